What follows belongs to an exercise in optimizing a design on an open flow for a short achievable clock period and few clock cycles per item; a production flow would make more cautious choices.
Function was checked by simulation only, so behaviour that the tests miss may differ from the original.
The runs stand in the order in which they began. Some may have run side by side, so a run need not build on the results above it, and the first need not be the original design.
Not every run is shown, and edits may drop behaviour that the tests do not exercise.

==> design/flow/config.mk <==
export PLATFORM = sky130hd
export DESIGN_NAME = maze_generator
export DESIGN_NICKNAME = maze_generator
export VERILOG_FILES = /design/flow/design.v
export SDC_FILE = /design/flow/constraint.sdc
export NUM_CORES = 4
export LEC_CHECK = 0
export CAP_MARGIN = 20
export CORE_MARGIN = 2
export CORE_UTILIZATION = 40
export SLEW_MARGIN = 20
==> design/flow/run.sh <==
#!/bin/bash
# synth_recipe.tcl (not shown) runs the flow's synth.tcl, then flattens the netlist and writes it again
# the make line also repeats each setting of config.mk as NAME=value (left out here)
make -C /OpenROAD-flow-scripts/flow DESIGN_CONFIG=/design/flow/config.mk WORK_HOME=/design/flow/orfs CLKGATE_MAP_FILE= SYNTH_SCRIPT=/design/flow/synth_recipe.tcl finish
==> design/flow/design.v <==
module maze_generator #(
  parameter logic [15:0] DEFAULT_SEED = 16'hACE1
) (
  input  logic         clk,
  input  logic         resetn,
  input  logic         start,
  input  logic [15:0]  seed,
  output logic [624:0] maze,
  output logic         load,
  output logic         busy
);
  typedef enum logic [2:0] {IDLE, INIT, CHECK, CARVE, POP, DONE} state_t;
  localparam logic [624:0] FIRST_CELL = 625'(1) << 26;
  state_t       state;
  logic [143:0] visited;
  logic [7:0]   stack [144];
  logic [7:0]   sp;
  logic [15:0]  lfsr;
  logic [7:0]   top, ci, cj, nbr;
  logic [3:0]   avail;
  logic [1:0]   dir;
  logic [9:0]   cell_bit, wall_bit, nbr_bit;
  logic         lfsr_fb;
  function automatic logic [1:0] pick(input logic [3:0] a, input logic [1:0] r);
    logic [1:0] d;
    pick = r;
    for (int k = 3; k >= 0; k--) begin
      d = r + 2'(k);
      if (a[d]) pick = d;
    end
  endfunction
  always_comb begin
    top      = (sp != 8'd0) ? stack[sp - 8'd1] : 8'd0;
    ci       = top % 8'd12;
    cj       = top / 8'd12;
    avail[0] = (cj != 8'd0)  && !visited[top - 8'd12];
    avail[1] = (ci != 8'd11) && !visited[top + 8'd1];
    avail[2] = (cj != 8'd11) && !visited[top + 8'd12];
    avail[3] = (ci != 8'd0)  && !visited[top - 8'd1];
    dir      = pick(avail, lfsr[1:0]);
    cell_bit = 10'(cj) * 10'd50 + 10'(ci) * 10'd2 + 10'd26;
    lfsr_fb  = lfsr[15] ^ lfsr[13] ^ lfsr[12] ^ lfsr[10];
    case (dir)
      2'd0:    begin wall_bit = cell_bit - 10'd25; nbr_bit = cell_bit - 10'd50; nbr = top - 8'd12; end
      2'd1:    begin wall_bit = cell_bit + 10'd1;  nbr_bit = cell_bit + 10'd2;  nbr = top + 8'd1;  end
      2'd2:    begin wall_bit = cell_bit + 10'd25; nbr_bit = cell_bit + 10'd50; nbr = top + 8'd12; end
      default: begin wall_bit = cell_bit - 10'd1;  nbr_bit = cell_bit - 10'd2;  nbr = top - 8'd1;  end
    endcase
  end
  always_ff @(posedge clk or negedge resetn) begin
    if (!resetn) begin
      state   <= IDLE;
      maze    <= '0;
      load    <= 1'b0;
      busy    <= 1'b0;
      sp      <= 8'd0;
      visited <= '0;
      lfsr    <= DEFAULT_SEED;
    end else begin
      case (state)
        IDLE, DONE: if (start) begin
          state   <= INIT;
          maze    <= FIRST_CELL;
          visited <= 144'd1;
          sp      <= 8'd1;
          lfsr    <= (seed == 16'd0) ? DEFAULT_SEED : seed;
          busy    <= 1'b1;
          load    <= 1'b0;
        end
        INIT: state <= CHECK;
        CHECK: begin
          if (sp == 8'd0) begin
            state <= DONE;
            busy  <= 1'b0;
            load  <= 1'b1;
          end else if (|avail) begin
            state <= CARVE;
          end else begin
            state <= POP;
          end
        end
        CARVE: begin
          maze[wall_bit] <= 1'b1;
          maze[nbr_bit]  <= 1'b1;
          visited[nbr]   <= 1'b1;
          sp             <= sp + 8'd1;
          lfsr           <= {lfsr[14:0], lfsr_fb};
          state          <= CHECK;
        end
        POP: begin
          sp    <= sp - 8'd1;
          state <= CHECK;
        end
        default: state <= IDLE;
      endcase
    end
  end
  always_ff @(posedge clk) begin
    if ((state == IDLE || state == DONE) && start) stack[0] <= 8'd0;
    else if (state == CARVE)                       stack[sp] <= nbr;
  end
endmodule
==> design/flow/constraint.sdc <==
create_clock -name core_clock -period 12.0 [get_ports {clk}]
set_input_delay 2.4000 -clock core_clock [delete_from_list [all_inputs] [get_ports {clk}]]
set_output_delay 2.4000 -clock core_clock [all_outputs]
set_load 0.01 [all_outputs]
==> impl_metrics.env, run 1 <==
export IMPL_synth_top_flop_cell="sky130_fd_sc_hd__edfxtp_1"
export IMPL_global_route_wire_length_before_repair_um=434400
export IMPL_edff_count_synth=1152
export IMPL_gp_congestion=0.9974
export IMPL_crit_required_ns=12.79
export IMPL_worst_path_max_delay_cell="sky130_fd_sc_hd__and2_1"
export IMPL_setup_worst_path_end_class="register"
export IMPL_postSynthRegisterBits=1950
export IMPL_synth_cells_most_frequent="sky130_fd_sc_hd__edfxtp_1 (1,152), sky130_fd_sc_hd__dfrtp_1 (790), sky130_fd_sc_hd__nand2_1 (728)"
export IMPL_area_inside_the_core_boundary_um2=209600
export IMPL_via_count_of_the_first_global_routing_pass=56301
export IMPL_die_width_um=463.1
export IMPL_cp_slowest_stage_delay_ns=0.90
export IMPL_routed_via_count=58895
export IMPL_vias_per_cell=6.137
export IMPL_die_area_um2=214500
export IMPL_clock_skew_ns=0.05388
export IMPL_syn_cell_area_um2=84310
export IMPL_synth_top_cell_area_share_pct=41.03
export IMPL_max_clock_freq_mhz=86.17
export IMPL_complex_gate_fraction_of_the_synthesized_area_pct=12.13
export IMPL_synth_seq_area_share_pct=64.73
export IMPL_insertion_delay_ns=0.87
export IMPL_avgSynthCellArea_um2=14.20
export IMPL_worst_pin_slew_ns=1.236
export IMPL_wirelength_um=306300
export IMPL_yosys_top_cells_area="sky130_fd_sc_hd__edfxtp_1 (41%), sky130_fd_sc_hd__dfrtp_1 (23%), sky130_fd_sc_hd__mux4_2 (8.0%), sky130_fd_sc_hd__a22o_1 (3.5%), sky130_fd_sc_hd__nand2_1 (3.2%)"
export IMPL_timing_slew_headroom_pct=17.00
export IMPL_post_route_cells_drive_above_1_share_pct=14.96
export IMPL_clock_sinks=1950
export IMPL_antenna_violations_before_repair=10
export IMPL_cts_hold_buf=0
export IMPL_shortest_period_the_worst_path_allows_ns=11.60
export IMPL_initial_utilization_pct=40.23
export IMPL_yosysWarningCount=1
export IMPL_final_cell_count_no_fill=9596
export IMPL_synth_comb_area_leader="compound AO/OA/AOI/OAI gates"
export IMPL_cp_data_arrival_time_ns=12.39
export IMPL_clock_path_buffers=3
export IMPL_clk_root_buffer_cell="sky130_fd_sc_hd__clkbuf_16"
export IMPL_setup_viol_count_final=0
export IMPL_hold_path_class="register to register"
export IMPL_yosys_area_share_xor_xnor_pct=0.9483
export IMPL_dr_pass1_iters=8
export IMPL_port_buffers=645
export IMPL_critical_path_top_cell_by_count="sky130_fd_sc_hd__nor2_1"
export IMPL_route_antenna_remaining_nets=0
export IMPL_timing_max_transition_violations_final=0
export IMPL_critical_path_top_delay_family="simple AND/OR/NAND/NOR gates"
export IMPL_tritoncts="done"
export IMPL_critPathBufInv=5
export IMPL_synth_adder_area_share_pct=0.9557
export IMPL_cts_inserted_buffers=201
export IMPL_design_portCount=646
export IMPL_cap_violations=0
export IMPL_syn_to_final_growth_pct=20.62
export IMPL_grt_util_overall_pct=27.87
export IMPL_drc_markers=0
export IMPL_post_synth_mux_area_share_pct=10.82
export IMPL_detail_route_iter0_violations=7897
export IMPL_grt_setup_unrepaired="no"
export IMPL_most_instantiated_library_cell_after_synthesis="sky130_fd_sc_hd__edfxtp_1"
export IMPL_worst_path_max_fanout=38
export IMPL_detailed_place_hpwl_um=213900
export IMPL_grt_overflow=0
export IMPL_synth_cells=5939
export IMPL_clkTransAtPathRegs_ns=0.06
export IMPL_cts_htree_levels=4
export IMPL_postSynth_asyncResetShare_pct=40.92
export IMPL_fin_crit_sh_pct=96.71
export IMPL_path_class="register to register"
export IMPL_dieHeight_um=463.1
export IMPL_fp_row_count=168
export IMPL_outcome="no timing/DRC/antenna violations"
export IMPL_route_detailed_wl_per_inst_um=31.91
export IMPL_hold_violations=0
export IMPL_grt_start_max_net_pins=210
export IMPL_synth_lib_cells_used_distinct=109
export IMPL_yosysTopAreaCell="sky130_fd_sc_hd__edfxtp_1"
export IMPL_startpoint_kind_of_the_worst_setup_timing_path="register"
export IMPL_fin_nets=6692
export IMPL_post_synth_and_or_nand_nor_area_fraction_pct=7.668
export IMPL_placed_cells=9206
-- worst min-delay path, cell delays in order, from the launching register on --
cell                      delay [ns]
sky130_fd_sc_hd__dfrtp_1        0.34
sky130_fd_sc_hd__nand2_1        0.05
sky130_fd_sc_hd__nand2_1        0.05
-- flip-flops by register name (all words and copies together), names as in the netlist --
signal / cells
sp: 8
load: 1
maze: 625
busy: 1
stack: 1152
lfsr: 16
state: 3
visited: 144
-- metrics by stage --
stage          TNS (ns)  instance area, µm²  hold slack (ns)  util, %  worst slack (ns)
3_5_place_dp    -0.3257               94680           0.4669    45.18           -0.1077
6_report              0              101700           0.4763    48.52            0.3951
4_1_cts               0              101400           0.4819    48.40            0.1294
5_1_grt               0              101700           0.4982    48.52           0.02245
2_1_floorplan         0               84340           0.4458        -            0.1152
3_3_place_gp     -2.432               94610           0.4619    45.15           -0.1516
-- per-layer routing --
metal  track usage (%)  wire length, µm
met5                 0               48
met4             11.79            14860
met3             6.380            27210
met2             43.05           140400
met1             37.88           123700
-- layout by cell type (no fill, tap or decap), types with 95 or more instances in the layout --
cell	instances
sky130_fd_sc_hd__a22o_1	334
sky130_fd_sc_hd__buf_4	222
sky130_fd_sc_hd__nand2_1	727
sky130_fd_sc_hd__nor2_1	347
sky130_fd_sc_hd__edfxtp_1	1152
sky130_fd_sc_hd__nand3_1	105
sky130_fd_sc_hd__clkbuf_16	206
sky130_fd_sc_hd__mux2i_1	189
sky130_fd_sc_hd__a32o_1	95
sky130_fd_sc_hd__o21ai_0	303
sky130_fd_sc_hd__dfrtp_1	789
sky130_fd_sc_hd__clkdlybuf4s50_1	644
sky130_fd_sc_hd__mux4_2	299
-- what timing repair did --
item,4_1_cts,5_1_grt
resized for setup,2,20
setup endpoints to repair,17,669
pin swaps,0,1
setup buffers,0,1
cloned,0,1
-- worst paths after layout --
| kind | from | to | slack, ns | depth (start not counted) |
|---|---|---|---|---|
| worst min-delay path | lfsr[4] | lfsr[4] | 0.48 | 2 |
| worst min register to register | lfsr[4] | lfsr[4] | 0.48 | 2 |
| worst max-delay path | sp[2] | maze[115] | 0.40 | 31 |
| max in group asynchronous | resetn | maze[93] | 8.10 | 3 |
| min in group asynchronous | resetn | visited[2] | 1.63 | 1 |
| worst max register to register | sp[2] | maze[115] | 0.40 | 31 |
-- cells by family (layout without fill, tap and decap cells) --
group / count (synthesis) / in the layout
AO/OA/AOI/OAI: 1328 / 1328
flip-flops: 1950 / 1950
AND/OR/NAND/NOR: 1490 / 1490
XOR/XNOR: 87 / 87
adder cells (fa/ha/maj): 62 / 62
multiplexers: 520 / 520
other: 1 / 12
buffers and inverters: 501 / 1342
-- area by class of cell --
| class | count | area (µm²) |
|---|---|---|
| antenna | 8 | 20.02 |
| inverter | 64 | 247.7 |
| fill | 18070 | 107900 |
| clock inverter | 111 | 1200 |
| multi-input combinational | 3491 | 27760 |
| clock buffer | 264 | 5545 |
| timing repair buffer | 903 | 8833 |
| sequential | 1950 | 54580 |
| tap | 2805 | 3510 |
Testbench counts, summed over its fixed seeds: cycles 27,696, mazes 48.
Power of run 1 is left out: the tool's default activity adds up to more than one toggle a clock period on the data nets, which glitch-free logic cannot reach.
## Run 2: large edit since run 1, in outline
design/flow/design.v: 102 -> 1576 lines; modules unchanged: 0
  maze_generator: edited, 102 -> 1576 lines, shown in part
==> module maze_generator, changes in run 2, first 74 of 1648 lines <==
@@ -9,94 +9,1568 @@
   output logic         load,
   output logic         busy
 );
-  typedef enum logic [2:0] {IDLE, INIT, CHECK, CARVE, POP, DONE} state_t;
-  localparam logic [624:0] FIRST_CELL = 625'(1) << 26;
-  state_t       state;
-  logic [143:0] visited;
-  logic [7:0]   stack [144];
-  logic [7:0]   sp;
+  logic [143:0] vis;         
+  logic [143:0] vis_q;
+  logic [23:0]  P;           
+  logic [3:0]   AP;          
+  logic [23:0]  w0;
+  logic [3:0]   aw0;       
+  logic [23:0]  w1;
+  logic [3:0]   aw1;       
+  logic [23:0]  w2;
+  logic [3:0]   aw2;       
+  logic [23:0]  w3;
+  logic [3:0]   aw3;       
+  logic [23:0]  w4;
+  logic [3:0]   aw4;       
+  logic [23:0]  w5;
+  logic [3:0]   aw5;       
+  logic [23:0]  w6;
+  logic [3:0]   aw6;       
+  logic [23:0]  w7;
+  logic [3:0]   aw7;       
+  logic [7:0]   d0;
+  logic [7:0]   d1;
+  logic [7:0]   d2;
+  logic [7:0]   d3;
+  logic [7:0]   d4;
+  logic [7:0]   d5;
+  logic [7:0]   d6;
+  logic [7:0]   d7;
+  logic [7:0]   d8;
+  logic [7:0]   d9;
+  logic [7:0]   d10;
+  logic [7:0]   d11;
+  logic [7:0]   d12;
+  logic [7:0]   d13;
+  logic [7:0]   d14;
+  logic [7:0]   d15;
+  logic [7:0]   d16;
+  logic [7:0]   d17;
+  logic [7:0]   d18;
+  logic [7:0]   d19;
+  logic [7:0]   d20;
+  logic [7:0]   d21;
+  logic [7:0]   d22;
+  logic [7:0]   d23;
+  logic [7:0]   d24;
+  logic [7:0]   d25;
+  logic [7:0]   d26;
+  logic [7:0]   d27;
+  logic [7:0]   d28;
+  logic [7:0]   d29;
+  logic [7:0]   d30;
+  logic [7:0]   d31;
+  logic [7:0]   d32;
+  logic [7:0]   d33;
+  logic [7:0]   d34;
+  logic [7:0]   d35;
+  logic [7:0]   d36;
+  logic [7:0]   d37;
+  logic [7:0]   d38;
+  logic [7:0]   d39;
+  logic [7:0]   d40;
+  logic [7:0]   d41;
+  logic [7:0]   d42;
+  logic [7:0]   d43;
removed: design/flow/run.sh
==> design/flow/flow/run.sh (new file) <==
#!/bin/bash
# The standard layout, run in three parts. The SDC is unchanged; from
# clock tree synthesis on, the timing repair's setup margin is raised so that
# repair_timing keeps shortening paths that already meet the 12 ns period
# (aiming at 4 ns), looking at the worst 5% of endpoints.
set -euo pipefail
bash standard.sh synth > synth.log 2>&1
bash standard.sh floorplan place > place.log 2>&1
bash standard.sh SETUP_SLACK_MARGIN=8 TNS_END_PERCENT=5 cts grt route finish > finish.log 2>&1
==> design/flow/standard.sh (new file) <==
#!/bin/bash
# synth_recipe.tcl (not shown) runs the flow's synth.tcl, then flattens the netlist and writes it again
# the make line also repeats each setting of config.mk as NAME=value (left out here)
make -C /OpenROAD-flow-scripts/flow DESIGN_CONFIG=/design/flow/config.mk WORK_HOME=/design/flow/orfs CLKGATE_MAP_FILE= SYNTH_SCRIPT=/design/flow/synth_recipe.tcl "${@:-finish}"
--- a/design/flow/config.mk
+++ b/design/flow/config.mk
@@ -7,5 +7,5 @@
 export LEC_CHECK = 0
 export CAP_MARGIN = 20
 export CORE_MARGIN = 2
-export CORE_UTILIZATION = 40
+export CORE_UTILIZATION = 25
 export SLEW_MARGIN = 20
==> impl_metrics.env, run 2 <==
export IMPL_synth_top_cell_area_share_pct=18.98
export IMPL_synth_cells_most_frequent="sky130_fd_sc_hd__clkbuf_1 (3,170), sky130_fd_sc_hd__o22ai_1 (2,811), sky130_fd_sc_hd__a22oi_1 (2,098)"
export IMPL_avgSynthCellArea_um2=7.104
export IMPL_yosysTopAreaCell="sky130_fd_sc_hd__dfxtp_1"
export IMPL_flow_stopped_at="global routing"
export IMPL_cts_htree_levels=4
export IMPL_yosysWarningCount=1
export IMPL_detailed_place_hpwl_um=1153000
export IMPL_synth_lib_cells_used_distinct=117
export IMPL_tool_error="[ERROR GRT-0116] Global routing finished with congestion. Check the congestion regions in the DRC Viewer."
export IMPL_postSynth_asyncResetShare_pct=1.743
export IMPL_postSynthRegisterBits=1549
export IMPL_grt_util_overall_pct=69.47
export IMPL_cts_hold_buf=0
export IMPL_clk_root_buffer_cell="sky130_fd_sc_hd__clkbuf_16"
export IMPL_grt_start_max_net_pins=204
export IMPL_initial_utilization_pct=25.05
export IMPL_yosys_top_cells_area="sky130_fd_sc_hd__dfxtp_1 (19%), sky130_fd_sc_hd__o22ai_1 (11%), sky130_fd_sc_hd__a22oi_1 (10%), sky130_fd_sc_hd__a221oi_1 (9.5%), sky130_fd_sc_hd__clkbuf_1 (7.5%)"
export IMPL_fp_row_count=292
export IMPL_via_count_of_the_first_global_routing_pass=283673
export IMPL_dieHeight_um=799.1
export IMPL_gp_congestion=1.342
export IMPL_die_width_um=799.1
export IMPL_design_portCount=646
export IMPL_clock_sinks=1549
export IMPL_dpl_worst_slack_ns=3.682
export IMPL_cts_inserted_buffers=201
export IMPL_synth_seq_area_share_pct=19.87
export IMPL_edff_count_synth=24
export IMPL_most_instantiated_library_cell_after_synthesis="sky130_fd_sc_hd__clkbuf_1"
export IMPL_syn_cell_area_um2=158000
export IMPL_synth_top_flop_cell="sky130_fd_sc_hd__dfxtp_1"
export IMPL_synth_cells=22246
export IMPL_port_buffers=427
export IMPL_clock_path_buffers=4
export IMPL_outcome="aborted with a tool error"
export IMPL_grt_overflow=767
export IMPL_global_route_wire_length_before_repair_um=3071000
run 2: how the worst max path moves through the flow:
stage | startpoint | end | cells after the start
floorplan | P[4] | P[13] | 20
global placement | P[10] | vis_q[91] | 26
detailed placement | P[0] | vis_q[57] | 28
CTS | w7[5] | w6[7] | 22
run 2: timing repair:
item / in CTS
setup buffers: 381
gates resized for setup: 844
pin swaps: 159
gates cloned: 48
setup endpoints to repair: 1981
run 2: cell families after synthesis:
group,after synthesis,synth area share [%]
xor+xnor,12,0.06650
buf+inv,4881,12.57
other cells,2,0.004752
mux,50,0.3507
simple gates,4376,13.09
flops,1549,19.87
fa+ha+maj,19,0.1504
compound gates,11357,53.90
run 2: stage by stage:
| step | instance area, µm² | cells |
|---|---|---|
| 2_1_floorplan | 158900 | 22462 |
| 3_3_place_gp | 183200 | 30115 |
| 3_5_place_dp | 183600 | 30131 |
| 4_1_cts | 199000 | 30932 |
run 2: routing by layer:
layer / GRT overflow / global-route usage (%)
met1: 74 / 70.82
met2: 271 / 78.93
met3: 100 / 63.74
met4: 294 / 59.48
met5: 28 / 48.79
Testbench counts for the RTL of run 2, summed over its fixed seeds: cycles 6,929, mazes 48.
==> run 3: changes to the inputs <==
==> design/flow/run.sh (new file) <==
#!/bin/bash
# synth_recipe.tcl (not shown) runs the flow's synth.tcl, then flattens the netlist and writes it again
# the make line also repeats each setting of config.mk as NAME=value (left out here)
make -C /OpenROAD-flow-scripts/flow DESIGN_CONFIG=/design/flow/config.mk WORK_HOME=/design/flow/orfs CLKGATE_MAP_FILE= SYNTH_SCRIPT=/design/flow/synth_recipe.tcl finish
--- a/design/flow/config.mk
+++ b/design/flow/config.mk
@@ -8,4 +8,5 @@
 export CAP_MARGIN = 20
 export CORE_MARGIN = 2
 export CORE_UTILIZATION = 25
+export SETUP_SLACK_MARGIN = 5
 export SLEW_MARGIN = 20
removed: design/flow/flow/run.sh
removed: design/flow/standard.sh
==> impl_metrics.env, run 3 <==
export IMPL_outcome="aborted with a tool error"
export IMPL_flow_stopped_at="global routing"
export IMPL_tool_error="[ERROR GRT-0116] Global routing finished with congestion. Check the congestion regions in the DRC Viewer."
export IMPL_most_instantiated_library_cell_after_synthesis="sky130_fd_sc_hd__clkbuf_1"
export IMPL_syn_cell_area_um2=158000
export IMPL_avgSynthCellArea_um2=7.104
export IMPL_clock_sinks=1549
export IMPL_dieHeight_um=799.1
export IMPL_design_portCount=646
export IMPL_grt_overflow=39
export IMPL_gp_congestion=1.342
export IMPL_via_count_of_the_first_global_routing_pass=270192
export IMPL_cts_inserted_buffers=201
export IMPL_edff_count_synth=24
export IMPL_postSynthRegisterBits=1549
export IMPL_fp_row_count=292
export IMPL_placed_area_um2=183600
export IMPL_synth_cells=22246
export IMPL_yosysWarningCount=1
export IMPL_grt_util_overall_pct=65.35
export IMPL_yosys_top_cells_area="sky130_fd_sc_hd__dfxtp_1 (19%), sky130_fd_sc_hd__o22ai_1 (11%), sky130_fd_sc_hd__a22oi_1 (10%), sky130_fd_sc_hd__a221oi_1 (9.5%), sky130_fd_sc_hd__clkbuf_1 (7.5%)"
export IMPL_synth_top_flop_cell="sky130_fd_sc_hd__dfxtp_1"
export IMPL_global_route_wire_length_before_repair_um=2857000
export IMPL_synth_cells_most_frequent="sky130_fd_sc_hd__clkbuf_1 (3,170), sky130_fd_sc_hd__o22ai_1 (2,811), sky130_fd_sc_hd__a22oi_1 (2,098)"
export IMPL_cts_hold_buf=0
export IMPL_grt_start_max_net_pins=204
export IMPL_synth_seq_area_share_pct=19.87
export IMPL_synth_top_cell_area_share_pct=18.98
export IMPL_die_width_um=799.1
export IMPL_yosysTopAreaCell="sky130_fd_sc_hd__dfxtp_1"
export IMPL_placed_cells=30131
export IMPL_clk_root_buffer_cell="sky130_fd_sc_hd__clkbuf_16"
export IMPL_cts_htree_levels=4
export IMPL_port_buffers=427
export IMPL_initial_utilization_pct=25.05
export IMPL_clock_path_buffers=4
export IMPL_synth_lib_cells_used_distinct=117
export IMPL_postSynth_asyncResetShare_pct=1.743
export IMPL_detailed_place_hpwl_um=1153000
## run 3: worst min-delay path by stage
| stage | start | to | slack, ns | depth (start not counted) |
|---|---|---|---|---|
| after CTS | cellbit[13] | cellbit[13] | 0.45 | 2 |
| after detailed placement | cellbit[13] | cellbit[13] | 0.44 | 2 |
| after global placement | cellbit[13] | cellbit[13] | 0.44 | 2 |
| after floorplan | cellbit[13] | cellbit[13] | 0.47 | 2 |
## run 3: stage by stage
step / hold WS, ns / utilization, % / worst slack, ns
floorplan: 0.4659 / - / 7.497
global placement: 0.4372 / 29.03 / 2.549
detailed placement: 0.4410 / 29.09 / 3.682
CTS: 0.4500 / 30.28 / 5.003
## run 3: cell families after synthesis
logic type                 count (synthesis)  share of synthesized area [%]
DFF                                     1549                          19.87
other                                      2                       0.004752
muxes                                     50                         0.3507
and+or+nand+nor                         4376                          13.09
AOI/OAI and AO/OA                      11357                          53.90
buffers and inverters                   4881                          12.57
adders and majority gates                 19                         0.1504
xor gates and xnor gates                  12                        0.06650
## run 3: timing repair
action | 4_1_cts
setup buffers | 20
pin swaps | 11
setup endpoints to repair | 1511
endpoints found under the hold margin | 0
gates resized for setup | 98
gates cloned | 2
## run 3: routing by layer
metal | GRT overflow | track usage (%)
met2 | 4 | 74.25
met5 | 0 | 49.33
met4 | 16 | 57.57
met1 | 2 | 64.27
met3 | 17 | 62.31
==> run 4: changes to the inputs <==
--- a/design/flow/design.v
+++ b/design/flow/design.v
@@ -12,23 +12,14 @@
   logic [143:0] vis;         
   logic [143:0] vis_q;
   logic [23:0]  P;           
-  logic [3:0]   AP;          
   logic [23:0]  w0;
-  logic [3:0]   aw0;       
   logic [23:0]  w1;
-  logic [3:0]   aw1;       
   logic [23:0]  w2;
-  logic [3:0]   aw2;       
   logic [23:0]  w3;
-  logic [3:0]   aw3;       
   logic [23:0]  w4;
-  logic [3:0]   aw4;       
   logic [23:0]  w5;
-  logic [3:0]   aw5;       
   logic [23:0]  w6;
-  logic [3:0]   aw6;       
   logic [23:0]  w7;
-  logic [3:0]   aw7;       
   logic [7:0]   d0;
   logic [7:0]   d1;
   logic [7:0]   d2;
@@ -126,7 +117,10 @@
   logic [143:0] wr;          
   logic [143:0] wd;          
   assign vis = {vis_q[143:1], 1'b1};
-  wire [143:0] u = ~vis;
+  wire [143:0] av0 = {~vis[131], ~vis[130], ~vis[129], ~vis[128], ~vis[127], ~vis[126], ~vis[125], ~vis[124], ~vis[123], ~vis[122], ~vis[121], ~vis[120], ~vis[119], ~vis[118], ~vis[117], ~vis[116], ~vis[115], ~vis[114], ~vis[113], ~vis[112], ~vis[111], ~vis[110], ~vis[109], ~vis[108], ~vis[107], ~vis[106], ~vis[105], ~vis[104], ~vis[103], ~vis[102], ~vis[101], ~vis[100], ~vis[99], ~vis[98], ~vis[97], ~vis[96], ~vis[95], ~vis[94], ~vis[93], ~vis[92], ~vis[91], ~vis[90], ~vis[89], ~vis[88], ~vis[87], ~vis[86], ~vis[85], ~vis[84], ~vis[83], ~vis[82], ~vis[81], ~vis[80], ~vis[79], ~vis[78], ~vis[77], ~vis[76], ~vis[75], ~vis[74], ~vis[73], ~vis[72], ~vis[71], ~vis[70], ~vis[69], ~vis[68], ~vis[67], ~vis[66], ~vis[65], ~vis[64], ~vis[63], ~vis[62], ~vis[61], ~vis[60], ~vis[59], ~vis[58], ~vis[57], ~vis[56], ~vis[55], ~vis[54], ~vis[53], ~vis[52], ~vis[51], ~vis[50], ~vis[49], ~vis[48], ~vis[47], ~vis[46], ~vis[45], ~vis[44], ~vis[43], ~vis[42], ~vis[41], ~vis[40], ~vis[39], ~vis[38], ~vis[37], ~vis[36], ~vis[35], ~vis[34], ~vis[33], ~vis[32], ~vis[31], ~vis[30], ~vis[29], ~vis[28], ~vis[27], ~vis[26], ~vis[25], ~vis[24], ~vis[23], ~vis[22], ~vis[21], ~vis[20], ~vis[19], ~vis[18], ~vis[17], ~vis[16], ~vis[15], ~vis[14], ~vis[13], ~vis[12], ~vis[11], ~vis[10], ~vis[9], ~vis[8], ~vis[7], ~vis[6], ~vis[5], ~vis[4], ~vis[3], ~vis[2], ~vis[1], 1'b0, 1'b0, 1'b0, 1'b0, 1'b0, 1'b0, 1'b0, 1'b0, 1'b0, 1'b0, 1'b0, 1'b0, 1'b0};
+  wire [143:0] av1 = {1'b0, ~vis[143], ~vis[142], ~vis[141], ~vis[140], ~vis[139], ~vis[138], ~vis[137], ~vis[136], ~vis[135], ~vis[134], ~vis[133], 1'b0, ~vis[131], ~vis[130], ~vis[129], ~vis[128], ~vis[127], ~vis[126], ~vis[125], ~vis[124], ~vis[123], ~vis[122], ~vis[121], 1'b0, ~vis[119], ~vis[118], ~vis[117], ~vis[116], ~vis[115], ~vis[114], ~vis[113], ~vis[112], ~vis[111], ~vis[110], ~vis[109], 1'b0, ~vis[107], ~vis[106], ~vis[105], ~vis[104], ~vis[103], ~vis[102], ~vis[101], ~vis[100], ~vis[99], ~vis[98], ~vis[97], 1'b0, ~vis[95], ~vis[94], ~vis[93], ~vis[92], ~vis[91], ~vis[90], ~vis[89], ~vis[88], ~vis[87], ~vis[86], ~vis[85], 1'b0, ~vis[83], ~vis[82], ~vis[81], ~vis[80], ~vis[79], ~vis[78], ~vis[77], ~vis[76], ~vis[75], ~vis[74], ~vis[73], 1'b0, ~vis[71], ~vis[70], ~vis[69], ~vis[68], ~vis[67], ~vis[66], ~vis[65], ~vis[64], ~vis[63], ~vis[62], ~vis[61], 1'b0, ~vis[59], ~vis[58], ~vis[57], ~vis[56], ~vis[55], ~vis[54], ~vis[53], ~vis[52], ~vis[51], ~vis[50], ~vis[49], 1'b0, ~vis[47], ~vis[46], ~vis[45], ~vis[44], ~vis[43], ~vis[42], ~vis[41], ~vis[40], ~vis[39], ~vis[38], ~vis[37], 1'b0, ~vis[35], ~vis[34], ~vis[33], ~vis[32], ~vis[31], ~vis[30], ~vis[29], ~vis[28], ~vis[27], ~vis[26], ~vis[25], 1'b0, ~vis[23], ~vis[22], ~vis[21], ~vis[20], ~vis[19], ~vis[18], ~vis[17], ~vis[16], ~vis[15], ~vis[14], ~vis[13], 1'b0, ~vis[11], ~vis[10], ~vis[9], ~vis[8], ~vis[7], ~vis[6], ~vis[5], ~vis[4], ~vis[3], ~vis[2], ~vis[1]};
+  wire [143:0] av2 = {1'b0, 1'b0, 1'b0, 1'b0, 1'b0, 1'b0, 1'b0, 1'b0, 1'b0, 1'b0, 1'b0, 1'b0, ~vis[143], ~vis[142], ~vis[141], ~vis[140], ~vis[139], ~vis[138], ~vis[137], ~vis[136], ~vis[135], ~vis[134], ~vis[133], ~vis[132], ~vis[131], ~vis[130], ~vis[129], ~vis[128], ~vis[127], ~vis[126], ~vis[125], ~vis[124], ~vis[123], ~vis[122], ~vis[121], ~vis[120], ~vis[119], ~vis[118], ~vis[117], ~vis[116], ~vis[115], ~vis[114], ~vis[113], ~vis[112], ~vis[111], ~vis[110], ~vis[109], ~vis[108], ~vis[107], ~vis[106], ~vis[105], ~vis[104], ~vis[103], ~vis[102], ~vis[101], ~vis[100], ~vis[99], ~vis[98], ~vis[97], ~vis[96], ~vis[95], ~vis[94], ~vis[93], ~vis[92], ~vis[91], ~vis[90], ~vis[89], ~vis[88], ~vis[87], ~vis[86], ~vis[85], ~vis[84], ~vis[83], ~vis[82], ~vis[81], ~vis[80], ~vis[79], ~vis[78], ~vis[77], ~vis[76], ~vis[75], ~vis[74], ~vis[73], ~vis[72], ~vis[71], ~vis[70], ~vis[69], ~vis[68], ~vis[67], ~vis[66], ~vis[65], ~vis[64], ~vis[63], ~vis[62], ~vis[61], ~vis[60], ~vis[59], ~vis[58], ~vis[57], ~vis[56], ~vis[55], ~vis[54], ~vis[53], ~vis[52], ~vis[51], ~vis[50], ~vis[49], ~vis[48], ~vis[47], ~vis[46], ~vis[45], ~vis[44], ~vis[43], ~vis[42], ~vis[41], ~vis[40], ~vis[39], ~vis[38], ~vis[37], ~vis[36], ~vis[35], ~vis[34], ~vis[33], ~vis[32], ~vis[31], ~vis[30], ~vis[29], ~vis[28], ~vis[27], ~vis[26], ~vis[25], ~vis[24], ~vis[23], ~vis[22], ~vis[21], ~vis[20], ~vis[19], ~vis[18], ~vis[17], ~vis[16], ~vis[15], ~vis[14], ~vis[13], ~vis[12]};
+  wire [143:0] av3 = {~vis[142], ~vis[141], ~vis[140], ~vis[139], ~vis[138], ~vis[137], ~vis[136], ~vis[135], ~vis[134], ~vis[133], ~vis[132], 1'b0, ~vis[130], ~vis[129], ~vis[128], ~vis[127], ~vis[126], ~vis[125], ~vis[124], ~vis[123], ~vis[122], ~vis[121], ~vis[120], 1'b0, ~vis[118], ~vis[117], ~vis[116], ~vis[115], ~vis[114], ~vis[113], ~vis[112], ~vis[111], ~vis[110], ~vis[109], ~vis[108], 1'b0, ~vis[106], ~vis[105], ~vis[104], ~vis[103], ~vis[102], ~vis[101], ~vis[100], ~vis[99], ~vis[98], ~vis[97], ~vis[96], 1'b0, ~vis[94], ~vis[93], ~vis[92], ~vis[91], ~vis[90], ~vis[89], ~vis[88], ~vis[87], ~vis[86], ~vis[85], ~vis[84], 1'b0, ~vis[82], ~vis[81], ~vis[80], ~vis[79], ~vis[78], ~vis[77], ~vis[76], ~vis[75], ~vis[74], ~vis[73], ~vis[72], 1'b0, ~vis[70], ~vis[69], ~vis[68], ~vis[67], ~vis[66], ~vis[65], ~vis[64], ~vis[63], ~vis[62], ~vis[61], ~vis[60], 1'b0, ~vis[58], ~vis[57], ~vis[56], ~vis[55], ~vis[54], ~vis[53], ~vis[52], ~vis[51], ~vis[50], ~vis[49], ~vis[48], 1'b0, ~vis[46], ~vis[45], ~vis[44], ~vis[43], ~vis[42], ~vis[41], ~vis[40], ~vis[39], ~vis[38], ~vis[37], ~vis[36], 1'b0, ~vis[34], ~vis[33], ~vis[32], ~vis[31], ~vis[30], ~vis[29], ~vis[28], ~vis[27], ~vis[26], ~vis[25], ~vis[24], 1'b0, ~vis[22], ~vis[21], ~vis[20], ~vis[19], ~vis[18], ~vis[17], ~vis[16], ~vis[15], ~vis[14], ~vis[13], ~vis[12], 1'b0, ~vis[10], ~vis[9], ~vis[8], ~vis[7], ~vis[6], ~vis[5], ~vis[4], ~vis[3], ~vis[2], ~vis[1], 1'b0, 1'b0};
   wire [11:0] x0 = P[11:0];
   wire [11:0] y0 = P[23:12];
   wire [11:0] x1 = w0[11:0];
@@ -150,78 +144,15 @@
     for (int r = 0; r < 12; r++) row[r] = |(a[r*12 +: 12] & x);
     look = |(row & y);
   endfunction
-  wire [11:0] xp = x0, yp = y0;
-  wire [3:0] a0 = AP;
-  wire [3:0] adj1 = {|({1'b0, x1[11:1]} & xp) & |(y1 & yp), |(x1 & xp) & |({y1[10:0], 1'b0} & yp), |({x1[10:0], 1'b0} & xp) & |(y1 & yp), |(x1 & xp) & |({1'b0, y1[11:1]} & yp)};
-  wire [3:0] a1 = aw0 & ~adj1;
-  wire [3:0] adj2 = {|({1'b0, x2[11:1]} & xp) & |(y2 & yp), |(x2 & xp) & |({y2[10:0], 1'b0} & yp), |({x2[10:0], 1'b0} & xp) & |(y2 & yp), |(x2 & xp) & |({1'b0, y2[11:1]} & yp)};
-  wire [3:0] a2 = aw1 & ~adj2;
-  wire [3:0] adj3 = {|({1'b0, x3[11:1]} & xp) & |(y3 & yp), |(x3 & xp) & |({y3[10:0], 1'b0} & yp), |({x3[10:0], 1'b0} & xp) & |(y3 & yp), |(x3 & xp) & |({1'b0, y3[11:1]} & yp)};
-  wire [3:0] a3 = aw2 & ~adj3;
-  wire [3:0] adj4 = {|({1'b0, x4[11:1]} & xp) & |(y4 & yp), |(x4 & xp) & |({y4[10:0], 1'b0} & yp), |({x4[10:0], 1'b0} & xp) & |(y4 & yp), |(x4 & xp) & |({1'b0, y4[11:1]} & yp)};
-  wire [3:0] a4 = aw3 & ~adj4;
-  wire [3:0] adj5 = {|({1'b0, x5[11:1]} & xp) & |(y5 & yp), |(x5 & xp) & |({y5[10:0], 1'b0} & yp), |({x5[10:0], 1'b0} & xp) & |(y5 & yp), |(x5 & xp) & |({1'b0, y5[11:1]} & yp)};
-  wire [3:0] a5 = aw4 & ~adj5;
-  wire [3:0] adj6 = {|({1'b0, x6[11:1]} & xp) & |(y6 & yp), |(x6 & xp) & |({y6[10:0], 1'b0} & yp), |({x6[10:0], 1'b0} & xp) & |(y6 & yp), |(x6 & xp) & |({1'b0, y6[11:1]} & yp)};
-  wire [3:0] a6 = aw5 & ~adj6;
-  wire [3:0] adj7 = {|({1'b0, x7[11:1]} & xp) & |(y7 & yp), |(x7 & xp) & |({y7[10:0], 1'b0} & yp), |({x7[10:0], 1'b0} & xp) & |(y7 & yp), |(x7 & xp) & |({1'b0, y7[11:1]} & yp)};
-  wire [3:0] a7 = aw6 & ~adj7;
-  wire [3:0] adj8 = {|({1'b0, x8[11:1]} & xp) & |(y8 & yp), |(x8 & xp) & |({y8[10:0], 1'b0} & yp), |({x8[10:0], 1'b0} & xp) & |(y8 & yp), |(x8 & xp) & |({1'b0, y8[11:1]} & yp)};
-  wire [3:0] a8 = aw7 & ~adj8;
-  wire t0_nn = look(u, x0, {2'b0, y0[11:2]}), t0_ee = look(u, {x0[9:0], 2'b0}, y0), t0_ss = look(u, x0, {y0[9:0], 2'b0}), t0_ww = look(u, {2'b0, x0[11:2]}, y0);
-  wire t0_ne = look(u, {x0[10:0], 1'b0}, {1'b0, y0[11:1]}), t0_se = look(u, {x0[10:0], 1'b0}, {y0[10:0], 1'b0}), t0_sw = look(u, {1'b0, x0[11:1]}, {y0[10:0], 1'b0}), t0_nw = look(u, {1'b0, x0[11:1]}, {1'b0, y0[11:1]});
-  wire [3:0] q0_0 = {t0_nw, 1'b0, t0_ne, t0_nn};    
-  wire [3:0] q0_1 = {1'b0, t0_se, t0_ee, t0_ne};    
-  wire [3:0] q0_2 = {t0_sw, t0_ss, t0_se, 1'b0};    
-  wire [3:0] q0_3 = {t0_ww, t0_sw, 1'b0, t0_nw};    
-  wire t1_nn = look(u, x1, {2'b0, y1[11:2]}), t1_ee = look(u, {x1[9:0], 2'b0}, y1), t1_ss = look(u, x1, {y1[9:0], 2'b0}), t1_ww = look(u, {2'b0, x1[11:2]}, y1);
-  wire t1_ne = look(u, {x1[10:0], 1'b0}, {1'b0, y1[11:1]}), t1_se = look(u, {x1[10:0], 1'b0}, {y1[10:0], 1'b0}), t1_sw = look(u, {1'b0, x1[11:1]}, {y1[10:0], 1'b0}), t1_nw = look(u, {1'b0, x1[11:1]}, {1'b0, y1[11:1]});
-  wire [3:0] q1_0 = {t1_nw, 1'b0, t1_ne, t1_nn};    
-  wire [3:0] q1_1 = {1'b0, t1_se, t1_ee, t1_ne};    
-  wire [3:0] q1_2 = {t1_sw, t1_ss, t1_se, 1'b0};    
-  wire [3:0] q1_3 = {t1_ww, t1_sw, 1'b0, t1_nw};    
-  wire t2_nn = look(u, x2, {2'b0, y2[11:2]}), t2_ee = look(u, {x2[9:0], 2'b0}, y2), t2_ss = look(u, x2, {y2[9:0], 2'b0}), t2_ww = look(u, {2'b0, x2[11:2]}, y2);
-  wire t2_ne = look(u, {x2[10:0], 1'b0}, {1'b0, y2[11:1]}), t2_se = look(u, {x2[10:0], 1'b0}, {y2[10:0], 1'b0}), t2_sw = look(u, {1'b0, x2[11:1]}, {y2[10:0], 1'b0}), t2_nw = look(u, {1'b0, x2[11:1]}, {1'b0, y2[11:1]});
-  wire [3:0] q2_0 = {t2_nw, 1'b0, t2_ne, t2_nn};    
-  wire [3:0] q2_1 = {1'b0, t2_se, t2_ee, t2_ne};    
-  wire [3:0] q2_2 = {t2_sw, t2_ss, t2_se, 1'b0};    
-  wire [3:0] q2_3 = {t2_ww, t2_sw, 1'b0, t2_nw};    
-  wire t3_nn = look(u, x3, {2'b0, y3[11:2]}), t3_ee = look(u, {x3[9:0], 2'b0}, y3), t3_ss = look(u, x3, {y3[9:0], 2'b0}), t3_ww = look(u, {2'b0, x3[11:2]}, y3);
-  wire t3_ne = look(u, {x3[10:0], 1'b0}, {1'b0, y3[11:1]}), t3_se = look(u, {x3[10:0], 1'b0}, {y3[10:0], 1'b0}), t3_sw = look(u, {1'b0, x3[11:1]}, {y3[10:0], 1'b0}), t3_nw = look(u, {1'b0, x3[11:1]}, {1'b0, y3[11:1]});
-  wire [3:0] q3_0 = {t3_nw, 1'b0, t3_ne, t3_nn};    
-  wire [3:0] q3_1 = {1'b0, t3_se, t3_ee, t3_ne};    
-  wire [3:0] q3_2 = {t3_sw, t3_ss, t3_se, 1'b0};    
-  wire [3:0] q3_3 = {t3_ww, t3_sw, 1'b0, t3_nw};    
-  wire t4_nn = look(u, x4, {2'b0, y4[11:2]}), t4_ee = look(u, {x4[9:0], 2'b0}, y4), t4_ss = look(u, x4, {y4[9:0], 2'b0}), t4_ww = look(u, {2'b0, x4[11:2]}, y4);
-  wire t4_ne = look(u, {x4[10:0], 1'b0}, {1'b0, y4[11:1]}), t4_se = look(u, {x4[10:0], 1'b0}, {y4[10:0], 1'b0}), t4_sw = look(u, {1'b0, x4[11:1]}, {y4[10:0], 1'b0}), t4_nw = look(u, {1'b0, x4[11:1]}, {1'b0, y4[11:1]});
-  wire [3:0] q4_0 = {t4_nw, 1'b0, t4_ne, t4_nn};    
-  wire [3:0] q4_1 = {1'b0, t4_se, t4_ee, t4_ne};    
-  wire [3:0] q4_2 = {t4_sw, t4_ss, t4_se, 1'b0};    
-  wire [3:0] q4_3 = {t4_ww, t4_sw, 1'b0, t4_nw};    
-  wire t5_nn = look(u, x5, {2'b0, y5[11:2]}), t5_ee = look(u, {x5[9:0], 2'b0}, y5), t5_ss = look(u, x5, {y5[9:0], 2'b0}), t5_ww = look(u, {2'b0, x5[11:2]}, y5);
-  wire t5_ne = look(u, {x5[10:0], 1'b0}, {1'b0, y5[11:1]}), t5_se = look(u, {x5[10:0], 1'b0}, {y5[10:0], 1'b0}), t5_sw = look(u, {1'b0, x5[11:1]}, {y5[10:0], 1'b0}), t5_nw = look(u, {1'b0, x5[11:1]}, {1'b0, y5[11:1]});
-  wire [3:0] q5_0 = {t5_nw, 1'b0, t5_ne, t5_nn};    
-  wire [3:0] q5_1 = {1'b0, t5_se, t5_ee, t5_ne};    
-  wire [3:0] q5_2 = {t5_sw, t5_ss, t5_se, 1'b0};    
-  wire [3:0] q5_3 = {t5_ww, t5_sw, 1'b0, t5_nw};    
-  wire t6_nn = look(u, x6, {2'b0, y6[11:2]}), t6_ee = look(u, {x6[9:0], 2'b0}, y6), t6_ss = look(u, x6, {y6[9:0], 2'b0}), t6_ww = look(u, {2'b0, x6[11:2]}, y6);
-  wire t6_ne = look(u, {x6[10:0], 1'b0}, {1'b0, y6[11:1]}), t6_se = look(u, {x6[10:0], 1'b0}, {y6[10:0], 1'b0}), t6_sw = look(u, {1'b0, x6[11:1]}, {y6[10:0], 1'b0}), t6_nw = look(u, {1'b0, x6[11:1]}, {1'b0, y6[11:1]});
-  wire [3:0] q6_0 = {t6_nw, 1'b0, t6_ne, t6_nn};    
-  wire [3:0] q6_1 = {1'b0, t6_se, t6_ee, t6_ne};    
-  wire [3:0] q6_2 = {t6_sw, t6_ss, t6_se, 1'b0};    
-  wire [3:0] q6_3 = {t6_ww, t6_sw, 1'b0, t6_nw};    
-  wire t7_nn = look(u, x7, {2'b0, y7[11:2]}), t7_ee = look(u, {x7[9:0], 2'b0}, y7), t7_ss = look(u, x7, {y7[9:0], 2'b0}), t7_ww = look(u, {2'b0, x7[11:2]}, y7);
-  wire t7_ne = look(u, {x7[10:0], 1'b0}, {1'b0, y7[11:1]}), t7_se = look(u, {x7[10:0], 1'b0}, {y7[10:0], 1'b0}), t7_sw = look(u, {1'b0, x7[11:1]}, {y7[10:0], 1'b0}), t7_nw = look(u, {1'b0, x7[11:1]}, {1'b0, y7[11:1]});
-  wire [3:0] q7_0 = {t7_nw, 1'b0, t7_ne, t7_nn};    
-  wire [3:0] q7_1 = {1'b0, t7_se, t7_ee, t7_ne};    
-  wire [3:0] q7_2 = {t7_sw, t7_ss, t7_se, 1'b0};    
-  wire [3:0] q7_3 = {t7_ww, t7_sw, 1'b0, t7_nw};    
-  wire t8_nn = look(u, x8, {2'b0, y8[11:2]}), t8_ee = look(u, {x8[9:0], 2'b0}, y8), t8_ss = look(u, x8, {y8[9:0], 2'b0}), t8_ww = look(u, {2'b0, x8[11:2]}, y8);
-  wire t8_ne = look(u, {x8[10:0], 1'b0}, {1'b0, y8[11:1]}), t8_se = look(u, {x8[10:0], 1'b0}, {y8[10:0], 1'b0}), t8_sw = look(u, {1'b0, x8[11:1]}, {y8[10:0], 1'b0}), t8_nw = look(u, {1'b0, x8[11:1]}, {1'b0, y8[11:1]});
-  wire [3:0] q8_0 = {t8_nw, 1'b0, t8_ne, t8_nn};    
-  wire [3:0] q8_1 = {1'b0, t8_se, t8_ee, t8_ne};    
-  wire [3:0] q8_2 = {t8_sw, t8_ss, t8_se, 1'b0};    
-  wire [3:0] q8_3 = {t8_ww, t8_sw, 1'b0, t8_nw};    
+  wire [3:0] a0 = {look(av3, x0, y0), look(av2, x0, y0), look(av1, x0, y0), look(av0, x0, y0)};
+  wire [3:0] a1 = {look(av3, x1, y1), look(av2, x1, y1), look(av1, x1, y1), look(av0, x1, y1)};
+  wire [3:0] a2 = {look(av3, x2, y2), look(av2, x2, y2), look(av1, x2, y2), look(av0, x2, y2)};
+  wire [3:0] a3 = {look(av3, x3, y3), look(av2, x3, y3), look(av1, x3, y3), look(av0, x3, y3)};
+  wire [3:0] a4 = {look(av3, x4, y4), look(av2, x4, y4), look(av1, x4, y4), look(av0, x4, y4)};
+  wire [3:0] a5 = {look(av3, x5, y5), look(av2, x5, y5), look(av1, x5, y5), look(av0, x5, y5)};
+  wire [3:0] a6 = {look(av3, x6, y6), look(av2, x6, y6), look(av1, x6, y6), look(av0, x6, y6)};
+  wire [3:0] a7 = {look(av3, x7, y7), look(av2, x7, y7), look(av1, x7, y7), look(av0, x7, y7)};
+  wire [3:0] a8 = {look(av3, x8, y8), look(av2, x8, y8), look(av1, x8, y8), look(av0, x8, y8)};
   wire [8:0] alive = {|a8, |a7, |a6, |a5, |a4, |a3, |a2, |a1, |a0};
   wire [8:0] sel;         
   assign sel[0] = alive[0];
@@ -313,42 +244,6 @@
     assign R[c]  = RY[c / 12] & RX[c % 12];
     assign Dn[c] = DY[c / 12] & DX[c % 12];
   end
-  wire [3:0] nAP = ({4{g0[0]}} & q0_0) |
-      ({4{g0[1]}} & q0_1) |
-      ({4{g0[2]}} & q0_2) |
-      ({4{g0[3]}} & q0_3) |
-      ({4{g1[0]}} & q1_0) |
-      ({4{g1[1]}} & q1_1) |
-      ({4{g1[2]}} & q1_2) |
-      ({4{g1[3]}} & q1_3) |
-      ({4{g2[0]}} & q2_0) |
-      ({4{g2[1]}} & q2_1) |
-      ({4{g2[2]}} & q2_2) |
-      ({4{g2[3]}} & q2_3) |
-      ({4{g3[0]}} & q3_0) |
-      ({4{g3[1]}} & q3_1) |
-      ({4{g3[2]}} & q3_2) |
-      ({4{g3[3]}} & q3_3) |
-      ({4{g4[0]}} & q4_0) |
-      ({4{g4[1]}} & q4_1) |
-      ({4{g4[2]}} & q4_2) |
-      ({4{g4[3]}} & q4_3) |
-      ({4{g5[0]}} & q5_0) |
-      ({4{g5[1]}} & q5_1) |
-      ({4{g5[2]}} & q5_2) |
-      ({4{g5[3]}} & q5_3) |
-      ({4{g6[0]}} & q6_0) |
-      ({4{g6[1]}} & q6_1) |
-      ({4{g6[2]}} & q6_2) |
-      ({4{g6[3]}} & q6_3) |
-      ({4{g7[0]}} & q7_0) |
-      ({4{g7[1]}} & q7_1) |
-      ({4{g7[2]}} & q7_2) |
-      ({4{g7[3]}} & q7_3) |
-      ({4{g8[0]}} & q8_0) |
-      ({4{g8[1]}} & q8_1) |
-      ({4{g8[2]}} & q8_2) |
-      ({4{g8[3]}} & q8_3);
   function automatic logic [23:0] dec(input logic [7:0] v);
     dec = 24'd0;
     for (int i = 0; i < 12; i++) begin
@@ -363,30 +258,6 @@
       if (v[12 + i]) enc = enc | {4'(i), 4'd0};
     end
   endfunction
-  wire [23:0] dd0 = dec(d0);
-  wire [11:0] dx0 = dd0[11:0], dy0 = dd0[23:12];
-  wire [3:0] ad0 = {look(u, {1'b0, dx0[11:1]}, dy0), look(u, dx0, {dy0[10:0], 1'b0}), look(u, {dx0[10:0], 1'b0}, dy0), look(u, dx0, {1'b0, dy0[11:1]})};
-  wire [23:0] dd1 = dec(d1);
-  wire [11:0] dx1 = dd1[11:0], dy1 = dd1[23:12];
-  wire [3:0] ad1 = {look(u, {1'b0, dx1[11:1]}, dy1), look(u, dx1, {dy1[10:0], 1'b0}), look(u, {dx1[10:0], 1'b0}, dy1), look(u, dx1, {1'b0, dy1[11:1]})};
-  wire [23:0] dd2 = dec(d2);
-  wire [11:0] dx2 = dd2[11:0], dy2 = dd2[23:12];
-  wire [3:0] ad2 = {look(u, {1'b0, dx2[11:1]}, dy2), look(u, dx2, {dy2[10:0], 1'b0}), look(u, {dx2[10:0], 1'b0}, dy2), look(u, dx2, {1'b0, dy2[11:1]})};
-  wire [23:0] dd3 = dec(d3);
-  wire [11:0] dx3 = dd3[11:0], dy3 = dd3[23:12];
-  wire [3:0] ad3 = {look(u, {1'b0, dx3[11:1]}, dy3), look(u, dx3, {dy3[10:0], 1'b0}), look(u, {dx3[10:0], 1'b0}, dy3), look(u, dx3, {1'b0, dy3[11:1]})};
-  wire [23:0] dd4 = dec(d4);
-  wire [11:0] dx4 = dd4[11:0], dy4 = dd4[23:12];
-  wire [3:0] ad4 = {look(u, {1'b0, dx4[11:1]}, dy4), look(u, dx4, {dy4[10:0], 1'b0}), look(u, {dx4[10:0], 1'b0}, dy4), look(u, dx4, {1'b0, dy4[11:1]})};
-  wire [23:0] dd5 = dec(d5);
-  wire [11:0] dx5 = dd5[11:0], dy5 = dd5[23:12];
-  wire [3:0] ad5 = {look(u, {1'b0, dx5[11:1]}, dy5), look(u, dx5, {dy5[10:0], 1'b0}), look(u, {dx5[10:0], 1'b0}, dy5), look(u, dx5, {1'b0, dy5[11:1]})};
-  wire [23:0] dd6 = dec(d6);
-  wire [11:0] dx6 = dd6[11:0], dy6 = dd6[23:12];
-  wire [3:0] ad6 = {look(u, {1'b0, dx6[11:1]}, dy6), look(u, dx6, {dy6[10:0], 1'b0}), look(u, {dx6[10:0], 1'b0}, dy6), look(u, dx6, {1'b0, dy6[11:1]})};
-  wire [23:0] dd7 = dec(d7);
-  wire [11:0] dx7 = dd7[11:0], dy7 = dd7[23:12];
-  wire [3:0] ad7 = {look(u, {1'b0, dx7[11:1]}, dy7), look(u, dx7, {dy7[10:0], 1'b0}), look(u, {dx7[10:0], 1'b0}, dy7), look(u, dx7, {1'b0, dy7[11:1]})};
   wire [9:0] kb0 = 10'd1;
   wire [1:0] oc0_1 = {alive[0], ~alive[0]};
   wire [9:0] kb1 = 10'(oc0_1);
@@ -437,17 +308,7 @@
       ({24{alive[6] & kb6[0]}} & w5) |
       ({24{alive[7] & kb7[0]}} & w6) |
       ({24{alive[8] & kb8[0]}} & w7) |
-      ({24{hp[0]}} & dd0);
-  wire [3:0] aw0_n = ({4{alive[0] & kb0[0]}} & a0) |
-      ({4{alive[1] & kb1[0]}} & a1) |
-      ({4{alive[2] & kb2[0]}} & a2) |
-      ({4{alive[3] & kb3[0]}} & a3) |
-      ({4{alive[4] & kb4[0]}} & a4) |
-      ({4{alive[5] & kb5[0]}} & a5) |
-      ({4{alive[6] & kb6[0]}} & a6) |
-      ({4{alive[7] & kb7[0]}} & a7) |
-      ({4{alive[8] & kb8[0]}} & a8) |
-      ({4{hp[0]}} & ad0);
+      ({24{hp[0]}} & dec(d0));
   wire [23:0] w1_n = ({24{alive[1] & kb1[1]}} & w0) |
       ({24{alive[2] & kb2[1]}} & w1) |
       ({24{alive[3] & kb3[1]}} & w2) |
@@ -456,18 +317,8 @@
       ({24{alive[6] & kb6[1]}} & w5) |
       ({24{alive[7] & kb7[1]}} & w6) |
       ({24{alive[8] & kb8[1]}} & w7) |
-      ({24{hp[0]}} & dd1) |
-      ({24{hp[1]}} & dd0);
-  wire [3:0] aw1_n = ({4{alive[1] & kb1[1]}} & a1) |
-      ({4{alive[2] & kb2[1]}} & a2) |
-      ({4{alive[3] & kb3[1]}} & a3) |
-      ({4{alive[4] & kb4[1]}} & a4) |
-      ({4{alive[5] & kb5[1]}} & a5) |
-      ({4{alive[6] & kb6[1]}} & a6) |
-      ({4{alive[7] & kb7[1]}} & a7) |
-      ({4{alive[8] & kb8[1]}} & a8) |
-      ({4{hp[0]}} & ad1) |
-      ({4{hp[1]}} & ad0);
+      ({24{hp[0]}} & dec(d1)) |
+      ({24{hp[1]}} & dec(d0));
   wire [23:0] w2_n = ({24{alive[2] & kb2[2]}} & w1) |
       ({24{alive[3] & kb3[2]}} & w2) |
       ({24{alive[4] & kb4[2]}} & w3) |
@@ -475,119 +326,59 @@
       ({24{alive[6] & kb6[2]}} & w5) |
       ({24{alive[7] & kb7[2]}} & w6) |
       ({24{alive[8] & kb8[2]}} & w7) |
-      ({24{hp[0]}} & dd2) |
-      ({24{hp[1]}} & dd1) |
-      ({24{hp[2]}} & dd0);
-  wire [3:0] aw2_n = ({4{alive[2] & kb2[2]}} & a2) |
-      ({4{alive[3] & kb3[2]}} & a3) |
-      ({4{alive[4] & kb4[2]}} & a4) |
-      ({4{alive[5] & kb5[2]}} & a5) |
-      ({4{alive[6] & kb6[2]}} & a6) |
-      ({4{alive[7] & kb7[2]}} & a7) |
-      ({4{alive[8] & kb8[2]}} & a8) |
-      ({4{hp[0]}} & ad2) |
-      ({4{hp[1]}} & ad1) |
-      ({4{hp[2]}} & ad0);
+      ({24{hp[0]}} & dec(d2)) |
+      ({24{hp[1]}} & dec(d1)) |
+      ({24{hp[2]}} & dec(d0));
   wire [23:0] w3_n = ({24{alive[3] & kb3[3]}} & w2) |
       ({24{alive[4] & kb4[3]}} & w3) |
       ({24{alive[5] & kb5[3]}} & w4) |
       ({24{alive[6] & kb6[3]}} & w5) |
       ({24{alive[7] & kb7[3]}} & w6) |
       ({24{alive[8] & kb8[3]}} & w7) |
-      ({24{hp[0]}} & dd3) |
-      ({24{hp[1]}} & dd2) |
-      ({24{hp[2]}} & dd1) |
-      ({24{hp[3]}} & dd0);
-  wire [3:0] aw3_n = ({4{alive[3] & kb3[3]}} & a3) |
-      ({4{alive[4] & kb4[3]}} & a4) |
-      ({4{alive[5] & kb5[3]}} & a5) |
-      ({4{alive[6] & kb6[3]}} & a6) |
-      ({4{alive[7] & kb7[3]}} & a7) |
-      ({4{alive[8] & kb8[3]}} & a8) |
-      ({4{hp[0]}} & ad3) |
-      ({4{hp[1]}} & ad2) |
-      ({4{hp[2]}} & ad1) |
-      ({4{hp[3]}} & ad0);
+      ({24{hp[0]}} & dec(d3)) |
+      ({24{hp[1]}} & dec(d2)) |
+      ({24{hp[2]}} & dec(d1)) |
+      ({24{hp[3]}} & dec(d0));
   wire [23:0] w4_n = ({24{alive[4] & kb4[4]}} & w3) |
       ({24{alive[5] & kb5[4]}} & w4) |
       ({24{alive[6] & kb6[4]}} & w5) |
       ({24{alive[7] & kb7[4]}} & w6) |
       ({24{alive[8] & kb8[4]}} & w7) |
-      ({24{hp[0]}} & dd4) |
-      ({24{hp[1]}} & dd3) |
-      ({24{hp[2]}} & dd2) |
-      ({24{hp[3]}} & dd1) |
-      ({24{hp[4]}} & dd0);
-  wire [3:0] aw4_n = ({4{alive[4] & kb4[4]}} & a4) |
-      ({4{alive[5] & kb5[4]}} & a5) |
-      ({4{alive[6] & kb6[4]}} & a6) |
-      ({4{alive[7] & kb7[4]}} & a7) |
-      ({4{alive[8] & kb8[4]}} & a8) |
-      ({4{hp[0]}} & ad4) |
-      ({4{hp[1]}} & ad3) |
-      ({4{hp[2]}} & ad2) |
-      ({4{hp[3]}} & ad1) |
-      ({4{hp[4]}} & ad0);
+      ({24{hp[0]}} & dec(d4)) |
+      ({24{hp[1]}} & dec(d3)) |
+      ({24{hp[2]}} & dec(d2)) |
+      ({24{hp[3]}} & dec(d1)) |
+      ({24{hp[4]}} & dec(d0));
   wire [23:0] w5_n = ({24{alive[5] & kb5[5]}} & w4) |
       ({24{alive[6] & kb6[5]}} & w5) |
       ({24{alive[7] & kb7[5]}} & w6) |
       ({24{alive[8] & kb8[5]}} & w7) |
-      ({24{hp[0]}} & dd5) |
-      ({24{hp[1]}} & dd4) |
-      ({24{hp[2]}} & dd3) |
-      ({24{hp[3]}} & dd2) |
-      ({24{hp[4]}} & dd1) |
-      ({24{hp[5]}} & dd0);
-  wire [3:0] aw5_n = ({4{alive[5] & kb5[5]}} & a5) |
-      ({4{alive[6] & kb6[5]}} & a6) |
-      ({4{alive[7] & kb7[5]}} & a7) |
-      ({4{alive[8] & kb8[5]}} & a8) |
-      ({4{hp[0]}} & ad5) |
-      ({4{hp[1]}} & ad4) |
-      ({4{hp[2]}} & ad3) |
-      ({4{hp[3]}} & ad2) |
-      ({4{hp[4]}} & ad1) |
-      ({4{hp[5]}} & ad0);
+      ({24{hp[0]}} & dec(d5)) |
+      ({24{hp[1]}} & dec(d4)) |
+      ({24{hp[2]}} & dec(d3)) |
+      ({24{hp[3]}} & dec(d2)) |
+      ({24{hp[4]}} & dec(d1)) |
+      ({24{hp[5]}} & dec(d0));
   wire [23:0] w6_n = ({24{alive[6] & kb6[6]}} & w5) |
       ({24{alive[7] & kb7[6]}} & w6) |
       ({24{alive[8] & kb8[6]}} & w7) |
-      ({24{hp[0]}} & dd6) |
-      ({24{hp[1]}} & dd5) |
-      ({24{hp[2]}} & dd4) |
-      ({24{hp[3]}} & dd3) |
-      ({24{hp[4]}} & dd2) |
-      ({24{hp[5]}} & dd1) |
-      ({24{hp[6]}} & dd0);
-  wire [3:0] aw6_n = ({4{alive[6] & kb6[6]}} & a6) |
-      ({4{alive[7] & kb7[6]}} & a7) |
-      ({4{alive[8] & kb8[6]}} & a8) |
-      ({4{hp[0]}} & ad6) |
-      ({4{hp[1]}} & ad5) |
-      ({4{hp[2]}} & ad4) |
-      ({4{hp[3]}} & ad3) |
-      ({4{hp[4]}} & ad2) |
-      ({4{hp[5]}} & ad1) |
-      ({4{hp[6]}} & ad0);
+      ({24{hp[0]}} & dec(d6)) |
+      ({24{hp[1]}} & dec(d5)) |
+      ({24{hp[2]}} & dec(d4)) |
+      ({24{hp[3]}} & dec(d3)) |
+      ({24{hp[4]}} & dec(d2)) |
+      ({24{hp[5]}} & dec(d1)) |
+      ({24{hp[6]}} & dec(d0));
   wire [23:0] w7_n = ({24{alive[7] & kb7[7]}} & w6) |
       ({24{alive[8] & kb8[7]}} & w7) |
-      ({24{hp[0]}} & dd7) |
-      ({24{hp[1]}} & dd6) |
-      ({24{hp[2]}} & dd5) |
-      ({24{hp[3]}} & dd4) |
-      ({24{hp[4]}} & dd3) |
-      ({24{hp[5]}} & dd2) |
-      ({24{hp[6]}} & dd1) |
-      ({24{hp[7]}} & dd0);
-  wire [3:0] aw7_n = ({4{alive[7] & kb7[7]}} & a7) |
-      ({4{alive[8] & kb8[7]}} & a8) |
-      ({4{hp[0]}} & ad7) |
-      ({4{hp[1]}} & ad6) |
-      ({4{hp[2]}} & ad5) |
-      ({4{hp[3]}} & ad4) |
-      ({4{hp[4]}} & ad3) |
-      ({4{hp[5]}} & ad2) |
-      ({4{hp[6]}} & ad1) |
-      ({4{hp[7]}} & ad0);
+      ({24{hp[0]}} & dec(d7)) |
+      ({24{hp[1]}} & dec(d6)) |
+      ({24{hp[2]}} & dec(d5)) |
+      ({24{hp[3]}} & dec(d4)) |
+      ({24{hp[4]}} & dec(d3)) |
+      ({24{hp[5]}} & dec(d2)) |
+      ({24{hp[6]}} & dec(d1)) |
+      ({24{hp[7]}} & dec(d0));
   wire [7:0] wlast_enc = enc(w7);
   wire [7:0] d0_n = ({8{hp[0]}} & d8) | ({8{hp[1]}} & d7) | ({8{hp[2]}} & d6) | ({8{hp[3]}} & d5) | ({8{hp[4]}} & d4) | ({8{hp[5]}} & d3) | ({8{hp[6]}} & d2) | ({8{hp[7]}} & d1) | ({8{hp[8]}} & d0) | ({8{hp[9]}} & wlast_enc);
   wire [7:0] d1_n = ({8{hp[0]}} & d9) | ({8{hp[1]}} & d8) | ({8{hp[2]}} & d7) | ({8{hp[3]}} & d6) | ({8{hp[4]}} & d5) | ({8{hp[5]}} & d4) | ({8{hp[6]}} & d3) | ({8{hp[7]}} & d2) | ({8{hp[8]}} & d1) | ({8{hp[9]}} & d0);
@@ -708,23 +499,14 @@
     if (busy) begin
       vis_q <= vis | N;
       if (carve) P <= {NY, NX};
-      AP <= carve ? nAP : 4'b0000;
       w0 <= w0_n;
-      aw0 <= aw0_n;
       w1 <= w1_n;
-      aw1 <= aw1_n;
       w2 <= w2_n;
-      aw2 <= aw2_n;
       w3 <= w3_n;
-      aw3 <= aw3_n;
       w4 <= w4_n;
-      aw4 <= aw4_n;
       w5 <= w5_n;
-      aw5 <= aw5_n;
       w6 <= w6_n;
-      aw6 <= aw6_n;
       w7 <= w7_n;
-      aw7 <= aw7_n;
       d0 <= d0_n;
       d1 <= d1_n;
       d2 <= d2_n;
@@ -820,23 +602,14 @@
       vis_q[1]  <= ~first_down;
       vis_q[12] <= first_down;
       P  <= first_down ? {12'd2, 12'd1} : {12'd1, 12'd2};
-      AP <= 4'b0110;    
       w0 <= {12'd1, 12'd1};
-      aw0 <= 4'b0110;   
       w1 <= 24'd0;
-      aw1 <= 4'd0;
       w2 <= 24'd0;
-      aw2 <= 4'd0;
       w3 <= 24'd0;
-      aw3 <= 4'd0;
       w4 <= 24'd0;
-      aw4 <= 4'd0;
       w5 <= 24'd0;
-      aw5 <= 4'd0;
       w6 <= 24'd0;
-      aw6 <= 4'd0;
       w7 <= 24'd0;
-      aw7 <= 4'd0;
       d0 <= 8'hFF;
       d1 <= 8'hFF;
       d2 <= 8'hFF;
--- a/design/flow/config.mk
+++ b/design/flow/config.mk
@@ -8,5 +8,6 @@
 export CAP_MARGIN = 20
 export CORE_MARGIN = 2
 export CORE_UTILIZATION = 25
+export PLACE_DENSITY = 0.35
 export SETUP_SLACK_MARGIN = 5
 export SLEW_MARGIN = 20
==> impl_metrics.env, run 4 <==
export IMPL_outcome="no timing/DRC/antenna violations"
export IMPL_timing_max_transition_violations_final=0
export IMPL_crit_required_ns=12.83
export IMPL_die_width_um=728.4
export IMPL_path_class="register to register"
export IMPL_clock_path_buffers=4
export IMPL_postSynthRegisterBits=1513
export IMPL_final_cell_count_no_fill=22703
export IMPL_global_route_wire_length_before_repair_um=1338000
export IMPL_synth_lib_cells_used_distinct=111
export IMPL_yosysWarningCount=1
export IMPL_post_route_cells_drive_above_1_share_pct=11.43
export IMPL_hold_violations=0
export IMPL_avgSynthCellArea_um2=7.821
export IMPL_num_fill_cells=56137
export IMPL_grt_overflow=0
export IMPL_grt_util_overall_pct=34.89
export IMPL_timing_slew_headroom_pct=6.551
export IMPL_layout_common_cells="sky130_fd_sc_hd__nand2b_1 (2,381), sky130_fd_sc_hd__a22oi_1 (1,611), sky130_fd_sc_hd__a221o_1 (1,377), sky130_fd_sc_hd__dfxtp_1 (1,344), sky130_fd_sc_hd__a221oi_1 (883)"
export IMPL_setup_viol_count_final=0
export IMPL_finalHoldWorstSlack_ns=0.4508
export IMPL_postSynth_asyncResetShare_pct=1.785
export IMPL_detail_route_iter0_violations=27254
export IMPL_regToRegStartpoint="w7[6]"
export IMPL_worst_pin_slew_ns=1.400
export IMPL_antenna_violations_before_repair=161
export IMPL_cap_violations=0
export IMPL_insertion_delay_ns=1.03
export IMPL_clkTransAtPathRegs_ns=0.06
export IMPL_worst_path_max_fanout=31
export IMPL_grt_setup_unrepaired="yes"
export IMPL_clock_skew_ns=0.1124
export IMPL_shortest_period_the_worst_path_allows_ns=7.391
export IMPL_setup_worst_path_end_class="register"
export IMPL_via_count_of_the_first_global_routing_pass=147520
export IMPL_synth_top_cell_area_share_pct=22.31
export IMPL_drc_markers=0
export IMPL_routed_via_count=161224
export IMPL_dr_pass1_iters=12
export IMPL_grt_start_max_net_pins=186
export IMPL_setup_reg_to_reg_worst_slack_ns=4.61
export IMPL_final_setup_tns_ns=0
export IMPL_route_detailed_wl_per_inst_um=43.40
export IMPL_placed_cells=22106
export IMPL_fin_crit_sh_pct=61.60
export IMPL_cts_hold_buf=0
export IMPL_cp_data_arrival_time_ns=8.23
export IMPL_reg_top3="cellbit (143), vis_q (143)"
export IMPL_detailed_place_hpwl_um=615400
export IMPL_vias_per_cell=7.101
export IMPL_initial_utilization_pct=25.04
export IMPL_max_clock_freq_mhz=135.3
export IMPL_syn_to_final_growth_pct=13.84
export IMPL_final_core_utilization_pct=28.51
export IMPL_clock_sinks=1513
export IMPL_timing_rr_end="w7[3]"
export IMPL_setup_worst_path_end="w7[3]"
export IMPL_crit_path_start="w7[6]"
export IMPL_most_instantiated_library_cell_after_synthesis="sky130_fd_sc_hd__nand2b_1"
export IMPL_cts_htree_levels=4
export IMPL_wirelength_um=985400
export IMPL_synth_cells=16776
export IMPL_synth_top_flop_cell="sky130_fd_sc_hd__dfxtp_1"
export IMPL_clk_root_buffer_cell="sky130_fd_sc_hd__clkbuf_16"
export IMPL_gp_congestion=1.108
export IMPL_yosysTopAreaCell="sky130_fd_sc_hd__dfxtp_1"
export IMPL_dieHeight_um=728.4
export IMPL_syn_cell_area_um2=131200
export IMPL_worst_r2r_path_depth=20
export IMPL_tritoncts="done"
export IMPL_yosys_top_cells_area="sky130_fd_sc_hd__dfxtp_1 (22%), sky130_fd_sc_hd__nand2b_1 (11%), sky130_fd_sc_hd__a221o_1 (11%), sky130_fd_sc_hd__a22oi_1 (9.2%), sky130_fd_sc_hd__a221oi_1 (5.9%)"
export IMPL_fin_nets=15497
export IMPL_hold_path_class="register to register"
export IMPL_port_buffers=427
export IMPL_synth_seq_area_share_pct=23.38
export IMPL_synth_cells_most_frequent="sky130_fd_sc_hd__nand2b_1 (2,382), sky130_fd_sc_hd__clkbuf_1 (1,817), sky130_fd_sc_hd__a22oi_1 (1,611)"
export IMPL_design_portCount=646
export IMPL_commonest_non_fill_non_tap_cell_in_the_layout="sky130_fd_sc_hd__nand2b_1"
export IMPL_min_path_cells=1
export IMPL_fp_row_count=266
export IMPL_edff_count_synth=24
export IMPL_cts_inserted_buffers=210
export IMPL_die_area_um2=530600
export IMPL_area_inside_the_core_boundary_um2=523900
export IMPL_startpoint_kind_of_the_worst_setup_timing_path="register"
export IMPL_route_antenna_remaining_nets=0
-- run 4: changes by cell type after synthesis, sizes merged, moves of 916 or more --
cell / previous run / this run
o22ai: 2811 / 132
a21oi: 1140 / 224
clkbuf: 3172 / 1841
nand2b: 105 / 2382
a221o: 75 / 1378
a222oi: 1165 / 171
-- run 4: kinds of logic after synthesis --
| logic type | Yosys count | synth area share [%] |
|---|---|---|
| compound gates | 7045 | 44.59 |
| xor+xnor | 12 | 0.08011 |
| fa+ha+maj | 19 | 0.1812 |
| buf+inv | 3333 | 11.06 |
| flops | 1513 | 23.38 |
| mux | 7 | 0.06008 |
| other cells | 2 | 0.005724 |
| simple gates | 4845 | 20.64 |
-- run 4: worst min path at each step --
stage	startpoint	to	slack (ns)
CTS	cellbit[109]	cellbit[109]	0.46
finish	cellbit[37]	cellbit[37]	0.45
global placement	cellbit[28]	cellbit[28]	0.44
global route	maze[539]	maze[539]	0.47
floorplan	lfsr[14]	lfsr[14]	0.45
detailed placement	cellbit[37]	cellbit[37]	0.44
-- run 4: what timing repair did --
| item | in CTS | in global routing |
|---|---|---|
| gates cloned | 15 | 8 |
| setup buffers | 62 | 22 |
| pin swaps | 26 | 18 |
| resized for setup | 195 | 165 |
| setup endpoints to repair | 1510 | 1227 |
-- run 4: cell type report --
cell class | instances | area (µm²) | share of cell area, %
sequential | 1513 | 30860 | 20.66
tap | 6968 | 8718 | 5.837
inverter | 213 | 929.6 | 0.6224
clock buffer | 313 | 6243 | 4.180
multi-input combinational | 12154 | 88540 | 59.28
timing repair inverter | 1 | 7.507 | 0.005026
antenna | 103 | 257.7 | 0.1726
timing repair buffer | 1366 | 12870 | 8.614
clock inverter | 72 | 939.7 | 0.6291
-- run 4: critical path, cell delays in order, from the launching register on --
cell and delay (ns):
sky130_fd_sc_hd__dfxtp_2 0.31, sky130_fd_sc_hd__buf_4 0.20, sky130_fd_sc_hd__buf_4 0.24, sky130_fd_sc_hd__buf_4 0.30, sky130_fd_sc_hd__nand2b_1 0.15, sky130_fd_sc_hd__o2111ai_1 0.14
sky130_fd_sc_hd__o31ai_1 0.58, sky130_fd_sc_hd__nand4_1 0.23, sky130_fd_sc_hd__or3_1 0.68, sky130_fd_sc_hd__nor4_4 0.38, sky130_fd_sc_hd__buf_6 0.28, sky130_fd_sc_hd__inv_1 0.07
sky130_fd_sc_hd__ha_1 0.34, sky130_fd_sc_hd__mux2_2 0.39, sky130_fd_sc_hd__a221o_1 0.48, sky130_fd_sc_hd__nand2_1 0.55, sky130_fd_sc_hd__nand2_2 0.38, sky130_fd_sc_hd__nor2_4 0.47
sky130_fd_sc_hd__buf_4 0.31, sky130_fd_sc_hd__nor2_1 0.07, sky130_fd_sc_hd__o41a_1 0.56
-- run 4: through the flow --
| stage | area (µm²) | setup slack, ns |
|---|---|---|
| global route | 149200 | 4.986 |
| CTS | 148000 | 4.977 |
| floorplan | 132000 | 6.377 |
| global placement | 139000 | 0.5100 |
| detailed placement | 139100 | 1.430 |
| finish | 149400 | 4.609 |
-- run 4: routing by layer --
layer / GRT usage, % / vias up / share of wire [%]
li1: - / 63591 / -
met3: 11.54 / 3178 / 12
met5: 0.1633 / - / 0.032
met2: 49.57 / 12655 / 41
met1: 44.29 / 81768 / 39
met4: 23.99 / 32 / 8.5
Testbench counts for the RTL of run 4, summed over its fixed seeds: cycles 6,929, mazes 48.
Power of run 4 is not shown: the default activity estimate is doubtful for this run.
==> run 5: changes to the inputs <==
==> design/flow/design.v (replaced) <==
module maze_generator #(
  parameter logic [15:0] DEFAULT_SEED = 16'hACE1
) (
  input  logic         clk,
  input  logic         resetn,
  input  logic         start,
  input  logic [15:0]  seed,
  output logic [624:0] maze,
  output logic         load,
  output logic         busy
);
  logic [143:0] vis;         
  logic [143:0] vis_q;
  logic [23:0]  P;           
  logic [3:0]   AP;          
  logic [23:0]  w0;
  logic [3:0]   aw0;       
  logic [23:0]  w1;
  logic [3:0]   aw1;       
  logic [23:0]  w2;
  logic [3:0]   aw2;       
  logic [23:0]  w3;
  logic [3:0]   aw3;       
  logic [23:0]  w4;
  logic [3:0]   aw4;       
  logic [23:0]  w5;
  logic [3:0]   aw5;       
  logic [7:0]   d0;
  logic [7:0]   d1;
  logic [7:0]   d2;
  logic [7:0]   d3;
  logic [7:0]   d4;
  logic [7:0]   d5;
  logic [7:0]   d6;
  logic [7:0]   d7;
  logic [7:0]   d8;
  logic [7:0]   d9;
  logic [7:0]   d10;
  logic [7:0]   d11;
  logic [7:0]   d12;
  logic [7:0]   d13;
  logic [7:0]   d14;
  logic [7:0]   d15;
  logic [7:0]   d16;
  logic [7:0]   d17;
  logic [7:0]   d18;
  logic [7:0]   d19;
  logic [7:0]   d20;
  logic [7:0]   d21;
  logic [7:0]   d22;
  logic [7:0]   d23;
  logic [7:0]   d24;
  logic [7:0]   d25;
  logic [7:0]   d26;
  logic [7:0]   d27;
  logic [7:0]   d28;
  logic [7:0]   d29;
  logic [7:0]   d30;
  logic [7:0]   d31;
  logic [7:0]   d32;
  logic [7:0]   d33;
  logic [7:0]   d34;
  logic [7:0]   d35;
  logic [7:0]   d36;
  logic [7:0]   d37;
  logic [7:0]   d38;
  logic [7:0]   d39;
  logic [7:0]   d40;
  logic [7:0]   d41;
  logic [7:0]   d42;
  logic [7:0]   d43;
  logic [7:0]   d44;
  logic [7:0]   d45;
  logic [7:0]   d46;
  logic [7:0]   d47;
  logic [7:0]   d48;
  logic [7:0]   d49;
  logic [7:0]   d50;
  logic [7:0]   d51;
  logic [7:0]   d52;
  logic [7:0]   d53;
  logic [7:0]   d54;
  logic [7:0]   d55;
  logic [7:0]   d56;
  logic [7:0]   d57;
  logic [7:0]   d58;
  logic [7:0]   d59;
  logic [7:0]   d60;
  logic [7:0]   d61;
  logic [7:0]   d62;
  logic [7:0]   d63;
  logic [7:0]   d64;
  logic [7:0]   d65;
  logic [7:0]   d66;
  logic [7:0]   d67;
  logic [7:0]   d68;
  logic [7:0]   d69;
  logic [7:0]   d70;
  logic [7:0]   d71;
  logic [7:0]   d72;
  logic [7:0]   d73;
  logic [7:0]   d74;
  logic [7:0]   d75;
  logic [7:0]   d76;
  logic [7:0]   d77;
  logic [7:0]   d78;
  logic [7:0]   d79;
  logic [7:0]   d80;
  logic [7:0]   d81;
  logic [7:0]   d82;
  logic [7:0]   d83;
  logic [7:0]   d84;
  logic [7:0]   d85;
  logic [7:0]   d86;
  logic [7:0]   d87;
  logic [7:0]   d88;
  logic [7:0]   d89;
  logic [7:0]   d90;
  logic [7:0]   d91;
  logic [15:0]  lfsr;
  logic [7:0]   cnt;         
  logic         first;       
  logic [143:0] cellbit;     
  logic [143:0] wr;          
  logic [143:0] wd;          
  assign vis = {vis_q[143:1], 1'b1};
  wire [143:0] u = ~vis;
  wire [11:0] x0 = P[11:0];
  wire [11:0] y0 = P[23:12];
  wire [11:0] x1 = w0[11:0];
  wire [11:0] y1 = w0[23:12];
  wire [11:0] x2 = w1[11:0];
  wire [11:0] y2 = w1[23:12];
  wire [11:0] x3 = w2[11:0];
  wire [11:0] y3 = w2[23:12];
  wire [11:0] x4 = w3[11:0];
  wire [11:0] y4 = w3[23:12];
  wire [11:0] x5 = w4[11:0];
  wire [11:0] y5 = w4[23:12];
  wire [11:0] x6 = w5[11:0];
  wire [11:0] y6 = w5[23:12];
  function automatic logic look(input logic [143:0] a, input logic [11:0] x, input logic [11:0] y);
    logic [11:0] row;
    for (int r = 0; r < 12; r++) row[r] = |(a[r*12 +: 12] & x);
    look = |(row & y);
  endfunction
  wire [11:0] xp = x0, yp = y0;
  wire [3:0] a0 = AP;
  wire [3:0] adj1 = {|({1'b0, x1[11:1]} & xp) & |(y1 & yp), |(x1 & xp) & |({y1[10:0], 1'b0} & yp), |({x1[10:0], 1'b0} & xp) & |(y1 & yp), |(x1 & xp) & |({1'b0, y1[11:1]} & yp)};
  wire [3:0] a1 = aw0 & ~adj1;
  wire [3:0] adj2 = {|({1'b0, x2[11:1]} & xp) & |(y2 & yp), |(x2 & xp) & |({y2[10:0], 1'b0} & yp), |({x2[10:0], 1'b0} & xp) & |(y2 & yp), |(x2 & xp) & |({1'b0, y2[11:1]} & yp)};
  wire [3:0] a2 = aw1 & ~adj2;
  wire [3:0] adj3 = {|({1'b0, x3[11:1]} & xp) & |(y3 & yp), |(x3 & xp) & |({y3[10:0], 1'b0} & yp), |({x3[10:0], 1'b0} & xp) & |(y3 & yp), |(x3 & xp) & |({1'b0, y3[11:1]} & yp)};
  wire [3:0] a3 = aw2 & ~adj3;
  wire [3:0] adj4 = {|({1'b0, x4[11:1]} & xp) & |(y4 & yp), |(x4 & xp) & |({y4[10:0], 1'b0} & yp), |({x4[10:0], 1'b0} & xp) & |(y4 & yp), |(x4 & xp) & |({1'b0, y4[11:1]} & yp)};
  wire [3:0] a4 = aw3 & ~adj4;
  wire [3:0] adj5 = {|({1'b0, x5[11:1]} & xp) & |(y5 & yp), |(x5 & xp) & |({y5[10:0], 1'b0} & yp), |({x5[10:0], 1'b0} & xp) & |(y5 & yp), |(x5 & xp) & |({1'b0, y5[11:1]} & yp)};
  wire [3:0] a5 = aw4 & ~adj5;
  wire [3:0] adj6 = {|({1'b0, x6[11:1]} & xp) & |(y6 & yp), |(x6 & xp) & |({y6[10:0], 1'b0} & yp), |({x6[10:0], 1'b0} & xp) & |(y6 & yp), |(x6 & xp) & |({1'b0, y6[11:1]} & yp)};
  wire [3:0] a6 = aw5 & ~adj6;
  wire t0_nn = look(u, x0, {2'b0, y0[11:2]}), t0_ee = look(u, {x0[9:0], 2'b0}, y0), t0_ss = look(u, x0, {y0[9:0], 2'b0}), t0_ww = look(u, {2'b0, x0[11:2]}, y0);
  wire t0_ne = look(u, {x0[10:0], 1'b0}, {1'b0, y0[11:1]}), t0_se = look(u, {x0[10:0], 1'b0}, {y0[10:0], 1'b0}), t0_sw = look(u, {1'b0, x0[11:1]}, {y0[10:0], 1'b0}), t0_nw = look(u, {1'b0, x0[11:1]}, {1'b0, y0[11:1]});
  wire [3:0] q0_0 = {t0_nw, 1'b0, t0_ne, t0_nn};    
  wire [3:0] q0_1 = {1'b0, t0_se, t0_ee, t0_ne};    
  wire [3:0] q0_2 = {t0_sw, t0_ss, t0_se, 1'b0};    
  wire [3:0] q0_3 = {t0_ww, t0_sw, 1'b0, t0_nw};    
  wire t1_nn = look(u, x1, {2'b0, y1[11:2]}), t1_ee = look(u, {x1[9:0], 2'b0}, y1), t1_ss = look(u, x1, {y1[9:0], 2'b0}), t1_ww = look(u, {2'b0, x1[11:2]}, y1);
  wire t1_ne = look(u, {x1[10:0], 1'b0}, {1'b0, y1[11:1]}), t1_se = look(u, {x1[10:0], 1'b0}, {y1[10:0], 1'b0}), t1_sw = look(u, {1'b0, x1[11:1]}, {y1[10:0], 1'b0}), t1_nw = look(u, {1'b0, x1[11:1]}, {1'b0, y1[11:1]});
  wire [3:0] q1_0 = {t1_nw, 1'b0, t1_ne, t1_nn};    
  wire [3:0] q1_1 = {1'b0, t1_se, t1_ee, t1_ne};    
  wire [3:0] q1_2 = {t1_sw, t1_ss, t1_se, 1'b0};    
  wire [3:0] q1_3 = {t1_ww, t1_sw, 1'b0, t1_nw};    
  wire t2_nn = look(u, x2, {2'b0, y2[11:2]}), t2_ee = look(u, {x2[9:0], 2'b0}, y2), t2_ss = look(u, x2, {y2[9:0], 2'b0}), t2_ww = look(u, {2'b0, x2[11:2]}, y2);
  wire t2_ne = look(u, {x2[10:0], 1'b0}, {1'b0, y2[11:1]}), t2_se = look(u, {x2[10:0], 1'b0}, {y2[10:0], 1'b0}), t2_sw = look(u, {1'b0, x2[11:1]}, {y2[10:0], 1'b0}), t2_nw = look(u, {1'b0, x2[11:1]}, {1'b0, y2[11:1]});
  wire [3:0] q2_0 = {t2_nw, 1'b0, t2_ne, t2_nn};    
  wire [3:0] q2_1 = {1'b0, t2_se, t2_ee, t2_ne};    
  wire [3:0] q2_2 = {t2_sw, t2_ss, t2_se, 1'b0};    
  wire [3:0] q2_3 = {t2_ww, t2_sw, 1'b0, t2_nw};    
  wire t3_nn = look(u, x3, {2'b0, y3[11:2]}), t3_ee = look(u, {x3[9:0], 2'b0}, y3), t3_ss = look(u, x3, {y3[9:0], 2'b0}), t3_ww = look(u, {2'b0, x3[11:2]}, y3);
  wire t3_ne = look(u, {x3[10:0], 1'b0}, {1'b0, y3[11:1]}), t3_se = look(u, {x3[10:0], 1'b0}, {y3[10:0], 1'b0}), t3_sw = look(u, {1'b0, x3[11:1]}, {y3[10:0], 1'b0}), t3_nw = look(u, {1'b0, x3[11:1]}, {1'b0, y3[11:1]});
  wire [3:0] q3_0 = {t3_nw, 1'b0, t3_ne, t3_nn};    
  wire [3:0] q3_1 = {1'b0, t3_se, t3_ee, t3_ne};    
  wire [3:0] q3_2 = {t3_sw, t3_ss, t3_se, 1'b0};    
  wire [3:0] q3_3 = {t3_ww, t3_sw, 1'b0, t3_nw};    
  wire t4_nn = look(u, x4, {2'b0, y4[11:2]}), t4_ee = look(u, {x4[9:0], 2'b0}, y4), t4_ss = look(u, x4, {y4[9:0], 2'b0}), t4_ww = look(u, {2'b0, x4[11:2]}, y4);
  wire t4_ne = look(u, {x4[10:0], 1'b0}, {1'b0, y4[11:1]}), t4_se = look(u, {x4[10:0], 1'b0}, {y4[10:0], 1'b0}), t4_sw = look(u, {1'b0, x4[11:1]}, {y4[10:0], 1'b0}), t4_nw = look(u, {1'b0, x4[11:1]}, {1'b0, y4[11:1]});
  wire [3:0] q4_0 = {t4_nw, 1'b0, t4_ne, t4_nn};    
  wire [3:0] q4_1 = {1'b0, t4_se, t4_ee, t4_ne};    
  wire [3:0] q4_2 = {t4_sw, t4_ss, t4_se, 1'b0};    
  wire [3:0] q4_3 = {t4_ww, t4_sw, 1'b0, t4_nw};    
  wire t5_nn = look(u, x5, {2'b0, y5[11:2]}), t5_ee = look(u, {x5[9:0], 2'b0}, y5), t5_ss = look(u, x5, {y5[9:0], 2'b0}), t5_ww = look(u, {2'b0, x5[11:2]}, y5);
  wire t5_ne = look(u, {x5[10:0], 1'b0}, {1'b0, y5[11:1]}), t5_se = look(u, {x5[10:0], 1'b0}, {y5[10:0], 1'b0}), t5_sw = look(u, {1'b0, x5[11:1]}, {y5[10:0], 1'b0}), t5_nw = look(u, {1'b0, x5[11:1]}, {1'b0, y5[11:1]});
  wire [3:0] q5_0 = {t5_nw, 1'b0, t5_ne, t5_nn};    
  wire [3:0] q5_1 = {1'b0, t5_se, t5_ee, t5_ne};    
  wire [3:0] q5_2 = {t5_sw, t5_ss, t5_se, 1'b0};    
  wire [3:0] q5_3 = {t5_ww, t5_sw, 1'b0, t5_nw};    
  wire t6_nn = look(u, x6, {2'b0, y6[11:2]}), t6_ee = look(u, {x6[9:0], 2'b0}, y6), t6_ss = look(u, x6, {y6[9:0], 2'b0}), t6_ww = look(u, {2'b0, x6[11:2]}, y6);
  wire t6_ne = look(u, {x6[10:0], 1'b0}, {1'b0, y6[11:1]}), t6_se = look(u, {x6[10:0], 1'b0}, {y6[10:0], 1'b0}), t6_sw = look(u, {1'b0, x6[11:1]}, {y6[10:0], 1'b0}), t6_nw = look(u, {1'b0, x6[11:1]}, {1'b0, y6[11:1]});
  wire [3:0] q6_0 = {t6_nw, 1'b0, t6_ne, t6_nn};    
  wire [3:0] q6_1 = {1'b0, t6_se, t6_ee, t6_ne};    
  wire [3:0] q6_2 = {t6_sw, t6_ss, t6_se, 1'b0};    
  wire [3:0] q6_3 = {t6_ww, t6_sw, 1'b0, t6_nw};    
  wire [6:0] alive = {|a6, |a5, |a4, |a3, |a2, |a1, |a0};
  wire [6:0] sel;         
  assign sel[0] = alive[0];
  assign sel[1] = alive[1] & ~|alive[0:0];
  assign sel[2] = alive[2] & ~|alive[1:0];
  assign sel[3] = alive[3] & ~|alive[2:0];
  assign sel[4] = alive[4] & ~|alive[3:0];
  assign sel[5] = alive[5] & ~|alive[4:0];
  assign sel[6] = alive[6] & ~|alive[5:0];
  function automatic logic [3:0] pick(input logic [3:0] a, input logic [1:0] r);
    logic [3:0] rot, p;
    rot = (r == 2'd0) ? a : (r == 2'd1) ? {a[0], a[3:1]} :
          (r == 2'd2) ? {a[1:0], a[3:2]} : {a[2:0], a[3]};
    p = rot[0] ? 4'b0001 : rot[1] ? 4'b0010 : rot[2] ? 4'b0100 : rot[3] ? 4'b1000 : 4'b0000;
    pick = (r == 2'd0) ? p : (r == 2'd1) ? {p[2:0], p[3]} :
           (r == 2'd2) ? {p[1:0], p[3:2]} : {p[0], p[3:1]};
  endfunction
  wire [3:0] g0 = (busy & sel[0]) ? pick(a0, lfsr[1:0]) : 4'b0000;
  wire [3:0] g1 = (busy & sel[1]) ? pick(a1, lfsr[1:0]) : 4'b0000;
  wire [3:0] g2 = (busy & sel[2]) ? pick(a2, lfsr[1:0]) : 4'b0000;
  wire [3:0] g3 = (busy & sel[3]) ? pick(a3, lfsr[1:0]) : 4'b0000;
  wire [3:0] g4 = (busy & sel[4]) ? pick(a4, lfsr[1:0]) : 4'b0000;
  wire [3:0] g5 = (busy & sel[5]) ? pick(a5, lfsr[1:0]) : 4'b0000;
  wire [3:0] g6 = (busy & sel[6]) ? pick(a6, lfsr[1:0]) : 4'b0000;
  wire carve = busy & (|alive);
  wire done = carve & (cnt == 8'd142);
  wire start_acc = start & ~busy;
  wire [11:0] NX = ({12{g0[0] | g0[2]}} & x0) | ({12{g0[1]}} & {x0[10:0], 1'b0}) | ({12{g0[3]}} & {1'b0, x0[11:1]}) |
      ({12{g1[0] | g1[2]}} & x1) | ({12{g1[1]}} & {x1[10:0], 1'b0}) | ({12{g1[3]}} & {1'b0, x1[11:1]}) |
      ({12{g2[0] | g2[2]}} & x2) | ({12{g2[1]}} & {x2[10:0], 1'b0}) | ({12{g2[3]}} & {1'b0, x2[11:1]}) |
      ({12{g3[0] | g3[2]}} & x3) | ({12{g3[1]}} & {x3[10:0], 1'b0}) | ({12{g3[3]}} & {1'b0, x3[11:1]}) |
      ({12{g4[0] | g4[2]}} & x4) | ({12{g4[1]}} & {x4[10:0], 1'b0}) | ({12{g4[3]}} & {1'b0, x4[11:1]}) |
      ({12{g5[0] | g5[2]}} & x5) | ({12{g5[1]}} & {x5[10:0], 1'b0}) | ({12{g5[3]}} & {1'b0, x5[11:1]}) |
      ({12{g6[0] | g6[2]}} & x6) | ({12{g6[1]}} & {x6[10:0], 1'b0}) | ({12{g6[3]}} & {1'b0, x6[11:1]});
  wire [11:0] NY = ({12{g0[1] | g0[3]}} & y0) | ({12{g0[2]}} & {y0[10:0], 1'b0}) | ({12{g0[0]}} & {1'b0, y0[11:1]}) |
      ({12{g1[1] | g1[3]}} & y1) | ({12{g1[2]}} & {y1[10:0], 1'b0}) | ({12{g1[0]}} & {1'b0, y1[11:1]}) |
      ({12{g2[1] | g2[3]}} & y2) | ({12{g2[2]}} & {y2[10:0], 1'b0}) | ({12{g2[0]}} & {1'b0, y2[11:1]}) |
      ({12{g3[1] | g3[3]}} & y3) | ({12{g3[2]}} & {y3[10:0], 1'b0}) | ({12{g3[0]}} & {1'b0, y3[11:1]}) |
      ({12{g4[1] | g4[3]}} & y4) | ({12{g4[2]}} & {y4[10:0], 1'b0}) | ({12{g4[0]}} & {1'b0, y4[11:1]}) |
      ({12{g5[1] | g5[3]}} & y5) | ({12{g5[2]}} & {y5[10:0], 1'b0}) | ({12{g5[0]}} & {1'b0, y5[11:1]}) |
      ({12{g6[1] | g6[3]}} & y6) | ({12{g6[2]}} & {y6[10:0], 1'b0}) | ({12{g6[0]}} & {1'b0, y6[11:1]});
  wire [11:0] RX = ({12{g0[1]}} & x0) | ({12{g0[3]}} & {1'b0, x0[11:1]}) |
      ({12{g1[1]}} & x1) | ({12{g1[3]}} & {1'b0, x1[11:1]}) |
      ({12{g2[1]}} & x2) | ({12{g2[3]}} & {1'b0, x2[11:1]}) |
      ({12{g3[1]}} & x3) | ({12{g3[3]}} & {1'b0, x3[11:1]}) |
      ({12{g4[1]}} & x4) | ({12{g4[3]}} & {1'b0, x4[11:1]}) |
      ({12{g5[1]}} & x5) | ({12{g5[3]}} & {1'b0, x5[11:1]}) |
      ({12{g6[1]}} & x6) | ({12{g6[3]}} & {1'b0, x6[11:1]});
  wire [11:0] RY = ({12{g0[1] | g0[3]}} & y0) |
      ({12{g1[1] | g1[3]}} & y1) |
      ({12{g2[1] | g2[3]}} & y2) |
      ({12{g3[1] | g3[3]}} & y3) |
      ({12{g4[1] | g4[3]}} & y4) |
      ({12{g5[1] | g5[3]}} & y5) |
      ({12{g6[1] | g6[3]}} & y6);
  wire [11:0] DX = ({12{g0[0] | g0[2]}} & x0) |
      ({12{g1[0] | g1[2]}} & x1) |
      ({12{g2[0] | g2[2]}} & x2) |
      ({12{g3[0] | g3[2]}} & x3) |
      ({12{g4[0] | g4[2]}} & x4) |
      ({12{g5[0] | g5[2]}} & x5) |
      ({12{g6[0] | g6[2]}} & x6);
  wire [11:0] DY = ({12{g0[2]}} & y0) | ({12{g0[0]}} & {1'b0, y0[11:1]}) |
      ({12{g1[2]}} & y1) | ({12{g1[0]}} & {1'b0, y1[11:1]}) |
      ({12{g2[2]}} & y2) | ({12{g2[0]}} & {1'b0, y2[11:1]}) |
      ({12{g3[2]}} & y3) | ({12{g3[0]}} & {1'b0, y3[11:1]}) |
      ({12{g4[2]}} & y4) | ({12{g4[0]}} & {1'b0, y4[11:1]}) |
      ({12{g5[2]}} & y5) | ({12{g5[0]}} & {1'b0, y5[11:1]}) |
      ({12{g6[2]}} & y6) | ({12{g6[0]}} & {1'b0, y6[11:1]});
  wire [143:0] N, R, Dn;
  for (genvar c = 0; c < 144; c++) begin : g_cell
    assign N[c]  = NY[c / 12] & NX[c % 12];
    assign R[c]  = RY[c / 12] & RX[c % 12];
    assign Dn[c] = DY[c / 12] & DX[c % 12];
  end
  wire [3:0] nAP = ({4{g0[0]}} & q0_0) |
      ({4{g0[1]}} & q0_1) |
      ({4{g0[2]}} & q0_2) |
      ({4{g0[3]}} & q0_3) |
      ({4{g1[0]}} & q1_0) |
      ({4{g1[1]}} & q1_1) |
      ({4{g1[2]}} & q1_2) |
      ({4{g1[3]}} & q1_3) |
      ({4{g2[0]}} & q2_0) |
      ({4{g2[1]}} & q2_1) |
      ({4{g2[2]}} & q2_2) |
      ({4{g2[3]}} & q2_3) |
      ({4{g3[0]}} & q3_0) |
      ({4{g3[1]}} & q3_1) |
      ({4{g3[2]}} & q3_2) |
      ({4{g3[3]}} & q3_3) |
      ({4{g4[0]}} & q4_0) |
      ({4{g4[1]}} & q4_1) |
      ({4{g4[2]}} & q4_2) |
      ({4{g4[3]}} & q4_3) |
      ({4{g5[0]}} & q5_0) |
      ({4{g5[1]}} & q5_1) |
      ({4{g5[2]}} & q5_2) |
      ({4{g5[3]}} & q5_3) |
      ({4{g6[0]}} & q6_0) |
      ({4{g6[1]}} & q6_1) |
      ({4{g6[2]}} & q6_2) |
      ({4{g6[3]}} & q6_3);
  function automatic logic [23:0] dec(input logic [7:0] v);
    dec = 24'd0;
    for (int i = 0; i < 12; i++) begin
      dec[i]      = (v[3:0] == 4'(i));
      dec[12 + i] = (v[7:4] == 4'(i));
    end
  endfunction
  function automatic logic [7:0] enc(input logic [23:0] v);
    enc = (v[23:12] == 12'd0) ? 8'hFF : 8'h00;
    for (int i = 0; i < 12; i++) begin
      if (v[i])      enc = enc | {4'd0, 4'(i)};
      if (v[12 + i]) enc = enc | {4'(i), 4'd0};
    end
  endfunction
  wire [23:0] dd0 = dec(d0);
  wire [11:0] dx0 = dd0[11:0], dy0 = dd0[23:12];
  wire [3:0] ad0 = {look(u, {1'b0, dx0[11:1]}, dy0), look(u, dx0, {dy0[10:0], 1'b0}), look(u, {dx0[10:0], 1'b0}, dy0), look(u, dx0, {1'b0, dy0[11:1]})};
  wire [23:0] dd1 = dec(d1);
  wire [11:0] dx1 = dd1[11:0], dy1 = dd1[23:12];
  wire [3:0] ad1 = {look(u, {1'b0, dx1[11:1]}, dy1), look(u, dx1, {dy1[10:0], 1'b0}), look(u, {dx1[10:0], 1'b0}, dy1), look(u, dx1, {1'b0, dy1[11:1]})};
  wire [23:0] dd2 = dec(d2);
  wire [11:0] dx2 = dd2[11:0], dy2 = dd2[23:12];
  wire [3:0] ad2 = {look(u, {1'b0, dx2[11:1]}, dy2), look(u, dx2, {dy2[10:0], 1'b0}), look(u, {dx2[10:0], 1'b0}, dy2), look(u, dx2, {1'b0, dy2[11:1]})};
  wire [23:0] dd3 = dec(d3);
  wire [11:0] dx3 = dd3[11:0], dy3 = dd3[23:12];
  wire [3:0] ad3 = {look(u, {1'b0, dx3[11:1]}, dy3), look(u, dx3, {dy3[10:0], 1'b0}), look(u, {dx3[10:0], 1'b0}, dy3), look(u, dx3, {1'b0, dy3[11:1]})};
  wire [23:0] dd4 = dec(d4);
  wire [11:0] dx4 = dd4[11:0], dy4 = dd4[23:12];
  wire [3:0] ad4 = {look(u, {1'b0, dx4[11:1]}, dy4), look(u, dx4, {dy4[10:0], 1'b0}), look(u, {dx4[10:0], 1'b0}, dy4), look(u, dx4, {1'b0, dy4[11:1]})};
  wire [23:0] dd5 = dec(d5);
  wire [11:0] dx5 = dd5[11:0], dy5 = dd5[23:12];
  wire [3:0] ad5 = {look(u, {1'b0, dx5[11:1]}, dy5), look(u, dx5, {dy5[10:0], 1'b0}), look(u, {dx5[10:0], 1'b0}, dy5), look(u, dx5, {1'b0, dy5[11:1]})};
  wire [7:0] kb0 = 8'd1;
  wire [1:0] oc0_1 = {alive[0], ~alive[0]};
  wire [7:0] kb1 = 8'(oc0_1);
  wire [1:0] oc1_2 = {alive[1], ~alive[1]};
  wire [2:0] oc0_2 = {(oc0_1[1] & oc1_2[1]), (oc0_1[0] & oc1_2[1] | oc0_1[1] & oc1_2[0]), (oc0_1[0] & oc1_2[0])};
  wire [7:0] kb2 = 8'(oc0_2);
  wire [1:0] oc2_3 = {alive[2], ~alive[2]};
  wire [2:0] oc1_3 = {(oc1_2[1] & oc2_3[1]), (oc1_2[0] & oc2_3[1] | oc1_2[1] & oc2_3[0]), (oc1_2[0] & oc2_3[0])};
  wire [3:0] oc0_3 = {(oc0_1[1] & oc1_3[2]), (oc0_1[0] & oc1_3[2] | oc0_1[1] & oc1_3[1]), (oc0_1[0] & oc1_3[1] | oc0_1[1] & oc1_3[0]), (oc0_1[0] & oc1_3[0])};
  wire [7:0] kb3 = 8'(oc0_3);
  wire [1:0] oc3_4 = {alive[3], ~alive[3]};
  wire [2:0] oc2_4 = {(oc2_3[1] & oc3_4[1]), (oc2_3[0] & oc3_4[1] | oc2_3[1] & oc3_4[0]), (oc2_3[0] & oc3_4[0])};
  wire [4:0] oc0_4 = {(oc0_2[2] & oc2_4[2]), (oc0_2[1] & oc2_4[2] | oc0_2[2] & oc2_4[1]), (oc0_2[0] & oc2_4[2] | oc0_2[1] & oc2_4[1] | oc0_2[2] & oc2_4[0]), (oc0_2[0] & oc2_4[1] | oc0_2[1] & oc2_4[0]), (oc0_2[0] & oc2_4[0])};
  wire [7:0] kb4 = 8'(oc0_4);
  wire [1:0] oc4_5 = {alive[4], ~alive[4]};
  wire [2:0] oc3_5 = {(oc3_4[1] & oc4_5[1]), (oc3_4[0] & oc4_5[1] | oc3_4[1] & oc4_5[0]), (oc3_4[0] & oc4_5[0])};
  wire [3:0] oc2_5 = {(oc2_3[1] & oc3_5[2]), (oc2_3[0] & oc3_5[2] | oc2_3[1] & oc3_5[1]), (oc2_3[0] & oc3_5[1] | oc2_3[1] & oc3_5[0]), (oc2_3[0] & oc3_5[0])};
  wire [5:0] oc0_5 = {(oc0_2[2] & oc2_5[3]), (oc0_2[1] & oc2_5[3] | oc0_2[2] & oc2_5[2]), (oc0_2[0] & oc2_5[3] | oc0_2[1] & oc2_5[2] | oc0_2[2] & oc2_5[1]), (oc0_2[0] & oc2_5[2] | oc0_2[1] & oc2_5[1] | oc0_2[2] & oc2_5[0]), (oc0_2[0] & oc2_5[1] | oc0_2[1] & oc2_5[0]), (oc0_2[0] & oc2_5[0])};
  wire [7:0] kb5 = 8'(oc0_5);
  wire [1:0] oc5_6 = {alive[5], ~alive[5]};
  wire [2:0] oc4_6 = {(oc4_5[1] & oc5_6[1]), (oc4_5[0] & oc5_6[1] | oc4_5[1] & oc5_6[0]), (oc4_5[0] & oc5_6[0])};
  wire [3:0] oc3_6 = {(oc3_4[1] & oc4_6[2]), (oc3_4[0] & oc4_6[2] | oc3_4[1] & oc4_6[1]), (oc3_4[0] & oc4_6[1] | oc3_4[1] & oc4_6[0]), (oc3_4[0] & oc4_6[0])};
  wire [6:0] oc0_6 = {(oc0_3[3] & oc3_6[3]), (oc0_3[2] & oc3_6[3] | oc0_3[3] & oc3_6[2]), (oc0_3[1] & oc3_6[3] | oc0_3[2] & oc3_6[2] | oc0_3[3] & oc3_6[1]), (oc0_3[0] & oc3_6[3] | oc0_3[1] & oc3_6[2] | oc0_3[2] & oc3_6[1] | oc0_3[3] & oc3_6[0]), (oc0_3[0] & oc3_6[2] | oc0_3[1] & oc3_6[1] | oc0_3[2] & oc3_6[0]), (oc0_3[0] & oc3_6[1] | oc0_3[1] & oc3_6[0]), (oc0_3[0] & oc3_6[0])};
  wire [7:0] kb6 = 8'(oc0_6);
  wire [1:0] oc6_7 = {alive[6], ~alive[6]};
  wire [2:0] oc5_7 = {(oc5_6[1] & oc6_7[1]), (oc5_6[0] & oc6_7[1] | oc5_6[1] & oc6_7[0]), (oc5_6[0] & oc6_7[0])};
  wire [4:0] oc3_7 = {(oc3_5[2] & oc5_7[2]), (oc3_5[1] & oc5_7[2] | oc3_5[2] & oc5_7[1]), (oc3_5[0] & oc5_7[2] | oc3_5[1] & oc5_7[1] | oc3_5[2] & oc5_7[0]), (oc3_5[0] & oc5_7[1] | oc3_5[1] & oc5_7[0]), (oc3_5[0] & oc5_7[0])};
  wire [7:0] oc0_7 = {(oc0_3[3] & oc3_7[4]), (oc0_3[2] & oc3_7[4] | oc0_3[3] & oc3_7[3]), (oc0_3[1] & oc3_7[4] | oc0_3[2] & oc3_7[3] | oc0_3[3] & oc3_7[2]), (oc0_3[0] & oc3_7[4] | oc0_3[1] & oc3_7[3] | oc0_3[2] & oc3_7[2] | oc0_3[3] & oc3_7[1]), (oc0_3[0] & oc3_7[3] | oc0_3[1] & oc3_7[2] | oc0_3[2] & oc3_7[1] | oc0_3[3] & oc3_7[0]), (oc0_3[0] & oc3_7[2] | oc0_3[1] & oc3_7[1] | oc0_3[2] & oc3_7[0]), (oc0_3[0] & oc3_7[1] | oc0_3[1] & oc3_7[0]), (oc0_3[0] & oc3_7[0])};
  wire [7:0] kb7 = 8'(oc0_7);
  wire [7:0] hp = kb7;
  wire [23:0] w0_n = ({24{alive[0] & kb0[0]}} & P) |
      ({24{alive[1] & kb1[0]}} & w0) |
      ({24{alive[2] & kb2[0]}} & w1) |
      ({24{alive[3] & kb3[0]}} & w2) |
      ({24{alive[4] & kb4[0]}} & w3) |
      ({24{alive[5] & kb5[0]}} & w4) |
      ({24{alive[6] & kb6[0]}} & w5) |
      ({24{hp[0]}} & dd0);
  wire [3:0] aw0_n = ({4{alive[0] & kb0[0]}} & a0) |
      ({4{alive[1] & kb1[0]}} & a1) |
      ({4{alive[2] & kb2[0]}} & a2) |
      ({4{alive[3] & kb3[0]}} & a3) |
      ({4{alive[4] & kb4[0]}} & a4) |
      ({4{alive[5] & kb5[0]}} & a5) |
      ({4{alive[6] & kb6[0]}} & a6) |
      ({4{hp[0]}} & ad0);
  wire [23:0] w1_n = ({24{alive[1] & kb1[1]}} & w0) |
      ({24{alive[2] & kb2[1]}} & w1) |
      ({24{alive[3] & kb3[1]}} & w2) |
      ({24{alive[4] & kb4[1]}} & w3) |
      ({24{alive[5] & kb5[1]}} & w4) |
      ({24{alive[6] & kb6[1]}} & w5) |
      ({24{hp[0]}} & dd1) |
      ({24{hp[1]}} & dd0);
  wire [3:0] aw1_n = ({4{alive[1] & kb1[1]}} & a1) |
      ({4{alive[2] & kb2[1]}} & a2) |
      ({4{alive[3] & kb3[1]}} & a3) |
      ({4{alive[4] & kb4[1]}} & a4) |
      ({4{alive[5] & kb5[1]}} & a5) |
      ({4{alive[6] & kb6[1]}} & a6) |
      ({4{hp[0]}} & ad1) |
      ({4{hp[1]}} & ad0);
  wire [23:0] w2_n = ({24{alive[2] & kb2[2]}} & w1) |
      ({24{alive[3] & kb3[2]}} & w2) |
      ({24{alive[4] & kb4[2]}} & w3) |
      ({24{alive[5] & kb5[2]}} & w4) |
      ({24{alive[6] & kb6[2]}} & w5) |
      ({24{hp[0]}} & dd2) |
      ({24{hp[1]}} & dd1) |
      ({24{hp[2]}} & dd0);
  wire [3:0] aw2_n = ({4{alive[2] & kb2[2]}} & a2) |
      ({4{alive[3] & kb3[2]}} & a3) |
      ({4{alive[4] & kb4[2]}} & a4) |
      ({4{alive[5] & kb5[2]}} & a5) |
      ({4{alive[6] & kb6[2]}} & a6) |
      ({4{hp[0]}} & ad2) |
      ({4{hp[1]}} & ad1) |
      ({4{hp[2]}} & ad0);
  wire [23:0] w3_n = ({24{alive[3] & kb3[3]}} & w2) |
      ({24{alive[4] & kb4[3]}} & w3) |
      ({24{alive[5] & kb5[3]}} & w4) |
      ({24{alive[6] & kb6[3]}} & w5) |
      ({24{hp[0]}} & dd3) |
      ({24{hp[1]}} & dd2) |
      ({24{hp[2]}} & dd1) |
      ({24{hp[3]}} & dd0);
  wire [3:0] aw3_n = ({4{alive[3] & kb3[3]}} & a3) |
      ({4{alive[4] & kb4[3]}} & a4) |
      ({4{alive[5] & kb5[3]}} & a5) |
      ({4{alive[6] & kb6[3]}} & a6) |
      ({4{hp[0]}} & ad3) |
      ({4{hp[1]}} & ad2) |
      ({4{hp[2]}} & ad1) |
      ({4{hp[3]}} & ad0);
  wire [23:0] w4_n = ({24{alive[4] & kb4[4]}} & w3) |
      ({24{alive[5] & kb5[4]}} & w4) |
      ({24{alive[6] & kb6[4]}} & w5) |
      ({24{hp[0]}} & dd4) |
      ({24{hp[1]}} & dd3) |
      ({24{hp[2]}} & dd2) |
      ({24{hp[3]}} & dd1) |
      ({24{hp[4]}} & dd0);
  wire [3:0] aw4_n = ({4{alive[4] & kb4[4]}} & a4) |
      ({4{alive[5] & kb5[4]}} & a5) |
      ({4{alive[6] & kb6[4]}} & a6) |
      ({4{hp[0]}} & ad4) |
      ({4{hp[1]}} & ad3) |
      ({4{hp[2]}} & ad2) |
      ({4{hp[3]}} & ad1) |
      ({4{hp[4]}} & ad0);
  wire [23:0] w5_n = ({24{alive[5] & kb5[5]}} & w4) |
      ({24{alive[6] & kb6[5]}} & w5) |
      ({24{hp[0]}} & dd5) |
      ({24{hp[1]}} & dd4) |
      ({24{hp[2]}} & dd3) |
      ({24{hp[3]}} & dd2) |
      ({24{hp[4]}} & dd1) |
      ({24{hp[5]}} & dd0);
  wire [3:0] aw5_n = ({4{alive[5] & kb5[5]}} & a5) |
      ({4{alive[6] & kb6[5]}} & a6) |
      ({4{hp[0]}} & ad5) |
      ({4{hp[1]}} & ad4) |
      ({4{hp[2]}} & ad3) |
      ({4{hp[3]}} & ad2) |
      ({4{hp[4]}} & ad1) |
      ({4{hp[5]}} & ad0);
  wire [7:0] wlast_enc = enc(w5);
  wire [7:0] d0_n = ({8{hp[0]}} & d6) | ({8{hp[1]}} & d5) | ({8{hp[2]}} & d4) | ({8{hp[3]}} & d3) | ({8{hp[4]}} & d2) | ({8{hp[5]}} & d1) | ({8{hp[6]}} & d0) | ({8{hp[7]}} & wlast_enc);
  wire [7:0] d1_n = ({8{hp[0]}} & d7) | ({8{hp[1]}} & d6) | ({8{hp[2]}} & d5) | ({8{hp[3]}} & d4) | ({8{hp[4]}} & d3) | ({8{hp[5]}} & d2) | ({8{hp[6]}} & d1) | ({8{hp[7]}} & d0);
  wire [7:0] d2_n = ({8{hp[0]}} & d8) | ({8{hp[1]}} & d7) | ({8{hp[2]}} & d6) | ({8{hp[3]}} & d5) | ({8{hp[4]}} & d4) | ({8{hp[5]}} & d3) | ({8{hp[6]}} & d2) | ({8{hp[7]}} & d1);
  wire [7:0] d3_n = ({8{hp[0]}} & d9) | ({8{hp[1]}} & d8) | ({8{hp[2]}} & d7) | ({8{hp[3]}} & d6) | ({8{hp[4]}} & d5) | ({8{hp[5]}} & d4) | ({8{hp[6]}} & d3) | ({8{hp[7]}} & d2);
  wire [7:0] d4_n = ({8{hp[0]}} & d10) | ({8{hp[1]}} & d9) | ({8{hp[2]}} & d8) | ({8{hp[3]}} & d7) | ({8{hp[4]}} & d6) | ({8{hp[5]}} & d5) | ({8{hp[6]}} & d4) | ({8{hp[7]}} & d3);
  wire [7:0] d5_n = ({8{hp[0]}} & d11) | ({8{hp[1]}} & d10) | ({8{hp[2]}} & d9) | ({8{hp[3]}} & d8) | ({8{hp[4]}} & d7) | ({8{hp[5]}} & d6) | ({8{hp[6]}} & d5) | ({8{hp[7]}} & d4);
  wire [7:0] d6_n = ({8{hp[0]}} & d12) | ({8{hp[1]}} & d11) | ({8{hp[2]}} & d10) | ({8{hp[3]}} & d9) | ({8{hp[4]}} & d8) | ({8{hp[5]}} & d7) | ({8{hp[6]}} & d6) | ({8{hp[7]}} & d5);
  wire [7:0] d7_n = ({8{hp[0]}} & d13) | ({8{hp[1]}} & d12) | ({8{hp[2]}} & d11) | ({8{hp[3]}} & d10) | ({8{hp[4]}} & d9) | ({8{hp[5]}} & d8) | ({8{hp[6]}} & d7) | ({8{hp[7]}} & d6);
  wire [7:0] d8_n = ({8{hp[0]}} & d14) | ({8{hp[1]}} & d13) | ({8{hp[2]}} & d12) | ({8{hp[3]}} & d11) | ({8{hp[4]}} & d10) | ({8{hp[5]}} & d9) | ({8{hp[6]}} & d8) | ({8{hp[7]}} & d7);
  wire [7:0] d9_n = ({8{hp[0]}} & d15) | ({8{hp[1]}} & d14) | ({8{hp[2]}} & d13) | ({8{hp[3]}} & d12) | ({8{hp[4]}} & d11) | ({8{hp[5]}} & d10) | ({8{hp[6]}} & d9) | ({8{hp[7]}} & d8);
  wire [7:0] d10_n = ({8{hp[0]}} & d16) | ({8{hp[1]}} & d15) | ({8{hp[2]}} & d14) | ({8{hp[3]}} & d13) | ({8{hp[4]}} & d12) | ({8{hp[5]}} & d11) | ({8{hp[6]}} & d10) | ({8{hp[7]}} & d9);
  wire [7:0] d11_n = ({8{hp[0]}} & d17) | ({8{hp[1]}} & d16) | ({8{hp[2]}} & d15) | ({8{hp[3]}} & d14) | ({8{hp[4]}} & d13) | ({8{hp[5]}} & d12) | ({8{hp[6]}} & d11) | ({8{hp[7]}} & d10);
  wire [7:0] d12_n = ({8{hp[0]}} & d18) | ({8{hp[1]}} & d17) | ({8{hp[2]}} & d16) | ({8{hp[3]}} & d15) | ({8{hp[4]}} & d14) | ({8{hp[5]}} & d13) | ({8{hp[6]}} & d12) | ({8{hp[7]}} & d11);
  wire [7:0] d13_n = ({8{hp[0]}} & d19) | ({8{hp[1]}} & d18) | ({8{hp[2]}} & d17) | ({8{hp[3]}} & d16) | ({8{hp[4]}} & d15) | ({8{hp[5]}} & d14) | ({8{hp[6]}} & d13) | ({8{hp[7]}} & d12);
  wire [7:0] d14_n = ({8{hp[0]}} & d20) | ({8{hp[1]}} & d19) | ({8{hp[2]}} & d18) | ({8{hp[3]}} & d17) | ({8{hp[4]}} & d16) | ({8{hp[5]}} & d15) | ({8{hp[6]}} & d14) | ({8{hp[7]}} & d13);
  wire [7:0] d15_n = ({8{hp[0]}} & d21) | ({8{hp[1]}} & d20) | ({8{hp[2]}} & d19) | ({8{hp[3]}} & d18) | ({8{hp[4]}} & d17) | ({8{hp[5]}} & d16) | ({8{hp[6]}} & d15) | ({8{hp[7]}} & d14);
  wire [7:0] d16_n = ({8{hp[0]}} & d22) | ({8{hp[1]}} & d21) | ({8{hp[2]}} & d20) | ({8{hp[3]}} & d19) | ({8{hp[4]}} & d18) | ({8{hp[5]}} & d17) | ({8{hp[6]}} & d16) | ({8{hp[7]}} & d15);
  wire [7:0] d17_n = ({8{hp[0]}} & d23) | ({8{hp[1]}} & d22) | ({8{hp[2]}} & d21) | ({8{hp[3]}} & d20) | ({8{hp[4]}} & d19) | ({8{hp[5]}} & d18) | ({8{hp[6]}} & d17) | ({8{hp[7]}} & d16);
  wire [7:0] d18_n = ({8{hp[0]}} & d24) | ({8{hp[1]}} & d23) | ({8{hp[2]}} & d22) | ({8{hp[3]}} & d21) | ({8{hp[4]}} & d20) | ({8{hp[5]}} & d19) | ({8{hp[6]}} & d18) | ({8{hp[7]}} & d17);
  wire [7:0] d19_n = ({8{hp[0]}} & d25) | ({8{hp[1]}} & d24) | ({8{hp[2]}} & d23) | ({8{hp[3]}} & d22) | ({8{hp[4]}} & d21) | ({8{hp[5]}} & d20) | ({8{hp[6]}} & d19) | ({8{hp[7]}} & d18);
  wire [7:0] d20_n = ({8{hp[0]}} & d26) | ({8{hp[1]}} & d25) | ({8{hp[2]}} & d24) | ({8{hp[3]}} & d23) | ({8{hp[4]}} & d22) | ({8{hp[5]}} & d21) | ({8{hp[6]}} & d20) | ({8{hp[7]}} & d19);
  wire [7:0] d21_n = ({8{hp[0]}} & d27) | ({8{hp[1]}} & d26) | ({8{hp[2]}} & d25) | ({8{hp[3]}} & d24) | ({8{hp[4]}} & d23) | ({8{hp[5]}} & d22) | ({8{hp[6]}} & d21) | ({8{hp[7]}} & d20);
  wire [7:0] d22_n = ({8{hp[0]}} & d28) | ({8{hp[1]}} & d27) | ({8{hp[2]}} & d26) | ({8{hp[3]}} & d25) | ({8{hp[4]}} & d24) | ({8{hp[5]}} & d23) | ({8{hp[6]}} & d22) | ({8{hp[7]}} & d21);
  wire [7:0] d23_n = ({8{hp[0]}} & d29) | ({8{hp[1]}} & d28) | ({8{hp[2]}} & d27) | ({8{hp[3]}} & d26) | ({8{hp[4]}} & d25) | ({8{hp[5]}} & d24) | ({8{hp[6]}} & d23) | ({8{hp[7]}} & d22);
  wire [7:0] d24_n = ({8{hp[0]}} & d30) | ({8{hp[1]}} & d29) | ({8{hp[2]}} & d28) | ({8{hp[3]}} & d27) | ({8{hp[4]}} & d26) | ({8{hp[5]}} & d25) | ({8{hp[6]}} & d24) | ({8{hp[7]}} & d23);
  wire [7:0] d25_n = ({8{hp[0]}} & d31) | ({8{hp[1]}} & d30) | ({8{hp[2]}} & d29) | ({8{hp[3]}} & d28) | ({8{hp[4]}} & d27) | ({8{hp[5]}} & d26) | ({8{hp[6]}} & d25) | ({8{hp[7]}} & d24);
  wire [7:0] d26_n = ({8{hp[0]}} & d32) | ({8{hp[1]}} & d31) | ({8{hp[2]}} & d30) | ({8{hp[3]}} & d29) | ({8{hp[4]}} & d28) | ({8{hp[5]}} & d27) | ({8{hp[6]}} & d26) | ({8{hp[7]}} & d25);
  wire [7:0] d27_n = ({8{hp[0]}} & d33) | ({8{hp[1]}} & d32) | ({8{hp[2]}} & d31) | ({8{hp[3]}} & d30) | ({8{hp[4]}} & d29) | ({8{hp[5]}} & d28) | ({8{hp[6]}} & d27) | ({8{hp[7]}} & d26);
  wire [7:0] d28_n = ({8{hp[0]}} & d34) | ({8{hp[1]}} & d33) | ({8{hp[2]}} & d32) | ({8{hp[3]}} & d31) | ({8{hp[4]}} & d30) | ({8{hp[5]}} & d29) | ({8{hp[6]}} & d28) | ({8{hp[7]}} & d27);
  wire [7:0] d29_n = ({8{hp[0]}} & d35) | ({8{hp[1]}} & d34) | ({8{hp[2]}} & d33) | ({8{hp[3]}} & d32) | ({8{hp[4]}} & d31) | ({8{hp[5]}} & d30) | ({8{hp[6]}} & d29) | ({8{hp[7]}} & d28);
  wire [7:0] d30_n = ({8{hp[0]}} & d36) | ({8{hp[1]}} & d35) | ({8{hp[2]}} & d34) | ({8{hp[3]}} & d33) | ({8{hp[4]}} & d32) | ({8{hp[5]}} & d31) | ({8{hp[6]}} & d30) | ({8{hp[7]}} & d29);
  wire [7:0] d31_n = ({8{hp[0]}} & d37) | ({8{hp[1]}} & d36) | ({8{hp[2]}} & d35) | ({8{hp[3]}} & d34) | ({8{hp[4]}} & d33) | ({8{hp[5]}} & d32) | ({8{hp[6]}} & d31) | ({8{hp[7]}} & d30);
  wire [7:0] d32_n = ({8{hp[0]}} & d38) | ({8{hp[1]}} & d37) | ({8{hp[2]}} & d36) | ({8{hp[3]}} & d35) | ({8{hp[4]}} & d34) | ({8{hp[5]}} & d33) | ({8{hp[6]}} & d32) | ({8{hp[7]}} & d31);
  wire [7:0] d33_n = ({8{hp[0]}} & d39) | ({8{hp[1]}} & d38) | ({8{hp[2]}} & d37) | ({8{hp[3]}} & d36) | ({8{hp[4]}} & d35) | ({8{hp[5]}} & d34) | ({8{hp[6]}} & d33) | ({8{hp[7]}} & d32);
  wire [7:0] d34_n = ({8{hp[0]}} & d40) | ({8{hp[1]}} & d39) | ({8{hp[2]}} & d38) | ({8{hp[3]}} & d37) | ({8{hp[4]}} & d36) | ({8{hp[5]}} & d35) | ({8{hp[6]}} & d34) | ({8{hp[7]}} & d33);
  wire [7:0] d35_n = ({8{hp[0]}} & d41) | ({8{hp[1]}} & d40) | ({8{hp[2]}} & d39) | ({8{hp[3]}} & d38) | ({8{hp[4]}} & d37) | ({8{hp[5]}} & d36) | ({8{hp[6]}} & d35) | ({8{hp[7]}} & d34);
  wire [7:0] d36_n = ({8{hp[0]}} & d42) | ({8{hp[1]}} & d41) | ({8{hp[2]}} & d40) | ({8{hp[3]}} & d39) | ({8{hp[4]}} & d38) | ({8{hp[5]}} & d37) | ({8{hp[6]}} & d36) | ({8{hp[7]}} & d35);
  wire [7:0] d37_n = ({8{hp[0]}} & d43) | ({8{hp[1]}} & d42) | ({8{hp[2]}} & d41) | ({8{hp[3]}} & d40) | ({8{hp[4]}} & d39) | ({8{hp[5]}} & d38) | ({8{hp[6]}} & d37) | ({8{hp[7]}} & d36);
  wire [7:0] d38_n = ({8{hp[0]}} & d44) | ({8{hp[1]}} & d43) | ({8{hp[2]}} & d42) | ({8{hp[3]}} & d41) | ({8{hp[4]}} & d40) | ({8{hp[5]}} & d39) | ({8{hp[6]}} & d38) | ({8{hp[7]}} & d37);
  wire [7:0] d39_n = ({8{hp[0]}} & d45) | ({8{hp[1]}} & d44) | ({8{hp[2]}} & d43) | ({8{hp[3]}} & d42) | ({8{hp[4]}} & d41) | ({8{hp[5]}} & d40) | ({8{hp[6]}} & d39) | ({8{hp[7]}} & d38);
  wire [7:0] d40_n = ({8{hp[0]}} & d46) | ({8{hp[1]}} & d45) | ({8{hp[2]}} & d44) | ({8{hp[3]}} & d43) | ({8{hp[4]}} & d42) | ({8{hp[5]}} & d41) | ({8{hp[6]}} & d40) | ({8{hp[7]}} & d39);
  wire [7:0] d41_n = ({8{hp[0]}} & d47) | ({8{hp[1]}} & d46) | ({8{hp[2]}} & d45) | ({8{hp[3]}} & d44) | ({8{hp[4]}} & d43) | ({8{hp[5]}} & d42) | ({8{hp[6]}} & d41) | ({8{hp[7]}} & d40);
  wire [7:0] d42_n = ({8{hp[0]}} & d48) | ({8{hp[1]}} & d47) | ({8{hp[2]}} & d46) | ({8{hp[3]}} & d45) | ({8{hp[4]}} & d44) | ({8{hp[5]}} & d43) | ({8{hp[6]}} & d42) | ({8{hp[7]}} & d41);
  wire [7:0] d43_n = ({8{hp[0]}} & d49) | ({8{hp[1]}} & d48) | ({8{hp[2]}} & d47) | ({8{hp[3]}} & d46) | ({8{hp[4]}} & d45) | ({8{hp[5]}} & d44) | ({8{hp[6]}} & d43) | ({8{hp[7]}} & d42);
  wire [7:0] d44_n = ({8{hp[0]}} & d50) | ({8{hp[1]}} & d49) | ({8{hp[2]}} & d48) | ({8{hp[3]}} & d47) | ({8{hp[4]}} & d46) | ({8{hp[5]}} & d45) | ({8{hp[6]}} & d44) | ({8{hp[7]}} & d43);
  wire [7:0] d45_n = ({8{hp[0]}} & d51) | ({8{hp[1]}} & d50) | ({8{hp[2]}} & d49) | ({8{hp[3]}} & d48) | ({8{hp[4]}} & d47) | ({8{hp[5]}} & d46) | ({8{hp[6]}} & d45) | ({8{hp[7]}} & d44);
  wire [7:0] d46_n = ({8{hp[0]}} & d52) | ({8{hp[1]}} & d51) | ({8{hp[2]}} & d50) | ({8{hp[3]}} & d49) | ({8{hp[4]}} & d48) | ({8{hp[5]}} & d47) | ({8{hp[6]}} & d46) | ({8{hp[7]}} & d45);
  wire [7:0] d47_n = ({8{hp[0]}} & d53) | ({8{hp[1]}} & d52) | ({8{hp[2]}} & d51) | ({8{hp[3]}} & d50) | ({8{hp[4]}} & d49) | ({8{hp[5]}} & d48) | ({8{hp[6]}} & d47) | ({8{hp[7]}} & d46);
  wire [7:0] d48_n = ({8{hp[0]}} & d54) | ({8{hp[1]}} & d53) | ({8{hp[2]}} & d52) | ({8{hp[3]}} & d51) | ({8{hp[4]}} & d50) | ({8{hp[5]}} & d49) | ({8{hp[6]}} & d48) | ({8{hp[7]}} & d47);
  wire [7:0] d49_n = ({8{hp[0]}} & d55) | ({8{hp[1]}} & d54) | ({8{hp[2]}} & d53) | ({8{hp[3]}} & d52) | ({8{hp[4]}} & d51) | ({8{hp[5]}} & d50) | ({8{hp[6]}} & d49) | ({8{hp[7]}} & d48);
  wire [7:0] d50_n = ({8{hp[0]}} & d56) | ({8{hp[1]}} & d55) | ({8{hp[2]}} & d54) | ({8{hp[3]}} & d53) | ({8{hp[4]}} & d52) | ({8{hp[5]}} & d51) | ({8{hp[6]}} & d50) | ({8{hp[7]}} & d49);
  wire [7:0] d51_n = ({8{hp[0]}} & d57) | ({8{hp[1]}} & d56) | ({8{hp[2]}} & d55) | ({8{hp[3]}} & d54) | ({8{hp[4]}} & d53) | ({8{hp[5]}} & d52) | ({8{hp[6]}} & d51) | ({8{hp[7]}} & d50);
  wire [7:0] d52_n = ({8{hp[0]}} & d58) | ({8{hp[1]}} & d57) | ({8{hp[2]}} & d56) | ({8{hp[3]}} & d55) | ({8{hp[4]}} & d54) | ({8{hp[5]}} & d53) | ({8{hp[6]}} & d52) | ({8{hp[7]}} & d51);
  wire [7:0] d53_n = ({8{hp[0]}} & d59) | ({8{hp[1]}} & d58) | ({8{hp[2]}} & d57) | ({8{hp[3]}} & d56) | ({8{hp[4]}} & d55) | ({8{hp[5]}} & d54) | ({8{hp[6]}} & d53) | ({8{hp[7]}} & d52);
  wire [7:0] d54_n = ({8{hp[0]}} & d60) | ({8{hp[1]}} & d59) | ({8{hp[2]}} & d58) | ({8{hp[3]}} & d57) | ({8{hp[4]}} & d56) | ({8{hp[5]}} & d55) | ({8{hp[6]}} & d54) | ({8{hp[7]}} & d53);
  wire [7:0] d55_n = ({8{hp[0]}} & d61) | ({8{hp[1]}} & d60) | ({8{hp[2]}} & d59) | ({8{hp[3]}} & d58) | ({8{hp[4]}} & d57) | ({8{hp[5]}} & d56) | ({8{hp[6]}} & d55) | ({8{hp[7]}} & d54);
  wire [7:0] d56_n = ({8{hp[0]}} & d62) | ({8{hp[1]}} & d61) | ({8{hp[2]}} & d60) | ({8{hp[3]}} & d59) | ({8{hp[4]}} & d58) | ({8{hp[5]}} & d57) | ({8{hp[6]}} & d56) | ({8{hp[7]}} & d55);
  wire [7:0] d57_n = ({8{hp[0]}} & d63) | ({8{hp[1]}} & d62) | ({8{hp[2]}} & d61) | ({8{hp[3]}} & d60) | ({8{hp[4]}} & d59) | ({8{hp[5]}} & d58) | ({8{hp[6]}} & d57) | ({8{hp[7]}} & d56);
  wire [7:0] d58_n = ({8{hp[0]}} & d64) | ({8{hp[1]}} & d63) | ({8{hp[2]}} & d62) | ({8{hp[3]}} & d61) | ({8{hp[4]}} & d60) | ({8{hp[5]}} & d59) | ({8{hp[6]}} & d58) | ({8{hp[7]}} & d57);
  wire [7:0] d59_n = ({8{hp[0]}} & d65) | ({8{hp[1]}} & d64) | ({8{hp[2]}} & d63) | ({8{hp[3]}} & d62) | ({8{hp[4]}} & d61) | ({8{hp[5]}} & d60) | ({8{hp[6]}} & d59) | ({8{hp[7]}} & d58);
  wire [7:0] d60_n = ({8{hp[0]}} & d66) | ({8{hp[1]}} & d65) | ({8{hp[2]}} & d64) | ({8{hp[3]}} & d63) | ({8{hp[4]}} & d62) | ({8{hp[5]}} & d61) | ({8{hp[6]}} & d60) | ({8{hp[7]}} & d59);
  wire [7:0] d61_n = ({8{hp[0]}} & d67) | ({8{hp[1]}} & d66) | ({8{hp[2]}} & d65) | ({8{hp[3]}} & d64) | ({8{hp[4]}} & d63) | ({8{hp[5]}} & d62) | ({8{hp[6]}} & d61) | ({8{hp[7]}} & d60);
  wire [7:0] d62_n = ({8{hp[0]}} & d68) | ({8{hp[1]}} & d67) | ({8{hp[2]}} & d66) | ({8{hp[3]}} & d65) | ({8{hp[4]}} & d64) | ({8{hp[5]}} & d63) | ({8{hp[6]}} & d62) | ({8{hp[7]}} & d61);
  wire [7:0] d63_n = ({8{hp[0]}} & d69) | ({8{hp[1]}} & d68) | ({8{hp[2]}} & d67) | ({8{hp[3]}} & d66) | ({8{hp[4]}} & d65) | ({8{hp[5]}} & d64) | ({8{hp[6]}} & d63) | ({8{hp[7]}} & d62);
  wire [7:0] d64_n = ({8{hp[0]}} & d70) | ({8{hp[1]}} & d69) | ({8{hp[2]}} & d68) | ({8{hp[3]}} & d67) | ({8{hp[4]}} & d66) | ({8{hp[5]}} & d65) | ({8{hp[6]}} & d64) | ({8{hp[7]}} & d63);
  wire [7:0] d65_n = ({8{hp[0]}} & d71) | ({8{hp[1]}} & d70) | ({8{hp[2]}} & d69) | ({8{hp[3]}} & d68) | ({8{hp[4]}} & d67) | ({8{hp[5]}} & d66) | ({8{hp[6]}} & d65) | ({8{hp[7]}} & d64);
  wire [7:0] d66_n = ({8{hp[0]}} & d72) | ({8{hp[1]}} & d71) | ({8{hp[2]}} & d70) | ({8{hp[3]}} & d69) | ({8{hp[4]}} & d68) | ({8{hp[5]}} & d67) | ({8{hp[6]}} & d66) | ({8{hp[7]}} & d65);
  wire [7:0] d67_n = ({8{hp[0]}} & d73) | ({8{hp[1]}} & d72) | ({8{hp[2]}} & d71) | ({8{hp[3]}} & d70) | ({8{hp[4]}} & d69) | ({8{hp[5]}} & d68) | ({8{hp[6]}} & d67) | ({8{hp[7]}} & d66);
  wire [7:0] d68_n = ({8{hp[0]}} & d74) | ({8{hp[1]}} & d73) | ({8{hp[2]}} & d72) | ({8{hp[3]}} & d71) | ({8{hp[4]}} & d70) | ({8{hp[5]}} & d69) | ({8{hp[6]}} & d68) | ({8{hp[7]}} & d67);
  wire [7:0] d69_n = ({8{hp[0]}} & d75) | ({8{hp[1]}} & d74) | ({8{hp[2]}} & d73) | ({8{hp[3]}} & d72) | ({8{hp[4]}} & d71) | ({8{hp[5]}} & d70) | ({8{hp[6]}} & d69) | ({8{hp[7]}} & d68);
  wire [7:0] d70_n = ({8{hp[0]}} & d76) | ({8{hp[1]}} & d75) | ({8{hp[2]}} & d74) | ({8{hp[3]}} & d73) | ({8{hp[4]}} & d72) | ({8{hp[5]}} & d71) | ({8{hp[6]}} & d70) | ({8{hp[7]}} & d69);
  wire [7:0] d71_n = ({8{hp[0]}} & d77) | ({8{hp[1]}} & d76) | ({8{hp[2]}} & d75) | ({8{hp[3]}} & d74) | ({8{hp[4]}} & d73) | ({8{hp[5]}} & d72) | ({8{hp[6]}} & d71) | ({8{hp[7]}} & d70);
  wire [7:0] d72_n = ({8{hp[0]}} & d78) | ({8{hp[1]}} & d77) | ({8{hp[2]}} & d76) | ({8{hp[3]}} & d75) | ({8{hp[4]}} & d74) | ({8{hp[5]}} & d73) | ({8{hp[6]}} & d72) | ({8{hp[7]}} & d71);
  wire [7:0] d73_n = ({8{hp[0]}} & d79) | ({8{hp[1]}} & d78) | ({8{hp[2]}} & d77) | ({8{hp[3]}} & d76) | ({8{hp[4]}} & d75) | ({8{hp[5]}} & d74) | ({8{hp[6]}} & d73) | ({8{hp[7]}} & d72);
  wire [7:0] d74_n = ({8{hp[0]}} & d80) | ({8{hp[1]}} & d79) | ({8{hp[2]}} & d78) | ({8{hp[3]}} & d77) | ({8{hp[4]}} & d76) | ({8{hp[5]}} & d75) | ({8{hp[6]}} & d74) | ({8{hp[7]}} & d73);
  wire [7:0] d75_n = ({8{hp[0]}} & d81) | ({8{hp[1]}} & d80) | ({8{hp[2]}} & d79) | ({8{hp[3]}} & d78) | ({8{hp[4]}} & d77) | ({8{hp[5]}} & d76) | ({8{hp[6]}} & d75) | ({8{hp[7]}} & d74);
  wire [7:0] d76_n = ({8{hp[0]}} & d82) | ({8{hp[1]}} & d81) | ({8{hp[2]}} & d80) | ({8{hp[3]}} & d79) | ({8{hp[4]}} & d78) | ({8{hp[5]}} & d77) | ({8{hp[6]}} & d76) | ({8{hp[7]}} & d75);
  wire [7:0] d77_n = ({8{hp[0]}} & d83) | ({8{hp[1]}} & d82) | ({8{hp[2]}} & d81) | ({8{hp[3]}} & d80) | ({8{hp[4]}} & d79) | ({8{hp[5]}} & d78) | ({8{hp[6]}} & d77) | ({8{hp[7]}} & d76);
  wire [7:0] d78_n = ({8{hp[0]}} & d84) | ({8{hp[1]}} & d83) | ({8{hp[2]}} & d82) | ({8{hp[3]}} & d81) | ({8{hp[4]}} & d80) | ({8{hp[5]}} & d79) | ({8{hp[6]}} & d78) | ({8{hp[7]}} & d77);
  wire [7:0] d79_n = ({8{hp[0]}} & d85) | ({8{hp[1]}} & d84) | ({8{hp[2]}} & d83) | ({8{hp[3]}} & d82) | ({8{hp[4]}} & d81) | ({8{hp[5]}} & d80) | ({8{hp[6]}} & d79) | ({8{hp[7]}} & d78);
  wire [7:0] d80_n = ({8{hp[0]}} & d86) | ({8{hp[1]}} & d85) | ({8{hp[2]}} & d84) | ({8{hp[3]}} & d83) | ({8{hp[4]}} & d82) | ({8{hp[5]}} & d81) | ({8{hp[6]}} & d80) | ({8{hp[7]}} & d79);
  wire [7:0] d81_n = ({8{hp[0]}} & d87) | ({8{hp[1]}} & d86) | ({8{hp[2]}} & d85) | ({8{hp[3]}} & d84) | ({8{hp[4]}} & d83) | ({8{hp[5]}} & d82) | ({8{hp[6]}} & d81) | ({8{hp[7]}} & d80);
  wire [7:0] d82_n = ({8{hp[0]}} & d88) | ({8{hp[1]}} & d87) | ({8{hp[2]}} & d86) | ({8{hp[3]}} & d85) | ({8{hp[4]}} & d84) | ({8{hp[5]}} & d83) | ({8{hp[6]}} & d82) | ({8{hp[7]}} & d81);
  wire [7:0] d83_n = ({8{hp[0]}} & d89) | ({8{hp[1]}} & d88) | ({8{hp[2]}} & d87) | ({8{hp[3]}} & d86) | ({8{hp[4]}} & d85) | ({8{hp[5]}} & d84) | ({8{hp[6]}} & d83) | ({8{hp[7]}} & d82);
  wire [7:0] d84_n = ({8{hp[0]}} & d90) | ({8{hp[1]}} & d89) | ({8{hp[2]}} & d88) | ({8{hp[3]}} & d87) | ({8{hp[4]}} & d86) | ({8{hp[5]}} & d85) | ({8{hp[6]}} & d84) | ({8{hp[7]}} & d83);
  wire [7:0] d85_n = ({8{hp[0]}} & d91) | ({8{hp[1]}} & d90) | ({8{hp[2]}} & d89) | ({8{hp[3]}} & d88) | ({8{hp[4]}} & d87) | ({8{hp[5]}} & d86) | ({8{hp[6]}} & d85) | ({8{hp[7]}} & d84);
  wire [7:0] d86_n = ({8{hp[0]}} & 8'hFF) | ({8{hp[1]}} & d91) | ({8{hp[2]}} & d90) | ({8{hp[3]}} & d89) | ({8{hp[4]}} & d88) | ({8{hp[5]}} & d87) | ({8{hp[6]}} & d86) | ({8{hp[7]}} & d85);
  wire [7:0] d87_n = ({8{hp[0]}} & 8'hFF) | ({8{hp[1]}} & 8'hFF) | ({8{hp[2]}} & d91) | ({8{hp[3]}} & d90) | ({8{hp[4]}} & d89) | ({8{hp[5]}} & d88) | ({8{hp[6]}} & d87) | ({8{hp[7]}} & d86);
  wire [7:0] d88_n = ({8{hp[0]}} & 8'hFF) | ({8{hp[1]}} & 8'hFF) | ({8{hp[2]}} & 8'hFF) | ({8{hp[3]}} & d91) | ({8{hp[4]}} & d90) | ({8{hp[5]}} & d89) | ({8{hp[6]}} & d88) | ({8{hp[7]}} & d87);
  wire [7:0] d89_n = ({8{hp[0]}} & 8'hFF) | ({8{hp[1]}} & 8'hFF) | ({8{hp[2]}} & 8'hFF) | ({8{hp[3]}} & 8'hFF) | ({8{hp[4]}} & d91) | ({8{hp[5]}} & d90) | ({8{hp[6]}} & d89) | ({8{hp[7]}} & d88);
  wire [7:0] d90_n = ({8{hp[0]}} & 8'hFF) | ({8{hp[1]}} & 8'hFF) | ({8{hp[2]}} & 8'hFF) | ({8{hp[3]}} & 8'hFF) | ({8{hp[4]}} & 8'hFF) | ({8{hp[5]}} & d91) | ({8{hp[6]}} & d90) | ({8{hp[7]}} & d89);
  wire [7:0] d91_n = ({8{hp[0]}} & 8'hFF) | ({8{hp[1]}} & 8'hFF) | ({8{hp[2]}} & 8'hFF) | ({8{hp[3]}} & 8'hFF) | ({8{hp[4]}} & 8'hFF) | ({8{hp[5]}} & 8'hFF) | ({8{hp[6]}} & d91) | ({8{hp[7]}} & d90);
  wire [15:0] seed_l = (seed == 16'd0) ? DEFAULT_SEED : seed;
  wire first_down = (seed[1:0] == 2'd2);
  always_ff @(posedge clk or negedge resetn) begin
    if (!resetn) begin
      busy  <= 1'b0;
      load  <= 1'b0;
      first <= 1'b0;
      cnt   <= 8'd1;
      lfsr  <= DEFAULT_SEED;
    end else begin
      first <= start_acc;
      if (start_acc) begin
        busy <= 1'b1;
        load <= 1'b0;
        lfsr <= {seed_l[14:0], seed_l[15] ^ seed_l[13] ^ seed_l[12] ^ seed_l[10]};
      end else begin
        if (done) begin
          busy <= 1'b0;
          load <= 1'b1;
        end
        if (carve) lfsr <= {lfsr[14:0], lfsr[15] ^ lfsr[13] ^ lfsr[12] ^ lfsr[10]};
      end
      cnt <= busy ? cnt + {7'd0, carve} : 8'd1;
    end
  end
  always_ff @(posedge clk) begin
    if (busy) begin
      vis_q <= vis | N;
      if (carve) P <= {NY, NX};
      AP <= carve ? nAP : 4'b0000;
      w0 <= w0_n;
      aw0 <= aw0_n;
      w1 <= w1_n;
      aw1 <= aw1_n;
      w2 <= w2_n;
      aw2 <= aw2_n;
      w3 <= w3_n;
      aw3 <= aw3_n;
      w4 <= w4_n;
      aw4 <= aw4_n;
      w5 <= w5_n;
      aw5 <= aw5_n;
      d0 <= d0_n;
      d1 <= d1_n;
      d2 <= d2_n;
      d3 <= d3_n;
      d4 <= d4_n;
      d5 <= d5_n;
      d6 <= d6_n;
      d7 <= d7_n;
      d8 <= d8_n;
      d9 <= d9_n;
      d10 <= d10_n;
      d11 <= d11_n;
      d12 <= d12_n;
      d13 <= d13_n;
      d14 <= d14_n;
      d15 <= d15_n;
      d16 <= d16_n;
      d17 <= d17_n;
      d18 <= d18_n;
      d19 <= d19_n;
      d20 <= d20_n;
      d21 <= d21_n;
      d22 <= d22_n;
      d23 <= d23_n;
      d24 <= d24_n;
      d25 <= d25_n;
      d26 <= d26_n;
      d27 <= d27_n;
      d28 <= d28_n;
      d29 <= d29_n;
      d30 <= d30_n;
      d31 <= d31_n;
      d32 <= d32_n;
      d33 <= d33_n;
      d34 <= d34_n;
      d35 <= d35_n;
      d36 <= d36_n;
      d37 <= d37_n;
      d38 <= d38_n;
      d39 <= d39_n;
      d40 <= d40_n;
      d41 <= d41_n;
      d42 <= d42_n;
      d43 <= d43_n;
      d44 <= d44_n;
      d45 <= d45_n;
      d46 <= d46_n;
      d47 <= d47_n;
      d48 <= d48_n;
      d49 <= d49_n;
      d50 <= d50_n;
      d51 <= d51_n;
      d52 <= d52_n;
      d53 <= d53_n;
      d54 <= d54_n;
      d55 <= d55_n;
      d56 <= d56_n;
      d57 <= d57_n;
      d58 <= d58_n;
      d59 <= d59_n;
      d60 <= d60_n;
      d61 <= d61_n;
      d62 <= d62_n;
      d63 <= d63_n;
      d64 <= d64_n;
      d65 <= d65_n;
      d66 <= d66_n;
      d67 <= d67_n;
      d68 <= d68_n;
      d69 <= d69_n;
      d70 <= d70_n;
      d71 <= d71_n;
      d72 <= d72_n;
      d73 <= d73_n;
      d74 <= d74_n;
      d75 <= d75_n;
      d76 <= d76_n;
      d77 <= d77_n;
      d78 <= d78_n;
      d79 <= d79_n;
      d80 <= d80_n;
      d81 <= d81_n;
      d82 <= d82_n;
      d83 <= d83_n;
      d84 <= d84_n;
      d85 <= d85_n;
      d86 <= d86_n;
      d87 <= d87_n;
      d88 <= d88_n;
      d89 <= d89_n;
      d90 <= d90_n;
      d91 <= d91_n;
    end else begin
      vis_q <= 144'd0;
      vis_q[1]  <= ~first_down;
      vis_q[12] <= first_down;
      P  <= first_down ? {12'd2, 12'd1} : {12'd1, 12'd2};
      AP <= 4'b0110;    
      w0 <= {12'd1, 12'd1};
      aw0 <= 4'b0110;   
      w1 <= 24'd0;
      aw1 <= 4'd0;
      w2 <= 24'd0;
      aw2 <= 4'd0;
      w3 <= 24'd0;
      aw3 <= 4'd0;
      w4 <= 24'd0;
      aw4 <= 4'd0;
      w5 <= 24'd0;
      aw5 <= 4'd0;
      d0 <= 8'hFF;
      d1 <= 8'hFF;
      d2 <= 8'hFF;
      d3 <= 8'hFF;
      d4 <= 8'hFF;
      d5 <= 8'hFF;
      d6 <= 8'hFF;
      d7 <= 8'hFF;
      d8 <= 8'hFF;
      d9 <= 8'hFF;
      d10 <= 8'hFF;
      d11 <= 8'hFF;
      d12 <= 8'hFF;
      d13 <= 8'hFF;
      d14 <= 8'hFF;
      d15 <= 8'hFF;
      d16 <= 8'hFF;
      d17 <= 8'hFF;
      d18 <= 8'hFF;
      d19 <= 8'hFF;
      d20 <= 8'hFF;
      d21 <= 8'hFF;
      d22 <= 8'hFF;
      d23 <= 8'hFF;
      d24 <= 8'hFF;
      d25 <= 8'hFF;
      d26 <= 8'hFF;
      d27 <= 8'hFF;
      d28 <= 8'hFF;
      d29 <= 8'hFF;
      d30 <= 8'hFF;
      d31 <= 8'hFF;
      d32 <= 8'hFF;
      d33 <= 8'hFF;
      d34 <= 8'hFF;
      d35 <= 8'hFF;
      d36 <= 8'hFF;
      d37 <= 8'hFF;
      d38 <= 8'hFF;
      d39 <= 8'hFF;
      d40 <= 8'hFF;
      d41 <= 8'hFF;
      d42 <= 8'hFF;
      d43 <= 8'hFF;
      d44 <= 8'hFF;
      d45 <= 8'hFF;
      d46 <= 8'hFF;
      d47 <= 8'hFF;
      d48 <= 8'hFF;
      d49 <= 8'hFF;
      d50 <= 8'hFF;
      d51 <= 8'hFF;
      d52 <= 8'hFF;
      d53 <= 8'hFF;
      d54 <= 8'hFF;
      d55 <= 8'hFF;
      d56 <= 8'hFF;
      d57 <= 8'hFF;
      d58 <= 8'hFF;
      d59 <= 8'hFF;
      d60 <= 8'hFF;
      d61 <= 8'hFF;
      d62 <= 8'hFF;
      d63 <= 8'hFF;
      d64 <= 8'hFF;
      d65 <= 8'hFF;
      d66 <= 8'hFF;
      d67 <= 8'hFF;
      d68 <= 8'hFF;
      d69 <= 8'hFF;
      d70 <= 8'hFF;
      d71 <= 8'hFF;
      d72 <= 8'hFF;
      d73 <= 8'hFF;
      d74 <= 8'hFF;
      d75 <= 8'hFF;
      d76 <= 8'hFF;
      d77 <= 8'hFF;
      d78 <= 8'hFF;
      d79 <= 8'hFF;
      d80 <= 8'hFF;
      d81 <= 8'hFF;
      d82 <= 8'hFF;
      d83 <= 8'hFF;
      d84 <= 8'hFF;
      d85 <= 8'hFF;
      d86 <= 8'hFF;
      d87 <= 8'hFF;
      d88 <= 8'hFF;
      d89 <= 8'hFF;
      d90 <= 8'hFF;
      d91 <= 8'hFF;
    end
  end
  always_ff @(posedge clk) begin
    if (start_acc) begin
      cellbit[1]  <= ~first_down;
      cellbit[12] <= first_down;
      wr[0]       <= ~first_down;
      wd[0]       <= first_down;
    end else begin
      cellbit[1]  <= cellbit[1] | N[1];
      cellbit[12] <= cellbit[12] | N[12];
      wr[0]       <= wr[0] | R[0];
      wd[0]       <= wd[0] | Dn[0];
    end
    for (int c = 2; c < 144; c++)
      if (c != 12) cellbit[c] <= (cellbit[c] & ~first) | N[c];
    for (int c = 1; c < 144; c++) begin
      if (c % 12 != 11) wr[c] <= (wr[c] & ~first) | R[c];
      if (c < 132)      wd[c] <= (wd[c] & ~first) | Dn[c];
    end
  end
  assign maze[0] = 1'b0;
  assign maze[1] = 1'b0;
  assign maze[2] = 1'b0;
  assign maze[3] = 1'b0;
  assign maze[4] = 1'b0;
  assign maze[5] = 1'b0;
  assign maze[6] = 1'b0;
  assign maze[7] = 1'b0;
  assign maze[8] = 1'b0;
  assign maze[9] = 1'b0;
  assign maze[10] = 1'b0;
  assign maze[11] = 1'b0;
  assign maze[12] = 1'b0;
  assign maze[13] = 1'b0;
  assign maze[14] = 1'b0;
  assign maze[15] = 1'b0;
  assign maze[16] = 1'b0;
  assign maze[17] = 1'b0;
  assign maze[18] = 1'b0;
  assign maze[19] = 1'b0;
  assign maze[20] = 1'b0;
  assign maze[21] = 1'b0;
  assign maze[22] = 1'b0;
  assign maze[23] = 1'b0;
  assign maze[24] = 1'b0;
  assign maze[25] = 1'b0;
  assign maze[26] = 1'b1;
  assign maze[27] = wr[0];
  assign maze[28] = cellbit[1];
  assign maze[29] = wr[1];
  assign maze[30] = cellbit[2];
  assign maze[31] = wr[2];
  assign maze[32] = cellbit[3];
  assign maze[33] = wr[3];
  assign maze[34] = cellbit[4];
  assign maze[35] = wr[4];
  assign maze[36] = cellbit[5];
  assign maze[37] = wr[5];
  assign maze[38] = cellbit[6];
  assign maze[39] = wr[6];
  assign maze[40] = cellbit[7];
  assign maze[41] = wr[7];
  assign maze[42] = cellbit[8];
  assign maze[43] = wr[8];
  assign maze[44] = cellbit[9];
  assign maze[45] = wr[9];
  assign maze[46] = cellbit[10];
  assign maze[47] = wr[10];
  assign maze[48] = cellbit[11];
  assign maze[49] = 1'b0;
  assign maze[50] = 1'b0;
  assign maze[51] = wd[0];
  assign maze[52] = 1'b0;
  assign maze[53] = wd[1];
  assign maze[54] = 1'b0;
  assign maze[55] = wd[2];
  assign maze[56] = 1'b0;
  assign maze[57] = wd[3];
  assign maze[58] = 1'b0;
  assign maze[59] = wd[4];
  assign maze[60] = 1'b0;
  assign maze[61] = wd[5];
  assign maze[62] = 1'b0;
  assign maze[63] = wd[6];
  assign maze[64] = 1'b0;
  assign maze[65] = wd[7];
  assign maze[66] = 1'b0;
  assign maze[67] = wd[8];
  assign maze[68] = 1'b0;
  assign maze[69] = wd[9];
  assign maze[70] = 1'b0;
  assign maze[71] = wd[10];
  assign maze[72] = 1'b0;
  assign maze[73] = wd[11];
  assign maze[74] = 1'b0;
  assign maze[75] = 1'b0;
  assign maze[76] = cellbit[12];
  assign maze[77] = wr[12];
  assign maze[78] = cellbit[13];
  assign maze[79] = wr[13];
  assign maze[80] = cellbit[14];
  assign maze[81] = wr[14];
  assign maze[82] = cellbit[15];
  assign maze[83] = wr[15];
  assign maze[84] = cellbit[16];
  assign maze[85] = wr[16];
  assign maze[86] = cellbit[17];
  assign maze[87] = wr[17];
  assign maze[88] = cellbit[18];
  assign maze[89] = wr[18];
  assign maze[90] = cellbit[19];
  assign maze[91] = wr[19];
  assign maze[92] = cellbit[20];
  assign maze[93] = wr[20];
  assign maze[94] = cellbit[21];
  assign maze[95] = wr[21];
  assign maze[96] = cellbit[22];
  assign maze[97] = wr[22];
  assign maze[98] = cellbit[23];
  assign maze[99] = 1'b0;
  assign maze[100] = 1'b0;
  assign maze[101] = wd[12];
  assign maze[102] = 1'b0;
  assign maze[103] = wd[13];
  assign maze[104] = 1'b0;
  assign maze[105] = wd[14];
  assign maze[106] = 1'b0;
  assign maze[107] = wd[15];
  assign maze[108] = 1'b0;
  assign maze[109] = wd[16];
  assign maze[110] = 1'b0;
  assign maze[111] = wd[17];
  assign maze[112] = 1'b0;
  assign maze[113] = wd[18];
  assign maze[114] = 1'b0;
  assign maze[115] = wd[19];
  assign maze[116] = 1'b0;
  assign maze[117] = wd[20];
  assign maze[118] = 1'b0;
  assign maze[119] = wd[21];
  assign maze[120] = 1'b0;
  assign maze[121] = wd[22];
  assign maze[122] = 1'b0;
  assign maze[123] = wd[23];
  assign maze[124] = 1'b0;
  assign maze[125] = 1'b0;
  assign maze[126] = cellbit[24];
  assign maze[127] = wr[24];
  assign maze[128] = cellbit[25];
  assign maze[129] = wr[25];
  assign maze[130] = cellbit[26];
  assign maze[131] = wr[26];
  assign maze[132] = cellbit[27];
  assign maze[133] = wr[27];
  assign maze[134] = cellbit[28];
  assign maze[135] = wr[28];
  assign maze[136] = cellbit[29];
  assign maze[137] = wr[29];
  assign maze[138] = cellbit[30];
  assign maze[139] = wr[30];
  assign maze[140] = cellbit[31];
  assign maze[141] = wr[31];
  assign maze[142] = cellbit[32];
  assign maze[143] = wr[32];
  assign maze[144] = cellbit[33];
  assign maze[145] = wr[33];
  assign maze[146] = cellbit[34];
  assign maze[147] = wr[34];
  assign maze[148] = cellbit[35];
  assign maze[149] = 1'b0;
  assign maze[150] = 1'b0;
  assign maze[151] = wd[24];
  assign maze[152] = 1'b0;
  assign maze[153] = wd[25];
  assign maze[154] = 1'b0;
  assign maze[155] = wd[26];
  assign maze[156] = 1'b0;
  assign maze[157] = wd[27];
  assign maze[158] = 1'b0;
  assign maze[159] = wd[28];
  assign maze[160] = 1'b0;
  assign maze[161] = wd[29];
  assign maze[162] = 1'b0;
  assign maze[163] = wd[30];
  assign maze[164] = 1'b0;
  assign maze[165] = wd[31];
  assign maze[166] = 1'b0;
  assign maze[167] = wd[32];
  assign maze[168] = 1'b0;
  assign maze[169] = wd[33];
  assign maze[170] = 1'b0;
  assign maze[171] = wd[34];
  assign maze[172] = 1'b0;
  assign maze[173] = wd[35];
  assign maze[174] = 1'b0;
  assign maze[175] = 1'b0;
  assign maze[176] = cellbit[36];
  assign maze[177] = wr[36];
  assign maze[178] = cellbit[37];
  assign maze[179] = wr[37];
  assign maze[180] = cellbit[38];
  assign maze[181] = wr[38];
  assign maze[182] = cellbit[39];
  assign maze[183] = wr[39];
  assign maze[184] = cellbit[40];
  assign maze[185] = wr[40];
  assign maze[186] = cellbit[41];
  assign maze[187] = wr[41];
  assign maze[188] = cellbit[42];
  assign maze[189] = wr[42];
  assign maze[190] = cellbit[43];
  assign maze[191] = wr[43];
  assign maze[192] = cellbit[44];
  assign maze[193] = wr[44];
  assign maze[194] = cellbit[45];
  assign maze[195] = wr[45];
  assign maze[196] = cellbit[46];
  assign maze[197] = wr[46];
  assign maze[198] = cellbit[47];
  assign maze[199] = 1'b0;
  assign maze[200] = 1'b0;
  assign maze[201] = wd[36];
  assign maze[202] = 1'b0;
  assign maze[203] = wd[37];
  assign maze[204] = 1'b0;
  assign maze[205] = wd[38];
  assign maze[206] = 1'b0;
  assign maze[207] = wd[39];
  assign maze[208] = 1'b0;
  assign maze[209] = wd[40];
  assign maze[210] = 1'b0;
  assign maze[211] = wd[41];
  assign maze[212] = 1'b0;
  assign maze[213] = wd[42];
  assign maze[214] = 1'b0;
  assign maze[215] = wd[43];
  assign maze[216] = 1'b0;
  assign maze[217] = wd[44];
  assign maze[218] = 1'b0;
  assign maze[219] = wd[45];
  assign maze[220] = 1'b0;
  assign maze[221] = wd[46];
  assign maze[222] = 1'b0;
  assign maze[223] = wd[47];
  assign maze[224] = 1'b0;
  assign maze[225] = 1'b0;
  assign maze[226] = cellbit[48];
  assign maze[227] = wr[48];
  assign maze[228] = cellbit[49];
  assign maze[229] = wr[49];
  assign maze[230] = cellbit[50];
  assign maze[231] = wr[50];
  assign maze[232] = cellbit[51];
  assign maze[233] = wr[51];
  assign maze[234] = cellbit[52];
  assign maze[235] = wr[52];
  assign maze[236] = cellbit[53];
  assign maze[237] = wr[53];
  assign maze[238] = cellbit[54];
  assign maze[239] = wr[54];
  assign maze[240] = cellbit[55];
  assign maze[241] = wr[55];
  assign maze[242] = cellbit[56];
  assign maze[243] = wr[56];
  assign maze[244] = cellbit[57];
  assign maze[245] = wr[57];
  assign maze[246] = cellbit[58];
  assign maze[247] = wr[58];
  assign maze[248] = cellbit[59];
  assign maze[249] = 1'b0;
  assign maze[250] = 1'b0;
  assign maze[251] = wd[48];
  assign maze[252] = 1'b0;
  assign maze[253] = wd[49];
  assign maze[254] = 1'b0;
  assign maze[255] = wd[50];
  assign maze[256] = 1'b0;
  assign maze[257] = wd[51];
  assign maze[258] = 1'b0;
  assign maze[259] = wd[52];
  assign maze[260] = 1'b0;
  assign maze[261] = wd[53];
  assign maze[262] = 1'b0;
  assign maze[263] = wd[54];
  assign maze[264] = 1'b0;
  assign maze[265] = wd[55];
  assign maze[266] = 1'b0;
  assign maze[267] = wd[56];
  assign maze[268] = 1'b0;
  assign maze[269] = wd[57];
  assign maze[270] = 1'b0;
  assign maze[271] = wd[58];
  assign maze[272] = 1'b0;
  assign maze[273] = wd[59];
  assign maze[274] = 1'b0;
  assign maze[275] = 1'b0;
  assign maze[276] = cellbit[60];
  assign maze[277] = wr[60];
  assign maze[278] = cellbit[61];
  assign maze[279] = wr[61];
  assign maze[280] = cellbit[62];
  assign maze[281] = wr[62];
  assign maze[282] = cellbit[63];
  assign maze[283] = wr[63];
  assign maze[284] = cellbit[64];
  assign maze[285] = wr[64];
  assign maze[286] = cellbit[65];
  assign maze[287] = wr[65];
  assign maze[288] = cellbit[66];
  assign maze[289] = wr[66];
  assign maze[290] = cellbit[67];
  assign maze[291] = wr[67];
  assign maze[292] = cellbit[68];
  assign maze[293] = wr[68];
  assign maze[294] = cellbit[69];
  assign maze[295] = wr[69];
  assign maze[296] = cellbit[70];
  assign maze[297] = wr[70];
  assign maze[298] = cellbit[71];
  assign maze[299] = 1'b0;
  assign maze[300] = 1'b0;
  assign maze[301] = wd[60];
  assign maze[302] = 1'b0;
  assign maze[303] = wd[61];
  assign maze[304] = 1'b0;
  assign maze[305] = wd[62];
  assign maze[306] = 1'b0;
  assign maze[307] = wd[63];
  assign maze[308] = 1'b0;
  assign maze[309] = wd[64];
  assign maze[310] = 1'b0;
  assign maze[311] = wd[65];
  assign maze[312] = 1'b0;
  assign maze[313] = wd[66];
  assign maze[314] = 1'b0;
  assign maze[315] = wd[67];
  assign maze[316] = 1'b0;
  assign maze[317] = wd[68];
  assign maze[318] = 1'b0;
  assign maze[319] = wd[69];
  assign maze[320] = 1'b0;
  assign maze[321] = wd[70];
  assign maze[322] = 1'b0;
  assign maze[323] = wd[71];
  assign maze[324] = 1'b0;
  assign maze[325] = 1'b0;
  assign maze[326] = cellbit[72];
  assign maze[327] = wr[72];
  assign maze[328] = cellbit[73];
  assign maze[329] = wr[73];
  assign maze[330] = cellbit[74];
  assign maze[331] = wr[74];
  assign maze[332] = cellbit[75];
  assign maze[333] = wr[75];
  assign maze[334] = cellbit[76];
  assign maze[335] = wr[76];
  assign maze[336] = cellbit[77];
  assign maze[337] = wr[77];
  assign maze[338] = cellbit[78];
  assign maze[339] = wr[78];
  assign maze[340] = cellbit[79];
  assign maze[341] = wr[79];
  assign maze[342] = cellbit[80];
  assign maze[343] = wr[80];
  assign maze[344] = cellbit[81];
  assign maze[345] = wr[81];
  assign maze[346] = cellbit[82];
  assign maze[347] = wr[82];
  assign maze[348] = cellbit[83];
  assign maze[349] = 1'b0;
  assign maze[350] = 1'b0;
  assign maze[351] = wd[72];
  assign maze[352] = 1'b0;
  assign maze[353] = wd[73];
  assign maze[354] = 1'b0;
  assign maze[355] = wd[74];
  assign maze[356] = 1'b0;
  assign maze[357] = wd[75];
  assign maze[358] = 1'b0;
  assign maze[359] = wd[76];
  assign maze[360] = 1'b0;
  assign maze[361] = wd[77];
  assign maze[362] = 1'b0;
  assign maze[363] = wd[78];
  assign maze[364] = 1'b0;
  assign maze[365] = wd[79];
  assign maze[366] = 1'b0;
  assign maze[367] = wd[80];
  assign maze[368] = 1'b0;
  assign maze[369] = wd[81];
  assign maze[370] = 1'b0;
  assign maze[371] = wd[82];
  assign maze[372] = 1'b0;
  assign maze[373] = wd[83];
  assign maze[374] = 1'b0;
  assign maze[375] = 1'b0;
  assign maze[376] = cellbit[84];
  assign maze[377] = wr[84];
  assign maze[378] = cellbit[85];
  assign maze[379] = wr[85];
  assign maze[380] = cellbit[86];
  assign maze[381] = wr[86];
  assign maze[382] = cellbit[87];
  assign maze[383] = wr[87];
  assign maze[384] = cellbit[88];
  assign maze[385] = wr[88];
  assign maze[386] = cellbit[89];
  assign maze[387] = wr[89];
  assign maze[388] = cellbit[90];
  assign maze[389] = wr[90];
  assign maze[390] = cellbit[91];
  assign maze[391] = wr[91];
  assign maze[392] = cellbit[92];
  assign maze[393] = wr[92];
  assign maze[394] = cellbit[93];
  assign maze[395] = wr[93];
  assign maze[396] = cellbit[94];
  assign maze[397] = wr[94];
  assign maze[398] = cellbit[95];
  assign maze[399] = 1'b0;
  assign maze[400] = 1'b0;
  assign maze[401] = wd[84];
  assign maze[402] = 1'b0;
  assign maze[403] = wd[85];
  assign maze[404] = 1'b0;
  assign maze[405] = wd[86];
  assign maze[406] = 1'b0;
  assign maze[407] = wd[87];
  assign maze[408] = 1'b0;
  assign maze[409] = wd[88];
  assign maze[410] = 1'b0;
  assign maze[411] = wd[89];
  assign maze[412] = 1'b0;
  assign maze[413] = wd[90];
  assign maze[414] = 1'b0;
  assign maze[415] = wd[91];
  assign maze[416] = 1'b0;
  assign maze[417] = wd[92];
  assign maze[418] = 1'b0;
  assign maze[419] = wd[93];
  assign maze[420] = 1'b0;
  assign maze[421] = wd[94];
  assign maze[422] = 1'b0;
  assign maze[423] = wd[95];
  assign maze[424] = 1'b0;
  assign maze[425] = 1'b0;
  assign maze[426] = cellbit[96];
  assign maze[427] = wr[96];
  assign maze[428] = cellbit[97];
  assign maze[429] = wr[97];
  assign maze[430] = cellbit[98];
  assign maze[431] = wr[98];
  assign maze[432] = cellbit[99];
  assign maze[433] = wr[99];
  assign maze[434] = cellbit[100];
  assign maze[435] = wr[100];
  assign maze[436] = cellbit[101];
  assign maze[437] = wr[101];
  assign maze[438] = cellbit[102];
  assign maze[439] = wr[102];
  assign maze[440] = cellbit[103];
  assign maze[441] = wr[103];
  assign maze[442] = cellbit[104];
  assign maze[443] = wr[104];
  assign maze[444] = cellbit[105];
  assign maze[445] = wr[105];
  assign maze[446] = cellbit[106];
  assign maze[447] = wr[106];
  assign maze[448] = cellbit[107];
  assign maze[449] = 1'b0;
  assign maze[450] = 1'b0;
  assign maze[451] = wd[96];
  assign maze[452] = 1'b0;
  assign maze[453] = wd[97];
  assign maze[454] = 1'b0;
  assign maze[455] = wd[98];
  assign maze[456] = 1'b0;
  assign maze[457] = wd[99];
  assign maze[458] = 1'b0;
  assign maze[459] = wd[100];
  assign maze[460] = 1'b0;
  assign maze[461] = wd[101];
  assign maze[462] = 1'b0;
  assign maze[463] = wd[102];
  assign maze[464] = 1'b0;
  assign maze[465] = wd[103];
  assign maze[466] = 1'b0;
  assign maze[467] = wd[104];
  assign maze[468] = 1'b0;
  assign maze[469] = wd[105];
  assign maze[470] = 1'b0;
  assign maze[471] = wd[106];
  assign maze[472] = 1'b0;
  assign maze[473] = wd[107];
  assign maze[474] = 1'b0;
  assign maze[475] = 1'b0;
  assign maze[476] = cellbit[108];
  assign maze[477] = wr[108];
  assign maze[478] = cellbit[109];
  assign maze[479] = wr[109];
  assign maze[480] = cellbit[110];
  assign maze[481] = wr[110];
  assign maze[482] = cellbit[111];
  assign maze[483] = wr[111];
  assign maze[484] = cellbit[112];
  assign maze[485] = wr[112];
  assign maze[486] = cellbit[113];
  assign maze[487] = wr[113];
  assign maze[488] = cellbit[114];
  assign maze[489] = wr[114];
  assign maze[490] = cellbit[115];
  assign maze[491] = wr[115];
  assign maze[492] = cellbit[116];
  assign maze[493] = wr[116];
  assign maze[494] = cellbit[117];
  assign maze[495] = wr[117];
  assign maze[496] = cellbit[118];
  assign maze[497] = wr[118];
  assign maze[498] = cellbit[119];
  assign maze[499] = 1'b0;
  assign maze[500] = 1'b0;
  assign maze[501] = wd[108];
  assign maze[502] = 1'b0;
  assign maze[503] = wd[109];
  assign maze[504] = 1'b0;
  assign maze[505] = wd[110];
  assign maze[506] = 1'b0;
  assign maze[507] = wd[111];
  assign maze[508] = 1'b0;
  assign maze[509] = wd[112];
  assign maze[510] = 1'b0;
  assign maze[511] = wd[113];
  assign maze[512] = 1'b0;
  assign maze[513] = wd[114];
  assign maze[514] = 1'b0;
  assign maze[515] = wd[115];
  assign maze[516] = 1'b0;
  assign maze[517] = wd[116];
  assign maze[518] = 1'b0;
  assign maze[519] = wd[117];
  assign maze[520] = 1'b0;
  assign maze[521] = wd[118];
  assign maze[522] = 1'b0;
  assign maze[523] = wd[119];
  assign maze[524] = 1'b0;
  assign maze[525] = 1'b0;
  assign maze[526] = cellbit[120];
  assign maze[527] = wr[120];
  assign maze[528] = cellbit[121];
  assign maze[529] = wr[121];
  assign maze[530] = cellbit[122];
  assign maze[531] = wr[122];
  assign maze[532] = cellbit[123];
  assign maze[533] = wr[123];
  assign maze[534] = cellbit[124];
  assign maze[535] = wr[124];
  assign maze[536] = cellbit[125];
  assign maze[537] = wr[125];
  assign maze[538] = cellbit[126];
  assign maze[539] = wr[126];
  assign maze[540] = cellbit[127];
  assign maze[541] = wr[127];
  assign maze[542] = cellbit[128];
  assign maze[543] = wr[128];
  assign maze[544] = cellbit[129];
  assign maze[545] = wr[129];
  assign maze[546] = cellbit[130];
  assign maze[547] = wr[130];
  assign maze[548] = cellbit[131];
  assign maze[549] = 1'b0;
  assign maze[550] = 1'b0;
  assign maze[551] = wd[120];
  assign maze[552] = 1'b0;
  assign maze[553] = wd[121];
  assign maze[554] = 1'b0;
  assign maze[555] = wd[122];
  assign maze[556] = 1'b0;
  assign maze[557] = wd[123];
  assign maze[558] = 1'b0;
  assign maze[559] = wd[124];
  assign maze[560] = 1'b0;
  assign maze[561] = wd[125];
  assign maze[562] = 1'b0;
  assign maze[563] = wd[126];
  assign maze[564] = 1'b0;
  assign maze[565] = wd[127];
  assign maze[566] = 1'b0;
  assign maze[567] = wd[128];
  assign maze[568] = 1'b0;
  assign maze[569] = wd[129];
  assign maze[570] = 1'b0;
  assign maze[571] = wd[130];
  assign maze[572] = 1'b0;
  assign maze[573] = wd[131];
  assign maze[574] = 1'b0;
  assign maze[575] = 1'b0;
  assign maze[576] = cellbit[132];
  assign maze[577] = wr[132];
  assign maze[578] = cellbit[133];
  assign maze[579] = wr[133];
  assign maze[580] = cellbit[134];
  assign maze[581] = wr[134];
  assign maze[582] = cellbit[135];
  assign maze[583] = wr[135];
  assign maze[584] = cellbit[136];
  assign maze[585] = wr[136];
  assign maze[586] = cellbit[137];
  assign maze[587] = wr[137];
  assign maze[588] = cellbit[138];
  assign maze[589] = wr[138];
  assign maze[590] = cellbit[139];
  assign maze[591] = wr[139];
  assign maze[592] = cellbit[140];
  assign maze[593] = wr[140];
  assign maze[594] = cellbit[141];
  assign maze[595] = wr[141];
  assign maze[596] = cellbit[142];
  assign maze[597] = wr[142];
  assign maze[598] = cellbit[143];
  assign maze[599] = 1'b0;
  assign maze[600] = 1'b0;
  assign maze[601] = 1'b0;
  assign maze[602] = 1'b0;
  assign maze[603] = 1'b0;
  assign maze[604] = 1'b0;
  assign maze[605] = 1'b0;
  assign maze[606] = 1'b0;
  assign maze[607] = 1'b0;
  assign maze[608] = 1'b0;
  assign maze[609] = 1'b0;
  assign maze[610] = 1'b0;
  assign maze[611] = 1'b0;
  assign maze[612] = 1'b0;
  assign maze[613] = 1'b0;
  assign maze[614] = 1'b0;
  assign maze[615] = 1'b0;
  assign maze[616] = 1'b0;
  assign maze[617] = 1'b0;
  assign maze[618] = 1'b0;
  assign maze[619] = 1'b0;
  assign maze[620] = 1'b0;
  assign maze[621] = 1'b0;
  assign maze[622] = 1'b0;
  assign maze[623] = 1'b0;
  assign maze[624] = 1'b0;
endmodule
==> design/flow/flow/run.sh (new file) <==
#!/bin/bash
# The standard layout, run in three parts. The SDC is unchanged; from
# clock tree synthesis on, the timing repair's setup margin is raised so that
# repair_timing keeps shortening paths that already meet the 12 ns period
# (aiming at 4 ns), looking at the worst 5% of endpoints.
set -euo pipefail
bash standard.sh synth > synth.log 2>&1
bash standard.sh floorplan place > place.log 2>&1
bash standard.sh SETUP_SLACK_MARGIN=8 TNS_END_PERCENT=5 cts grt route finish > finish.log 2>&1
==> design/flow/standard.sh (new file) <==
#!/bin/bash
# synth_recipe.tcl (not shown) runs the flow's synth.tcl, then flattens the netlist and writes it again
# the make line also repeats each setting of config.mk as NAME=value (left out here)
make -C /OpenROAD-flow-scripts/flow DESIGN_CONFIG=/design/flow/config.mk WORK_HOME=/design/flow/orfs CLKGATE_MAP_FILE= SYNTH_SCRIPT=/design/flow/synth_recipe.tcl "${@:-finish}"
--- a/design/flow/config.mk
+++ b/design/flow/config.mk
@@ -8,6 +8,6 @@
 export CAP_MARGIN = 20
 export CORE_MARGIN = 2
 export CORE_UTILIZATION = 25
+export MIN_ROUTING_LAYER = met2
 export PLACE_DENSITY = 0.35
-export SETUP_SLACK_MARGIN = 5
 export SLEW_MARGIN = 20
removed: design/flow/run.sh
==> impl_metrics.env, run 5 <==
export IMPL_dpl_worst_slack_ns=4.366
export IMPL_yosysTopAreaCell="sky130_fd_sc_hd__dfxtp_1"
export IMPL_clock_sinks=1509
export IMPL_postSynth_asyncResetShare_pct=1.789
export IMPL_clk_root_buffer_cell="sky130_fd_sc_hd__clkbuf_16"
export IMPL_outcome="aborted with a tool error"
export IMPL_port_buffers=427
export IMPL_postSynthRegisterBits=1509
export IMPL_edff_count_synth=24
export IMPL_most_instantiated_library_cell_after_synthesis="sky130_fd_sc_hd__clkbuf_1"
export IMPL_gp_congestion=1.400
export IMPL_tool_error="[ERROR GRT-0116] Global routing finished with congestion. Check the congestion regions in the DRC Viewer."
export IMPL_grt_util_overall_pct=98.17
export IMPL_synth_cells=17740
export IMPL_synth_seq_area_share_pct=23.05
export IMPL_cts_inserted_buffers=203
export IMPL_yosysWarningCount=1
export IMPL_grt_overflow=19811
export IMPL_detailed_place_hpwl_um=1006000
export IMPL_yosys_top_cells_area="sky130_fd_sc_hd__dfxtp_1 (22%), sky130_fd_sc_hd__a22oi_1 (11%), sky130_fd_sc_hd__o22ai_1 (9.7%), sky130_fd_sc_hd__a221oi_1 (9.2%), sky130_fd_sc_hd__clkbuf_1 (6.6%)"
export IMPL_via_count_of_the_first_global_routing_pass=302319
export IMPL_synth_top_flop_cell="sky130_fd_sc_hd__dfxtp_1"
export IMPL_cts_htree_levels=4
export IMPL_flow_stopped_at="global routing"
export IMPL_avgSynthCellArea_um2=7.482
export IMPL_initial_utilization_pct=25.10
export IMPL_syn_cell_area_um2=132700
export IMPL_synth_lib_cells_used_distinct=102
export IMPL_fp_row_count=267
export IMPL_synth_cells_most_frequent="sky130_fd_sc_hd__clkbuf_1 (2,347), sky130_fd_sc_hd__o22ai_1 (2,067), sky130_fd_sc_hd__a22oi_1 (1,952)"
export IMPL_design_portCount=646
export IMPL_synth_top_cell_area_share_pct=21.99
export IMPL_dieHeight_um=732.6
export IMPL_global_route_wire_length_before_repair_um=2453000
export IMPL_clock_path_buffers=4
export IMPL_grt_start_max_net_pins=179
export IMPL_die_width_um=732.6
-- run 5: cell count changes after synthesis, sizes merged, moves of 275 or more --
cell,change
nor2,+311
nand2b,-2281
a22oi,+342
a221oi,+538
o22ai,+1936
clkbuf,+513
a221o,-625
o2111ai,-726
nand3,+275
-- run 5: per-layer routing --
metal / overflow / GRT usage, %
met1: - / -
met2: 4380 / 96.70
met3: 11450 / 106.6
met4: 2528 / 88.48
met5: 1453 / 93.56
-- run 5: stage by stage --
stage / utilization (%) / hold WS (ns) / cells / cell area (µm²)
after CTS: 30.60 / 0.4618 / 23885 / 161800
after floorplan: - / 0.4677 / 17956 / 133500
after global placement: 27.12 / 0.4409 / 23032 / 143400
after detailed placement: 27.14 / 0.4452 / 23036 / 143500
-- run 5: cell families after synthesis --
logic type	count (synthesis)	share of synthesized area, %
XOR/XNOR	12	0.07919
buffers and inverters	3999	12.14
other	2	0.005658
AO/OA/AOI/OAI	8683	51.20
multiplexers	38	0.3554
AND/OR/NAND/NOR	3482	13.03
adder cells (fa/ha/maj)	15	0.1414
flip-flops	1509	23.05
-- run 5: how the worst min path moves through the flow --
stage                         to    startpoint  slack [ns]
floorplan                lfsr[5]       lfsr[5]        0.47
global placement     cellbit[65]   cellbit[65]        0.44
detailed placement        wd[63]        wd[63]        0.45
CTS                 cellbit[106]  cellbit[106]        0.46
-- run 5: repair_timing --
| action | 4_1_cts |
|---|---|
| gates cloned | 128 |
| hold buffers | 0 |
| pin swaps | 200 |
| endpoints found under the setup margin | 1941 |
| setup buffers | 349 |
| resized for setup | 1036 |
Testbench counts for the RTL of run 5, summed over its fixed seeds: cycles 7,009, mazes 48.

-- static timing again, ports no longer ideal --
Ports are ideal in the flow. The routed layouts listed here were re-timed in OpenROAD. Step 1 sets driving cells, clkbuf_16 on the clock port and buf_2 on the other inputs (assumed; they add their load-dependent delay and slew). Step 2, shift: input delay + t, output delay - t, t = (earliest + latest rising clock arrival at the registers) / 2. This alone moves slack from input paths to output paths. a / b / c = ideal ports / drivers / drivers and shift; a / b = the first two.
| run | t, ns | slack for setup (ns) | worst register clock-pin slew, ns | cell pins on the clock port's net |
|---|---|---|---|---|
| run 1 | 0.929 | 0.395 / 0.395 / 0.395 | 0.07 / 0.07 | 1 |
| run 4 | 1.094 | 4.609 / 4.609 / 4.609 | 0.07 / 0.07 | 1 |
After both steps every run listed still meets setup and hold.
